What follows belongs to an exercise in optimizing a design on an open flow for small area; a production flow would make more cautious choices.
Where RTL was checked, it was by simulation tests only, not by an equivalence proof against the original.
Order is by start time. A run may have started before the one above it ended, and the first run may already hold edits.
Some runs may be left out. An edit can pass the tests and still lose a function that they never use.
The RTL of runs 10 to 12 was laid out without a check of its function.
No driver is modelled on the clock port, so clocking that relies on it looks cheaper here than on a real chip.

==> flow/run.sh <==
#!/bin/bash
# synth_recipe.tcl (not shown) runs the flow's synth.tcl, then flattens the netlist and writes it again
# the make line also repeats each setting of config.mk as NAME=value (left out here)
make -C /OpenROAD-flow-scripts/flow DESIGN_CONFIG=/design/flow/config.mk WORK_HOME=/design/flow/orfs CLKGATE_MAP_FILE= SYNTH_SCRIPT=/design/flow/synth_recipe.tcl finish
==> flow/config.mk <==
export PLATFORM = sky130hd
export DESIGN_NAME = mvm_host_ctrl
export DESIGN_NICKNAME = mvm_host_ctrl
export VERILOG_FILES = /design/flow/design.v
export SDC_FILE = /design/flow/constraint.sdc
export NUM_CORES = 4
export LEC_CHECK = 0
export CAP_MARGIN = 20
export CORE_MARGIN = 2
export CORE_UTILIZATION = 40
export SLEW_MARGIN = 20
==> flow/constraint.sdc <==
create_clock -name core_clock -period 5.0 [get_ports {clk}]
set_input_delay 1.0000 -clock core_clock [delete_from_list [all_inputs] [get_ports {clk}]]
set_output_delay 1.0000 -clock core_clock [all_outputs]
set_load 0.01 [all_outputs]
==> flow/design.v <==
module mvm_host_ctrl #(
   parameter int k       = 8,
   parameter int b       = 8,
   parameter int timeout = 4096
) (
   input  logic                  clk,
   input  logic                  reset,
   input  logic                  cmd_valid,
   output logic                  cmd_ready,
   input  logic [1:0]            cmd_mode,
   input  logic                  in_valid,
   output logic                  in_ready,
   input  logic signed [b-1:0]   in_data,
   output logic                  loadMatrix,
   output logic                  loadVector,
   output logic                  start,
   output logic signed [b-1:0]   data_in,
   input  logic                  done,
   input  logic signed [2*b-1:0] data_out,
   output logic                  res_valid,
   input  logic                  res_ready,
   output logic signed [2*b-1:0] res_data,
   output logic                  res_last,
   output logic                  busy,
   output logic                  err
);
   localparam int NW = k*k + k;
   localparam int CW = $clog2(NW + 1);
   localparam int TW = $clog2(timeout);
   localparam int RW = $clog2(k);
   localparam logic [CW-1:0] N_ALL  = CW'(NW);
   localparam logic [CW-1:0] N_MAT  = CW'(k*k);
   localparam logic [CW-1:0] N_VEC  = CW'(k);
   localparam logic [TW-1:0] T_LAST = TW'(timeout - 2);
   localparam logic [RW-1:0] R_LAST = RW'(k - 1);
   typedef enum logic [3:0] {
      S_IDLE, S_FILL, S_LOAD1, S_STREAM1, S_LOAD2, S_STREAM2,
      S_START, S_WAIT, S_CAPTURE, S_DRAIN
   } state_t;
   state_t                state_q, state_d;
   logic [1:0]            mode_q, mode_d;
   logic [CW-1:0]         wr_cnt_q, wr_cnt_d;
   logic [CW-1:0]         rd_idx_q, rd_idx_d;
   logic [TW-1:0]         wait_cnt_q, wait_cnt_d;
   logic [RW-1:0]         cap_cnt_q, cap_cnt_d;
   logic [RW-1:0]         drn_idx_q, drn_idx_d;
   logic                  load_matrix_q, load_matrix_d;
   logic                  load_vector_q, load_vector_d;
   logic                  start_q, start_d;
   logic                  err_q, err_d;
   logic signed [b-1:0]   data_in_q, data_in_d;
   logic signed [b-1:0]   stage_q [NW];
   logic signed [2*b-1:0] res_buf_q [k];
   logic                  stage_we, res_we;
   logic                  mat_first, two_phase;
   logic [CW-1:0]         n_words, n_first;
   always_comb begin
      mat_first = (mode_q == 2'd0) || (mode_q == 2'd2);
      two_phase = !mode_q[1];
      case (mode_q)
         2'd2:    n_words = N_MAT;
         2'd3:    n_words = N_VEC;
         default: n_words = N_ALL;
      endcase
      n_first = mat_first ? N_MAT : N_VEC;
   end
   always_comb begin
      state_d    = state_q;
      mode_d     = mode_q;
      wr_cnt_d   = wr_cnt_q;
      rd_idx_d   = rd_idx_q;
      wait_cnt_d = wait_cnt_q;
      cap_cnt_d  = cap_cnt_q;
      drn_idx_d  = drn_idx_q;
      err_d      = 1'b0;
      data_in_d  = '0;
      stage_we   = 1'b0;
      res_we     = 1'b0;
      case (state_q)
         S_IDLE: begin
            wr_cnt_d = '0;
            rd_idx_d = '0;
            if (cmd_valid) begin
               mode_d  = cmd_mode;
               state_d = S_FILL;
            end
         end
         S_FILL: begin
            if (in_valid) begin
               stage_we = 1'b1;
               wr_cnt_d = wr_cnt_q + CW'(1);
               if (wr_cnt_q == n_words - CW'(1)) state_d = S_LOAD1;
            end
         end
         S_LOAD1, S_LOAD2: begin
            data_in_d = stage_q[rd_idx_q];
            rd_idx_d  = rd_idx_q + CW'(1);
            state_d   = (state_q == S_LOAD1) ? S_STREAM1 : S_STREAM2;
         end
         S_STREAM1: begin
            if (rd_idx_q == n_first) begin
               state_d = two_phase ? S_LOAD2 : S_START;
            end else begin
               data_in_d = stage_q[rd_idx_q];
               rd_idx_d  = rd_idx_q + CW'(1);
            end
         end
         S_STREAM2: begin
            if (rd_idx_q == n_words) begin
               state_d = S_START;
            end else begin
               data_in_d = stage_q[rd_idx_q];
               rd_idx_d  = rd_idx_q + CW'(1);
            end
         end
         S_START: begin
            wait_cnt_d = '0;
            state_d    = S_WAIT;
         end
         S_WAIT: begin
            if (done) begin
               cap_cnt_d = '0;
               state_d   = S_CAPTURE;
            end else if (wait_cnt_q == T_LAST) begin
               err_d   = 1'b1;
               state_d = S_IDLE;
            end else begin
               wait_cnt_d = wait_cnt_q + TW'(1);
            end
         end
         S_CAPTURE: begin
            res_we = 1'b1;
            if (cap_cnt_q == R_LAST) begin
               drn_idx_d = '0;
               state_d   = S_DRAIN;
            end else begin
               cap_cnt_d = cap_cnt_q + RW'(1);
            end
         end
         S_DRAIN: begin
            if (res_ready) begin
               if (drn_idx_q == R_LAST) state_d = S_IDLE;
               else                     drn_idx_d = drn_idx_q + RW'(1);
            end
         end
         default: state_d = S_IDLE;
      endcase
      load_matrix_d = ((state_d == S_LOAD1) &&  mat_first) || ((state_d == S_LOAD2) && !mat_first);
      load_vector_d = ((state_d == S_LOAD1) && !mat_first) || ((state_d == S_LOAD2) &&  mat_first);
      start_d       = (state_d == S_START);
   end
   always_ff @(posedge clk) begin
      if (reset) begin
         state_q       <= S_IDLE;
         mode_q        <= 2'd0;
         wr_cnt_q      <= '0;
         rd_idx_q      <= '0;
         wait_cnt_q    <= '0;
         cap_cnt_q     <= '0;
         drn_idx_q     <= '0;
         load_matrix_q <= 1'b0;
         load_vector_q <= 1'b0;
         start_q       <= 1'b0;
         err_q         <= 1'b0;
         data_in_q     <= '0;
      end else begin
         state_q       <= state_d;
         mode_q        <= mode_d;
         wr_cnt_q      <= wr_cnt_d;
         rd_idx_q      <= rd_idx_d;
         wait_cnt_q    <= wait_cnt_d;
         cap_cnt_q     <= cap_cnt_d;
         drn_idx_q     <= drn_idx_d;
         load_matrix_q <= load_matrix_d;
         load_vector_q <= load_vector_d;
         start_q       <= start_d;
         err_q         <= err_d;
         data_in_q     <= data_in_d;
      end
   end
   always_ff @(posedge clk) begin
      if (reset) begin
         for (int i = 0; i < NW; i++) stage_q[i] <= '0;
         for (int i = 0; i < k; i++)  res_buf_q[i] <= '0;
      end else begin
         if (stage_we) stage_q[wr_cnt_q] <= in_data;
         if (res_we)   res_buf_q[cap_cnt_q] <= data_out;
      end
   end
   assign cmd_ready  = (state_q == S_IDLE);
   assign in_ready   = (state_q == S_FILL);
   assign busy       = (state_q != S_IDLE);
   assign loadMatrix = load_matrix_q;
   assign loadVector = load_vector_q;
   assign start      = start_q;
   assign data_in    = data_in_q;
   assign err        = err_q;
   assign res_valid  = (state_q == S_DRAIN);
   assign res_data   = (state_q == S_DRAIN) ? res_buf_q[drn_idx_q] : '0;
   assign res_last   = (state_q == S_DRAIN) && (drn_idx_q == R_LAST);
endmodule
==> results.py, run 1 <==
metrics = {
    "clock_network": {
        "clock_sink_count": 1212,
        "htree_num_levels": 4,
        "clk_pin_slew_ps": 50,
        "cts-buffers-inserted": 132,
        "postCtsSetupBuffers": 0,
        "cts_repair_resize_count": 0,
        "clk_latency_ps": 770,
        "cts_buffer_depth": 3,
        "cts.hold.buffers_added": 0,
        "tritoncts": "built",
        "cts_root_buf": "clkbuf_16",
    },
    "sta": {
        "tightestPinTransition_ps": 1020,
        "fin_hold_ws_ps": 500,
        "max_transition_viols_final": 0,
        "final.period_utilization": 0.800,
        "max_freq_ghz": 0.250,
        "final.min_clock_period_ps": 4000,
        "setup-violations-final": 0,
        "slew_headroom": 0.321,
        "skew_ps": 32.8,
        "timing_hold_violations_final": 0,
        "totalNegativeSetupSlack_ps": 0,
        "grt_setup_unrepaired": "no",
    },
    "setup_path": {
        "worst_ep_required_time_ps": 4000,
        "worstSetupEndpointType": "primary output",
        "cp_max_fo": 32,
        "cp_data_arrival_time_ps": 3000,
        "start_kind": "register",
        "criticalPathCategory": "register to primary output",
    },
    "routing": {
        "drtPass1Iterations": 6,
        "detail_route.vias_per_cell": 5.57,
        "vias": 28894,
        "drt_iter0_drc": 3195,
        "drcViolationCount": 0,
        "route.antenna.remaining_nets": 0,
        "detail_route.wirelength_um": 139000,
        "routed_wire_length_per_instance_um": 26.8,
    },
    "global_route": {
        "grt.overflow.total": 0,
        "wire_length_of_the_first_global_routing_pass_um": 202000,
        "pin_count_of_the_biggest_net_entering_global_routing": 129,
        "number_of_antenna_violations_at_the_first_check_in_global_routing": 2,
        "first_global_vias": 28682,
        "grtUsageTotal": 0.205,
    },
    "run_status": {
        "outcome": "timing/DRC/antenna clean",
    },
    "yosys": {
        "ys_dominant_reg_cell": "edfxtp_1",
        "post-synth-top-area-fraction": 0.653,
        "synth_top_cell_by_area": "edfxtp_1",
        "synth_compound_area_frac": 0.0267,
        "dominant_combinational_cell_family_by_area_after_synthesis": "simple AND/OR/NAND/NOR gates",
        "synth_seq_cells": 1212,
        "synth_cells": 3260,
        "ys_top_cells_by_count": "edfxtp_1 (1152), and2_1 (708), mux4_2 (271)",
        "synth-async-reset-ratio": 0,
        "synth_fa_ha_area_frac": 0.00213,
        "total_number_of_yosys_warnings": 1,
        "avgSynthCellArea_um2": 16.2,
        "post-synth-top-count-cell": "edfxtp_1",
        "post_synth_and_or_nand_nor_area_fraction": 0.136,
        "yosysSeqAreaShare": 0.676,
        "yosys.area_share.xor_xnor": 0.00314,
        "yosys.cell_types.count": 87,
        "synth_top_cells_by_area": "edfxtp_1 (65%), mux4_2 (12%), and2_1 (8.4%), dfxtp_1 (2.3%), mux2i_1 (1.6%)",
        "synth_enable_flop_cells": 1152,
        "synth_mux_area_frac": 0.134,
        "netlist_area_um2": 52900,
    },
    "floorplanning": {
        "fp.coreArea_um2": 131000,
        "floorplan.initialDensity": 0.403,
        "num_rows": 133,
        "io-pin-count": 65,
        "chipHeight_um": 368,
        "die_area_um2": 135000,
        "chipWidth_um": 368,
    },
    "finish": {
        "areaGrowthSynthToFinish_pct": 12.5,
        "post_route_cells_drive_above_1_share": 0.206,
        "nets": 3367,
        "layout.cell_area.non_filler_um2": 59600,
        "fillerInstances": 11367,
    },
    "place": {
        "portBuffers": 64,
        "placed_cell_area_um2": 55400,
        "post-dp-hpwl_um": 87000,
        "globalplace.congestion": 0.899,
    },
    "job": {
        "max_cap_viol_count": 0,
    },
    "worst_hold_path": {
        "hold_path_class": "register to register",
    },
}
-- final timing paths --
kind,endpoint,slack (ps),startpoint,cells past startpoint
hold / removal,wait_cnt_q[10],500,wait_cnt_q[10],2
setup reg to reg,data_in_q[5],1510,register,6
setup / recovery,res_data[9],1000,register,5
hold reg to reg,wait_cnt_q[10],500,wait_cnt_q[10],2
-- cell usage in the layout, fill, tap and decap left out, drive strengths merged, types with 36 or more instances in the layout --
master,instances
buf,94
and2,709
edfxtp,1152
mux2i,86
a22oi,54
clkbuf,166
dfxtp,60
mux4,271
nand2,72
clkinv,61
or2,84
clkdlybuf4s50,55
nand3,36
a21oi,47
nor2,209
-- per-stage QoR --
step                cells   util  setup slack [ps]
floorplan            3260      -              2200
global placement     4946  0.422               960
detailed placement   4947  0.422              1090
CTS                  5187  0.453               856
global route         5187  0.453               832
finish               5188  0.453              1000
-- state kept, by name, indices dropped and copies added, names as in the netlist, named ones only --
name / cells
mode_q: 2
wait_cnt_q: 12
cap_cnt_q: 3
wr_cnt_q: 7
stage_q: 1024
data_in_q: 8
rd_idx_q: 7
state_q: 4
load_matrix_q: 1
start_q: 1
res_buf_q: 128
drn_idx_q: 3
load_vector_q: 1
err_q: 1
-- final cells by class --
cell class,count,area [um2],share of cell area
Sequential cell,1212,35800,0.601
Multi-Input combinational cell,1815,16000,0.268
Clock buffer,166,3490,0.0587
Tap cell,1755,2200,0.0369
Timing Repair Buffer,149,1400,0.0235
Clock inverter,74,637,0.0107
Inverter,16,60.1,0.00101
Antenna cell,1,2.50,0.0000420
-- kinds of logic (layout without fill, tap and decap cells) --
family                   count (synthesis)  after routing
AND/OR/NAND/NOR                       1220           1220
flip-flops                            1212           1212
multiplexers                           368            368
buffers and inverters                  233            405
AO/OA/AOI/OAI                          199            199
XOR/XNOR                                19             19
adder cells (fa/ha/maj)                  9              9
other                                    0              1
-- worst max-delay path: stages (launching register included) --
cell and delay, ps:
dfxtp_2 310, buf_4 520, mux4_2 580, mux2i_1 240, nor2_1 70, clkdlybuf4s50_1 480
-- per-layer routing --
| metal | global-route usage | part of all wire | up-vias |
|---|---|---|---|
| li1 | - | - | 12524 |
| met1 | 0.291 | 0.44 | 15003 |
| met2 | 0.316 | 0.47 | 1128 |
| met3 | 0.0412 | 0.069 | 235 |
| met4 | 0.0662 | 0.028 | 4 |
| met5 | 0 | 0.00024 | - |
Power of run 1 is not shown: the default activity estimate is doubtful for this run.
==> inputs of run 2 (changes only) <==
==> flow/design.v (replaced) <==
module mvm_host_ctrl #(
   parameter int k       = 8,
   parameter int b       = 8,
   parameter int timeout = 4096
) (
   input  logic                  clk,
   input  logic                  reset,
   input  logic                  cmd_valid,
   output logic                  cmd_ready,
   input  logic [1:0]            cmd_mode,
   input  logic                  in_valid,
   output logic                  in_ready,
   input  logic signed [b-1:0]   in_data,
   output logic                  loadMatrix,
   output logic                  loadVector,
   output logic                  start,
   output logic signed [b-1:0]   data_in,
   input  logic                  done,
   input  logic signed [2*b-1:0] data_out,
   output logic                  res_valid,
   input  logic                  res_ready,
   output logic signed [2*b-1:0] res_data,
   output logic                  res_last,
   output logic                  busy,
   output logic                  err
);
   localparam int NW = k*k + k;       
   localparam int TW = $clog2(timeout);
   typedef enum logic [3:0] {
      S_IDLE    = 4'd0,
      S_ERR     = 4'd1,    
      S_FILL    = 4'd2,
      S_LOAD1   = 4'd3,
      S_STREAM1 = 4'd4,
      S_LOAD2   = 4'd5,
      S_STREAM2 = 4'd6,
      S_START   = 4'd7,
      S_WAIT    = 4'd8,
      S_CAPTURE = 4'd9,
      S_DRAIN   = 4'd10
   } state_t;
   state_t           state_q, state_d;
   logic [1:0]       mode_q;
   logic [TW-1:0]    cnt_q, cnt_d;
   logic [8*NW-1:0]  ch_q;            
   logic             en;
   logic [7:0]       tap;
   wire idle    = (state_q == S_IDLE) || (state_q == S_ERR);
   wire fill    = (state_q == S_FILL);
   wire stream  = (state_q == S_STREAM1) || (state_q == S_STREAM2);
   wire capture = (state_q == S_CAPTURE);
   wire drain   = (state_q == S_DRAIN);
   wire waiting = (state_q == S_WAIT);
   wire results = capture || drain;
   wire c_71   = cnt_q[6] & (&cnt_q[2:0]);
   wire c_63   = &cnt_q[5:0];
   wire c_7    = &cnt_q[2:0];
   wire c_tmo  = &cnt_q[TW-1:1];      
   wire fill_last = mode_q[1] ? (mode_q[0] ? c_7 : c_63) : c_71;
   wire first_last = mode_q[0] ? c_7 : c_63;
   always_comb begin
      state_d = state_q;
      case (state_q)
         S_IDLE, S_ERR: if (cmd_valid) state_d = S_FILL;
                        else           state_d = S_IDLE;
         S_FILL:    if (in_valid && fill_last) state_d = S_LOAD1;
         S_LOAD1:   state_d = S_STREAM1;
         S_STREAM1: if (first_last) begin
                       if (mode_q[1]) state_d = S_START;
                       else           state_d = S_LOAD2;
                    end
         S_LOAD2:   state_d = S_STREAM2;
         S_STREAM2: if (c_71) state_d = S_START;
         S_START:   state_d = S_WAIT;
         S_WAIT:    if (done) state_d = S_CAPTURE;
                    else if (c_tmo) state_d = S_ERR;
         S_CAPTURE: if (c_7) state_d = S_DRAIN;
         S_DRAIN:   if (res_ready && c_7) state_d = S_IDLE;
         default:   state_d = S_IDLE;
      endcase
   end
   assign en = (fill && in_valid) || stream || capture || (drain && res_ready);
   wire c_clr = idle || (state_q == S_LOAD1) || (state_q == S_START) || (waiting && done);
   wire c_inc = en || waiting;
   always_comb begin
      if (c_clr) cnt_d = '0;
      else       cnt_d = cnt_q + TW'(c_inc);
   end
   always_ff @(posedge clk) begin
      if (reset) state_q <= S_IDLE;
      else       state_q <= state_d;
      cnt_q <= cnt_d;
      if (idle) mode_q <= cmd_mode;
   end
   always_ff @(posedge clk) begin
      if (en) begin
         ch_q[8*NW-1:8*(k+1)] <= ch_q[8*NW-9:8*k];
         ch_q[8*k +: 8]       <= results ? data_out[15:8] : ch_q[8*(k-1) +: 8];
         ch_q[8*k-1:8]        <= ch_q[8*k-9:0];
         ch_q[7:0]            <= results ? data_out[7:0] : in_data;
      end
   end
   always_comb begin
      case (mode_q)
         2'd2:    tap = ch_q[8*(k*k-1) +: 8];
         2'd3:    tap = ch_q[8*(k-1) +: 8];
         default: tap = ch_q[8*(NW-1) +: 8];
      endcase
   end
   assign cmd_ready  = idle;
   assign busy       = !idle;
   assign in_ready   = fill;
   assign err        = (state_q == S_ERR);
   assign start      = (state_q == S_START);
   assign loadMatrix = ((state_q == S_LOAD1) && !mode_q[0]) || ((state_q == S_LOAD2) &&  mode_q[0]);
   assign loadVector = ((state_q == S_LOAD1) &&  mode_q[0]) || ((state_q == S_LOAD2) && !mode_q[0]);
   assign data_in    = stream ? tap : '0;
   assign res_valid  = drain;
   assign res_data   = {ch_q[8*(2*k-1) +: 8], ch_q[8*(k-1) +: 8]};
   assign res_last   = drain && c_7;
endmodule
--- a/flow/config.mk
+++ b/flow/config.mk
@@ -7,5 +7,5 @@
 export LEC_CHECK = 0
 export CAP_MARGIN = 20
 export CORE_MARGIN = 2
-export CORE_UTILIZATION = 40
+export CORE_UTILIZATION = 70
 export SLEW_MARGIN = 20
==> run 2 against run 1 <==
  * Clock skew is 24 ps lower
  * Via count shrank 76%
  * Fmax grew 7.7%
  * Still clean on timing, DRC and antenna
==> results.py, run 2 <==
metrics = {
    "yosys": {
        "synth_enable_flop_cells": 578,
        "synth_cells": 770,
        "synth-async-reset-ratio": 0,
        "yosys.cell_types.count": 46,
        "total_number_of_yosys_warnings": 1,
        "synth_top_cells_by_area": "edfxtp_1 (92%), dfxtp_1 (1.7%), mux2_1 (0.96%), buf_4 (0.72%), nor2_1 (0.62%)",
        "synth_seq_cells": 594,
        "ys_top_cells_by_count": "edfxtp_1 (578), nor2_1 (31), buf_4 (18)",
        "avgSynthCellArea_um2": 24.5,
        "synth_top_cell_by_area": "edfxtp_1",
        "post-synth-top-count-cell": "edfxtp_1",
        "yosysSeqAreaShare": 0.937,
        "post-synth-top-area-fraction": 0.920,
        "ys_dominant_reg_cell": "edfxtp_1",
        "netlist_area_um2": 18900,
    },
    "setup_path": {
        "cp_data_arrival_time_ps": 2710,
        "cp_max_fo": 14,
        "worst_ep_required_time_ps": 4000,
        "worstSetupEndpointType": "primary output",
        "start_kind": "register",
        "criticalPathCategory": "register to primary output",
        "cp-startpoint": "state_q[2]",
        "regToRegStartpoint": "state_q[3]",
    },
    "sta": {
        "max_freq_ghz": 0.269,
        "grt_setup_unrepaired": "no",
        "skew_ps": 8.56,
        "final.min_clock_period_ps": 3710,
        "slew_headroom": 0.407,
        "timing_hold_violations_final": 0,
        "setup-violations-final": 0,
        "max_transition_viols_final": 0,
        "tightestPinTransition_ps": 883,
        "final.period_utilization": 0.743,
    },
    "routing": {
        "detail_route.vias_per_cell": 5.60,
        "route.antenna.remaining_nets": 0,
        "drt_iter0_drc": 829,
        "drtPass1Iterations": 6,
        "routed_wire_length_per_instance_um": 20.0,
        "drcViolationCount": 0,
        "detail_route.wirelength_um": 25000,
        "vias": 7010,
    },
    "run_status": {
        "outcome": "timing/DRC/antenna clean",
    },
    "clock_network": {
        "clk_latency_ps": 560,
        "cts_buffer_depth": 3,
        "clock_sink_count": 594,
        "cts.hold.buffers_added": 0,
        "clk_pin_slew_ps": 60,
        "postCtsSetupBuffers": 0,
        "cts_root_buf": "clkbuf_16",
        "cts-buffers-inserted": 54,
        "cts_repair_resize_count": 0,
        "tritoncts": "built",
        "htree_num_levels": 2,
    },
    "floorplanning": {
        "floorplan.initialDensity": 0.706,
        "chipWidth_um": 168,
        "die_area_um2": 28300,
        "chipHeight_um": 168,
        "io-pin-count": 65,
        "num_rows": 60,
        "fp.coreArea_um2": 26700,
    },
    "global_route": {
        "grtUsageTotal": 0.182,
        "number_of_antenna_violations_at_the_first_check_in_global_routing": 0,
        "first_global_vias": 6892,
        "wire_length_of_the_first_global_routing_pass_um": 38900,
        "grt.overflow.total": 0,
        "pin_count_of_the_biggest_net_entering_global_routing": 154,
    },
    "place": {
        "globalplace.congestion": 0.942,
        "post-dp-hpwl_um": 11500,
        "placed_cell_area_um2": 19900,
        "portBuffers": 64,
    },
    "finish": {
        "post_route_cells_drive_above_1_share": 0.100,
        "number_of_flip_flops_in_the_largest_register": 576,
        "areaGrowthSynthToFinish_pct": 14.3,
        "nets": 903,
        "layout.cell_area.non_filler_um2": 21600,
        "fillerInstances": 1262,
        "n_antenna_cell": 0,
        "largest_register": "ch_q",
        "biggestRegsByFlops": "ch_q: 576 flops, cnt_q: 12 flops, state_q: 4 flops",
        "final_cell_mix": "edfxtp_1 (578), clkdlybuf4s50_1 (64), clkbuf_16 (54)",
        "layout.cells.most_common": "edfxtp_1",
    },
    "worst_hold_path": {
        "hold_path_class": "register to register",
        "worstHoldStart": "ch_q[264]",
    },
    "job": {
        "max_cap_viol_count": 0,
    },
}
run 2: changes by cell type after synthesis, moves of 28 or more:
cell and change:
edfxtp_1 -574, a22oi_1 -54, buf_2 -47, and2_1 -707, clkbuf_1 -108, nand3_1 -28, mux4_2 -271, a21oi_1 -42
or2_2 -79, nor2_1 -137, dfxtp_1 -44, nor2_2 -33, nand2_1 -63, mux2i_1 -76
run 2: stage by stage:
stage / utilization / std cells / hold WS [ps] / TNS [ps] / setup slack, ps
floorplan: - / 770 / 400 / -558510 / -970
global placement: 0.743 / 1154 / 401 / 0 / 1510
detailed placement: 0.743 / 1154 / 405 / 0 / 1410
CTS: 0.806 / 1251 / 413 / 0 / 1310
global route: 0.806 / 1251 / 412 / 0 / 1170
finish: 0.806 / 1251 / 410 / 0 / 1290
run 2: kinds of logic after synthesis:
| logic type | synth area share |
|---|---|
| buffers and inverters | 0.0105 |
| and+or+nand+nor | 0.0192 |
| DFF | 0.937 |
| muxes | 0.0157 |
| xor gates and xnor gates | 0.00511 |
| adders and majority gates | 0.00133 |
| AOI/OAI and AO/OA | 0.0109 |
run 2: area by class of cell:
cell class | count | area, um2 | share of cell area
clock buffer | 75 | 1510 | 0.0701
clock inverter | 22 | 176 | 0.00819
inverter | 7 | 33.8 | 0.00157
multi-input combinational | 142 | 991 | 0.0460
sequential | 594 | 17700 | 0.820
tap | 341 | 427 | 0.0198
timing repair buffer | 70 | 736 | 0.0341
run 2: worst paths after layout:
check	end	slack (ps)	cells past startpoint
worst max register to register	ch_q[192]	2110	6
worst min-delay path	ch_q[272]	410	0
worst max-delay path	data_in[4]	1290	4
worst min register to register	ch_q[272]	410	0
run 2: critical path: stages (launching register included):
cell             delay [ps]
dfxtp_1                 610
nand2b_1                250
or2_1                   400
a211oi_1                290
clkdlybuf4s50_1         600
run 2: routing by layer:
metal,global-route usage,vias to the layer above,part of all wire,routed length (um)
li1,-,3223,-,-
met1,0.301,3525,0.48,12000
met2,0.255,211,0.44,11100
met3,0.0407,51,0.053,1330
met4,0.0469,0,0.022,549
met5,0,-,0,0
Power of run 2 is not shown: the default activity estimate is doubtful for this run.
==> inputs of run 3 (changes only) <==
--- a/flow/config.mk
+++ b/flow/config.mk
@@ -8,4 +8,7 @@
 export CAP_MARGIN = 20
 export CORE_MARGIN = 2
 export CORE_UTILIZATION = 70
+export CTS_BUF_LIST = sky130_fd_sc_hd__clkbuf_16
+export CTS_CLUSTER_DIAMETER = 60
+export CTS_CLUSTER_SIZE = 30
 export SLEW_MARGIN = 20
==> run 3 against run 2 <==
  * Setup slack better by 28 ps
  * Synthesized cell count unchanged
  * Die area stayed put
  * Register-to-register slack got worse by 50 ps
  * Global-route usage is 1.5 points lower
  * First-iteration DRC count shrank 7.4%
  * Highest routed layer unchanged
  * Non-clock buffer count unchanged
  * Cell area fell by 2.1%
  * Core utilization shrank 1.7 points
  * Final cell count decreased by 2.7%
  * Clock skew increased by 13 ps
  * Via count is 1.8% lower
==> results.py, run 3 <==
metrics = {
    "yosys": {
        "post-synth-top-count-cell": "edfxtp_1",
        "synth_top_cells_by_area": "edfxtp_1 (92%), dfxtp_1 (1.7%), mux2_1 (0.96%), buf_4 (0.72%), nor2_1 (0.62%)",
        "ys_top_cells_by_count": "edfxtp_1 (578), nor2_1 (31), buf_4 (18)",
        "avgSynthCellArea_um2": 24.5,
        "post-synth-top-area-fraction": 0.920,
        "total_number_of_yosys_warnings": 1,
        "yosysSeqAreaShare": 0.937,
        "ys_dominant_reg_cell": "edfxtp_1",
        "synth_cells": 770,
        "synth_enable_flop_cells": 578,
        "synth-async-reset-ratio": 0,
        "yosys.cell_types.count": 46,
        "netlist_area_um2": 18900,
        "synth_top_cell_by_area": "edfxtp_1",
        "synth_seq_cells": 594,
    },
    "finish": {
        "largest_register": "ch_q",
        "areaGrowthSynthToFinish_pct": 11.9,
        "layout.cells.most_common": "edfxtp_1",
        "n_antenna_cell": 0,
        "number_of_flip_flops_in_the_largest_register": 576,
        "post_route_cells_drive_above_1_share": 0.0856,
        "multi_input_comb_area_um2": 991,
        "final_cell_mix": "edfxtp_1 (578), clkdlybuf4s50_1 (64), clkbuf_16 (37)",
        "layout.area.seq_um2": 17700,
        "biggestRegsByFlops": "ch_q: 576 flops, cnt_q: 12 flops, state_q: 4 flops",
        "fillerInstances": 1334,
        "nets": 884,
    },
    "sta": {
        "skew_ps": 21.4,
        "grt_setup_unrepaired": "no",
        "final.period_utilization": 0.737,
        "max_freq_ghz": 0.271,
        "final.min_clock_period_ps": 3690,
        "tightestPinTransition_ps": 910,
        "slew_headroom": 0.389,
        "setup-violations-final": 0,
        "timing_hold_violations_final": 0,
        "max_transition_viols_final": 0,
        "postLayoutSetupSlackWorst_ps": 1310,
    },
    "global_route": {
        "number_of_antenna_violations_at_the_first_check_in_global_routing": 0,
        "grt.overflow.total": 0,
        "grtUsageTotal": 0.167,
        "wire_length_of_the_first_global_routing_pass_um": 36100,
        "first_global_vias": 6438,
        "pin_count_of_the_biggest_net_entering_global_routing": 154,
    },
    "setup_path": {
        "worstSetupEndpointType": "primary output",
        "criticalPathCategory": "register to primary output",
        "start_kind": "register",
        "worst_ep_required_time_ps": 4000,
        "cp_max_fo": 14,
        "cp_data_arrival_time_ps": 2690,
    },
    "clock_network": {
        "clock_sink_count": 594,
        "cts_repair_resize_count": 0,
        "cts.hold.buffers_added": 0,
        "cts_buffer_depth": 3,
        "tritoncts": "built",
        "clk_pin_slew_ps": 90,
        "cts_root_buf": "clkbuf_16",
        "clk_latency_ps": 530,
        "cts-buffers-inserted": 35,
        "htree_num_levels": 2,
        "postCtsSetupBuffers": 0,
    },
    "place": {
        "dpl_worst_slack_ps": 1410,
        "globalplace.congestion": 0.942,
        "post-dp-hpwl_um": 11500,
        "portBuffers": 64,
    },
    "floorplanning": {
        "floorplan.initialDensity": 0.706,
        "io-pin-count": 65,
        "die_area_um2": 28300,
        "num_rows": 60,
        "fp.coreArea_um2": 26700,
        "chipWidth_um": 168,
        "chipHeight_um": 168,
    },
    "routing": {
        "vias": 6886,
        "detail_route.vias_per_cell": 5.66,
        "drtPass1Iterations": 6,
        "routed_wire_length_per_instance_um": 19.2,
        "detail_route.wirelength_um": 23300,
        "drt_iter0_drc": 768,
        "route.antenna.remaining_nets": 0,
        "drcViolationCount": 0,
    },
    "worst_hold_path": {
        "hold_path_class": "register to register",
    },
    "job": {
        "max_cap_viol_count": 0,
    },
    "run_status": {
        "outcome": "timing/DRC/antenna clean",
    },
}
run 3: cell type report:
type                       count  area share
clock buffer                  37      0.0439
clock inverter                26      0.0150
inverter                       7     0.00160
multi-input combinational    142      0.0469
sequential                   594       0.838
tap                          341      0.0202
timing repair buffer          70      0.0349
run 3: final timing paths:
path              start          to  slack [ps]  depth (start not counted)
min            ch_q[21]    ch_q[29]         410                          0
min reg2reg    ch_q[21]    ch_q[29]         410                          0
max          state_q[2]  data_in[6]        1310                          4
max reg2reg  state_q[3]   ch_q[240]        2060                          6
run 3: logic make-up after synthesis:
| kind of cell | share of synthesized area |
|---|---|
| fa+ha+maj | 0.00133 |
| buf+inv | 0.0105 |
| flops | 0.937 |
| compound gates | 0.0109 |
| xor+xnor | 0.00511 |
| mux | 0.0157 |
| simple gates | 0.0192 |
run 3: layer usage:
layer	up-vias	share of wire	wire length [um]	track usage
li1	3183	-	-	-
met1	3478	0.49	11500	0.283
met2	179	0.44	10200	0.234
met3	46	0.047	1110	0.0287
met4	0	0.021	499	0.0480
met5	-	0	0	0
run 3: critical path: stages, from the launching register on:
cell             delay [ps]
dfxtp_1                 610
nand2b_1                250
or2_1                   400
a211oi_1                300
clkdlybuf4s50_1         600
run 3: through the flow:
stage          setup TNS, ps   util  hold slack [ps]  instance area (um2)  instances
3_5_place_dp               0  0.743              405                19900       1154
3_3_place_gp               0  0.743              401                19900       1154
2_1_floorplan        -558510      -              400                18900        770
6_report                   0  0.790              414                21100       1217
4_1_cts                    0  0.790              412                21100       1217
5_1_grt                    0  0.790              415                21100       1217
Power of run 3 is not shown: the default activity estimate is doubtful for this run.
==> inputs of run 4 (changes only) <==
--- a/flow/config.mk
+++ b/flow/config.mk
@@ -8,7 +8,7 @@
 export CAP_MARGIN = 20
 export CORE_MARGIN = 2
 export CORE_UTILIZATION = 70
-export CTS_BUF_LIST = sky130_fd_sc_hd__clkbuf_16
-export CTS_CLUSTER_DIAMETER = 60
-export CTS_CLUSTER_SIZE = 30
+export CTS_BUF_LIST = sky130_fd_sc_hd__clkbuf_8
+export CTS_CLUSTER_DIAMETER = 40
+export CTS_CLUSTER_SIZE = 18
 export SLEW_MARGIN = 20
==> run 4 against run 3 <==
  * Still clean
  * Final cell count increased by 2.0%
  * Via count increased by 0.52%
  * Hold slack got worse by 6.8 ps
  * Non-clock buffer count unchanged
  * Sequential cell count unchanged
  * Clock skew decreased by 1.0 ps
  * Global-route usage decreased by 0.42 points
  * Critical endpoint unchanged
  * Highest routed layer unchanged
==> results.py, run 4 <==
metrics = {
    "clock_network": {
        "cts_buffer_depth": 3,
        "postCtsSetupBuffers": 0,
        "clock_sink_count": 594,
        "cts_repair_resize_count": 0,
        "tritoncts": "built",
        "cts.hold.buffers_added": 0,
        "clk_pin_slew_ps": 100,
        "cts-buffers-inserted": 50,
        "htree_num_levels": 2,
        "clk_latency_ps": 580,
        "cts_root_buf": "clkbuf_8",
    },
    "sta": {
        "slew_headroom": 0.439,
        "grt_setup_unrepaired": "no",
        "final.min_clock_period_ps": 3730,
        "max_transition_viols_final": 0,
        "setup-violations-final": 0,
        "skew_ps": 20.4,
        "tightestPinTransition_ps": 836,
        "max_freq_ghz": 0.268,
        "final.period_utilization": 0.745,
        "timing_hold_violations_final": 0,
    },
    "floorplanning": {
        "floorplan.initialDensity": 0.706,
        "die_area_um2": 28300,
        "fp.coreArea_um2": 26700,
        "chipHeight_um": 168,
        "chipWidth_um": 168,
        "num_rows": 60,
        "io-pin-count": 65,
    },
    "yosys": {
        "synth_top_cells_by_area": "edfxtp_1 (92%), dfxtp_1 (1.7%), mux2_1 (0.96%), buf_4 (0.72%), nor2_1 (0.62%)",
        "synth_enable_flop_cells": 578,
        "synth_seq_cells": 594,
        "ys_top_cells_by_count": "edfxtp_1 (578), nor2_1 (31), buf_4 (18)",
        "ys_dominant_reg_cell": "edfxtp_1",
        "post-synth-top-count-cell": "edfxtp_1",
        "total_number_of_yosys_warnings": 1,
        "synth_top_cell_by_area": "edfxtp_1",
        "synth-async-reset-ratio": 0,
        "avgSynthCellArea_um2": 24.5,
        "post-synth-top-area-fraction": 0.920,
        "yosys.cell_types.count": 46,
        "yosysSeqAreaShare": 0.937,
        "netlist_area_um2": 18900,
        "synth_cells": 770,
    },
    "routing": {
        "drt_iter0_drc": 771,
        "drtPass1Iterations": 6,
        "vias": 6922,
        "routed_wire_length_per_instance_um": 18.3,
        "detail_route.wirelength_um": 22700,
        "detail_route.vias_per_cell": 5.58,
        "route.antenna.remaining_nets": 0,
        "drcViolationCount": 0,
    },
    "setup_path": {
        "rrSetupSlack_ps": 2070,
        "crit_slowest_cell": "dfxtp_1",
        "cp_max_fo": 14,
        "cp_data_arrival_time_ps": 2730,
        "start_kind": "register",
        "cp-startpoint": "state_q[2]",
        "worstSetupEndpointType": "primary output",
        "worst_r2r_path_depth": 6,
        "r2r_end": "ch_q[385]",
        "regToRegStartpoint": "state_q[3]",
        "endpoint": "data_in[6]",
        "criticalPathCategory": "register to primary output",
        "cpPeakStageDelay_ps": 610,
        "crit_path_cell_trace": "nand2b_1, or2_1, a211oi_1, clkdlybuf4s50_1",
        "worst_ep_required_time_ps": 4000,
    },
    "global_route": {
        "grt.overflow.total": 0,
        "wire_length_of_the_first_global_routing_pass_um": 35400,
        "first_global_vias": 6458,
        "grtUsageTotal": 0.163,
        "pin_count_of_the_biggest_net_entering_global_routing": 154,
        "number_of_antenna_violations_at_the_first_check_in_global_routing": 0,
    },
    "finish": {
        "largest_register": "ch_q",
        "layout.cells.most_common": "edfxtp_1",
        "final_cell_mix": "edfxtp_1 (578), clkdlybuf4s50_1 (64), clkbuf_8 (51)",
        "biggestRegsByFlops": "ch_q: 576 flops, cnt_q: 12 flops, state_q: 4 flops",
        "number_of_flip_flops_in_the_largest_register": 576,
        "nets": 899,
        "layout.area.seq_um2": 17700,
        "n_antenna_cell": 0,
        "fillerInstances": 1350,
        "areaGrowthSynthToFinish_pct": 11.3,
        "multi_input_comb_area_um2": 991,
        "post_route_cells_drive_above_1_share": 0.111,
        "layout.core_utilization": 0.785,
        "layout.cell_area.non_filler_um2": 21000,
    },
    "run_status": {
        "outcome": "timing/DRC/antenna clean",
    },
    "place": {
        "globalplace.congestion": 0.942,
        "post-dp-hpwl_um": 11500,
        "portBuffers": 64,
        "placed_cell_area_um2": 19900,
    },
    "job": {
        "max_cap_viol_count": 0,
    },
    "worst_hold_path": {
        "hold_path_class": "register to register",
    },
}
-- run 4: changes by cell type in the layout (fill, tap and decap cells not counted) --
| cell | change |
|---|---|
| clkbuf_16 | -37 |
| clkinv_1 | +1 |
| clkinv_4 | -3 |
| inv_16 | -1 |
| clkinv_8 | -1 |
| inv_1 | -2 |
| clkinvlp_4 | +6 |
| inv_6 | +4 |
| clkbuf_8 | +51 |
| clkinv_2 | +3 |
| bufinv_16 | +2 |
| inv_12 | +1 |
-- run 4: per-layer routing --
| layer | global-route usage | vias to the layer above | wire length [um] |
|---|---|---|---|
| met3 | 0.0360 | 50 | 1140 |
| li1 | - | 3217 | - |
| met1 | 0.278 | 3472 | 11500 |
| met2 | 0.217 | 183 | 9680 |
| met4 | 0.0510 | 0 | 444 |
| met5 | 0 | - | 0 |
-- run 4: per-stage QoR --
stage,hold WS [ps],cells,TNS (ps),setup WS [ps]
after floorplan,400,770,-558510,-970
after global placement,401,1154,0,1510
after detailed placement,405,1154,0,1410
after CTS,412,1241,0,1250
after global routing,413,1241,0,1120
final,407,1241,0,1270
-- run 4: how the worst min path moves through the flow --
stage                    from         to  slack (ps)  cells after the start
global route        ch_q[137]  ch_q[145]         410                      0
finish               ch_q[88]   ch_q[96]         410                      0
detailed placement  ch_q[165]  ch_q[173]         400                      0
floorplan            ch_q[92]  ch_q[100]         400                      0
global placement     ch_q[13]   ch_q[21]         400                      0
CTS                  ch_q[88]   ch_q[96]         410                      0
-- run 4: cell type report --
class,instances,share of cell area
inverters,7,0.00161
multi-input cells,142,0.0472
repair buffers,70,0.0351
well taps,341,0.0203
clock inverters,36,0.0201
clock buffers,51,0.0334
flip-flops and latches,594,0.842
-- run 4: cell families after synthesis --
family          Yosys count  share of synthesized area
fa+ha+maj                 2                    0.00133
buf+inv                  34                     0.0105
xor+xnor                 11                    0.00511
simple gates             72                     0.0192
mux                      27                     0.0157
flops                   594                      0.937
compound gates           30                     0.0109
-- run 4: critical path, delay by kind of cell (launching register included) --
family                 cells  cell delay, ps
AOI/OAI and AO/OA          1             310
buffers and inverters      1             600
DFF                        1             610
and+or+nand+nor            2             650
Power of run 4 is not shown: the default activity estimate is doubtful for this run.
==> inputs of run 5 (changes only) <==
==> flow/flow/run.sh (new file) <==
#!/bin/bash
# The standard layout, with two changes: the ports get the smallest buffer
# (sky130 buf_1) instead of the one buffer_ports picks by default, and clock
# tree synthesis inserts no dummy loads. Every other step is the standard flow's own.
set -euo pipefail
cd "$(dirname "$0")/.."
bash standard.sh \
  "BUFFER_PORTS_ARGS=-buffer_cell sky130_fd_sc_hd__buf_1" \
  "CTS_ARGS=-sink_clustering_enable -repair_clock_nets -dont_use_dummy_load -buf_list sky130_fd_sc_hd__clkbuf_8 -sink_clustering_size 18 -sink_clustering_max_diameter 40" \
  finish > standard.log 2>&1
==> flow/standard.sh (new file) <==
#!/bin/bash
# synth_recipe.tcl (not shown) runs the flow's synth.tcl, then flattens the netlist and writes it again
# the make line also repeats each setting of config.mk as NAME=value (left out here)
make -C /OpenROAD-flow-scripts/flow DESIGN_CONFIG=/design/flow/config.mk WORK_HOME=/design/flow/orfs CLKGATE_MAP_FILE= SYNTH_SCRIPT=/design/flow/synth_recipe.tcl "${@:-finish}"
--- a/flow/config.mk
+++ b/flow/config.mk
@@ -8,7 +8,4 @@
 export CAP_MARGIN = 20
 export CORE_MARGIN = 2
 export CORE_UTILIZATION = 70
-export CTS_BUF_LIST = sky130_fd_sc_hd__clkbuf_8
-export CTS_CLUSTER_DIAMETER = 40
-export CTS_CLUSTER_SIZE = 18
 export SLEW_MARGIN = 20
removed: flow/run.sh
==> run 5 against run 4 <==
  * Still clean on timing, DRC and antenna
  * Count of clock-buffer cells in the layout decreased by 1
  * Cell area decreased by 3.5%
  * First-iteration DRC count decreased by 31%
  * Global-route usage increased by 0.10 points
  * Hold slack got worse by 57 ps
  * Synthesized cell count unchanged
  * Non-clock buffer count increased by 5
  * Synthesized area unchanged
  * Final cell count decreased by 2.6%
  * Sequential cell count unchanged
  * Critical path type unchanged
  * Highest routed layer unchanged
==> results.py, run 5 <==
metrics = {
    "finish": {
        "layout.core_utilization": 0.758,
        "biggestRegsByFlops": "ch_q: 576 flops, cnt_q: 12 flops, state_q: 4 flops",
        "largest_register": "ch_q",
        "number_of_flip_flops_in_the_largest_register": 576,
        "nets": 904,
        "n_antenna_cell": 0,
        "layout.cells.most_common": "edfxtp_1",
        "post_route_cells_drive_above_1_share": 0.0806,
        "final_cell_mix": "edfxtp_1 (578), buf_1 (64), clkbuf_8 (50)",
        "areaGrowthSynthToFinish_pct": 7.38,
    },
    "sta": {
        "setup-violations-final": 0,
        "max_freq_ghz": 0.300,
        "skew_ps": 73.4,
        "slew_headroom": 0.382,
        "tightestPinTransition_ps": 921,
        "timing_hold_violations_final": 0,
        "grt_setup_unrepaired": "no",
        "final.min_clock_period_ps": 3330,
        "max_transition_viols_final": 0,
        "final.period_utilization": 0.667,
    },
    "job": {
        "max_cap_viol_count": 0,
    },
    "floorplanning": {
        "chipHeight_um": 168,
        "chipWidth_um": 168,
        "floorplan.initialDensity": 0.706,
        "num_rows": 60,
        "io-pin-count": 65,
        "fp.coreArea_um2": 26700,
        "die_area_um2": 28300,
    },
    "routing": {
        "detail_route.wirelength_um": 22900,
        "detail_route.vias_per_cell": 5.64,
        "routed_wire_length_per_instance_um": 18.9,
        "vias": 6822,
        "route.antenna.remaining_nets": 0,
        "drt_iter0_drc": 533,
        "drtPass1Iterations": 4,
        "drcViolationCount": 0,
    },
    "place": {
        "post-dp-hpwl_um": 12300,
        "globalplace.congestion": 0.792,
        "portBuffers": 64,
    },
    "global_route": {
        "number_of_antenna_violations_at_the_first_check_in_global_routing": 1,
        "first_global_vias": 6555,
        "pin_count_of_the_biggest_net_entering_global_routing": 85,
        "grtUsageTotal": 0.164,
        "wire_length_of_the_first_global_routing_pass_um": 35500,
        "grt.overflow.total": 0,
    },
    "clock_network": {
        "cts_buffer_depth": 3,
        "postCtsSetupBuffers": 0,
        "cts-buffers-inserted": 50,
        "clk_pin_slew_ps": 100,
        "tritoncts": "built",
        "htree_num_levels": 2,
        "clock_sink_count": 594,
        "cts.hold.buffers_added": 0,
        "cts_repair_resize_count": 0,
        "clk_latency_ps": 590,
        "cts_root_buf": "clkbuf_8",
    },
    "yosys": {
        "synth_top_cells_by_area": "edfxtp_1 (92%), dfxtp_1 (1.7%), mux2_1 (0.96%), buf_4 (0.72%), nor2_1 (0.62%)",
        "synth_seq_cells": 594,
        "synth_top_cell_by_area": "edfxtp_1",
        "post-synth-top-area-fraction": 0.920,
        "synth_cells": 770,
        "ys_dominant_reg_cell": "edfxtp_1",
        "yosys.cell_types.count": 46,
        "ys_top_cells_by_count": "edfxtp_1 (578), nor2_1 (31), buf_4 (18)",
        "synth-async-reset-ratio": 0,
        "netlist_area_um2": 18900,
        "yosysSeqAreaShare": 0.937,
        "post-synth-top-count-cell": "edfxtp_1",
        "total_number_of_yosys_warnings": 1,
        "synth_enable_flop_cells": 578,
        "avgSynthCellArea_um2": 24.5,
    },
    "worst_hold_path": {
        "hold_path_class": "register to register",
        "worstHoldStart": "ch_q[552]",
    },
    "run_status": {
        "outcome": "timing/DRC/antenna clean",
    },
    "setup_path": {
        "cp_data_arrival_time_ps": 2330,
        "worst_ep_required_time_ps": 4000,
        "criticalPathCategory": "register to primary output",
        "cp_max_fo": 14,
        "worstSetupEndpointType": "primary output",
        "cp-startpoint": "state_q[2]",
        "regToRegStartpoint": "state_q[3]",
        "start_kind": "register",
    },
}
-- run 5: final timing paths --
path | end | slack (ps) | cells past startpoint
max | data_in[4] | 1670 | 4
min | ch_q[560] | 350 | 0
max reg2reg | ch_q[552] | 2160 | 6
min reg2reg | ch_q[560] | 350 | 0
-- run 5: kinds of logic (layout without fill, tap and decap cells) --
family	count (synthesis)	in the layout	share of synthesized area
AOI/OAI and AO/OA	30	30	0.0109
muxes	27	27	0.0157
and+or+nand+nor	72	72	0.0192
adders and majority gates	2	2	0.00133
DFF	594	594	0.937
buffers and inverters	34	132	0.0105
xor gates and xnor gates	11	11	0.00511
-- run 5: area by class of cell --
class,count,area [um2]
clock buffer,50,688
timing repair buffer,75,435
multi-input combinational,142,991
sequential,594,17700
fill,1397,6470
inverter,7,33.8
tap,341,427
-- run 5: worst max-delay path: stages (launching register included) --
cell	delay [ps]
dfxtp_1	630
nand2b_1	260
or2_1	390
a211oi_1	330
buf_1	190
-- run 5: routing by layer --
layer,wire length (um),part of all wire,up-vias,global-route usage
li1,-,-,3182,-
met1,11300,0.50,3427,0.279
met2,9630,0.42,167,0.221
met3,1380,0.060,46,0.0339
met4,498,0.022,0,0.0521
met5,0,0,-,0
-- run 5: through the flow --
stage | instance area (um2) | TNS (ps) | hold WS, ps | setup WS (ps) | instances
after floorplan | 18900 | -558510 | 400 | -970 | 770
after global placement | 19600 | 0 | 401 | 1850 | 1159
after detailed placement | 19600 | 0 | 405 | 1810 | 1159
after CTS | 20300 | 0 | 349 | 1650 | 1209
after global routing | 20300 | 0 | 389 | 1460 | 1209
final | 20300 | 0 | 350 | 1670 | 1209
Power of run 5 is not shown: the default activity estimate is doubtful for this run.
==> inputs of run 6 (changes only) <==
--- a/flow/flow/run.sh
+++ b/flow/flow/run.sh
@@ -6,5 +6,5 @@
 cd "$(dirname "$0")/.."
 bash standard.sh \
   "BUFFER_PORTS_ARGS=-buffer_cell sky130_fd_sc_hd__buf_1" \
-  "CTS_ARGS=-sink_clustering_enable -repair_clock_nets -dont_use_dummy_load -buf_list sky130_fd_sc_hd__clkbuf_8 -sink_clustering_size 18 -sink_clustering_max_diameter 40" \
+  "CTS_ARGS=-sink_clustering_enable -repair_clock_nets -dont_use_dummy_load -buf_list sky130_fd_sc_hd__clkbuf_8 -sink_clustering_size 24 -sink_clustering_max_diameter 40" \
   finish > standard.log 2>&1
==> run 6 against run 5 <==
  * Hold slack gained 18 ps
  * Sequential cell count is the same
  * Synthesized area is the same
==> results.py, run 6 <==
metrics = {
    "routing": {
        "vias": 6831,
        "met3WireLength_um": 1220,
        "drtPass1Iterations": 4,
        "met1Wirelength_um": 11500,
        "detail_route.wirelength_um": 23000,
        "drt_iter0_drc": 603,
        "maxUsedRoutingLayer": "met4",
        "route.antenna.remaining_nets": 0,
        "detail_route.vias_per_cell": 5.66,
        "met2WireLength_um": 9680,
        "drcViolationCount": 0,
        "routed_wire_length_per_instance_um": 19.0,
    },
    "finish": {
        "areaGrowthSynthToFinish_pct": 7.24,
        "layout.core_utilization": 0.757,
        "final_cell_mix": "edfxtp_1 (578), buf_1 (64), clkbuf_8 (48)",
        "biggestRegsByFlops": "ch_q: 576 flops, cnt_q: 12 flops, state_q: 4 flops",
        "n_antenna_cell": 0,
        "layout.cells.most_common": "edfxtp_1",
        "nets": 902,
        "final_cell_count_no_fill": 1207,
        "post_route_cells_drive_above_1_share": 0.0785,
        "number_of_flip_flops_in_the_largest_register": 576,
        "fillerInstances": 1413,
        "largest_register": "ch_q",
    },
    "yosys": {
        "post-synth-top-area-fraction": 0.920,
        "total_number_of_yosys_warnings": 1,
        "ys_top_cells_by_count": "edfxtp_1 (578), nor2_1 (31), buf_4 (18)",
        "avgSynthCellArea_um2": 24.5,
        "ys_dominant_reg_cell": "edfxtp_1",
        "synth-async-reset-ratio": 0,
        "synth_seq_cells": 594,
        "synth_top_cell_by_area": "edfxtp_1",
        "synth_cells": 770,
        "netlist_area_um2": 18900,
        "synth_top_cells_by_area": "edfxtp_1 (92%), dfxtp_1 (1.7%), mux2_1 (0.96%), buf_4 (0.72%), nor2_1 (0.62%)",
        "yosys.cell_types.count": 46,
        "yosysSeqAreaShare": 0.937,
        "post-synth-top-count-cell": "edfxtp_1",
        "synth_enable_flop_cells": 578,
    },
    "run_status": {
        "outcome": "timing/DRC/antenna clean",
    },
    "worst_hold_path": {
        "min_path_cells": 0,
        "worstHoldStart": "ch_q[552]",
        "hold_path_class": "register to register",
        "min_delay_worst_endpoint": "ch_q[560]",
    },
    "sta": {
        "skew_ps": 79.6,
        "timing_hold_violations_final": 0,
        "final.min_clock_period_ps": 3360,
        "setup-violations-final": 0,
        "grt_setup_unrepaired": "no",
        "fin_hold_ws_ps": 368,
        "final.period_utilization": 0.672,
        "max_freq_ghz": 0.297,
        "max_transition_viols_final": 0,
        "slew_headroom": 0.389,
        "tightestPinTransition_ps": 910,
    },
    "setup_path": {
        "rrSetupSlack_ps": 2180,
        "worst_ep_required_time_ps": 4000,
        "regToRegStartpoint": "state_q[3]",
        "start_kind": "register",
        "worst_r2r_path_depth": 6,
        "criticalPathCategory": "register to primary output",
        "cp_data_arrival_time_ps": 2360,
        "r2r_end": "ch_q[552]",
        "cp_max_fo": 14,
        "worstSetupEndpointType": "primary output",
    },
    "clock_network": {
        "clock_sink_count": 594,
        "tritoncts": "built",
        "cts_buffer_depth": 3,
        "postCtsSetupBuffers": 0,
        "cts_root_buf": "clkbuf_8",
        "clk_latency_ps": 600,
        "cts.hold.buffers_added": 0,
        "cts-buffers-inserted": 48,
        "clk_pin_slew_ps": 100,
        "cts_repair_resize_count": 0,
        "htree_num_levels": 2,
    },
    "floorplanning": {
        "chipHeight_um": 168,
        "fp.coreArea_um2": 26700,
        "num_rows": 60,
        "die_area_um2": 28300,
        "chipWidth_um": 168,
        "floorplan.initialDensity": 0.706,
        "io-pin-count": 65,
    },
    "place": {
        "placedCellCount": 1159,
        "portBuffers": 64,
        "post-dp-hpwl_um": 12300,
        "globalplace.congestion": 0.792,
    },
    "global_route": {
        "first_global_vias": 6555,
        "wire_length_of_the_first_global_routing_pass_um": 35400,
        "grtUsageTotal": 0.164,
        "number_of_antenna_violations_at_the_first_check_in_global_routing": 1,
        "pin_count_of_the_biggest_net_entering_global_routing": 85,
        "grt.overflow.total": 0,
    },
    "job": {
        "max_cap_viol_count": 0,
    },
}
run 6: cell type report:
type	instances	area, um2	share of cell area
clock buffers	48	661	0.0327
inverters	7	33.8	0.00167
multi-input cells	142	991	0.0490
flip-flops and latches	594	17700	0.874
well taps	341	427	0.0211
repair buffers	75	435	0.0215
run 6: layer usage:
metal,vias to the layer above,track usage
met2,161,0.220
met4,0,0.0562
met5,-,0
met1,3453,0.279
met3,46,0.0315
li1,3171,-
run 6: worst max-delay path by stage:
stage	from	end	slack (ps)	depth (start not counted)
global placement	in_valid	ch_q[504]	1850	7
global route	state_q[2]	data_in[1]	1460	4
detailed placement	in_valid	ch_q[488]	1810	7
finish	state_q[2]	data_in[4]	1640	4
CTS	state_q[2]	data_in[1]	1630	4
floorplan	in_valid	ch_q[0]	-970	5
run 6: through the flow:
step	cell area (um2)	setup WS [ps]	TNS [ps]
2_1_floorplan	18900	-970	-558510
3_3_place_gp	19600	1850	0
3_5_place_dp	19600	1810	0
4_1_cts	20200	1630	0
5_1_grt	20200	1460	0
6_report	20200	1640	0
run 6: cell families after synthesis:
| kind of cell | after synthesis | synth area share |
|---|---|---|
| DFF | 594 | 0.937 |
| xor gates and xnor gates | 11 | 0.00511 |
| and+or+nand+nor | 72 | 0.0192 |
| muxes | 27 | 0.0157 |
| AOI/OAI and AO/OA | 30 | 0.0109 |
| adders and majority gates | 2 | 0.00133 |
| buffers and inverters | 34 | 0.0105 |
run 6: critical path: stages, from the launching register on:
cell and delay (ps):
dfxtp_1 630, nand2b_1 260, or2_1 400, a211oi_1 350
buf_1 200
Power of run 6 is not shown: the default activity estimate is doubtful for this run.
==> inputs of run 7 (changes only) <==
--- a/flow/flow/run.sh
+++ b/flow/flow/run.sh
@@ -6,5 +6,5 @@
 cd "$(dirname "$0")/.."
 bash standard.sh \
   "BUFFER_PORTS_ARGS=-buffer_cell sky130_fd_sc_hd__buf_1" \
-  "CTS_ARGS=-sink_clustering_enable -repair_clock_nets -dont_use_dummy_load -buf_list sky130_fd_sc_hd__clkbuf_8 -sink_clustering_size 24 -sink_clustering_max_diameter 40" \
+  "CTS_ARGS=-sink_clustering_enable -repair_clock_nets -dont_use_dummy_load -buf_list sky130_fd_sc_hd__clkbuf_16 -sink_clustering_size 14 -sink_clustering_max_diameter 67" \
   finish > standard.log 2>&1
--- a/flow/config.mk
+++ b/flow/config.mk
@@ -8,4 +8,7 @@
 export CAP_MARGIN = 20
 export CORE_MARGIN = 2
 export CORE_UTILIZATION = 70
+export CTS_BUF_LIST = sky130_fd_sc_hd__clkbuf_16
+export CTS_CLUSTER_DIAMETER = 67
+export CTS_CLUSTER_SIZE = 14
 export SLEW_MARGIN = 20
==> run 7 against run 6 <==
  * Via count grew 1.3%
  * Critical path type unchanged
  * Cell area is 2.7% higher
  * Fmax rose by 1.1%
  * Highest routed layer unchanged
==> results.py, run 7 <==
metrics = {
    "floorplanning": {
        "chipWidth_um": 168,
        "num_rows": 60,
        "floorplan.initialDensity": 0.706,
        "io-pin-count": 65,
        "die_area_um2": 28300,
        "fp.coreArea_um2": 26700,
        "chipHeight_um": 168,
    },
    "finish": {
        "layout.cells.most_common": "edfxtp_1",
        "layout.cell_area.non_filler_um2": 20800,
        "number_of_flip_flops_in_the_largest_register": 576,
        "nets": 902,
        "final_cell_mix": "edfxtp_1 (578), buf_1 (64), clkbuf_16 (48)",
        "biggestRegsByFlops": "ch_q: 576 flops, cnt_q: 12 flops, state_q: 4 flops",
        "post_route_cells_drive_above_1_share": 0.0785,
        "n_antenna_cell": 0,
        "layout.core_utilization": 0.777,
        "areaGrowthSynthToFinish_pct": 10.1,
        "largest_register": "ch_q",
    },
    "global_route": {
        "grt.overflow.total": 0,
        "number_of_antenna_violations_at_the_first_check_in_global_routing": 0,
        "grtUsageTotal": 0.182,
        "first_global_vias": 6854,
        "wire_length_of_the_first_global_routing_pass_um": 38600,
        "pin_count_of_the_biggest_net_entering_global_routing": 85,
    },
    "yosys": {
        "synth_enable_flop_cells": 578,
        "dominant_combinational_cell_family_by_area_after_synthesis": "simple AND/OR/NAND/NOR gates",
        "post-synth-top-area-fraction": 0.920,
        "synth_mux_area_frac": 0.0157,
        "total_number_of_yosys_warnings": 1,
        "ys_dominant_reg_cell": "edfxtp_1",
        "synth_top_cell_by_area": "edfxtp_1",
        "synth_fa_ha_area_frac": 0.00133,
        "synth_compound_area_frac": 0.0109,
        "post-synth-top-count-cell": "edfxtp_1",
        "synth-async-reset-ratio": 0,
        "synth_top_cells_by_area": "edfxtp_1 (92%), dfxtp_1 (1.7%), mux2_1 (0.96%), buf_4 (0.72%), nor2_1 (0.62%)",
        "yosys.area_share.xor_xnor": 0.00511,
        "netlist_area_um2": 18900,
        "synth_seq_cells": 594,
        "yosysSeqAreaShare": 0.937,
        "avgSynthCellArea_um2": 24.5,
        "synth_cells": 770,
        "ys_top_cells_by_count": "edfxtp_1 (578), nor2_1 (31), buf_4 (18)",
        "post_synth_and_or_nand_nor_area_fraction": 0.0192,
        "yosys.cell_types.count": 46,
    },
    "place": {
        "globalplace.congestion": 0.792,
        "post-dp-hpwl_um": 12300,
        "dpl_worst_slack_ps": 1810,
        "portBuffers": 64,
        "placed_cell_area_um2": 19600,
    },
    "clock_network": {
        "clock_sink_count": 594,
        "clk_latency_ps": 550,
        "cts-buffers-inserted": 48,
        "cts.hold.buffers_added": 0,
        "cts_buffer_depth": 3,
        "htree_num_levels": 2,
        "cts_root_buf": "clkbuf_16",
        "postCtsSetupBuffers": 0,
        "tritoncts": "built",
        "cts_repair_resize_count": 0,
        "clk_pin_slew_ps": 60,
    },
    "setup_path": {
        "cp_data_arrival_time_ps": 2330,
        "worstSetupEndpointType": "primary output",
        "criticalPathCategory": "register to primary output",
        "worst_ep_required_time_ps": 4000,
        "cp_max_fo": 14,
        "crit_slowest_cell": "dfxtp_1",
        "start_kind": "register",
        "cpPeakStageDelay_ps": 630,
        "crit_path_cell_trace": "nand2b_1, or2_1, a211oi_1, buf_1",
    },
    "sta": {
        "setup-violations-final": 0,
        "slew_headroom": 0.408,
        "grt_setup_unrepaired": "no",
        "final.min_clock_period_ps": 3330,
        "final.period_utilization": 0.665,
        "timing_hold_violations_final": 0,
        "max_transition_viols_final": 0,
        "tightestPinTransition_ps": 882,
        "max_freq_ghz": 0.301,
        "skew_ps": 46.5,
        "postLayoutSetupSlackWorst_ps": 1670,
    },
    "routing": {
        "route.antenna.remaining_nets": 0,
        "drtPass1Iterations": 4,
        "vias": 6919,
        "drcViolationCount": 0,
        "routed_wire_length_per_instance_um": 20.8,
        "drt_iter0_drc": 500,
        "detail_route.vias_per_cell": 5.73,
        "detail_route.wirelength_um": 25100,
    },
    "run_status": {
        "outcome": "timing/DRC/antenna clean",
    },
    "job": {
        "max_cap_viol_count": 0,
    },
    "worst_hold_path": {
        "hold_path_class": "register to register",
    },
}
[run 7: worst paths after layout]
check | from | endpoint | slack, ps | depth (start not counted)
worst max-delay path | state_q[2] | data_in[5] | 1670 | 4
worst min-delay path | ch_q[448] | ch_q[456] | 380 | 0
worst max register to register | state_q[3] | ch_q[488] | 2160 | 6
worst min register to register | ch_q[448] | ch_q[456] | 380 | 0
[run 7: critical path, delay by kind of cell, from the launching register on]
kind | cells | cell delay (ps)
flops | 1 | 630
simple gates | 2 | 660
buf+inv | 1 | 190
compound gates | 1 | 320
[run 7: cell families after synthesis]
kind of cell,count (synthesis)
simple gates,72
mux,27
buf+inv,34
xor+xnor,11
fa+ha+maj,2
flops,594
compound gates,30
[run 7: per-stage QoR]
step           hold slack, ps  setup TNS, ps  instances
4_1_cts                   387              0       1207
3_5_place_dp              405              0       1159
3_3_place_gp              401              0       1159
6_report                  385              0       1207
2_1_floorplan             400        -558510        770
5_1_grt                   397              0       1207
[run 7: cell type report]
type	instances	area, um2
clock buffer	48	1200
timing repair buffer	75	435
tap	341	427
fill	1334	5960
sequential	594	17700
inverter	7	33.8
multi-input combinational	142	991
[run 7: routing by layer]
layer / share of wire / track usage / vias up
met3: 0.048 / 0.0404 / 31
met2: 0.46 / 0.265 / 185
met1: 0.48 / 0.294 / 3525
li1: - / - / 3178
met4: 0.016 / 0.0435 / 0
met5: 0 / 0 / -
Power of run 7 is not shown: the default activity estimate is doubtful for this run.
==> inputs of run 8 (changes only) <==
--- a/flow/flow/run.sh
+++ b/flow/flow/run.sh
@@ -6,5 +6,5 @@
 cd "$(dirname "$0")/.."
 bash standard.sh \
   "BUFFER_PORTS_ARGS=-buffer_cell sky130_fd_sc_hd__buf_1" \
-  "CTS_ARGS=-sink_clustering_enable -repair_clock_nets -dont_use_dummy_load -buf_list sky130_fd_sc_hd__clkbuf_16 -sink_clustering_size 14 -sink_clustering_max_diameter 67" \
+  "CTS_ARGS=-sink_clustering_enable -repair_clock_nets -dont_use_dummy_load -buf_list {sky130_fd_sc_hd__clkbuf_4 sky130_fd_sc_hd__clkbuf_8} -sink_clustering_size 16 -sink_clustering_max_diameter 40" \
   finish > standard.log 2>&1
--- a/flow/config.mk
+++ b/flow/config.mk
@@ -8,7 +8,4 @@
 export CAP_MARGIN = 20
 export CORE_MARGIN = 2
 export CORE_UTILIZATION = 70
-export CTS_BUF_LIST = sky130_fd_sc_hd__clkbuf_16
-export CTS_CLUSTER_DIAMETER = 67
-export CTS_CLUSTER_SIZE = 14
 export SLEW_MARGIN = 20
==> run 8 against run 7 <==
  * Clock skew increased by 14 ps
  * Critical path type unchanged
  * Highest routed layer unchanged
  * Sequential cell count unchanged
  * Largest cell class unchanged
  * Via count decreased by 1.5%
  * Die area unchanged
  * Synthesized cell count unchanged
  * Cell area decreased by 2.4%
  * Setup slack got worse by 30 ps
==> results.py, run 8 <==
metrics = {
    "place": {
        "globalplace.congestion": 0.792,
        "dpl_worst_slack_ps": 1810,
        "portBuffers": 64,
        "post-dp-hpwl_um": 12300,
        "placed_cell_area_um2": 19600,
    },
    "clock_network": {
        "cts.hold.buffers_added": 0,
        "cts_buffer_depth": 3,
        "tritoncts": "built",
        "cts_root_buf": "clkbuf_8",
        "clock_sink_count": 594,
        "clk_pin_slew_ps": 90,
        "cts-buffers-inserted": 51,
        "postCtsSetupBuffers": 0,
        "cts_repair_resize_count": 0,
        "clk_latency_ps": 590,
        "htree_num_levels": 2,
    },
    "run_status": {
        "outcome": "timing/DRC/antenna clean",
    },
    "finish": {
        "post_route_cells_drive_above_1_share": 0.0817,
        "n_antenna_cell": 0,
        "nets": 905,
        "largest_register": "ch_q",
        "layout.cell_area.non_filler_um2": 20300,
        "number_of_flip_flops_in_the_largest_register": 576,
        "layout.cells.most_common": "edfxtp_1",
        "biggestRegsByFlops": "ch_q: 576 flops, cnt_q: 12 flops, state_q: 4 flops",
        "areaGrowthSynthToFinish_pct": 7.46,
        "final_cell_mix": "edfxtp_1 (578), buf_1 (64), clkbuf_8 (51)",
    },
    "routing": {
        "vias": 6814,
        "drt_iter0_drc": 550,
        "detail_route.vias_per_cell": 5.63,
        "routed_wire_length_per_instance_um": 19.0,
        "drtPass1Iterations": 4,
        "drcViolationCount": 0,
        "route.antenna.remaining_nets": 0,
        "detail_route.wirelength_um": 23000,
    },
    "floorplanning": {
        "fp.coreArea_um2": 26700,
        "chipWidth_um": 168,
        "floorplan.initialDensity": 0.706,
        "die_area_um2": 28300,
        "chipHeight_um": 168,
        "io-pin-count": 65,
        "num_rows": 60,
    },
    "sta": {
        "skew_ps": 60.1,
        "final.period_utilization": 0.671,
        "max_transition_viols_final": 0,
        "postLayoutSetupSlackWorst_ps": 1640,
        "totalNegativeSetupSlack_ps": 0,
        "timing_hold_violations_final": 0,
        "fin_hold_ws_ps": 370,
        "setup-violations-final": 0,
        "grt_setup_unrepaired": "no",
        "tightestPinTransition_ps": 917,
        "final.min_clock_period_ps": 3360,
        "slew_headroom": 0.384,
        "max_freq_ghz": 0.298,
    },
    "yosys": {
        "ys_top_cells_by_count": "edfxtp_1 (578), nor2_1 (31), buf_4 (18)",
        "avgSynthCellArea_um2": 24.5,
        "synth-async-reset-ratio": 0,
        "total_number_of_yosys_warnings": 1,
        "yosysSeqAreaShare": 0.937,
        "synth_top_cell_by_area": "edfxtp_1",
        "post-synth-top-count-cell": "edfxtp_1",
        "synth_top_cells_by_area": "edfxtp_1 (92%), dfxtp_1 (1.7%), mux2_1 (0.96%), buf_4 (0.72%), nor2_1 (0.62%)",
        "synth_cells": 770,
        "ys_dominant_reg_cell": "edfxtp_1",
        "synth_enable_flop_cells": 578,
        "synth_seq_cells": 594,
        "yosys.cell_types.count": 46,
        "post-synth-top-area-fraction": 0.920,
        "netlist_area_um2": 18900,
    },
    "global_route": {
        "number_of_antenna_violations_at_the_first_check_in_global_routing": 1,
        "wire_length_of_the_first_global_routing_pass_um": 35700,
        "grt.overflow.total": 0,
        "pin_count_of_the_biggest_net_entering_global_routing": 85,
        "first_global_vias": 6565,
        "grtUsageTotal": 0.165,
    },
    "setup_path": {
        "criticalPathCategory": "register to primary output",
        "worstSetupEndpointType": "primary output",
        "r2r_end": "ch_q[552]",
        "worst_ep_required_time_ps": 4000,
        "rrSetupSlack_ps": 2170,
        "cp_data_arrival_time_ps": 2360,
        "endpoint": "data_in[4]",
        "start_kind": "register",
        "cp_max_fo": 14,
        "cp-startpoint": "state_q[2]",
        "worst_r2r_path_depth": 6,
        "regToRegStartpoint": "state_q[3]",
    },
    "job": {
        "max_cap_viol_count": 0,
    },
    "worst_hold_path": {
        "hold_path_class": "register to register",
    },
}
==> run 8: cell types whose count changed in the layout (fill, tap and decap cells not counted) <==
cell       before  now
clkbuf_8        0   51
clkbuf_16      48    0
==> run 8: worst min-delay path by stage <==
stage,from,to,slack [ps],cells past startpoint
final,ch_q[552],ch_q[560],370,0
after global routing,ch_q[552],ch_q[560],400,0
after CTS,ch_q[552],ch_q[560],370,0
after detailed placement,ch_q[108],ch_q[116],400,0
after global placement,ch_q[45],ch_q[53],400,0
after floorplan,ch_q[92],ch_q[100],400,0
==> run 8: critical path: stages (launching register included) <==
cell      delay (ps)
dfxtp_1          630
nand2b_1         260
or2_1            400
a211oi_1         340
buf_1            200
==> run 8: kinds of logic after synthesis <==
family	after synthesis	synth area share
flip-flops	594	0.937
AND/OR/NAND/NOR	72	0.0192
buffers and inverters	34	0.0105
AO/OA/AOI/OAI	30	0.0109
multiplexers	27	0.0157
XOR/XNOR	11	0.00511
adder cells (fa/ha/maj)	2	0.00133
==> run 8: cell type report <==
type | instances | area [um2]
Sequential cell | 594 | 17700
Fill cell | 1391 | 6460
Multi-Input combinational cell | 142 | 991
Clock buffer | 51 | 702
Timing Repair Buffer | 75 | 435
Tap cell | 341 | 427
Inverter | 7 | 33.8
==> run 8: per-stage QoR <==
step,instances,util
2_1_floorplan,770,-
3_3_place_gp,1159,0.732
3_5_place_dp,1159,0.732
4_1_cts,1210,0.758
5_1_grt,1210,0.758
6_report,1210,0.758
==> run 8: per-layer routing <==
layer  share of wire  global-route usage
met1            0.50               0.281
met2            0.42               0.222
met3           0.060              0.0357
met4           0.020              0.0502
met5               0                   0
Power of run 8 is not shown: the default activity estimate is doubtful for this run.
==> inputs of run 9 (changes only) <==
==> flow/flow/run.sh (replaced) <==
#!/bin/bash
# The standard layout, with two changes: the ports get the smallest buffer
# (sky130 buf_1) instead of the one buffer_ports picks by default, and clock
# tree synthesis inserts no dummy loads. Every other step is the standard flow's own.
set -euo pipefail
cd "$(dirname "$0")/.."
bash standard.sh \
  "BUFFER_PORTS_ARGS=-buffer_cell sky130_fd_sc_hd__buf_1" \
  "CTS_ARGS=-sink_clustering_enable -repair_clock_nets -dont_use_dummy_load -buf_list sky130_fd_sc_hd__clkbuf_4 -sink_clustering_size 12 -sink_clustering_max_diameter 30" \
  finish > standard.log 2>&1
==> run 9 against run 8 <==
  * Sequential cell count stayed put
  * Synthesized area stayed put
  * Still clean
  * Die area unchanged
  * Core utilization down 0.17 points
  * Register-to-register slack worse by 40 ps
  * Critical endpoint is now data_in[1]
==> results.py, run 9 <==
metrics = {
    "setup_path": {
        "worst_ep_required_time_ps": 4000,
        "crit_path_cell_trace": "nand2b_1, or2_1, a211oi_1, buf_1",
        "worst_r2r_path_depth": 6,
        "regToRegStartpoint": "state_q[3]",
        "rrSetupSlack_ps": 2130,
        "r2r_end": "ch_q[480]",
        "criticalPathCategory": "register to primary output",
        "worstSetupEndpointType": "primary output",
        "critical_path.top_delay_family": "simple AND/OR/NAND/NOR gates",
        "critical_path.n_buffers_inverters": 1,
        "cpPeakStageDelay_ps": 640,
        "cp_data_arrival_time_ps": 2490,
        "cp_max_fo": 14,
        "crit_slowest_cell": "dfxtp_1",
        "start_kind": "register",
    },
    "global_route": {
        "pin_count_of_the_biggest_net_entering_global_routing": 85,
        "first_global_vias": 6833,
        "wire_length_of_the_first_global_routing_pass_um": 36500,
        "grt.overflow.total": 0,
        "number_of_antenna_violations_at_the_first_check_in_global_routing": 2,
        "grtUsageTotal": 0.170,
    },
    "sta": {
        "tightestPinTransition_ps": 909,
        "final.min_clock_period_ps": 3490,
        "max_transition_viols_final": 0,
        "slew_headroom": 0.390,
        "skew_ps": 71.8,
        "totalNegativeSetupSlack_ps": 0,
        "timing_hold_violations_final": 0,
        "final.period_utilization": 0.699,
        "setup-violations-final": 0,
        "max_freq_ghz": 0.286,
        "grt_setup_unrepaired": "no",
        "postLayoutSetupSlackWorst_ps": 1510,
    },
    "worst_hold_path": {
        "min_delay_worst_endpoint": "ch_q[572]",
        "worstHoldStart": "ch_q[564]",
        "hold_path_class": "register to register",
        "min_path_cells": 0,
    },
    "yosys": {
        "synth-async-reset-ratio": 0,
        "dominant_combinational_cell_family_by_area_after_synthesis": "simple AND/OR/NAND/NOR gates",
        "synth_cells": 770,
        "post-synth-top-count-cell": "edfxtp_1",
        "ys_dominant_reg_cell": "edfxtp_1",
        "yosysSeqAreaShare": 0.937,
        "synth_top_cells_by_area": "edfxtp_1 (92%), dfxtp_1 (1.7%), mux2_1 (0.96%), buf_4 (0.72%), nor2_1 (0.62%)",
        "yosys.cell_types.count": 46,
        "ys_top_cells_by_count": "edfxtp_1 (578), nor2_1 (31), buf_4 (18)",
        "netlist_area_um2": 18900,
        "avgSynthCellArea_um2": 24.5,
        "total_number_of_yosys_warnings": 1,
        "synth_compound_area_frac": 0.0109,
        "synth_fa_ha_area_frac": 0.00133,
        "synth_enable_flop_cells": 578,
        "post_synth_and_or_nand_nor_area_fraction": 0.0192,
        "post-synth-top-area-fraction": 0.920,
        "synth_seq_cells": 594,
        "yosys.area_share.xor_xnor": 0.00511,
        "synth_mux_area_frac": 0.0157,
        "synth_top_cell_by_area": "edfxtp_1",
    },
    "clock_network": {
        "cts.hold.buffers_added": 0,
        "clk_pin_slew_ps": 70,
        "clock_sink_count": 594,
        "postCtsSetupBuffers": 0,
        "cts_root_buf": "clkbuf_4",
        "tritoncts": "built",
        "cts-buffers-inserted": 87,
        "clk_latency_ps": 710,
        "cts_repair_resize_count": 0,
        "cts_buffer_depth": 3,
        "htree_num_levels": 3,
    },
    "floorplanning": {
        "floorplan.initialDensity": 0.706,
        "chipHeight_um": 168,
        "chipWidth_um": 168,
        "io-pin-count": 65,
        "num_rows": 60,
        "die_area_um2": 28300,
        "fp.coreArea_um2": 26700,
    },
    "finish": {
        "final_cell_mix": "edfxtp_1 (578), clkbuf_4 (87), buf_1 (64)",
        "layout.cells.most_common": "edfxtp_1",
        "post_route_cells_drive_above_1_share": 0.118,
        "biggestRegsByFlops": "ch_q: 576 flops, cnt_q: 12 flops, state_q: 4 flops",
        "areaGrowthSynthToFinish_pct": 7.21,
        "number_of_flip_flops_in_the_largest_register": 576,
        "layout.core_utilization": 0.757,
        "nets": 941,
        "largest_register": "ch_q",
        "final_cell_count_no_fill": 1247,
    },
    "routing": {
        "drt_iter0_drc": 563,
        "vias": 7011,
        "route.antenna.remaining_nets": 0,
        "detail_route.wirelength_um": 23400,
        "detail_route.vias_per_cell": 5.62,
        "drcViolationCount": 0,
        "routed_wire_length_per_instance_um": 18.7,
        "drtPass1Iterations": 4,
    },
    "run_status": {
        "outcome": "timing/DRC/antenna clean",
    },
    "place": {
        "post-dp-hpwl_um": 12300,
        "placedCellCount": 1159,
        "dpl_worst_slack_ps": 1810,
        "globalplace.congestion": 0.792,
        "portBuffers": 64,
    },
    "job": {
        "max_cap_viol_count": 0,
    },
}
[run 9: changes by cell type in the layout (fill, tap and decap cells not counted)]
cell | before | now
clkbuf_8 | 51 | 0
clkbuf_4 | 0 | 87
diode_2 | 0 | 1
[run 9: worst reg2reg max path: cells and delay by family (launching register included)]
kind | cells | cell delay, ps
simple gates | 3 | 1030
flops | 1 | 610
buf+inv | 1 | 490
compound gates | 2 | 350
[run 9: area by class of cell]
type,count,area (um2)
clock buffer,87,653
sequential,594,17700
fill,1425,6510
inverter,7,33.8
antenna,1,2.50
tap,341,427
multi-input combinational,142,991
timing repair buffer,75,435
[run 9: worst max-delay path by stage]
stage | cells after the start | to | slack [ps] | from
global route | 4 | data_in[1] | 1270 | state_q[2]
CTS | 4 | data_in[1] | 1470 | state_q[2]
global placement | 7 | ch_q[504] | 1850 | in_valid
detailed placement | 7 | ch_q[488] | 1810 | in_valid
finish | 4 | data_in[1] | 1510 | state_q[2]
floorplan | 5 | ch_q[0] | -970 | in_valid
[run 9: stage by stage]
| stage | instance area, um2 | hold slack [ps] |
|---|---|---|
| 6_report | 20200 | 365 |
| 5_1_grt | 20200 | 365 |
| 3_3_place_gp | 19600 | 401 |
| 4_1_cts | 20200 | 365 |
| 3_5_place_dp | 19600 | 405 |
| 2_1_floorplan | 18900 | 400 |
[run 9: kinds of logic after synthesis]
family / Yosys count
mux: 27
xor+xnor: 11
simple gates: 72
flops: 594
compound gates: 30
fa+ha+maj: 2
buf+inv: 34
[run 9: routing by layer]
metal | up-vias | wire length [um] | GRT usage
li1 | 3280 | - | -
met3 | 50 | 1450 | 0.0456
met5 | - | 0 | 0
met2 | 186 | 9870 | 0.219
met1 | 3495 | 11500 | 0.287
met4 | 0 | 515 | 0.0630
Power of run 9 is not shown: the default activity estimate is doubtful for this run.
==> inputs of run 10 (changes only) <==
--- a/flow/design.v
+++ b/flow/design.v
@@ -92,14 +92,15 @@
       cnt_q <= cnt_d;
       if (idle) mode_q <= cmd_mode;
    end
-   always_ff @(posedge clk) begin
-      if (en) begin
-         ch_q[8*NW-1:8*(k+1)] <= ch_q[8*NW-9:8*k];
-         ch_q[8*k +: 8]       <= results ? data_out[15:8] : ch_q[8*(k-1) +: 8];
-         ch_q[8*k-1:8]        <= ch_q[8*k-9:0];
-         ch_q[7:0]            <= results ? data_out[7:0] : in_data;
-      end
+   wire hold = idle || (state_q == S_LOAD1) || (state_q == S_LOAD2) || (state_q == S_START) || waiting
+               || (fill && !in_valid) || (drain && !res_ready);
+   logic [8*NW-1:0] shin;
+   always_comb begin
+      shin                    = {ch_q[8*NW-9:0], 8'h00};
+      shin[8*k +: 8]          = results ? data_out[15:8] : ch_q[8*(k-1) +: 8];
+      shin[7:0]               = results ? data_out[7:0] : in_data;
    end
+   always_ff @(posedge clk) ch_q <= ({8*NW{en}} & shin) | ({8*NW{hold}} & ch_q);
    always_comb begin
       case (mode_q)
          2'd2:    tap = ch_q[8*(k*k-1) +: 8];
--- a/flow/flow/run.sh
+++ b/flow/flow/run.sh
@@ -6,5 +6,5 @@
 cd "$(dirname "$0")/.."
 bash standard.sh \
   "BUFFER_PORTS_ARGS=-buffer_cell sky130_fd_sc_hd__buf_1" \
-  "CTS_ARGS=-sink_clustering_enable -repair_clock_nets -dont_use_dummy_load -buf_list sky130_fd_sc_hd__clkbuf_4 -sink_clustering_size 12 -sink_clustering_max_diameter 30" \
+  "CTS_ARGS=-sink_clustering_enable -repair_clock_nets -dont_use_dummy_load -buf_list sky130_fd_sc_hd__clkbuf_8 -sink_clustering_size 24 -sink_clustering_max_diameter 40" \
   finish > standard.log 2>&1
==> run 10 against run 9 <==
  * Final cell count is 45% higher
  * Non-clock buffer count unchanged
  * Core utilization fell by 2.9 points
  * Clock skew shrank 6.6 ps
  * Critical path type unchanged
  * Critical endpoint unchanged
==> results.py, run 10 <==
metrics = {
    "yosys": {
        "synth_seq_cells": 594,
        "synth-async-reset-ratio": 0,
        "netlist_area_um2": 19000,
        "ys_dominant_reg_cell": "dfxtp_1",
        "synth_cells": 1495,
        "avgSynthCellArea_um2": 12.7,
        "total_number_of_yosys_warnings": 1,
        "yosysSeqAreaShare": 0.628,
        "yosys.cell_types.count": 42,
        "post-synth-top-area-fraction": 0.625,
        "ys_top_cells_by_count": "dfxtp_1 (592), a22o_1 (560), buf_2 (75)",
        "synth_top_cell_by_area": "dfxtp_1",
        "post-synth-top-count-cell": "dfxtp_1",
        "synth_top_cells_by_area": "dfxtp_1 (63%), a22o_1 (26%), buf_4 (2.5%), buf_2 (2.0%), mux2i_1 (1.3%)",
        "synth_enable_flop_cells": 2,
    },
    "sta": {
        "skew_ps": 65.1,
        "fin_hold_ws_ps": 427,
        "grt_setup_unrepaired": "no",
        "max_transition_viols_final": 0,
        "final.period_utilization": 0.695,
        "slew_headroom": 0.360,
        "totalNegativeSetupSlack_ps": 0,
        "timing_hold_violations_final": 0,
        "tightestPinTransition_ps": 960,
        "final.min_clock_period_ps": 3480,
        "max_freq_ghz": 0.288,
        "setup-violations-final": 0,
    },
    "worst_hold_path": {
        "min_path_cells": 1,
        "worstHoldStart": "ch_q[551]",
        "min_delay_worst_endpoint": "ch_q[559]",
        "hold_path_class": "register to register",
    },
    "floorplanning": {
        "chipHeight_um": 169,
        "num_rows": 60,
        "floorplan.initialDensity": 0.707,
        "io-pin-count": 65,
        "chipWidth_um": 169,
        "die_area_um2": 28400,
        "fp.coreArea_um2": 26800,
    },
    "place": {
        "globalplace.congestion": 0.830,
        "placedCellCount": 1755,
        "post-dp-hpwl_um": 16600,
        "portBuffers": 64,
    },
    "global_route": {
        "grt.overflow.total": 0,
        "number_of_antenna_violations_at_the_first_check_in_global_routing": 0,
        "pin_count_of_the_biggest_net_entering_global_routing": 188,
        "wire_length_of_the_first_global_routing_pass_um": 50800,
        "first_global_vias": 10565,
        "grtUsageTotal": 0.209,
    },
    "clock_network": {
        "cts_root_buf": "clkbuf_8",
        "cts-buffers-inserted": 49,
        "cts_repair_resize_count": 0,
        "tritoncts": "built",
        "htree_num_levels": 2,
        "postCtsSetupBuffers": 0,
        "clk_latency_ps": 610,
        "cts.hold.buffers_added": 0,
        "clock_sink_count": 594,
        "cts_buffer_depth": 3,
        "clk_pin_slew_ps": 100,
    },
    "setup_path": {
        "worstSetupEndpointType": "primary output",
        "crit_slowest_cell": "dfxtp_1",
        "cp_data_arrival_time_ps": 2480,
        "critical_path.n_buffers_inverters": 1,
        "regToRegStartpoint": "state_q[0]",
        "critical_path.top_delay_family": "flip-flops",
        "cp_max_fo": 18,
        "timing.critical_path.depth": 3,
        "worst_r2r_path_depth": 11,
        "r2r_end": "cnt_q[10]",
        "cpPeakStageDelay_ps": 650,
        "crit_path_cell_trace": "or3b_1, a211oi_1, buf_1",
        "worst_ep_required_time_ps": 4000,
        "start_kind": "register",
        "rrSetupSlack_ps": 2010,
        "criticalPathCategory": "register to primary output",
    },
    "finish": {
        "largest_register": "ch_q",
        "nets": 1499,
        "areaGrowthSynthToFinish_pct": 2.86,
        "layout.core_utilization": 0.728,
        "number_of_flip_flops_in_the_largest_register": 576,
        "final_cell_mix": "dfxtp_1 (592), a22o_1 (560), buf_1 (64)",
        "final_cell_count_no_fill": 1804,
        "post_route_cells_drive_above_1_share": 0.0465,
        "n_antenna_cell": 0,
        "biggestRegsByFlops": "ch_q: 576 flops, cnt_q: 12 flops, state_q: 4 flops",
        "layout.cells.most_common": "dfxtp_1",
        "fillerInstances": 1952,
    },
    "run_status": {
        "outcome": "timing/DRC/antenna clean",
    },
    "routing": {
        "drcViolationCount": 0,
        "detail_route.wirelength_um": 30100,
        "route.antenna.remaining_nets": 0,
        "routed_wire_length_per_instance_um": 16.7,
        "drt_iter0_drc": 874,
        "vias": 11272,
        "detail_route.vias_per_cell": 6.25,
        "drtPass1Iterations": 5,
    },
    "job": {
        "max_cap_viol_count": 0,
    },
}
## run 10: cell types whose count changed after synthesis, moves of 11 or more
cell | previous run | this run
nand2_1 | 8 | 26
dfxtp_1 | 16 | 592
buf_6 | 0 | 11
edfxtp_1 | 578 | 2
o21ai_0 | 3 | 23
buf_4 | 18 | 64
buf_2 | 1 | 75
mux2_1 | 16 | 0
mux2i_1 | 10 | 24
a22o_1 | 0 | 560
## run 10: worst register-to-register path, delay by kind of cell (launching register included)
family / cells / cell delay (ps)
compound gates: 3 / 1000
fa+ha+maj: 2 / 470
simple gates: 5 / 570
xor+xnor: 1 / 130
flops: 1 / 720
## run 10: area by class of cell
type	instances	area (um2)	share of cell area
repair buffers	75	423	0.0217
flip-flops and latches	594	11900	0.611
multi-input cells	739	6040	0.310
well taps	341	427	0.0219
clock buffers	49	674	0.0346
inverters	6	22.5	0.00116
## run 10: routing by layer
| metal | GRT usage | vias up | share of wire |
|---|---|---|---|
| met3 | 0.0367 | 48 | 0.040 |
| met4 | 0.0648 | 0 | 0.020 |
| met1 | 0.315 | 5463 | 0.53 |
| met5 | 0 | - | 0 |
| li1 | - | 5575 | - |
| met2 | 0.310 | 186 | 0.41 |
## run 10: worst max-delay path by stage
stage	startpoint	end
detailed placement	in_valid	cnt_q[10]
floorplan	in_valid	cnt_q[10]
finish	state_q[2]	data_in[1]
global placement	in_valid	cnt_q[10]
global route	state_q[2]	data_in[2]
CTS	state_q[2]	data_in[3]
## run 10: per-stage QoR
stage	area, um2	worst slack, ps
after CTS	19500	1560
after detailed placement	18800	1650
after global routing	19500	1430
after floorplan	19000	2190
after global placement	18800	1780
final	19500	1520
## run 10: kinds of logic after synthesis
kind of cell,count (synthesis),synth area share
muxes,24,0.0127
buffers and inverters,162,0.0541
DFF,594,0.628
xor gates and xnor gates,12,0.00554
adders and majority gates,2,0.00132
and+or+nand+nor,92,0.0228
AOI/OAI and AO/OA,609,0.275
Power of run 10 is not shown: the default activity estimate is doubtful for this run.
==> inputs of run 11 (changes only) <==
--- a/flow/flow/run.sh
+++ b/flow/flow/run.sh
@@ -6,5 +6,5 @@
 cd "$(dirname "$0")/.."
 bash standard.sh \
   "BUFFER_PORTS_ARGS=-buffer_cell sky130_fd_sc_hd__buf_1" \
-  "CTS_ARGS=-sink_clustering_enable -repair_clock_nets -dont_use_dummy_load -buf_list sky130_fd_sc_hd__clkbuf_8 -sink_clustering_size 24 -sink_clustering_max_diameter 40" \
+  "CTS_ARGS=-sink_clustering_enable -repair_clock_nets -dont_use_dummy_load -buf_list sky130_fd_sc_hd__clkbuf_16 -sink_clustering_size 40 -sink_clustering_max_diameter 60" \
   finish > standard.log 2>&1
==> run 11 against run 10 <==
  * Largest cell class unchanged
  * Fmax up 0.18%
  * Critical path type unchanged
  * Hold slack better by 23 ps
  * Via count down 0.30%
  * Setup slack better by 6.3 ps
  * Critical endpoint is now data_in[2]
  * Synthesized cell count unchanged
  * Sequential cell count unchanged
  * Final cell count down 0.83%
  * Synthesized area unchanged
  * Non-clock buffer count unchanged
==> results.py, run 11 <==
metrics = {
    "setup_path": {
        "cp_max_fo": 18,
        "worstSetupEndpointType": "primary output",
        "worst_ep_required_time_ps": 4000,
        "start_kind": "register",
        "cp_data_arrival_time_ps": 2470,
        "criticalPathCategory": "register to primary output",
    },
    "finish": {
        "areaGrowthSynthToFinish_pct": 3.79,
        "layout.cells.most_common": "dfxtp_1",
        "largest_register": "ch_q",
        "nets": 1484,
        "post_route_cells_drive_above_1_share": 0.0366,
        "fillerInstances": 1920,
        "layout.cell_area.non_filler_um2": 19700,
        "final_cell_mix": "dfxtp_1 (592), a22o_1 (560), buf_1 (64)",
        "biggestRegsByFlops": "ch_q: 576 flops, cnt_q: 12 flops, state_q: 4 flops",
        "n_antenna_cell": 0,
        "number_of_flip_flops_in_the_largest_register": 576,
    },
    "yosys": {
        "synth_top_cells_by_area": "dfxtp_1 (63%), a22o_1 (26%), buf_4 (2.5%), buf_2 (2.0%), mux2i_1 (1.3%)",
        "post-synth-top-count-cell": "dfxtp_1",
        "avgSynthCellArea_um2": 12.7,
        "synth_seq_cells": 594,
        "synth_enable_flop_cells": 2,
        "synth_top_cell_by_area": "dfxtp_1",
        "synth-async-reset-ratio": 0,
        "synth_cells": 1495,
        "yosys.cell_types.count": 42,
        "ys_top_cells_by_count": "dfxtp_1 (592), a22o_1 (560), buf_2 (75)",
        "ys_dominant_reg_cell": "dfxtp_1",
        "total_number_of_yosys_warnings": 1,
        "yosysSeqAreaShare": 0.628,
        "post-synth-top-area-fraction": 0.625,
        "netlist_area_um2": 19000,
    },
    "routing": {
        "detail_route.wirelength_um": 29900,
        "drt_iter0_drc": 894,
        "drcViolationCount": 0,
        "routed_wire_length_per_instance_um": 16.7,
        "drtPass1Iterations": 6,
        "vias": 11238,
        "route.antenna.remaining_nets": 0,
        "detail_route.vias_per_cell": 6.28,
    },
    "sta": {
        "tightestPinTransition_ps": 964,
        "final.min_clock_period_ps": 3470,
        "final.period_utilization": 0.694,
        "grt_setup_unrepaired": "no",
        "timing_hold_violations_final": 0,
        "setup-violations-final": 0,
        "max_transition_viols_final": 0,
        "totalNegativeSetupSlack_ps": 0,
        "skew_ps": 36.9,
        "max_freq_ghz": 0.288,
        "slew_headroom": 0.357,
    },
    "floorplanning": {
        "fp.coreArea_um2": 26800,
        "die_area_um2": 28400,
        "floorplan.initialDensity": 0.707,
        "io-pin-count": 65,
        "chipHeight_um": 169,
        "chipWidth_um": 169,
        "num_rows": 60,
    },
    "place": {
        "placed_cell_area_um2": 18800,
        "globalplace.congestion": 0.830,
        "post-dp-hpwl_um": 16600,
        "portBuffers": 64,
    },
    "clock_network": {
        "cts_buffer_depth": 3,
        "htree_num_levels": 2,
        "postCtsSetupBuffers": 0,
        "cts.hold.buffers_added": 0,
        "clk_pin_slew_ps": 100,
        "cts-buffers-inserted": 34,
        "cts_repair_resize_count": 0,
        "cts_root_buf": "clkbuf_16",
        "clock_sink_count": 594,
        "tritoncts": "built",
        "clk_latency_ps": 520,
    },
    "worst_hold_path": {
        "hold_path_class": "register to register",
    },
    "global_route": {
        "wire_length_of_the_first_global_routing_pass_um": 50300,
        "number_of_antenna_violations_at_the_first_check_in_global_routing": 0,
        "first_global_vias": 10378,
        "pin_count_of_the_biggest_net_entering_global_routing": 188,
        "grtUsageTotal": 0.207,
        "grt.overflow.total": 0,
    },
    "job": {
        "max_cap_viol_count": 0,
    },
    "run_status": {
        "outcome": "timing/DRC/antenna clean",
    },
}
## run 11: final cells by class
| class | instances | area [um2] | area share |
|---|---|---|---|
| clock buffer | 34 | 851 | 0.0432 |
| inverter | 6 | 22.5 | 0.00114 |
| timing repair buffer | 75 | 423 | 0.0215 |
| tap | 341 | 427 | 0.0217 |
| multi-input combinational | 739 | 6040 | 0.307 |
| sequential | 594 | 11900 | 0.605 |
## run 11: worst max-delay path, stage by stage, from the launching register on
cell and delay [ps]:
dfxtp_1 670, or3b_1 590, a211oi_1 460, buf_1 220
## run 11: metrics by stage
step | std cells | util | hold WS [ps] | setup WS (ps)
2_1_floorplan | 1495 | - | 425 | 2190
3_3_place_gp | 1755 | 0.702 | 437 | 1780
3_5_place_dp | 1755 | 0.702 | 445 | 1650
4_1_cts | 1789 | 0.734 | 451 | 1580
5_1_grt | 1789 | 0.734 | 467 | 1460
6_report | 1789 | 0.734 | 450 | 1530
## run 11: per-layer routing
layer / vias up / part of all wire / wire, um / global-route usage
li1: 5548 / - / - / -
met1: 5458 / 0.52 / 15700 / 0.318
met2: 187 / 0.42 / 12500 / 0.303
met3: 45 / 0.038 / 1140 / 0.0309
met4: 0 / 0.021 / 622 / 0.0645
met5: - / 0 / 0 / 0
## run 11: logic make-up after synthesis
kind of cell               count (synthesis)  share of synthesized area
muxes                                     24                     0.0127
xor gates and xnor gates                  12                    0.00554
adders and majority gates                  2                    0.00132
DFF                                      594                      0.628
AOI/OAI and AO/OA                        609                      0.275
buffers and inverters                    162                     0.0541
and+or+nand+nor                           92                     0.0228
## run 11: worst paths after layout
check | depth (start not counted) | slack (ps) | endpoint | start
setup / recovery | 3 | 1530 | data_in[2] | state_q[2]
hold / removal | 1 | 450 | ch_q[543] | ch_q[535]
hold reg to reg | 1 | 450 | ch_q[543] | ch_q[535]
setup reg to reg | 11 | 1950 | cnt_q[10] | state_q[0]
Power of run 11 is not shown: the default activity estimate is doubtful for this run.
==> inputs of run 12 (changes only) <==
--- a/flow/flow/run.sh
+++ b/flow/flow/run.sh
@@ -6,5 +6,5 @@
 cd "$(dirname "$0")/.."
 bash standard.sh \
   "BUFFER_PORTS_ARGS=-buffer_cell sky130_fd_sc_hd__buf_1" \
-  "CTS_ARGS=-sink_clustering_enable -repair_clock_nets -dont_use_dummy_load -buf_list sky130_fd_sc_hd__clkbuf_16 -sink_clustering_size 40 -sink_clustering_max_diameter 60" \
+  "CTS_ARGS=-sink_clustering_enable -repair_clock_nets -dont_use_dummy_load -buf_list sky130_fd_sc_hd__clkbuf_4 -sink_clustering_size 12 -sink_clustering_max_diameter 30" \
   finish > standard.log 2>&1
==> run 12 against run 11 <==
  * Die area unchanged
  * Critical path depth is the same
  * Sequential cell count did not move
  * Via count is 2.7% higher
  * Final cell count is 3.3% higher
  * Cell area decreased by 0.83%
  * Global-route usage grew 0.59 points
  * Synthesized area unchanged
  * First-iteration DRC count down 13%
  * Hold slack lost 38 ps
  * Critical path type unchanged
  * Critical endpoint is now data_in[1]
==> results.py, run 12 <==
metrics = {
    "run_status": {
        "outcome": "timing/DRC/antenna clean",
    },
    "finish": {
        "post_route_cells_drive_above_1_share": 0.0731,
        "fillerInstances": 1962,
        "multi_input_comb_area_um2": 6040,
        "final_cell_mix": "dfxtp_1 (592), a22o_1 (560), clkbuf_4 (91)",
        "layout.cell_area.non_filler_um2": 19500,
        "layout.cells.most_common": "dfxtp_1",
        "biggestRegsByFlops": "ch_q: 576 flops, cnt_q: 12 flops, state_q: 4 flops",
        "layout.core_utilization": 0.728,
        "number_of_flip_flops_in_the_largest_register": 576,
        "areaGrowthSynthToFinish_pct": 2.93,
        "layout.area.seq_um2": 11900,
        "nets": 1541,
        "largest_register": "ch_q",
    },
    "routing": {
        "detail_route.vias_per_cell": 6.25,
        "drt_iter0_drc": 780,
        "drtPass1Iterations": 5,
        "drcViolationCount": 0,
        "routed_wire_length_per_instance_um": 16.4,
        "route.antenna.remaining_nets": 0,
        "detail_route.wirelength_um": 30400,
        "vias": 11541,
    },
    "global_route": {
        "first_global_vias": 10988,
        "grtUsageTotal": 0.213,
        "wire_length_of_the_first_global_routing_pass_um": 51600,
        "grt.overflow.total": 0,
        "number_of_antenna_violations_at_the_first_check_in_global_routing": 2,
        "pin_count_of_the_biggest_net_entering_global_routing": 188,
    },
    "yosys": {
        "synth-async-reset-ratio": 0,
        "synth_seq_cells": 594,
        "netlist_area_um2": 19000,
        "yosysSeqAreaShare": 0.628,
        "synth_top_cell_by_area": "dfxtp_1",
        "total_number_of_yosys_warnings": 1,
        "yosys.cell_types.count": 42,
        "synth_enable_flop_cells": 2,
        "ys_top_cells_by_count": "dfxtp_1 (592), a22o_1 (560), buf_2 (75)",
        "synth_cells": 1495,
        "ys_dominant_reg_cell": "dfxtp_1",
        "post-synth-top-area-fraction": 0.625,
        "avgSynthCellArea_um2": 12.7,
        "post-synth-top-count-cell": "dfxtp_1",
        "synth_top_cells_by_area": "dfxtp_1 (63%), a22o_1 (26%), buf_4 (2.5%), buf_2 (2.0%), mux2i_1 (1.3%)",
    },
    "clock_network": {
        "postCtsSetupBuffers": 0,
        "cts_buffer_depth": 3,
        "cts_root_buf": "clkbuf_4",
        "cts.hold.buffers_added": 0,
        "clk_latency_ps": 730,
        "clk_pin_slew_ps": 110,
        "cts-buffers-inserted": 91,
        "clock_sink_count": 594,
        "htree_num_levels": 3,
        "tritoncts": "built",
        "cts_repair_resize_count": 0,
    },
    "sta": {
        "max_freq_ghz": 0.275,
        "slew_headroom": 0.359,
        "tightestPinTransition_ps": 962,
        "setup-violations-final": 0,
        "skew_ps": 74.5,
        "grt_setup_unrepaired": "no",
        "max_transition_viols_final": 0,
        "totalNegativeSetupSlack_ps": 0,
        "timing_hold_violations_final": 0,
        "final.period_utilization": 0.727,
        "final.min_clock_period_ps": 3630,
    },
    "place": {
        "globalplace.congestion": 0.830,
        "placed_cell_area_um2": 18800,
        "post-dp-hpwl_um": 16600,
        "portBuffers": 64,
    },
    "setup_path": {
        "worstSetupEndpointType": "primary output",
        "criticalPathCategory": "register to primary output",
        "r2r_end": "cnt_q[10]",
        "start_kind": "register",
        "worst_r2r_path_depth": 11,
        "regToRegStartpoint": "state_q[0]",
        "cp_data_arrival_time_ps": 2630,
        "rrSetupSlack_ps": 1950,
        "worst_ep_required_time_ps": 4000,
        "cp_max_fo": 18,
    },
    "floorplanning": {
        "io-pin-count": 65,
        "num_rows": 60,
        "fp.coreArea_um2": 26800,
        "chipHeight_um": 169,
        "floorplan.initialDensity": 0.707,
        "chipWidth_um": 169,
        "die_area_um2": 28400,
    },
    "worst_hold_path": {
        "worstHoldStart": "ch_q[344]",
        "min_delay_worst_endpoint": "ch_q[352]",
        "hold_path_class": "register to register",
        "min_path_cells": 1,
    },
    "job": {
        "max_cap_viol_count": 0,
    },
}
run 12: worst max-delay path: stages (launching register included):
cell and delay [ps]:
dfxtp_1 670, or3b_1 590, a211oi_1 470, buf_1 210
run 12: metrics by stage:
step                      hold WS [ps]  worst slack (ps)  instances
after global routing               423              1270       1848
after global placement             437              1780       1755
after detailed placement           445              1650       1755
after floorplan                    425              2190       1495
after CTS                          407              1390       1846
final                              412              1370       1848
run 12: kinds of logic after synthesis:
family                     after synthesis  synth area share
AOI/OAI and AO/OA                      609             0.275
xor gates and xnor gates                12           0.00554
adders and majority gates                2           0.00132
buffers and inverters                  162            0.0541
DFF                                    594             0.628
muxes                                   24            0.0127
and+or+nand+nor                         92            0.0228
run 12: routing by layer:
layer,track usage,part of all wire
met5,0,0
met1,0.310,0.52
met2,0.315,0.42
met3,0.0409,0.042
met4,0.0858,0.022
run 12: worst max path at each step:
stage | startpoint | to | cells after the start
after floorplan | in_valid | cnt_q[10] | 11
after global placement | in_valid | cnt_q[10] | 11
after detailed placement | in_valid | cnt_q[10] | 11
after CTS | state_q[2] | data_in[3] | 3
after global routing | state_q[2] | data_in[2] | 3
final | state_q[2] | data_in[1] | 3
run 12: layout make-up:
type | instances | area share
Tap cell | 341 | 0.0219
Inverter | 6 | 0.00115
Sequential cell | 594 | 0.610
Antenna cell | 2 | 0.000256
Clock buffer | 91 | 0.0350
Multi-Input combinational cell | 739 | 0.310
Timing Repair Buffer | 75 | 0.0217
Power of run 12 is not shown: the default activity estimate is doubtful for this run.
==> inputs of run 13 (changes only) <==
--- a/flow/design.v
+++ b/flow/design.v
@@ -44,14 +44,12 @@
    logic [TW-1:0]    cnt_q, cnt_d;
    logic [8*NW-1:0]  ch_q;            
    logic             en;
-   logic [7:0]       tap;
    wire idle    = (state_q == S_IDLE) || (state_q == S_ERR);
    wire fill    = (state_q == S_FILL);
    wire stream  = (state_q == S_STREAM1) || (state_q == S_STREAM2);
    wire capture = (state_q == S_CAPTURE);
    wire drain   = (state_q == S_DRAIN);
    wire waiting = (state_q == S_WAIT);
-   wire results = capture || drain;
    wire c_71   = cnt_q[6] & (&cnt_q[2:0]);
    wire c_63   = &cnt_q[5:0];
    wire c_7    = &cnt_q[2:0];
@@ -79,7 +77,9 @@
          default:   state_d = S_IDLE;
       endcase
    end
-   assign en = (fill && in_valid) || stream || capture || (drain && res_ready);
+   wire sh_in  = (fill && in_valid) || stream;
+   wire sh_res = capture || (drain && res_ready);
+   assign en = sh_in || sh_res;
    wire c_clr = idle || (state_q == S_LOAD1) || (state_q == S_START) || (waiting && done);
    wire c_inc = en || waiting;
    always_comb begin
@@ -94,20 +94,21 @@
    end
    wire hold = idle || (state_q == S_LOAD1) || (state_q == S_LOAD2) || (state_q == S_START) || waiting
                || (fill && !in_valid) || (drain && !res_ready);
-   logic [8*NW-1:0] shin;
-   always_comb begin
-      shin                    = {ch_q[8*NW-9:0], 8'h00};
-      shin[8*k +: 8]          = results ? data_out[15:8] : ch_q[8*(k-1) +: 8];
-      shin[7:0]               = results ? data_out[7:0] : in_data;
+   always_ff @(posedge clk) begin
+      ch_q[7:0]                <= ({8{sh_in}} & in_data)
+                                | ({8{sh_res}} & data_out[7:0])
+                                | ({8{hold}} & ch_q[7:0]);
+      ch_q[8*k-1:8]            <= ({8*(k-1){en}} & ch_q[8*k-9:0])
+                                | ({8*(k-1){hold}} & ch_q[8*k-1:8]);
+      ch_q[8*k +: 8]           <= ({8{sh_in}} & ch_q[8*(k-1) +: 8])
+                                | ({8{sh_res}} & data_out[15:8])
+                                | ({8{hold}} & ch_q[8*k +: 8]);
+      ch_q[8*NW-1:8*(k+1)]     <= ({8*(NW-k-1){en}} & ch_q[8*NW-9:8*k])
+                                | ({8*(NW-k-1){hold}} & ch_q[8*NW-1:8*(k+1)]);
    end
-   always_ff @(posedge clk) ch_q <= ({8*NW{en}} & shin) | ({8*NW{hold}} & ch_q);
-   always_comb begin
-      case (mode_q)
-         2'd2:    tap = ch_q[8*(k*k-1) +: 8];
-         2'd3:    tap = ch_q[8*(k-1) +: 8];
-         default: tap = ch_q[8*(NW-1) +: 8];
-      endcase
-   end
+   wire t_all = stream && !mode_q[1];
+   wire t_mat = stream && (mode_q == 2'd2);
+   wire t_vec = stream && (mode_q == 2'd3);
    assign cmd_ready  = idle;
    assign busy       = !idle;
    assign in_ready   = fill;
@@ -115,7 +116,9 @@
    assign start      = (state_q == S_START);
    assign loadMatrix = ((state_q == S_LOAD1) && !mode_q[0]) || ((state_q == S_LOAD2) &&  mode_q[0]);
    assign loadVector = ((state_q == S_LOAD1) &&  mode_q[0]) || ((state_q == S_LOAD2) && !mode_q[0]);
-   assign data_in    = stream ? tap : '0;
+   assign data_in    = ({8{t_all}} & ch_q[8*(NW-1) +: 8])
+                     | ({8{t_mat}} & ch_q[8*(k*k-1) +: 8])
+                     | ({8{t_vec}} & ch_q[8*(k-1) +: 8]);
    assign res_valid  = drain;
    assign res_data   = {ch_q[8*(2*k-1) +: 8], ch_q[8*(k-1) +: 8]};
    assign res_last   = drain && c_7;
==> run 13 against run 12 <==
  * Routed wire length down 2.3%
  * Final cell count about the same
  * Clock skew up 24 ps
  * Sequential share of layout area up 0.34 points
  * Global-route usage down 0.19 points
  * Setup slack better by 180 ps
  * Non-clock buffer count up 4
  * Via count down 1.3%
  * Critical path depth unchanged
  * Count of clock-buffer cells in the layout down 6
  * Highest routed layer is now met5
==> results.py, run 13 <==
metrics = {
    "run_status": {
        "outcome": "timing/DRC/antenna clean",
    },
    "sta": {
        "skew_ps": 98.7,
        "final.period_utilization": 0.690,
        "timing_hold_violations_final": 0,
        "slew_headroom": 0.350,
        "tightestPinTransition_ps": 974,
        "postLayoutSetupSlackWorst_ps": 1550,
        "grt_setup_unrepaired": "no",
        "totalNegativeSetupSlack_ps": 0,
        "max_transition_viols_final": 0,
        "max_freq_ghz": 0.290,
        "final.min_clock_period_ps": 3450,
        "setup-violations-final": 0,
    },
    "worst_hold_path": {
        "hold_path_class": "register to register",
    },
    "yosys": {
        "total_number_of_yosys_warnings": 1,
        "post-synth-top-area-fraction": 0.632,
        "netlist_area_um2": 18800,
        "synth_cells": 1499,
        "synth_top_cell_by_area": "dfxtp_1",
        "avgSynthCellArea_um2": 12.5,
        "ys_dominant_reg_cell": "dfxtp_1",
        "synth-async-reset-ratio": 0,
        "synth_top_cells_by_area": "dfxtp_1 (63%), a22o_1 (26%), buf_2 (2.8%), buf_4 (1.2%), nand2_1 (0.88%)",
        "synth_enable_flop_cells": 2,
        "yosys.cell_types.count": 42,
        "post-synth-top-count-cell": "dfxtp_1",
        "synth_seq_cells": 594,
        "yosysSeqAreaShare": 0.635,
        "ys_top_cells_by_count": "dfxtp_1 (592), a22o_1 (560), buf_2 (106)",
    },
    "routing": {
        "drtPass1Iterations": 5,
        "vias": 11396,
        "detail_route.wirelength_um": 29700,
        "drcViolationCount": 0,
        "route.antenna.remaining_nets": 0,
        "routed_wire_length_per_instance_um": 16.1,
        "detail_route.vias_per_cell": 6.17,
        "drt_iter0_drc": 813,
    },
    "place": {
        "dpl_worst_slack_ps": 1340,
        "placed_cell_area_um2": 18800,
        "globalplace.congestion": 0.843,
        "post-dp-hpwl_um": 17000,
        "portBuffers": 64,
    },
    "setup_path": {
        "cpPeakStageDelay_ps": 680,
        "worstSetupEndpointType": "primary output",
        "criticalPathCategory": "register to primary output",
        "crit_path_cell_trace": "or3b_1, a211oi_1, buf_1",
        "worst_ep_required_time_ps": 4000,
        "cp_data_arrival_time_ps": 2450,
        "cp_max_fo": 18,
        "crit_slowest_cell": "dfxtp_1",
        "critical_path.top_delay_family": "flip-flops",
        "critical_path.n_buffers_inverters": 1,
        "start_kind": "register",
    },
    "clock_network": {
        "tritoncts": "built",
        "htree_num_levels": 3,
        "cts_root_buf": "clkbuf_4",
        "clk_pin_slew_ps": 120,
        "clock_sink_count": 594,
        "postCtsSetupBuffers": 0,
        "cts-buffers-inserted": 85,
        "cts_repair_resize_count": 0,
        "cts.hold.buffers_added": 0,
        "cts_buffer_depth": 3,
        "clk_latency_ps": 700,
    },
    "floorplanning": {
        "io-pin-count": 65,
        "num_rows": 59,
        "fp.coreArea_um2": 26200,
        "die_area_um2": 28100,
        "chipHeight_um": 168,
        "chipWidth_um": 168,
        "floorplan.initialDensity": 0.716,
    },
    "finish": {
        "biggestRegsByFlops": "ch_q: 576 flops, cnt_q: 12 flops, state_q: 4 flops",
        "layout.core_utilization": 0.740,
        "fillerInstances": 1842,
        "largest_register": "ch_q",
        "layout.cells.most_common": "dfxtp_1",
        "layout.area.seq_um2": 11900,
        "multi_input_comb_area_um2": 5980,
        "areaGrowthSynthToFinish_pct": 3.44,
        "number_of_flip_flops_in_the_largest_register": 576,
        "final_cell_mix": "dfxtp_1 (592), a22o_1 (560), clkbuf_4 (85)",
        "post_route_cells_drive_above_1_share": 0.0716,
        "layout.cell_area.non_filler_um2": 19400,
        "nets": 1545,
    },
    "global_route": {
        "first_global_vias": 10772,
        "pin_count_of_the_biggest_net_entering_global_routing": 199,
        "grt.overflow.total": 0,
        "wire_length_of_the_first_global_routing_pass_um": 50500,
        "grtUsageTotal": 0.211,
        "number_of_antenna_violations_at_the_first_check_in_global_routing": 2,
    },
    "job": {
        "max_cap_viol_count": 0,
    },
}
-- run 13: changes by cell type in the layout (fill, tap and decap cells not counted), moves of 3 or more --
cell      before  now
nand2_1       26   44
buf_4          3    9
a22oi_1        0   16
mux2i_1       24    8
clkbuf_4      91   85
o21ai_0       23    4
nor4_1         0    3
-- run 13: layout make-up --
type / instances / area share
tap: 335 / 0.0216
clock buffer: 85 / 0.0329
sequential: 594 / 0.614
antenna: 4 / 0.000516
inverter: 6 / 0.00116
timing repair buffer: 79 / 0.0221
multi-input combinational: 744 / 0.308
-- run 13: cells by family (layout without fill, tap and decap cells) --
logic type,Yosys count,count (layout),synth area share
buffers and inverters,161,170,0.0471
DFF,594,594,0.635
xor gates and xnor gates,12,12,0.00560
other,0,4,0
muxes,8,8,0.00427
AOI/OAI and AO/OA,606,606,0.279
and+or+nand+nor,115,115,0.0273
adders and majority gates,3,3,0.00200
-- run 13: path summary, 6_finish.rpt --
path	from	slack (ps)	depth (start not counted)	to
setup / recovery	state_q[2]	1550	3	data_in[4]
hold / removal	ch_q[499]	410	1	ch_q[507]
setup reg to reg	state_q[1]	1660	7	ch_q[422]
hold reg to reg	ch_q[499]	410	1	ch_q[507]
-- run 13: through the flow --
| step | hold WS [ps] | instances |
|---|---|---|
| final | 415 | 1847 |
| after global routing | 437 | 1847 |
| after CTS | 426 | 1843 |
| after detailed placement | 431 | 1758 |
| after global placement | 427 | 1758 |
| after floorplan | 416 | 1499 |
-- run 13: routing by layer --
layer | up-vias | GRT usage | share of wire
met3 | 66 | 0.0423 | 0.039
met4 | 2 | 0.0794 | 0.023
met1 | 5458 | 0.298 | 0.50
met2 | 206 | 0.324 | 0.44
met5 | - | 0 | 0.00024
li1 | 5664 | - | -
-- run 13: worst reg2reg max path: cells and delay by family, from the launching register on --
family                 cells  cell delay [ps]
flip-flops                 1              660
AND/OR/NAND/NOR            2              380
AO/OA/AOI/OAI              2              460
buffers and inverters      3             1740
Power of run 13 is not shown: the default activity estimate is doubtful for this run.
==> inputs of run 14 (changes only) <==
--- a/flow/config.mk
+++ b/flow/config.mk
@@ -7,5 +7,5 @@
 export LEC_CHECK = 0
 export CAP_MARGIN = 20
 export CORE_MARGIN = 2
-export CORE_UTILIZATION = 70
+export CORE_UTILIZATION = 85
 export SLEW_MARGIN = 20
==> run 14 against run 13 <==
  * Non-clock buffer count decreased by 1
  * Register-to-register slack better by 350 ps
  * Clock skew grew 9.3 ps
  * Critical path depth is the same
  * Via count grew 2.7%
  * Cell area decreased by 0.70%
  * Die area down 17%
  * Hold slack worse by 24 ps
  * Sequential share of layout area is 0.43 points higher
  * Count of clock-buffer cells in the layout down 7
  * Final cell count decreased by 3.6%
==> results.py, run 14 <==
metrics = {
    "setup_path": {
        "cp_max_fo": 18,
        "cpPeakStageDelay_ps": 650,
        "worstSetupEndpointType": "primary output",
        "crit_path_cell_trace": "or3b_1, a211oi_1, buf_1",
        "critical_path.top_delay_family": "flip-flops",
        "endpoint": "data_in[7]",
        "start_kind": "register",
        "timing.critical_path.depth": 3,
        "worst_r2r_path_depth": 12,
        "rrSetupSlack_ps": 2010,
        "crit_slowest_cell": "dfxtp_1",
        "cp_data_arrival_time_ps": 2460,
        "worst_ep_required_time_ps": 4000,
        "r2r_end": "cnt_q[10]",
        "cp-startpoint": "state_q[2]",
        "regToRegStartpoint": "state_q[3]",
        "criticalPathCategory": "register to primary output",
        "critical_path.n_buffers_inverters": 1,
    },
    "yosys": {
        "post-synth-top-area-fraction": 0.632,
        "synth_mux_area_frac": 0.00427,
        "synth_enable_flop_cells": 2,
        "synth_top_cells_by_area": "dfxtp_1 (63%), a22o_1 (26%), buf_2 (2.8%), buf_4 (1.2%), nand2_1 (0.88%)",
        "synth-async-reset-ratio": 0,
        "synth_seq_cells": 594,
        "netlist_area_um2": 18800,
        "synth_top_cell_by_area": "dfxtp_1",
        "ys_top_cells_by_count": "dfxtp_1 (592), a22o_1 (560), buf_2 (106)",
        "synth_fa_ha_area_frac": 0.00200,
        "synth_compound_area_frac": 0.279,
        "yosys.cell_types.count": 42,
        "ys_dominant_reg_cell": "dfxtp_1",
        "yosysSeqAreaShare": 0.635,
        "post_synth_and_or_nand_nor_area_fraction": 0.0273,
        "dominant_combinational_cell_family_by_area_after_synthesis": "compound AO/OA/AOI/OAI gates",
        "avgSynthCellArea_um2": 12.5,
        "yosys.area_share.xor_xnor": 0.00560,
        "post-synth-top-count-cell": "dfxtp_1",
        "total_number_of_yosys_warnings": 1,
        "synth_cells": 1499,
    },
    "global_route": {
        "pin_count_of_the_biggest_net_entering_global_routing": 250,
        "grtUsageTotal": 0.272,
        "grt.overflow.total": 0,
        "wire_length_of_the_first_global_routing_pass_um": 53600,
        "number_of_antenna_violations_at_the_first_check_in_global_routing": 1,
        "first_global_vias": 11198,
    },
    "clock_network": {
        "cts.hold.buffers_added": 0,
        "htree_num_levels": 3,
        "cts_root_buf": "clkbuf_4",
        "postCtsSetupBuffers": 0,
        "clk_pin_slew_ps": 90,
        "cts-buffers-inserted": 78,
        "clock_sink_count": 594,
        "tritoncts": "built",
        "cts_buffer_depth": 3,
        "cts_repair_resize_count": 0,
        "clk_latency_ps": 700,
    },
    "job": {
        "max_cap_viol_count": 0,
    },
    "routing": {
        "route.antenna.remaining_nets": 0,
        "drtPass1Iterations": 5,
        "detail_route.wirelength_um": 32500,
        "drcViolationCount": 0,
        "drt_iter0_drc": 1062,
        "vias": 11703,
        "detail_route.vias_per_cell": 6.57,
        "routed_wire_length_per_instance_um": 18.2,
    },
    "sta": {
        "final.min_clock_period_ps": 3460,
        "max_freq_ghz": 0.289,
        "max_transition_viols_final": 0,
        "timing_hold_violations_final": 0,
        "setup-violations-final": 0,
        "tightestPinTransition_ps": 1040,
        "totalNegativeSetupSlack_ps": 0,
        "fin_hold_ws_ps": 391,
        "slew_headroom": 0.310,
        "grt_setup_unrepaired": "no",
        "skew_ps": 108,
        "final.period_utilization": 0.692,
    },
    "finish": {
        "fillerInstances": 1015,
        "multi_input_comb_area_um2": 5980,
        "layout.area.seq_um2": 11900,
        "biggestRegsByFlops": "ch_q: 576 flops, cnt_q: 12 flops, state_q: 4 flops",
        "areaGrowthSynthToFinish_pct": 2.71,
        "largest_register": "ch_q",
        "layout.cells.most_common": "dfxtp_1",
        "post_route_cells_drive_above_1_share": 0.0667,
        "nets": 1537,
        "final_cell_mix": "dfxtp_1 (592), a22o_1 (560), clkbuf_4 (78)",
        "number_of_flip_flops_in_the_largest_register": 576,
    },
    "floorplanning": {
        "io-pin-count": 65,
        "fp.coreArea_um2": 21800,
        "chipHeight_um": 153,
        "die_area_um2": 23300,
        "num_rows": 54,
        "floorplan.initialDensity": 0.862,
        "chipWidth_um": 153,
    },
    "place": {
        "portBuffers": 64,
        "post-dp-hpwl_um": 19100,
        "globalplace.congestion": 0.873,
    },
    "worst_hold_path": {
        "hold_path_class": "register to register",
    },
    "run_status": {
        "outcome": "timing/DRC/antenna clean",
    },
}
## run 14: cell counts after synthesis
Identical to the previous run, type by type.
## run 14: metrics by stage
step | cells | setup WS [ps] | cell area (um2) | utilization
after floorplan | 1499 | 1980 | 18800 | -
after global placement | 1702 | 1710 | 18700 | 0.859
after detailed placement | 1702 | 1650 | 18700 | 0.859
after CTS | 1780 | 1560 | 19300 | 0.886
after global routing | 1781 | 1390 | 19300 | 0.886
final | 1781 | 1540 | 19300 | 0.886
## run 14: final cells by class
class	instances	share of cell area
well taps	280	0.0182
clock buffers	78	0.0304
multi-input cells	744	0.310
diodes	1	0.000130
flip-flops and latches	594	0.618
inverters	6	0.00117
repair buffers	78	0.0218
## run 14: worst register-to-register path, cell delays in order, from the launching register on
cell and delay [ps]:
dfxtp_1 590, nand2b_1 250, a21oi_2 160, buf_4 250, or2_4 370, nand2b_1 200, ha_1 150, ha_1 190
nand2_1 80, nor3_1 240, and3_1 210, xnor2_1 120, nor2_1 60
## run 14: how the worst min path moves through the flow
stage,startpoint,end,slack [ps],cells past startpoint
6_report,ch_q[146],ch_q[154],390,1
2_1_floorplan,ch_q[0],ch_q[0],420,2
3_5_place_dp,ch_q[1],ch_q[1],430,2
4_1_cts,ch_q[146],ch_q[154],400,1
5_1_grt,ch_q[146],ch_q[154],410,1
3_3_place_gp,ch_q[2],ch_q[2],430,2
## run 14: layer usage
layer,wire [um],track usage
met3,1510,0.0472
met5,0,0
met2,15500,0.436
met1,14900,0.381
met4,612,0.0939
## run 14: cell families (layout without fill, tap and decap cells)
group	Yosys count	in the layout
AOI/OAI and AO/OA	606	606
DFF	594	594
adders and majority gates	3	3
other	0	1
and+or+nand+nor	115	115
muxes	8	8
xor gates and xnor gates	12	12
buffers and inverters	161	162
Power of run 14 is not shown: the default activity estimate is doubtful for this run.
==> inputs of run 15 (changes only) <==
--- a/flow/config.mk
+++ b/flow/config.mk
@@ -5,7 +5,7 @@
 export SDC_FILE = /design/flow/constraint.sdc
 export NUM_CORES = 4
 export LEC_CHECK = 0
-export CAP_MARGIN = 20
+export CAP_MARGIN = 0
 export CORE_MARGIN = 2
 export CORE_UTILIZATION = 85
-export SLEW_MARGIN = 20
+export SLEW_MARGIN = 0
==> run 15 against run 14 <==
  * Cell area stayed put
  * Hold slack did not move
  * Highest routed layer unchanged
  * Clock skew did not move
  * Synthesized area unchanged
  * Still clean on timing, DRC and antenna
==> results.py, run 15 <==
metrics = {
    "setup_path": {
        "cp_data_arrival_time_ps": 2460,
        "crit_path_cell_trace": "or3b_1, a211oi_1, buf_1",
        "cpPeakStageDelay_ps": 650,
        "crit_slowest_cell": "dfxtp_1",
        "worstSetupEndpointType": "primary output",
        "cp_max_fo": 18,
        "start_kind": "register",
        "worst_ep_required_time_ps": 4000,
        "criticalPathCategory": "register to primary output",
    },
    "finish": {
        "post_route_cells_drive_above_1_share": 0.0667,
        "fillerInstances": 1015,
        "largest_register": "ch_q",
        "nets": 1537,
        "layout.cells.most_common": "dfxtp_1",
        "biggestRegsByFlops": "ch_q: 576 flops, cnt_q: 12 flops, state_q: 4 flops",
        "final_cell_mix": "dfxtp_1 (592), a22o_1 (560), clkbuf_4 (78)",
        "areaGrowthSynthToFinish_pct": 2.71,
        "number_of_flip_flops_in_the_largest_register": 576,
    },
    "routing": {
        "detail_route.wirelength_um": 32500,
        "routed_wire_length_per_instance_um": 18.2,
        "vias": 11703,
        "drcViolationCount": 0,
        "drtPass1Iterations": 5,
        "drt_iter0_drc": 1062,
        "detail_route.vias_per_cell": 6.57,
        "route.antenna.remaining_nets": 0,
    },
    "yosys": {
        "post-synth-top-area-fraction": 0.632,
        "synth_cells": 1499,
        "netlist_area_um2": 18800,
        "avgSynthCellArea_um2": 12.5,
        "synth-async-reset-ratio": 0,
        "post-synth-top-count-cell": "dfxtp_1",
        "synth_top_cell_by_area": "dfxtp_1",
        "synth_enable_flop_cells": 2,
        "synth_seq_cells": 594,
        "ys_dominant_reg_cell": "dfxtp_1",
        "ys_top_cells_by_count": "dfxtp_1 (592), a22o_1 (560), buf_2 (106)",
        "synth_top_cells_by_area": "dfxtp_1 (63%), a22o_1 (26%), buf_2 (2.8%), buf_4 (1.2%), nand2_1 (0.88%)",
        "total_number_of_yosys_warnings": 1,
        "yosys.cell_types.count": 42,
        "yosysSeqAreaShare": 0.635,
    },
    "global_route": {
        "grt.overflow.total": 0,
        "number_of_antenna_violations_at_the_first_check_in_global_routing": 1,
        "first_global_vias": 11198,
        "pin_count_of_the_biggest_net_entering_global_routing": 250,
        "grtUsageTotal": 0.272,
        "wire_length_of_the_first_global_routing_pass_um": 53600,
    },
    "sta": {
        "final.period_utilization": 0.692,
        "max_freq_ghz": 0.289,
        "fin_hold_ws_ps": 391,
        "timing_hold_violations_final": 0,
        "slew_headroom": 0.310,
        "setup-violations-final": 0,
        "max_transition_viols_final": 0,
        "totalNegativeSetupSlack_ps": 0,
        "grt_setup_unrepaired": "no",
        "skew_ps": 108,
        "final.min_clock_period_ps": 3460,
        "tightestPinTransition_ps": 1040,
        "postLayoutSetupSlackWorst_ps": 1540,
    },
    "clock_network": {
        "tritoncts": "built",
        "cts_repair_resize_count": 0,
        "postCtsSetupBuffers": 0,
        "clk_latency_ps": 700,
        "htree_num_levels": 3,
        "cts.hold.buffers_added": 0,
        "cts_buffer_depth": 3,
        "cts-buffers-inserted": 78,
        "cts_root_buf": "clkbuf_4",
        "clk_pin_slew_ps": 90,
        "clock_sink_count": 594,
    },
    "place": {
        "globalplace.congestion": 0.873,
        "dpl_worst_slack_ps": 1650,
        "portBuffers": 64,
        "post-dp-hpwl_um": 19100,
    },
    "run_status": {
        "outcome": "timing/DRC/antenna clean",
    },
    "floorplanning": {
        "chipWidth_um": 153,
        "chipHeight_um": 153,
        "io-pin-count": 65,
        "num_rows": 54,
        "fp.coreArea_um2": 21800,
        "die_area_um2": 23300,
        "floorplan.initialDensity": 0.862,
    },
    "job": {
        "max_cap_viol_count": 0,
    },
    "worst_hold_path": {
        "hold_path_class": "register to register",
    },
}
==> run 15: cell counts after synthesis <==
No cell type changed its count.
==> run 15: worst max-delay path, delay by kind of cell (launching register included) <==
family	cells	cell delay, ps
buf+inv	1	190
flops	1	650
simple gates	1	590
compound gates	1	370
==> run 15: final timing paths <==
check             start          to  slack, ps  cells past startpoint
max          state_q[2]  data_in[7]       1540                      3
min           ch_q[146]   ch_q[154]        390                      1
max reg2reg  state_q[3]   cnt_q[10]       2010                     12
min reg2reg   ch_q[146]   ch_q[154]        390                      1
==> run 15: metrics by stage <==
| step | std cells | cell area, um2 | util |
|---|---|---|---|
| floorplan | 1499 | 18800 | - |
| global placement | 1702 | 18700 | 0.859 |
| detailed placement | 1702 | 18700 | 0.859 |
| CTS | 1780 | 19300 | 0.886 |
| global route | 1781 | 19300 | 0.886 |
| finish | 1781 | 19300 | 0.886 |
==> run 15: area by class of cell <==
class / count / area (um2) / share of cell area
Inverter: 6 / 22.5 / 0.00117
Multi-Input combinational cell: 744 / 5980 / 0.310
Timing Repair Buffer: 78 / 420 / 0.0218
Sequential cell: 594 / 11900 / 0.618
Clock buffer: 78 / 586 / 0.0304
Antenna cell: 1 / 2.50 / 0.000130
Tap cell: 280 / 350 / 0.0182
==> run 15: cells by family after synthesis <==
kind of cell	share of synthesized area
and+or+nand+nor	0.0273
adders and majority gates	0.00200
buffers and inverters	0.0471
muxes	0.00427
xor gates and xnor gates	0.00560
DFF	0.635
AOI/OAI and AO/OA	0.279
==> run 15: routing by layer <==
layer / vias to the layer above / track usage / part of all wire
li1: 5644 / - / -
met1: 5712 / 0.381 / 0.46
met2: 284 / 0.436 / 0.48
met3: 63 / 0.0472 / 0.046
met4: 0 / 0.0939 / 0.019
met5: - / 0 / 0
Power of run 15 is not shown: the default activity estimate is doubtful for this run.
==> inputs of run 16 (changes only) <==
--- a/flow/design.v
+++ b/flow/design.v
@@ -79,9 +79,9 @@
    end
    wire sh_in  = (fill && in_valid) || stream;
    wire sh_res = capture || (drain && res_ready);
-   assign en = sh_in || sh_res;
+   assign en = sh_in || sh_res || idle || waiting || (state_q == S_START);
    wire c_clr = idle || (state_q == S_LOAD1) || (state_q == S_START) || (waiting && done);
-   wire c_inc = en || waiting;
+   wire c_inc = en;
    always_comb begin
       if (c_clr) cnt_d = '0;
       else       cnt_d = cnt_q + TW'(c_inc);
@@ -92,7 +92,7 @@
       cnt_q <= cnt_d;
       if (idle) mode_q <= cmd_mode;
    end
-   wire hold = idle || (state_q == S_LOAD1) || (state_q == S_LOAD2) || (state_q == S_START) || waiting
+   wire hold = (state_q == S_LOAD1) || (state_q == S_LOAD2)
                || (fill && !in_valid) || (drain && !res_ready);
    always_ff @(posedge clk) begin
       ch_q[7:0]                <= ({8{sh_in}} & in_data)
--- a/flow/config.mk
+++ b/flow/config.mk
@@ -7,5 +7,5 @@
 export LEC_CHECK = 0
 export CAP_MARGIN = 0
 export CORE_MARGIN = 2
-export CORE_UTILIZATION = 85
+export CORE_UTILIZATION = 90
 export SLEW_MARGIN = 0
==> run 16 against run 15 <==
  * The flow now stops in global placement without I/O
  * Synthesized cell count fell by 1.0%
  * Synthesized area fell by 0.28%
==> results.py, run 16 <==
metrics = {
    "run_status": {
        "outcome": "stopped before the end",
        "failed_stage": "global placement without I/O",
        "tool.error": "[ERROR GPL-0301] Utilization 100.594 % exceeds 100%.",
    },
    "yosys": {
        "synth_enable_flop_cells": 2,
        "dominant_combinational_cell_family_by_area_after_synthesis": "compound AO/OA/AOI/OAI gates",
        "yosys.cell_types.count": 38,
        "synth_fa_ha_area_frac": 0.00201,
        "total_number_of_yosys_warnings": 1,
        "ys_top_cells_by_count": "dfxtp_1 (592), a22o_1 (560), buf_2 (99)",
        "avgSynthCellArea_um2": 12.6,
        "ys_dominant_reg_cell": "dfxtp_1",
        "synth_top_cells_by_area": "dfxtp_1 (63%), a22o_1 (26%), buf_2 (2.6%), buf_4 (1.2%), a222oi_1 (0.86%)",
        "post_synth_and_or_nand_nor_area_fraction": 0.0205,
        "synth_top_cell_by_area": "dfxtp_1",
        "yosysSeqAreaShare": 0.637,
        "synth-async-reset-ratio": 0,
        "synth_cells": 1484,
        "synth_compound_area_frac": 0.283,
        "post-synth-top-count-cell": "dfxtp_1",
        "synth_seq_cells": 594,
        "netlist_area_um2": 18700,
        "synth_mux_area_frac": 0.00428,
        "post-synth-top-area-fraction": 0.634,
        "yosys.area_share.xor_xnor": 0.00515,
    },
    "floorplanning": {
        "chipWidth_um": 148,
        "num_rows": 52,
        "chipHeight_um": 148,
        "floorplan.initialDensity": 0.922,
    },
}
run 16: cell families after synthesis:
kind of cell	Yosys count
adders and majority gates	3
and+or+nand+nor	79
xor gates and xnor gates	11
muxes	8
DFF	594
AOI/OAI and AO/OA	611
buffers and inverters	178
==> inputs of run 17 (changes only) <==
--- a/flow/flow/run.sh
+++ b/flow/flow/run.sh
@@ -6,5 +6,5 @@
 cd "$(dirname "$0")/.."
 bash standard.sh \
   "BUFFER_PORTS_ARGS=-buffer_cell sky130_fd_sc_hd__buf_1" \
-  "CTS_ARGS=-sink_clustering_enable -repair_clock_nets -dont_use_dummy_load -buf_list sky130_fd_sc_hd__clkbuf_4 -sink_clustering_size 12 -sink_clustering_max_diameter 30" \
+  "CTS_ARGS=-sink_clustering_enable -repair_clock_nets -dont_use_dummy_load -buf_list {sky130_fd_sc_hd__clkbuf_2 sky130_fd_sc_hd__clkbuf_4 sky130_fd_sc_hd__clkbuf_8} -sink_clustering_size 10 -sink_clustering_max_diameter 25" \
   finish > standard.log 2>&1
==> run 17 against run 16 <==
  * Synthesized cell count is the same
  * The run again fails in global placement without I/O
  * Synthesized area is the same
==> results.py, run 17 <==
metrics = {
    "floorplanning": {
        "chipHeight_um": 148,
        "num_rows": 52,
        "chipWidth_um": 148,
        "floorplan.initialDensity": 0.922,
    },
    "yosys": {
        "post-synth-top-count-cell": "dfxtp_1",
        "post-synth-top-area-fraction": 0.634,
        "yosysSeqAreaShare": 0.637,
        "synth-async-reset-ratio": 0,
        "synth_cells": 1484,
        "yosys.cell_types.count": 38,
        "synth_enable_flop_cells": 2,
        "synth_seq_cells": 594,
        "ys_top_cells_by_count": "dfxtp_1 (592), a22o_1 (560), buf_2 (99)",
        "ys_dominant_reg_cell": "dfxtp_1",
        "total_number_of_yosys_warnings": 1,
        "netlist_area_um2": 18700,
        "synth_top_cell_by_area": "dfxtp_1",
        "avgSynthCellArea_um2": 12.6,
        "synth_top_cells_by_area": "dfxtp_1 (63%), a22o_1 (26%), buf_2 (2.6%), buf_4 (1.2%), a222oi_1 (0.86%)",
    },
    "run_status": {
        "failed_stage": "global placement without I/O",
        "tool.error": "[ERROR GPL-0301] Utilization 100.594 % exceeds 100%.",
        "outcome": "stopped before the end",
    },
}
==> run 17: cell counts after synthesis <==
Identical to the previous run, type by type.
==> run 17: logic make-up after synthesis <==
| family | count (synthesis) | synth area share |
|---|---|---|
| fa+ha+maj | 3 | 0.00201 |
| mux | 8 | 0.00428 |
| xor+xnor | 11 | 0.00515 |
| compound gates | 611 | 0.283 |
| flops | 594 | 0.637 |
| simple gates | 79 | 0.0205 |
| buf+inv | 178 | 0.0486 |
==> inputs of run 18 (changes only) <==
==> flow/flow/run.sh (replaced) <==
#!/bin/bash
# The standard layout, with two changes: the ports get the smallest buffer
# (sky130 buf_1) instead of the one buffer_ports picks by default, and clock
# tree synthesis inserts no dummy loads. Every other step is the standard flow's own.
set -euo pipefail
cd "$(dirname "$0")/.."
bash standard.sh \
  "BUFFER_PORTS_ARGS=-buffer_cell sky130_fd_sc_hd__buf_1" \
  "CTS_ARGS=-sink_clustering_enable -repair_clock_nets -dont_use_dummy_load -buf_list sky130_fd_sc_hd__clkbuf_4 -sink_clustering_size 12 -sink_clustering_max_diameter 30" \
  finish > standard.log 2>&1
--- a/flow/config.mk
+++ b/flow/config.mk
@@ -7,5 +7,5 @@
 export LEC_CHECK = 0
 export CAP_MARGIN = 0
 export CORE_MARGIN = 2
-export CORE_UTILIZATION = 90
+export CORE_UTILIZATION = 85
 export SLEW_MARGIN = 0
==> run 18 against run 17 <==
  * Now clean on timing, DRC and antenna
  * Synthesized cell count did not move
  * Synthesized area is the same
==> results.py, run 18 <==
metrics = {
    "floorplanning": {
        "num_rows": 54,
        "chipWidth_um": 152,
        "chipHeight_um": 152,
        "floorplan.initialDensity": 0.863,
        "fp.coreArea_um2": 21700,
        "die_area_um2": 23200,
        "io-pin-count": 65,
    },
    "finish": {
        "layout.cells.most_common": "dfxtp_1",
        "multi_input_comb_area_um2": 5910,
        "final_cell_mix": "dfxtp_1 (592), a22o_1 (560), clkbuf_4 (74)",
        "fillerInstances": 1004,
        "final_cell_count_no_fill": 1755,
        "nets": 1511,
        "layout.area.seq_um2": 11900,
        "number_of_flip_flops_in_the_largest_register": 576,
        "areaGrowthSynthToFinish_pct": 2.67,
        "layout.cell_area.non_filler_um2": 19200,
        "biggestRegsByFlops": "ch_q: 576 flops, cnt_q: 12 flops, state_q: 4 flops",
        "largest_register": "ch_q",
        "post_route_cells_drive_above_1_share": 0.0590,
    },
    "yosys": {
        "synth_enable_flop_cells": 2,
        "total_number_of_yosys_warnings": 1,
        "yosysSeqAreaShare": 0.637,
        "netlist_area_um2": 18700,
        "post-synth-top-area-fraction": 0.634,
        "synth-async-reset-ratio": 0,
        "synth_cells": 1484,
        "ys_top_cells_by_count": "dfxtp_1 (592), a22o_1 (560), buf_2 (99)",
        "avgSynthCellArea_um2": 12.6,
        "synth_top_cell_by_area": "dfxtp_1",
        "synth_top_cells_by_area": "dfxtp_1 (63%), a22o_1 (26%), buf_2 (2.6%), buf_4 (1.2%), a222oi_1 (0.86%)",
        "post-synth-top-count-cell": "dfxtp_1",
        "synth_seq_cells": 594,
        "ys_dominant_reg_cell": "dfxtp_1",
        "yosys.cell_types.count": 38,
    },
    "sta": {
        "tightestPinTransition_ps": 797,
        "slew_headroom": 0.467,
        "max_transition_viols_final": 0,
        "final.period_utilization": 0.704,
        "final.min_clock_period_ps": 3520,
        "timing_hold_violations_final": 0,
        "fin_hold_ws_ps": 412,
        "totalNegativeSetupSlack_ps": 0,
        "grt_setup_unrepaired": "no",
        "max_freq_ghz": 0.284,
        "setup-violations-final": 0,
        "skew_ps": 73.9,
    },
    "global_route": {
        "number_of_antenna_violations_at_the_first_check_in_global_routing": 1,
        "pin_count_of_the_biggest_net_entering_global_routing": 201,
        "wire_length_of_the_first_global_routing_pass_um": 53500,
        "grtUsageTotal": 0.272,
        "grt.overflow.total": 0,
        "first_global_vias": 11072,
    },
    "clock_network": {
        "clk_pin_slew_ps": 110,
        "clock_sink_count": 594,
        "clk_latency_ps": 720,
        "tritoncts": "built",
        "cts-buffers-inserted": 74,
        "postCtsSetupBuffers": 0,
        "cts_buffer_depth": 3,
        "cts_root_buf": "clkbuf_4",
        "cts_repair_resize_count": 0,
        "htree_num_levels": 3,
        "cts.hold.buffers_added": 0,
    },
    "place": {
        "placedCellCount": 1680,
        "post-dp-hpwl_um": 18900,
        "globalplace.congestion": 0.822,
        "placed_cell_area_um2": 18600,
        "portBuffers": 64,
    },
    "routing": {
        "drtPass1Iterations": 5,
        "drt_iter0_drc": 1066,
        "drcViolationCount": 0,
        "detail_route.wirelength_um": 32100,
        "detail_route.vias_per_cell": 6.59,
        "route.antenna.remaining_nets": 0,
        "vias": 11565,
        "routed_wire_length_per_instance_um": 18.3,
    },
    "setup_path": {
        "regToRegStartpoint": "state_q[2]",
        "cp_data_arrival_time_ps": 2520,
        "worst_r2r_path_depth": 7,
        "r2r_end": "ch_q[2]",
        "endpoint": "data_in[2]",
        "criticalPathCategory": "register to primary output",
        "cp_max_fo": 17,
        "worst_ep_required_time_ps": 4000,
        "start_kind": "register",
        "rrSetupSlack_ps": 2190,
        "worstSetupEndpointType": "primary output",
        "cp-startpoint": "state_q[2]",
    },
    "run_status": {
        "outcome": "timing/DRC/antenna clean",
    },
    "job": {
        "max_cap_viol_count": 0,
    },
    "worst_hold_path": {
        "hold_path_class": "register to register",
    },
}
## run 18: cell counts after synthesis
Identical to the previous run, type by type.
## run 18: routing by layer
metal  vias to the layer above  share of wire  global-route usage
met5                         -              0                   0
li1                       5595              -                   -
met2                       271           0.48               0.429
met4                         0          0.026               0.100
met1                      5629           0.45               0.379
met3                        70          0.045              0.0512
## run 18: layout make-up
cell class / count / area share
Clock buffer: 74 / 0.0289
Tap cell: 280 / 0.0182
Inverter: 21 / 0.00410
Timing Repair Buffer: 73 / 0.0206
Antenna cell: 1 / 0.000130
Multi-Input combinational cell: 712 / 0.308
Sequential cell: 594 / 0.620
## run 18: per-stage QoR
stage | utilization | setup WS [ps]
CTS | 0.885 | 1510
finish | 0.886 | 1480
detailed placement | 0.860 | 1840
floorplan | - | 2220
global route | 0.886 | 1330
global placement | 0.860 | 1960
## run 18: cells by family after synthesis
family,count (synthesis),synth area share
xor+xnor,11,0.00515
compound gates,611,0.283
mux,8,0.00428
flops,594,0.637
simple gates,79,0.0205
fa+ha+maj,3,0.00201
buf+inv,178,0.0486
## run 18: critical path, cell delays in order, from the launching register on
cell	delay, ps
dfxtp_1	670
or3b_1	610
a211oi_1	330
buf_1	190
## run 18: how the worst min path moves through the flow
stage              start        end  slack [ps]  cells past startpoint
3_5_place_dp   ch_q[327]  ch_q[335]         450                      1
2_1_floorplan   ch_q[64]   ch_q[72]         440                      1
3_3_place_gp   ch_q[135]  ch_q[143]         450                      1
5_1_grt        ch_q[512]  ch_q[520]         430                      1
6_report       ch_q[424]  ch_q[432]         410                      1
4_1_cts        ch_q[424]  ch_q[432]         420                      1
Power of run 18 is not shown: the default activity estimate is doubtful for this run.
==> inputs of run 19 (changes only) <==
--- a/flow/flow/run.sh
+++ b/flow/flow/run.sh
@@ -6,5 +6,5 @@
 cd "$(dirname "$0")/.."
 bash standard.sh \
   "BUFFER_PORTS_ARGS=-buffer_cell sky130_fd_sc_hd__buf_1" \
-  "CTS_ARGS=-sink_clustering_enable -repair_clock_nets -dont_use_dummy_load -buf_list sky130_fd_sc_hd__clkbuf_4 -sink_clustering_size 12 -sink_clustering_max_diameter 30" \
+  "CTS_ARGS=-sink_clustering_enable -repair_clock_nets -dont_use_dummy_load -buf_list {sky130_fd_sc_hd__clkbuf_2 sky130_fd_sc_hd__clkbuf_4 sky130_fd_sc_hd__clkbuf_8} -sink_clustering_size 10 -sink_clustering_max_diameter 25" \
   finish > standard.log 2>&1
==> run 19 against run 18 <==
  * Still clean on timing, DRC and antenna
  * Hold slack improved by 27 ps
  * Clock skew fell by 5.2 ps
  * Synthesized area unchanged
  * Core utilization increased by 3.7 points
  * Sequential share of layout area is 2.5 points lower
  * Cell area up 4.2%
  * Global-route usage is 7.9 points higher
  * Die area is the same
  * Critical path type unchanged
==> results.py, run 19 <==
metrics = {
    "setup_path": {
        "cp_data_arrival_time_ps": 2640,
        "worstSetupEndpointType": "primary output",
        "worst_ep_required_time_ps": 4000,
        "cp_max_fo": 17,
        "criticalPathCategory": "register to primary output",
        "start_kind": "register",
    },
    "clock_network": {
        "postCtsSetupBuffers": 0,
        "clk_latency_ps": 640,
        "clk_pin_slew_ps": 70,
        "htree_num_levels": 3,
        "cts.hold.buffers_added": 0,
        "tritoncts": "built",
        "cts_root_buf": "clkbuf_8",
        "cts_repair_resize_count": 0,
        "cts-buffers-inserted": 99,
        "cts_buffer_depth": 3,
        "clock_sink_count": 594,
    },
    "finish": {
        "largest_register": "ch_q",
        "biggestRegsByFlops": "ch_q: 576 flops, cnt_q: 12 flops, state_q: 4 flops",
        "nets": 1536,
        "number_of_flip_flops_in_the_largest_register": 576,
        "areaGrowthSynthToFinish_pct": 6.97,
        "n_antenna_cell": 0,
        "layout.cells.most_common": "dfxtp_1",
        "post_route_cells_drive_above_1_share": 0.0747,
        "final_cell_mix": "dfxtp_1 (592), a22o_1 (560), clkbuf_8 (99)",
    },
    "sta": {
        "grt_setup_unrepaired": "no",
        "max_freq_ghz": 0.275,
        "slew_headroom": 0.424,
        "setup-violations-final": 0,
        "skew_ps": 68.7,
        "final.min_clock_period_ps": 3640,
        "final.period_utilization": 0.728,
        "totalNegativeSetupSlack_ps": 0,
        "tightestPinTransition_ps": 864,
        "timing_hold_violations_final": 0,
        "max_transition_viols_final": 0,
    },
    "yosys": {
        "netlist_area_um2": 18700,
        "ys_dominant_reg_cell": "dfxtp_1",
        "avgSynthCellArea_um2": 12.6,
        "total_number_of_yosys_warnings": 1,
        "post-synth-top-count-cell": "dfxtp_1",
        "synth_seq_cells": 594,
        "synth_enable_flop_cells": 2,
        "synth_top_cells_by_area": "dfxtp_1 (63%), a22o_1 (26%), buf_2 (2.6%), buf_4 (1.2%), a222oi_1 (0.86%)",
        "post-synth-top-area-fraction": 0.634,
        "yosys.cell_types.count": 38,
        "ys_top_cells_by_count": "dfxtp_1 (592), a22o_1 (560), buf_2 (99)",
        "yosysSeqAreaShare": 0.637,
        "synth_top_cell_by_area": "dfxtp_1",
        "synth_cells": 1484,
        "synth-async-reset-ratio": 0,
    },
    "job": {
        "max_cap_viol_count": 0,
    },
    "floorplanning": {
        "io-pin-count": 65,
        "die_area_um2": 23200,
        "chipHeight_um": 152,
        "floorplan.initialDensity": 0.863,
        "fp.coreArea_um2": 21700,
        "chipWidth_um": 152,
        "num_rows": 54,
    },
    "routing": {
        "detail_route.wirelength_um": 41100,
        "drt_iter0_drc": 1488,
        "route.antenna.remaining_nets": 0,
        "routed_wire_length_per_instance_um": 23.1,
        "drtPass1Iterations": 7,
        "drcViolationCount": 0,
        "detail_route.vias_per_cell": 7.01,
        "vias": 12468,
    },
    "global_route": {
        "number_of_antenna_violations_at_the_first_check_in_global_routing": 0,
        "wire_length_of_the_first_global_routing_pass_um": 66400,
        "pin_count_of_the_biggest_net_entering_global_routing": 201,
        "grtUsageTotal": 0.351,
        "grt.overflow.total": 0,
        "first_global_vias": 12721,
    },
    "place": {
        "globalplace.congestion": 0.822,
        "portBuffers": 64,
        "post-dp-hpwl_um": 18900,
    },
    "worst_hold_path": {
        "hold_path_class": "register to register",
    },
    "run_status": {
        "outcome": "timing/DRC/antenna clean",
    },
}
## run 19: worst max-delay path, stage by stage, from the launching register on
cell,delay [ps]
dfxtp_1,720
or3b_1,640
a211oi_1,430
buf_1,220
## run 19: area by class of cell
type                       instances  area (um2)
inverter                          21        78.8
clock buffer                      99        1360
tap                              280         350
sequential                       594       11900
multi-input combinational        712        5910
fill                             687        1680
timing repair buffer              73         395
## run 19: cell families after synthesis
logic type | count (synthesis) | share of synthesized area
buffers and inverters | 178 | 0.0486
XOR/XNOR | 11 | 0.00515
flip-flops | 594 | 0.637
adder cells (fa/ha/maj) | 3 | 0.00201
AND/OR/NAND/NOR | 79 | 0.0205
multiplexers | 8 | 0.00428
AO/OA/AOI/OAI | 611 | 0.283
## run 19: metrics by stage
stage	utilization	std cells	instance area [um2]	hold slack, ps	setup WS (ps)
finish	0.923	1779	20000	440	1360
global route	0.923	1779	20000	442	1360
CTS	0.923	1779	20000	442	1460
detailed placement	0.860	1680	18600	453	1840
global placement	0.860	1680	18600	447	1960
floorplan	-	1484	18700	441	2220
## run 19: final timing paths
| check | start | endpoint | slack [ps] | depth (start not counted) |
|---|---|---|---|---|
| max reg2reg | state_q[2] | ch_q[7] | 2010 | 7 |
| min reg2reg | ch_q[380] | ch_q[388] | 440 | 1 |
| min | ch_q[380] | ch_q[388] | 440 | 1 |
| max | state_q[2] | data_in[2] | 1360 | 3 |
## run 19: layer usage
metal	vias to the layer above	wire, um	GRT usage
met5	-	0	0
met4	0	1630	0.160
met3	145	2220	0.0728
met2	504	21100	0.598
met1	6177	16200	0.432
li1	5642	-	-
Power of run 19 is not shown: the default activity estimate is doubtful for this run.
==> inputs of run 20 (changes only) <==
==> flow/flow/run.sh (replaced) <==
#!/bin/bash
# The standard layout, with two changes: the ports get the smallest buffer
# (sky130 buf_1) instead of the one buffer_ports picks by default, and clock
# tree synthesis inserts no dummy loads. Every other step is the standard flow's own.
set -euo pipefail
cd "$(dirname "$0")/.."
bash standard.sh \
  "BUFFER_PORTS_ARGS=-buffer_cell sky130_fd_sc_hd__buf_1" \
  "CTS_ARGS=-sink_clustering_enable -repair_clock_nets -dont_use_dummy_load -buf_list sky130_fd_sc_hd__clkbuf_4 -sink_clustering_size 12 -sink_clustering_max_diameter 30" \
  "REMOVE_ABC_BUFFERS=1" \
  "RECOVER_POWER=100" \
  finish > standard.log 2>&1
==> run 20 against run 19 <==
  * Now fails the layout checks on max-capacitance violations, max-slew violations
  * Critical path depth up 2
  * Global-route usage down 7.5 points
  * Routed wire length down 21%
  * Hold slack worse by 41 ps
  * Synthesized cell count unchanged
  * Die area unchanged
  * Register-to-register slack worse by 920 ps
==> results.py, run 20 <==
metrics = {
    "finish": {
        "largest_register": "ch_q",
        "nets": 1511,
        "areaGrowthSynthToFinish_pct": 2.33,
        "layout.core_utilization": 0.883,
        "biggestRegsByFlops": "ch_q: 576 flops, cnt_q: 12 flops, state_q: 4 flops",
        "final_cell_mix": "dfxtp_1 (592), a22o_1 (560), clkbuf_4 (77)",
        "fillerInstances": 992,
        "number_of_flip_flops_in_the_largest_register": 576,
        "layout.cells.most_common": "dfxtp_1",
        "post_route_cells_drive_above_1_share": 0.0570,
    },
    "place": {
        "globalplace.congestion": 0.789,
        "post-dp-hpwl_um": 18800,
        "portBuffers": 64,
    },
    "floorplanning": {
        "floorplan.initialDensity": 0.863,
        "fp.coreArea_um2": 21700,
        "num_rows": 54,
        "chipHeight_um": 152,
        "io-pin-count": 65,
        "die_area_um2": 23200,
        "chipWidth_um": 152,
    },
    "sta": {
        "max_freq_ghz": 0.256,
        "final.period_utilization": 0.782,
        "tightestPinTransition_ps": 2080,
        "timing_hold_violations_final": 0,
        "max_transition_viols_final": 296,
        "setup-violations-final": 0,
        "totalNegativeSetupSlack_ps": 0,
        "slew_headroom": -0.385,
        "final.min_clock_period_ps": 3910,
        "grt_setup_unrepaired": "no",
        "skew_ps": 91.6,
    },
    "routing": {
        "drcViolationCount": 0,
        "detail_route.vias_per_cell": 6.60,
        "routed_wire_length_per_instance_um": 18.5,
        "vias": 11586,
        "drtPass1Iterations": 6,
        "drt_iter0_drc": 899,
        "route.antenna.remaining_nets": 0,
        "detail_route.wirelength_um": 32500,
    },
    "yosys": {
        "ys_top_cells_by_count": "dfxtp_1 (592), a22o_1 (560), buf_2 (99)",
        "yosysSeqAreaShare": 0.637,
        "yosys.cell_types.count": 38,
        "synth_top_cell_by_area": "dfxtp_1",
        "avgSynthCellArea_um2": 12.6,
        "synth_seq_cells": 594,
        "ys_dominant_reg_cell": "dfxtp_1",
        "synth_enable_flop_cells": 2,
        "synth_compound_area_frac": 0.283,
        "total_number_of_yosys_warnings": 1,
        "synth_top_cells_by_area": "dfxtp_1 (63%), a22o_1 (26%), buf_2 (2.6%), buf_4 (1.2%), a222oi_1 (0.86%)",
        "post-synth-top-area-fraction": 0.634,
        "synth-async-reset-ratio": 0,
        "yosys.area_share.xor_xnor": 0.00515,
        "netlist_area_um2": 18700,
        "post-synth-top-count-cell": "dfxtp_1",
        "post_synth_and_or_nand_nor_area_fraction": 0.0205,
        "synth_mux_area_frac": 0.00428,
        "synth_cells": 1484,
        "synth_fa_ha_area_frac": 0.00201,
        "dominant_combinational_cell_family_by_area_after_synthesis": "compound AO/OA/AOI/OAI gates",
    },
    "run_status": {
        "outcome": "finished with violations",
        "layout.failed_checks": "max-capacitance violations, max-slew violations",
    },
    "clock_network": {
        "cts-buffers-inserted": 76,
        "clock_sink_count": 594,
        "postCtsSetupBuffers": 0,
        "cts_root_buf": "clkbuf_4",
        "cts_buffer_depth": 3,
        "cts.hold.buffers_added": 0,
        "clk_pin_slew_ps": 90,
        "tritoncts": "built",
        "clk_latency_ps": 700,
        "cts_repair_resize_count": 0,
        "htree_num_levels": 3,
    },
    "global_route": {
        "wire_length_of_the_first_global_routing_pass_um": 54200,
        "grtUsageTotal": 0.276,
        "pin_count_of_the_biggest_net_entering_global_routing": 219,
        "number_of_antenna_violations_at_the_first_check_in_global_routing": 1,
        "grt.overflow.total": 0,
        "first_global_vias": 11160,
    },
    "setup_path": {
        "worst_r2r_path_depth": 5,
        "cp_max_fo": 203,
        "criticalPathCategory": "register to register",
        "worst_ep_required_time_ps": 5580,
        "cp_data_arrival_time_ps": 4490,
        "start_kind": "register",
        "worstSetupEndpointType": "register",
    },
    "worst_hold_path": {
        "min_path_cells": 1,
        "hold_path_class": "register to register",
    },
    "job": {
        "max_cap_viol_count": 2,
    },
}
[run 20: cell counts after synthesis]
No cell type changed its count.
[run 20: kinds of logic (layout without fill, tap and decap cells)]
logic type                 after synthesis  after routing
and+or+nand+nor                         79             79
buffers and inverters                  178            168
DFF                                    594            594
other                                    0              1
xor gates and xnor gates                11             11
adders and majority gates                3              3
AOI/OAI and AO/OA                      611            611
muxes                                    8              8
[run 20: final cells by class]
class	count	area (um2)	share of cell area
flip-flops and latches	594	11900	0.622
repair buffers	71	340	0.0178
inverters	21	78.8	0.00412
well taps	280	350	0.0183
diodes	1	2.50	0.000131
multi-input cells	712	5890	0.308
clock buffers	76	571	0.0298
[run 20: stage by stage]
step                      instance area [um2]  std cells  hold WS, ps  worst slack [ps]
after floorplan                         17900       1327          441            -19920
after global placement                  18600       1678          447              1800
after detailed placement                18600       1678          452              1720
after CTS                               19200       1754          400              1530
after global routing                    19100       1755          416               783
final                                   19100       1755          398              1090
[run 20: worst paths after layout]
kind                                 start         to  slack [ps]
worst min register to register   ch_q[419]  ch_q[427]         400
worst max-delay path            state_q[1]  ch_q[365]        1090
worst max register to register  state_q[1]  ch_q[365]        1090
worst min-delay path             ch_q[419]  ch_q[427]         400
[run 20: critical path, stage by stage, from the launching register on]
cell and delay (ps):
dfxtp_1 650, nor2b_1 130, o21ai_0 280, o311a_4 670
clkbuf_4 1610, a22o_1 290
[run 20: metal layers]
layer  global-route usage  up-vias  share of wire
met5                    0        -              0
met4               0.0917        0          0.020
met3               0.0546       57          0.040
met2                0.444      240           0.49
met1                0.380     5680           0.46
li1                     -     5609              -
Power of run 20 is not shown: the default activity estimate is doubtful for this run.
==> inputs of run 21 (changes only) <==
--- a/flow/flow/run.sh
+++ b/flow/flow/run.sh
@@ -7,6 +7,4 @@
 bash standard.sh \
   "BUFFER_PORTS_ARGS=-buffer_cell sky130_fd_sc_hd__buf_1" \
   "CTS_ARGS=-sink_clustering_enable -repair_clock_nets -dont_use_dummy_load -buf_list sky130_fd_sc_hd__clkbuf_4 -sink_clustering_size 12 -sink_clustering_max_diameter 30" \
-  "REMOVE_ABC_BUFFERS=1" \
-  "RECOVER_POWER=100" \
   finish > standard.log 2>&1
--- a/flow/config.mk
+++ b/flow/config.mk
@@ -5,7 +5,7 @@
 export SDC_FILE = /design/flow/constraint.sdc
 export NUM_CORES = 4
 export LEC_CHECK = 0
-export CAP_MARGIN = 0
+export CAP_MARGIN = 20
 export CORE_MARGIN = 2
 export CORE_UTILIZATION = 85
-export SLEW_MARGIN = 0
+export SLEW_MARGIN = 20
==> run 21 against run 20 <==
  * Now clean on timing, DRC and antenna
  * Core utilization increased by 0.29 points
  * Setup slack improved by 390 ps
  * Global-route usage decreased by 0.37 points
  * Cell area increased by 0.33%
  * Register-to-register slack improved by 1100 ps
  * Synthesized area unchanged
  * Critical path type is now register to primary output
  * Largest cell class unchanged
==> results.py, run 21 <==
metrics = {
    "setup_path": {
        "crit_slowest_cell": "dfxtp_1",
        "worst_r2r_path_depth": 7,
        "criticalPathCategory": "register to primary output",
        "worst_ep_required_time_ps": 4000,
        "crit_path_cell_trace": "or3b_1, a211oi_1, buf_1",
        "worstSetupEndpointType": "primary output",
        "cpPeakStageDelay_ps": 670,
        "timing.critical_path.depth": 3,
        "critical_path.n_buffers_inverters": 1,
        "start_kind": "register",
        "critical_path.top_delay_family": "flip-flops",
        "cp_max_fo": 17,
        "cp_data_arrival_time_ps": 2520,
    },
    "global_route": {
        "number_of_antenna_violations_at_the_first_check_in_global_routing": 1,
        "wire_length_of_the_first_global_routing_pass_um": 53500,
        "grt.overflow.total": 0,
        "grtUsageTotal": 0.272,
        "first_global_vias": 11072,
        "pin_count_of_the_biggest_net_entering_global_routing": 201,
    },
    "yosys": {
        "synth_top_cells_by_area": "dfxtp_1 (63%), a22o_1 (26%), buf_2 (2.6%), buf_4 (1.2%), a222oi_1 (0.86%)",
        "netlist_area_um2": 18700,
        "avgSynthCellArea_um2": 12.6,
        "yosys.cell_types.count": 38,
        "ys_dominant_reg_cell": "dfxtp_1",
        "ys_top_cells_by_count": "dfxtp_1 (592), a22o_1 (560), buf_2 (99)",
        "synth_seq_cells": 594,
        "synth_cells": 1484,
        "post-synth-top-count-cell": "dfxtp_1",
        "yosysSeqAreaShare": 0.637,
        "post-synth-top-area-fraction": 0.634,
        "total_number_of_yosys_warnings": 1,
        "synth-async-reset-ratio": 0,
        "synth_enable_flop_cells": 2,
        "synth_top_cell_by_area": "dfxtp_1",
    },
    "clock_network": {
        "cts-buffers-inserted": 74,
        "htree_num_levels": 3,
        "clk_pin_slew_ps": 110,
        "cts_buffer_depth": 3,
        "clock_sink_count": 594,
        "clk_latency_ps": 720,
        "cts.hold.buffers_added": 0,
        "tritoncts": "built",
        "cts_repair_resize_count": 0,
        "cts_root_buf": "clkbuf_4",
        "postCtsSetupBuffers": 0,
    },
    "finish": {
        "fillerInstances": 1004,
        "nets": 1511,
        "largest_register": "ch_q",
        "layout.core_utilization": 0.886,
        "layout.cell_area.non_filler_um2": 19200,
        "biggestRegsByFlops": "ch_q: 576 flops, cnt_q: 12 flops, state_q: 4 flops",
        "post_route_cells_drive_above_1_share": 0.0590,
        "areaGrowthSynthToFinish_pct": 2.67,
        "final_cell_mix": "dfxtp_1 (592), a22o_1 (560), clkbuf_4 (74)",
        "layout.area.seq_um2": 11900,
        "layout.cells.most_common": "dfxtp_1",
        "multi_input_comb_area_um2": 5910,
        "number_of_flip_flops_in_the_largest_register": 576,
    },
    "place": {
        "globalplace.congestion": 0.822,
        "placed_cell_area_um2": 18600,
        "portBuffers": 64,
        "post-dp-hpwl_um": 18900,
    },
    "floorplanning": {
        "fp.coreArea_um2": 21700,
        "num_rows": 54,
        "chipHeight_um": 152,
        "io-pin-count": 65,
        "chipWidth_um": 152,
        "die_area_um2": 23200,
        "floorplan.initialDensity": 0.863,
    },
    "sta": {
        "tightestPinTransition_ps": 797,
        "grt_setup_unrepaired": "no",
        "skew_ps": 73.9,
        "slew_headroom": 0.467,
        "timing_hold_violations_final": 0,
        "final.period_utilization": 0.704,
        "setup-violations-final": 0,
        "fin_hold_ws_ps": 412,
        "max_transition_viols_final": 0,
        "max_freq_ghz": 0.284,
        "final.min_clock_period_ps": 3520,
        "totalNegativeSetupSlack_ps": 0,
    },
    "routing": {
        "routed_wire_length_per_instance_um": 18.3,
        "drt_iter0_drc": 1066,
        "drcViolationCount": 0,
        "detail_route.vias_per_cell": 6.59,
        "vias": 11565,
        "detail_route.wirelength_um": 32100,
        "route.antenna.remaining_nets": 0,
        "drtPass1Iterations": 5,
    },
    "worst_hold_path": {
        "hold_path_class": "register to register",
        "min_path_cells": 1,
    },
    "job": {
        "max_cap_viol_count": 0,
    },
    "run_status": {
        "outcome": "timing/DRC/antenna clean",
    },
}
[run 21: per-layer routing]
layer  share of wire  track usage  up-vias  routed length, um
met5               0            0        -                  0
met4           0.026        0.100        0                837
met2            0.48        0.429      271              15400
met1            0.45        0.379     5629              14400
met3           0.045       0.0512       70               1430
li1                -            -     5595                  -
[run 21: area by class of cell]
class	instances	share of cell area
sequential	594	0.620
clock buffer	74	0.0289
antenna	1	0.000130
tap	280	0.0182
multi-input combinational	712	0.308
inverter	21	0.00410
timing repair buffer	73	0.0206
[run 21: worst reg2reg max path, delay by kind of cell (launching register included)]
kind            cells  cell delay [ps]
compound gates      4             1070
buf+inv             2              700
flops               1              670
simple gates        1              270
[run 21: cell families after synthesis]
group           after synthesis  synth area share
compound gates              611             0.283
flops                       594             0.637
buf+inv                     178            0.0486
simple gates                 79            0.0205
xor+xnor                     11           0.00515
mux                           8           0.00428
fa+ha+maj                     3           0.00201
[run 21: worst paths after layout]
| path | slack [ps] | startpoint | to |
|---|---|---|---|
| hold / removal | 410 | ch_q[424] | ch_q[432] |
| hold reg to reg | 410 | ch_q[424] | ch_q[432] |
| setup reg to reg | 2190 | state_q[2] | ch_q[2] |
| setup / recovery | 1480 | state_q[2] | data_in[2] |
[run 21: metrics by stage]
stage	worst slack, ps	std cells
2_1_floorplan	2220	1484
3_3_place_gp	1960	1680
3_5_place_dp	1840	1680
4_1_cts	1510	1754
5_1_grt	1330	1755
6_report	1480	1755
Power of run 21 is not shown: the default activity estimate is doubtful for this run.
==> inputs of run 22 (changes only) <==
--- a/flow/design.v
+++ b/flow/design.v
@@ -94,17 +94,26 @@
    end
    wire hold = (state_q == S_LOAD1) || (state_q == S_LOAD2)
                || (fill && !in_valid) || (drain && !res_ready);
+   logic pol_q;
    always_ff @(posedge clk) begin
-      ch_q[7:0]                <= ({8{sh_in}} & in_data)
-                                | ({8{sh_res}} & data_out[7:0])
-                                | ({8{hold}} & ch_q[7:0]);
-      ch_q[8*k-1:8]            <= ({8*(k-1){en}} & ch_q[8*k-9:0])
-                                | ({8*(k-1){hold}} & ch_q[8*k-1:8]);
-      ch_q[8*k +: 8]           <= ({8{sh_in}} & ch_q[8*(k-1) +: 8])
-                                | ({8{sh_res}} & data_out[15:8])
-                                | ({8{hold}} & ch_q[8*k +: 8]);
-      ch_q[8*NW-1:8*(k+1)]     <= ({8*(NW-k-1){en}} & ch_q[8*NW-9:8*k])
-                                | ({8*(NW-k-1){hold}} & ch_q[8*NW-1:8*(k+1)]);
+      if (reset) pol_q <= 1'b0;
+      else       pol_q <= !pol_q;
+   end
+   wire [7:0] pol8  = {8{pol_q}};
+   wire [7:0] in_p  = in_data ^ pol8;
+   wire [7:0] lo_p  = data_out[7:0] ^ pol8;
+   wire [7:0] hi_p  = data_out[15:8] ^ pol8;
+   always_ff @(posedge clk) begin
+      ch_q[7:0]                <= ~(({8{sh_in}} & in_p)
+                                  | ({8{sh_res}} & lo_p)
+                                  | ({8{hold}} & ch_q[7:0]));
+      ch_q[8*k-1:8]            <= ~((ch_q[8*k-9:0] | {8*(k-1){hold}})
+                                  & (ch_q[8*k-1:8] | {8*(k-1){en}}));
+      ch_q[8*k +: 8]           <= ~(({8{sh_in}} & ch_q[8*(k-1) +: 8])
+                                  | ({8{sh_res}} & hi_p)
+                                  | ({8{hold}} & ch_q[8*k +: 8]));
+      ch_q[8*NW-1:8*(k+1)]     <= ~((ch_q[8*NW-9:8*k] | {8*(NW-k-1){hold}})
+                                  & (ch_q[8*NW-1:8*(k+1)] | {8*(NW-k-1){en}}));
    end
    wire t_all = stream && !mode_q[1];
    wire t_mat = stream && (mode_q == 2'd2);
@@ -116,10 +125,10 @@
    assign start      = (state_q == S_START);
    assign loadMatrix = ((state_q == S_LOAD1) && !mode_q[0]) || ((state_q == S_LOAD2) &&  mode_q[0]);
    assign loadVector = ((state_q == S_LOAD1) &&  mode_q[0]) || ((state_q == S_LOAD2) && !mode_q[0]);
-   assign data_in    = ({8{t_all}} & ch_q[8*(NW-1) +: 8])
-                     | ({8{t_mat}} & ch_q[8*(k*k-1) +: 8])
-                     | ({8{t_vec}} & ch_q[8*(k-1) +: 8]);
+   assign data_in    = (({8{t_all}} & ch_q[8*(NW-1) +: 8])
+                      | ({8{t_mat}} & ch_q[8*(k*k-1) +: 8])
+                      | ({8{t_vec}} & ch_q[8*(k-1) +: 8])) ^ {8{stream && pol_q}};
    assign res_valid  = drain;
-   assign res_data   = {ch_q[8*(2*k-1) +: 8], ch_q[8*(k-1) +: 8]};
+   assign res_data   = {ch_q[8*(2*k-1) +: 8], ch_q[8*(k-1) +: 8]} ^ {2{pol8}};
    assign res_last   = drain && c_7;
 endmodule
==> run 22 against run 21 <==
  * Highest routed layer unchanged
  * Critical endpoint is now data_in[4]
  * Synthesized cell count grew 2.2%
  * Die area shrank 4.5%
  * Cell area shrank 5.1%
  * Clock skew grew 30 ps
  * Sequential cell count grew 1
  * Via count grew 2.5%
==> results.py, run 22 <==
metrics = {
    "yosys": {
        "synth_enable_flop_cells": 2,
        "post-synth-top-count-cell": "dfxtp_1",
        "total_number_of_yosys_warnings": 1,
        "synth_top_cells_by_area": "dfxtp_1 (67%), o22ai_1 (20%), buf_4 (2.1%), buf_6 (1.5%), xor2_1 (1.3%)",
        "yosysSeqAreaShare": 0.668,
        "synth-async-reset-ratio": 0,
        "netlist_area_um2": 17800,
        "post-synth-top-area-fraction": 0.665,
        "synth_top_cell_by_area": "dfxtp_1",
        "yosys.cell_types.count": 45,
        "synth_cells": 1517,
        "avgSynthCellArea_um2": 11.8,
        "ys_top_cells_by_count": "dfxtp_1 (593), o22ai_1 (562), buf_4 (51)",
        "synth_seq_cells": 595,
        "ys_dominant_reg_cell": "dfxtp_1",
    },
    "setup_path": {
        "criticalPathCategory": "register to primary output",
        "cpPeakStageDelay_ps": 760,
        "crit_slowest_cell": "edfxtp_1",
        "start_kind": "register",
        "rrSetupSlack_ps": 2090,
        "r2r_end": "ch_q[346]",
        "worst_r2r_path_depth": 5,
        "cp_max_fo": 13,
        "crit_path_cell_trace": "mux2i_1, a21oi_1, xnor2_1, nor2_1, buf_1",
        "cp_data_arrival_time_ps": 2220,
        "regToRegStartpoint": "state_q[1]",
        "worst_ep_required_time_ps": 4000,
        "worstSetupEndpointType": "primary output",
    },
    "clock_network": {
        "postCtsSetupBuffers": 0,
        "clk_latency_ps": 710,
        "tritoncts": "built",
        "cts_root_buf": "clkbuf_4",
        "cts_buffer_depth": 3,
        "htree_num_levels": 3,
        "cts.hold.buffers_added": 0,
        "cts_repair_resize_count": 0,
        "clock_sink_count": 595,
        "cts-buffers-inserted": 73,
        "clk_pin_slew_ps": 110,
    },
    "floorplanning": {
        "io-pin-count": 65,
        "die_area_um2": 22200,
        "num_rows": 53,
        "fp.coreArea_um2": 20800,
        "chipHeight_um": 149,
        "chipWidth_um": 149,
        "floorplan.initialDensity": 0.857,
    },
    "place": {
        "post-dp-hpwl_um": 18600,
        "placed_cell_area_um2": 17700,
        "globalplace.congestion": 0.888,
        "dpl_worst_slack_ps": 1780,
        "portBuffers": 64,
    },
    "finish": {
        "largest_register": "ch_q",
        "biggestRegsByFlops": "ch_q: 576 flops, cnt_q: 12 flops, state_q: 4 flops",
        "final_cell_mix": "dfxtp_1 (592), o22ai_1 (561), clkbuf_4 (73)",
        "nets": 1557,
        "layout.cell_area.non_filler_um2": 18200,
        "number_of_flip_flops_in_the_largest_register": 576,
        "post_route_cells_drive_above_1_share": 0.0605,
        "layout.cells.most_common": "dfxtp_1",
        "areaGrowthSynthToFinish_pct": 2.11,
    },
    "sta": {
        "slew_headroom": 0.248,
        "timing_hold_violations_final": 0,
        "skew_ps": 104,
        "final.min_clock_period_ps": 3220,
        "tightestPinTransition_ps": 1120,
        "grt_setup_unrepaired": "no",
        "final.period_utilization": 0.644,
        "postLayoutSetupSlackWorst_ps": 1780,
        "fin_hold_ws_ps": 371,
        "totalNegativeSetupSlack_ps": 0,
        "max_transition_viols_final": 0,
        "max_freq_ghz": 0.310,
        "setup-violations-final": 0,
    },
    "worst_hold_path": {
        "hold_path_class": "register to register",
        "min_path_cells": 1,
        "worstHoldStart": "ch_q[530]",
        "min_delay_worst_endpoint": "ch_q[538]",
    },
    "routing": {
        "drtPass1Iterations": 5,
        "routed_wire_length_per_instance_um": 17.4,
        "drt_iter0_drc": 813,
        "route.antenna.remaining_nets": 0,
        "detail_route.vias_per_cell": 6.60,
        "vias": 11858,
        "detail_route.wirelength_um": 31300,
        "drcViolationCount": 0,
    },
    "job": {
        "max_cap_viol_count": 0,
    },
    "global_route": {
        "number_of_antenna_violations_at_the_first_check_in_global_routing": 2,
        "pin_count_of_the_biggest_net_entering_global_routing": 236,
        "wire_length_of_the_first_global_routing_pass_um": 50900,
        "grt.overflow.total": 0,
        "grtUsageTotal": 0.276,
        "first_global_vias": 11072,
    },
    "run_status": {
        "outcome": "timing/DRC/antenna clean",
    },
}
## run 22: cell count changes after synthesis, moves of 10 or more
cell and change:
buf_6 +23, o22ai_1 +560, inv_1 -10, buf_4 +22, xnor2_1 +11, xor2_1 +21
buf_2 -61, a22o_1 -560
## run 22: logic make-up (layout without fill, tap and decap cells)
group	after synthesis	after routing	synth area share
compound gates	628	628	0.226
flops	595	595	0.668
buf+inv	157	160	0.0565
simple gates	83	83	0.0217
xor+xnor	43	43	0.0211
mux	8	8	0.00449
fa+ha+maj	3	3	0.00210
other cells	0	2	0
## run 22: how the worst max path moves through the flow
stage                          from    endpoint  slack [ps]  cells after the start
after floorplan           res_ready   cnt_q[10]        2150                     12
after global placement    res_ready   cnt_q[10]        1870                     11
after CTS                     pol_q  data_in[4]        1700                      3
final                     mode_q[0]  data_in[4]        1780                      5
after global routing      mode_q[0]  data_in[5]        1610                      5
after detailed placement  res_ready   cnt_q[10]        1780                     11
## run 22: worst max-delay path, delay by kind of cell, from the launching register on
kind / cells / cell delay [ps]
AO/OA/AOI/OAI: 1 / 100
flip-flops: 1 / 760
XOR/XNOR: 1 / 170
multiplexers: 1 / 270
buffers and inverters: 1 / 160
AND/OR/NAND/NOR: 1 / 110
## run 22: final cells by class
type | count | area, um2
inverters | 11 | 41.3
multi-input cells | 765 | 4930
well taps | 275 | 344
clock buffers | 73 | 548
fillers | 1039 | 2600
flip-flops and latches | 595 | 11900
diodes | 2 | 5.00
repair buffers | 76 | 418
## run 22: routing by layer
layer,part of all wire,up-vias,global-route usage
li1,-,5873,-
met3,0.040,71,0.0535
met4,0.023,0,0.0967
met1,0.44,5643,0.373
met5,0,-,0
met2,0.49,271,0.451
## run 22: stage by stage
step,utilization,instances
2_1_floorplan,-,1517
3_3_place_gp,0.849,1722
3_5_place_dp,0.849,1722
4_1_cts,0.875,1795
5_1_grt,0.875,1797
6_report,0.875,1797
Power of run 22 is not shown: the default activity estimate is doubtful for this run.
==> inputs of run 23 (changes only) <==
--- a/flow/flow/run.sh
+++ b/flow/flow/run.sh
@@ -6,5 +6,5 @@
 cd "$(dirname "$0")/.."
 bash standard.sh \
   "BUFFER_PORTS_ARGS=-buffer_cell sky130_fd_sc_hd__buf_1" \
-  "CTS_ARGS=-sink_clustering_enable -repair_clock_nets -dont_use_dummy_load -buf_list sky130_fd_sc_hd__clkbuf_4 -sink_clustering_size 12 -sink_clustering_max_diameter 30" \
+  "CTS_ARGS=-sink_clustering_enable -repair_clock_nets -dont_use_dummy_load -buf_list sky130_fd_sc_hd__clkbuf_4 -sink_clustering_size 16 -sink_clustering_max_diameter 25" \
   finish > standard.log 2>&1
==> run 23 against run 22 <==
  * Still clean
  * Sequential share of layout area fell by 0.45 points
  * Synthesized area stayed put
  * Fmax decreased by 1.1%
  * Via count grew 0.79%
  * Cell area increased by 0.69%
  * First-iteration DRC count grew 13%
  * Routed wire length up 0.69%
  * Setup slack lost 35 ps
  * Synthesized cell count did not move
==> results.py, run 23 <==
metrics = {
    "place": {
        "placedCellCount": 1722,
        "portBuffers": 64,
        "post-dp-hpwl_um": 18600,
        "globalplace.congestion": 0.888,
    },
    "routing": {
        "vias": 11952,
        "detail_route.wirelength_um": 31500,
        "drcViolationCount": 0,
        "drtPass1Iterations": 8,
        "route.antenna.remaining_nets": 0,
        "drt_iter0_drc": 918,
        "routed_wire_length_per_instance_um": 17.4,
        "detail_route.vias_per_cell": 6.59,
    },
    "job": {
        "max_cap_viol_count": 0,
    },
    "setup_path": {
        "cpPeakStageDelay_ps": 700,
        "criticalPathCategory": "register to primary output",
        "critical_path.top_delay_family": "simple AND/OR/NAND/NOR gates",
        "cp_max_fo": 21,
        "crit_slowest_cell": "dfxtp_1",
        "worst_ep_required_time_ps": 4000,
        "critical_path.n_buffers_inverters": 1,
        "crit_path_cell_trace": "nor2b_1, nand3_1, nor2_1, buf_1",
        "worstSetupEndpointType": "primary output",
        "start_kind": "register",
        "cp_data_arrival_time_ps": 2260,
    },
    "global_route": {
        "number_of_antenna_violations_at_the_first_check_in_global_routing": 1,
        "grt.overflow.total": 0,
        "wire_length_of_the_first_global_routing_pass_um": 50900,
        "grtUsageTotal": 0.276,
        "pin_count_of_the_biggest_net_entering_global_routing": 236,
        "first_global_vias": 11155,
    },
    "clock_network": {
        "cts_root_buf": "clkbuf_4",
        "cts_buffer_depth": 3,
        "tritoncts": "built",
        "cts-buffers-inserted": 90,
        "clock_sink_count": 595,
        "cts_repair_resize_count": 0,
        "cts.hold.buffers_added": 0,
        "clk_pin_slew_ps": 110,
        "htree_num_levels": 3,
        "clk_latency_ps": 690,
        "postCtsSetupBuffers": 0,
    },
    "yosys": {
        "yosys.cell_types.count": 45,
        "synth_top_cells_by_area": "dfxtp_1 (67%), o22ai_1 (20%), buf_4 (2.1%), buf_6 (1.5%), xor2_1 (1.3%)",
        "yosysSeqAreaShare": 0.668,
        "post-synth-top-area-fraction": 0.665,
        "synth-async-reset-ratio": 0,
        "synth_seq_cells": 595,
        "ys_dominant_reg_cell": "dfxtp_1",
        "total_number_of_yosys_warnings": 1,
        "synth_cells": 1517,
        "post-synth-top-count-cell": "dfxtp_1",
        "netlist_area_um2": 17800,
        "avgSynthCellArea_um2": 11.8,
        "synth_top_cell_by_area": "dfxtp_1",
        "synth_enable_flop_cells": 2,
        "ys_top_cells_by_count": "dfxtp_1 (593), o22ai_1 (562), buf_4 (51)",
    },
    "sta": {
        "timing_hold_violations_final": 0,
        "totalNegativeSetupSlack_ps": 0,
        "grt_setup_unrepaired": "no",
        "skew_ps": 72.3,
        "final.period_utilization": 0.651,
        "setup-violations-final": 0,
        "max_freq_ghz": 0.307,
        "final.min_clock_period_ps": 3260,
        "max_transition_viols_final": 0,
        "slew_headroom": 0.229,
        "tightestPinTransition_ps": 1150,
    },
    "finish": {
        "post_route_cells_drive_above_1_share": 0.0709,
        "largest_register": "ch_q",
        "nets": 1574,
        "fillerInstances": 998,
        "final_cell_count_no_fill": 1813,
        "areaGrowthSynthToFinish_pct": 2.81,
        "biggestRegsByFlops": "ch_q: 576 flops, cnt_q: 12 flops, state_q: 4 flops",
        "final_cell_mix": "dfxtp_1 (592), o22ai_1 (561), clkbuf_4 (90)",
        "layout.cells.most_common": "dfxtp_1",
        "number_of_flip_flops_in_the_largest_register": 576,
    },
    "floorplanning": {
        "chipWidth_um": 149,
        "floorplan.initialDensity": 0.857,
        "fp.coreArea_um2": 20800,
        "io-pin-count": 65,
        "num_rows": 53,
        "die_area_um2": 22200,
        "chipHeight_um": 149,
    },
    "run_status": {
        "outcome": "timing/DRC/antenna clean",
    },
    "worst_hold_path": {
        "hold_path_class": "register to register",
    },
}
[run 23: changes by cell type in the layout (fill, tap and decap cells not counted)]
cell      delta
clkbuf_4    +17
diode_2      -1
[run 23: final timing paths]
path                            startpoint        end  slack (ps)  depth (start not counted)
worst max-delay path            state_q[1]   res_last        1740                          4
worst min-delay path             ch_q[538]  ch_q[546]         360                          1
worst max register to register  state_q[1]  ch_q[415]        1940                          5
worst min register to register   ch_q[538]  ch_q[546]         360                          1
[run 23: cell type report]
cell class | count | area [um2] | share of cell area
tap | 275 | 344 | 0.0187
inverter | 11 | 41.3 | 0.00225
sequential | 595 | 11900 | 0.650
antenna | 1 | 2.50 | 0.000136
clock buffer | 90 | 676 | 0.0368
multi-input combinational | 765 | 4930 | 0.269
timing repair buffer | 76 | 418 | 0.0228
[run 23: cells by family after synthesis]
kind of cell / synth area share
compound gates: 0.226
xor+xnor: 0.0211
fa+ha+maj: 0.00210
buf+inv: 0.0565
flops: 0.668
mux: 0.00449
simple gates: 0.0217
[run 23: worst register-to-register path: stages (launching register included)]
cell and delay (ps):
dfxtp_1 700, nor2b_1 330, nand3_1 240, o22ai_4 830, buf_12 470, o22ai_1 340
[run 23: metrics by stage]
stage | setup WS, ps | cell area [um2] | hold slack (ps) | util
after floorplan | 2150 | 17800 | 411 | -
after global placement | 1870 | 17700 | 416 | 0.849
after detailed placement | 1780 | 17700 | 422 | 0.849
after CTS | 1690 | 18300 | 361 | 0.881
after global routing | 1590 | 18400 | 365 | 0.881
final | 1740 | 18400 | 364 | 0.881
[run 23: layer usage]
layer,vias up,wire length (um),part of all wire,global-route usage
li1,5924,-,-,-
met1,5649,14000,0.45,0.368
met2,304,15400,0.49,0.448
met3,75,1240,0.040,0.0508
met4,0,752,0.024,0.117
met5,-,0,0,0
Power of run 23 is not shown: the default activity estimate is doubtful for this run.
==> inputs of run 24 (changes only) <==
--- a/flow/design.v
+++ b/flow/design.v
@@ -100,15 +100,15 @@
       else       pol_q <= !pol_q;
    end
    wire [7:0] pol8  = {8{pol_q}};
-   wire [7:0] in_p  = in_data ^ pol8;
-   wire [7:0] lo_p  = data_out[7:0] ^ pol8;
    wire [7:0] hi_p  = data_out[15:8] ^ pol8;
    always_ff @(posedge clk) begin
-      ch_q[7:0]                <= ~(({8{sh_in}} & in_p)
-                                  | ({8{sh_res}} & lo_p)
-                                  | ({8{hold}} & ch_q[7:0]));
-      ch_q[8*k-1:8]            <= ~((ch_q[8*k-9:0] | {8*(k-1){hold}})
-                                  & (ch_q[8*k-1:8] | {8*(k-1){en}}));
+      ch_q[7:0]                <= ({8{sh_in}} & in_data)
+                                | ({8{sh_res}} & data_out[7:0])
+                                | ({8{hold}} & ch_q[7:0]);
+      ch_q[15:8]               <= ~(((ch_q[7:0] ^ pol8) | {8{hold}})
+                                  & (ch_q[15:8] | {8{en}}));
+      ch_q[8*k-1:16]           <= ~((ch_q[8*k-9:8] | {8*(k-2){hold}})
+                                  & (ch_q[8*k-1:16] | {8*(k-2){en}}));
       ch_q[8*k +: 8]           <= ~(({8{sh_in}} & ch_q[8*(k-1) +: 8])
                                   | ({8{sh_res}} & hi_p)
                                   | ({8{hold}} & ch_q[8*k +: 8]));
--- a/flow/flow/run.sh
+++ b/flow/flow/run.sh
@@ -6,5 +6,5 @@
 cd "$(dirname "$0")/.."
 bash standard.sh \
   "BUFFER_PORTS_ARGS=-buffer_cell sky130_fd_sc_hd__buf_1" \
-  "CTS_ARGS=-sink_clustering_enable -repair_clock_nets -dont_use_dummy_load -buf_list sky130_fd_sc_hd__clkbuf_4 -sink_clustering_size 16 -sink_clustering_max_diameter 25" \
+  "CTS_ARGS=-sink_clustering_enable -repair_clock_nets -dont_use_dummy_load -buf_list sky130_fd_sc_hd__clkbuf_4 -sink_clustering_size 12 -sink_clustering_max_diameter 30" \
   finish > standard.log 2>&1
==> run 24 against run 23 <==
  * Setup slack worse by 83 ps
  * Cell area down 1.1%
  * Synthesized area down 1.5%
  * Synthesized cell count down 0.40%
  * Die area decreased by 1.5%
  * Register-to-register slack better by 120 ps
  * Routed wire length rose by 5.9%
  * Critical path type unchanged
  * Highest routed layer unchanged
==> results.py, run 24 <==
metrics = {
    "run_status": {
        "outcome": "timing/DRC/antenna clean",
    },
    "finish": {
        "fillerInstances": 896,
        "layout.cell_area.non_filler_um2": 18200,
        "nets": 1555,
        "number_of_flip_flops_in_the_largest_register": 576,
        "final_cell_mix": "dfxtp_1 (592), o22ai_1 (561), clkbuf_4 (72)",
        "largest_register": "ch_q",
        "biggestRegsByFlops": "ch_q: 576 flops, cnt_q: 12 flops, state_q: 4 flops",
        "post_route_cells_drive_above_1_share": 0.0606,
        "layout.core_utilization": 0.897,
        "areaGrowthSynthToFinish_pct": 3.25,
        "layout.cells.most_common": "dfxtp_1",
    },
    "routing": {
        "detail_route.wirelength_um": 33300,
        "drcViolationCount": 0,
        "route.antenna.remaining_nets": 0,
        "vias": 11919,
        "routed_wire_length_per_instance_um": 18.6,
        "detail_route.vias_per_cell": 6.66,
        "drt_iter0_drc": 1071,
        "drtPass1Iterations": 6,
    },
    "global_route": {
        "globalRouteMet1Util": 0.392,
        "global_route.peak_usage_layer": "met2",
        "grt.overflow.total": 0,
        "first_global_vias": 11389,
        "grt.met3_usage": 0.0565,
        "wire_length_of_the_first_global_routing_pass_um": 53700,
        "number_of_antenna_violations_at_the_first_check_in_global_routing": 1,
        "pin_count_of_the_biggest_net_entering_global_routing": 221,
        "grt_util_met2": 0.502,
        "grtUsageTotal": 0.297,
    },
    "setup_path": {
        "cp_max_fo": 22,
        "start_kind": "register",
        "worst_ep_required_time_ps": 4000,
        "cp_data_arrival_time_ps": 2340,
        "worstSetupEndpointType": "primary output",
        "criticalPathCategory": "register to primary output",
    },
    "sta": {
        "totalNegativeSetupSlack_ps": 0,
        "postLayoutSetupSlackWorst_ps": 1660,
        "tightestPinTransition_ps": 924,
        "max_freq_ghz": 0.299,
        "final.period_utilization": 0.668,
        "grt_setup_unrepaired": "no",
        "timing_hold_violations_final": 0,
        "max_transition_viols_final": 0,
        "slew_headroom": 0.384,
        "setup-violations-final": 0,
        "skew_ps": 57.6,
        "final.min_clock_period_ps": 3340,
    },
    "yosys": {
        "synth_seq_cells": 595,
        "synth_top_cells_by_area": "dfxtp_1 (68%), o22ai_1 (20%), buf_2 (2.0%), xor2_1 (1.9%), buf_4 (1.6%)",
        "synth-async-reset-ratio": 0,
        "post-synth-top-count-cell": "dfxtp_1",
        "post-synth-top-area-fraction": 0.675,
        "yosys.cell_types.count": 38,
        "yosysSeqAreaShare": 0.679,
        "ys_top_cells_by_count": "dfxtp_1 (593), o22ai_1 (562), buf_2 (69)",
        "ys_dominant_reg_cell": "dfxtp_1",
        "avgSynthCellArea_um2": 11.6,
        "synth_cells": 1511,
        "netlist_area_um2": 17600,
        "total_number_of_yosys_warnings": 1,
        "synth_top_cell_by_area": "dfxtp_1",
        "synth_enable_flop_cells": 2,
    },
    "floorplanning": {
        "floorplan.initialDensity": 0.869,
        "num_rows": 52,
        "die_area_um2": 21800,
        "chipHeight_um": 148,
        "chipWidth_um": 148,
        "io-pin-count": 65,
        "fp.coreArea_um2": 20200,
    },
    "clock_network": {
        "cts_buffer_depth": 3,
        "clk_latency_ps": 710,
        "cts.hold.buffers_added": 0,
        "cts_root_buf": "clkbuf_4",
        "clock_sink_count": 595,
        "postCtsSetupBuffers": 0,
        "cts-buffers-inserted": 72,
        "cts_repair_resize_count": 0,
        "htree_num_levels": 3,
        "tritoncts": "built",
        "clk_pin_slew_ps": 120,
    },
    "job": {
        "max_cap_viol_count": 0,
    },
    "place": {
        "post-dp-hpwl_um": 19500,
        "placed_cell_area_um2": 17600,
        "globalplace.congestion": 0.825,
        "dpl_worst_slack_ps": 1770,
        "portBuffers": 64,
    },
    "worst_hold_path": {
        "hold_path_class": "register to register",
    },
}
==> run 24: cells by family after synthesis <==
group | synth area share
AO/OA/AOI/OAI | 0.218
XOR/XNOR | 0.0259
adder cells (fa/ha/maj) | 0.00214
buffers and inverters | 0.0465
flip-flops | 0.679
multiplexers | 0.00520
AND/OR/NAND/NOR | 0.0231
==> run 24: cell type report <==
class	instances	area (um2)	share of cell area
inverters	15	56.3	0.00310
diodes	1	2.50	0.000138
repair buffers	77	425	0.0234
flip-flops and latches	595	11900	0.657
multi-input cells	759	4860	0.268
clock buffers	72	541	0.0298
well taps	270	338	0.0186
==> run 24: worst paths after layout <==
check                   from     endpoint  slack [ps]  cells after the start
hold reg to reg    ch_q[280]    ch_q[288]         400                      1
setup reg to reg  state_q[2]     ch_q[70]        2060                      6
setup / recovery       pol_q  res_data[9]        1660                      3
hold / removal     ch_q[280]    ch_q[288]         400                      1
==> run 24: worst max-delay path: stages (launching register included) <==
cell and delay, ps:
dfxtp_2 730, buf_4 490, xor2_1 250, buf_1 180
==> run 24: layer usage <==
layer / vias up / share of wire / wire length [um]
met4: 0 / 0.021 / 710
met5: - / 0 / 0
met2: 332 / 0.49 / 16500
met1: 5698 / 0.43 / 14200
met3: 72 / 0.057 / 1910
li1: 5817 / - / -
==> run 24: stage by stage <==
step / hold slack [ps] / instances
2_1_floorplan: 411 / 1511
3_3_place_gp: 416 / 1716
3_5_place_dp: 421 / 1716
4_1_cts: 395 / 1788
5_1_grt: 406 / 1789
6_report: 397 / 1789
Power of run 24 is not shown: the default activity estimate is doubtful for this run.
==> inputs of run 25 (changes only) <==
--- a/flow/config.mk
+++ b/flow/config.mk
@@ -7,5 +7,5 @@
 export LEC_CHECK = 0
 export CAP_MARGIN = 20
 export CORE_MARGIN = 2
-export CORE_UTILIZATION = 85
+export CORE_UTILIZATION = 80
 export SLEW_MARGIN = 20
==> run 25 against run 24 <==
  * Sequential share of layout area decreased by 0.19 points
  * First-iteration DRC count decreased by 17%
  * Die area increased by 6.1%
  * Register-to-register slack got worse by 130 ps
  * Count of clock-buffer cells in the layout increased by 4
  * Core utilization decreased by 5.8 points
==> results.py, run 25 <==
metrics = {
    "setup_path": {
        "cp_max_fo": 11,
        "worstSetupEndpointType": "primary output",
        "criticalPathCategory": "register to primary output",
        "regToRegStartpoint": "state_q[2]",
        "cpPeakStageDelay_ps": 760,
        "cp_data_arrival_time_ps": 2320,
        "cp-startpoint": "mode_q[0]",
        "worst_ep_required_time_ps": 4000,
        "critical_path.top_delay_family": "flip-flops",
        "crit_path_cell_trace": "mux2i_1, a21oi_1, xnor2_1, nor2_1, buf_1",
        "crit_slowest_cell": "edfxtp_1",
        "start_kind": "register",
        "critical_path.n_buffers_inverters": 1,
    },
    "floorplanning": {
        "die_area_um2": 23200,
        "chipHeight_um": 152,
        "fp.coreArea_um2": 21700,
        "io-pin-count": 65,
        "num_rows": 54,
        "chipWidth_um": 152,
        "floorplan.initialDensity": 0.811,
    },
    "sta": {
        "max_transition_viols_final": 0,
        "setup-violations-final": 0,
        "fin_hold_ws_ps": 374,
        "skew_ps": 80.1,
        "tightestPinTransition_ps": 1010,
        "grt_setup_unrepaired": "no",
        "timing_hold_violations_final": 0,
        "slew_headroom": 0.330,
        "final.min_clock_period_ps": 3320,
        "totalNegativeSetupSlack_ps": 0,
        "final.period_utilization": 0.665,
        "max_freq_ghz": 0.301,
    },
    "routing": {
        "detail_route.wirelength_um": 30300,
        "routed_wire_length_per_instance_um": 16.8,
        "drtPass1Iterations": 8,
        "vias": 11640,
        "drcViolationCount": 0,
        "detail_route.vias_per_cell": 6.45,
        "drt_iter0_drc": 887,
        "route.antenna.remaining_nets": 0,
    },
    "place": {
        "globalplace.congestion": 0.862,
        "placedCellCount": 1725,
        "post-dp-hpwl_um": 17700,
        "portBuffers": 64,
    },
    "worst_hold_path": {
        "hold_path_class": "register to register",
        "worstHoldStart": "ch_q[486]",
    },
    "finish": {
        "nets": 1560,
        "final_cell_mix": "dfxtp_1 (592), o22ai_1 (561), clkbuf_4 (76)",
        "layout.cells.most_common": "dfxtp_1",
        "largest_register": "ch_q",
        "final_cell_count_no_fill": 1804,
        "number_of_flip_flops_in_the_largest_register": 576,
        "biggestRegsByFlops": "ch_q: 576 flops, cnt_q: 12 flops, state_q: 4 flops",
        "post_route_cells_drive_above_1_share": 0.0637,
        "areaGrowthSynthToFinish_pct": 3.54,
        "layout.core_utilization": 0.839,
        "fillerInstances": 1269,
    },
    "clock_network": {
        "postCtsSetupBuffers": 0,
        "htree_num_levels": 3,
        "clk_latency_ps": 730,
        "clk_pin_slew_ps": 110,
        "clock_sink_count": 595,
        "cts-buffers-inserted": 76,
        "tritoncts": "built",
        "cts_repair_resize_count": 0,
        "cts.hold.buffers_added": 0,
        "cts_root_buf": "clkbuf_4",
        "cts_buffer_depth": 3,
    },
    "yosys": {
        "avgSynthCellArea_um2": 11.6,
        "synth_top_cell_by_area": "dfxtp_1",
        "yosysSeqAreaShare": 0.679,
        "total_number_of_yosys_warnings": 1,
        "synth-async-reset-ratio": 0,
        "post-synth-top-area-fraction": 0.675,
        "ys_top_cells_by_count": "dfxtp_1 (593), o22ai_1 (562), buf_2 (69)",
        "ys_dominant_reg_cell": "dfxtp_1",
        "synth_cells": 1511,
        "post-synth-top-count-cell": "dfxtp_1",
        "synth_top_cells_by_area": "dfxtp_1 (68%), o22ai_1 (20%), buf_2 (2.0%), xor2_1 (1.9%), buf_4 (1.6%)",
        "synth_enable_flop_cells": 2,
        "netlist_area_um2": 17600,
        "synth_seq_cells": 595,
        "yosys.cell_types.count": 38,
    },
    "global_route": {
        "grtUsageTotal": 0.254,
        "grt.overflow.total": 0,
        "pin_count_of_the_biggest_net_entering_global_routing": 299,
        "number_of_antenna_violations_at_the_first_check_in_global_routing": 1,
        "first_global_vias": 11035,
        "wire_length_of_the_first_global_routing_pass_um": 50300,
    },
    "job": {
        "max_cap_viol_count": 0,
    },
    "run_status": {
        "outcome": "timing/DRC/antenna clean",
    },
}
-- run 25: metal layers --
metal	vias to the layer above	GRT usage	wire length, um
met1	5518	0.344	13500
met2	237	0.415	14700
met5	-	0	0
met3	64	0.0449	1360
li1	5821	-	-
met4	0	0.0957	691
-- run 25: path summary, 6_finish.rpt --
kind | end | slack, ps | cells after the start
worst min-delay path | ch_q[494] | 370 | 1
worst max-delay path | data_in[2] | 1680 | 5
worst max register to register | ch_q[367] | 1930 | 7
worst min register to register | ch_q[494] | 370 | 1
-- run 25: cells by family after synthesis --
| kind of cell | count (synthesis) | share of synthesized area |
|---|---|---|
| compound gates | 607 | 0.218 |
| flops | 595 | 0.679 |
| buf+inv | 157 | 0.0465 |
| simple gates | 88 | 0.0231 |
| xor+xnor | 52 | 0.0259 |
| mux | 9 | 0.00520 |
| fa+ha+maj | 3 | 0.00214 |
-- run 25: final cells by class --
class                      instances  area, um2  share of cell area
antenna                            1       2.50            0.000137
sequential                       595      11900               0.656
tap                              280        350              0.0192
multi-input combinational        759       4860               0.267
timing repair buffer              78        435              0.0239
inverter                          15       56.3             0.00309
clock buffer                      76        571              0.0313
-- run 25: metrics by stage --
step                cell area (um2)  worst slack [ps]
finish                        18200              1680
global route                  18200              1590
CTS                           18100              1660
detailed placement            17600              1820
global placement              17600              1880
floorplan                     17600              2190
Power of run 25 is not shown: the default activity estimate is doubtful for this run.
==> inputs of run 26 (changes only) <==
--- a/flow/flow/run.sh
+++ b/flow/flow/run.sh
@@ -6,5 +6,5 @@
 cd "$(dirname "$0")/.."
 bash standard.sh \
   "BUFFER_PORTS_ARGS=-buffer_cell sky130_fd_sc_hd__buf_1" \
-  "CTS_ARGS=-sink_clustering_enable -repair_clock_nets -dont_use_dummy_load -buf_list sky130_fd_sc_hd__clkbuf_4 -sink_clustering_size 12 -sink_clustering_max_diameter 30" \
+  "CTS_ARGS=-sink_clustering_enable -repair_clock_nets -dont_use_dummy_load -buf_list sky130_fd_sc_hd__clkbuf_4 -sink_clustering_size 12 -sink_clustering_max_diameter 30 -balance_levels" \
   finish > standard.log 2>&1
--- a/flow/config.mk
+++ b/flow/config.mk
@@ -7,5 +7,5 @@
 export LEC_CHECK = 0
 export CAP_MARGIN = 20
 export CORE_MARGIN = 2
-export CORE_UTILIZATION = 80
+export CORE_UTILIZATION = 85
 export SLEW_MARGIN = 20
==> run 26 against run 25 <==
  * Setup slack worse by 16 ps
  * Clock skew down 22 ps
  * Sequential cell count unchanged
  * Count of clock-buffer cells in the layout down 4
  * Still clean on timing, DRC and antenna
  * Sequential share of layout area up 0.19 points
  * Largest cell class unchanged
  * Global-route usage up 4.3 points
  * Synthesized area unchanged
  * First-iteration DRC count up 21%
  * Critical path depth down 2
  * Synthesized cell count unchanged
  * Highest routed layer unchanged
  * Critical endpoint is now res_data[9]
==> results.py, run 26 <==
metrics = {
    "run_status": {
        "outcome": "timing/DRC/antenna clean",
    },
    "finish": {
        "layout.cells.most_common": "dfxtp_1",
        "biggestRegsByFlops": "ch_q: 576 flops, cnt_q: 12 flops, state_q: 4 flops",
        "number_of_flip_flops_in_the_largest_register": 576,
        "final_cell_mix": "dfxtp_1 (592), o22ai_1 (561), clkbuf_4 (72)",
        "largest_register": "ch_q",
        "areaGrowthSynthToFinish_pct": 3.25,
        "nets": 1555,
        "fillerInstances": 896,
        "post_route_cells_drive_above_1_share": 0.0606,
    },
    "setup_path": {
        "endpoint": "res_data[9]",
        "worst_r2r_path_depth": 6,
        "regToRegStartpoint": "state_q[2]",
        "start_kind": "register",
        "crit_slowest_cell": "dfxtp_2",
        "timing.critical_path.depth": 3,
        "r2r_end": "ch_q[70]",
        "criticalPathCategory": "register to primary output",
        "cp_max_fo": 22,
        "cp_data_arrival_time_ps": 2340,
        "cpPeakStageDelay_ps": 730,
        "critical_path.top_delay_family": "flip-flops",
        "critical_path.n_buffers_inverters": 2,
        "rrSetupSlack_ps": 2060,
        "cp-startpoint": "pol_q",
        "crit_path_cell_trace": "buf_4, xor2_1, buf_1",
        "worst_ep_required_time_ps": 4000,
        "worstSetupEndpointType": "primary output",
    },
    "job": {
        "max_cap_viol_count": 0,
    },
    "routing": {
        "drcViolationCount": 0,
        "drtPass1Iterations": 6,
        "detail_route.wirelength_um": 33300,
        "vias": 11919,
        "route.antenna.remaining_nets": 0,
        "drt_iter0_drc": 1071,
        "detail_route.vias_per_cell": 6.66,
        "routed_wire_length_per_instance_um": 18.6,
    },
    "clock_network": {
        "clk_latency_ps": 710,
        "clock_sink_count": 595,
        "cts_buffer_depth": 3,
        "cts.hold.buffers_added": 0,
        "htree_num_levels": 3,
        "tritoncts": "built",
        "clk_pin_slew_ps": 120,
        "cts_repair_resize_count": 0,
        "cts-buffers-inserted": 72,
        "cts_root_buf": "clkbuf_4",
        "postCtsSetupBuffers": 0,
    },
    "yosys": {
        "synth_top_cells_by_area": "dfxtp_1 (68%), o22ai_1 (20%), buf_2 (2.0%), xor2_1 (1.9%), buf_4 (1.6%)",
        "post-synth-top-area-fraction": 0.675,
        "netlist_area_um2": 17600,
        "yosys.area_share.xor_xnor": 0.0259,
        "ys_dominant_reg_cell": "dfxtp_1",
        "synth-async-reset-ratio": 0,
        "dominant_combinational_cell_family_by_area_after_synthesis": "compound AO/OA/AOI/OAI gates",
        "yosysSeqAreaShare": 0.679,
        "synth_fa_ha_area_frac": 0.00214,
        "total_number_of_yosys_warnings": 1,
        "yosys.cell_types.count": 38,
        "synth_seq_cells": 595,
        "post-synth-top-count-cell": "dfxtp_1",
        "synth_mux_area_frac": 0.00520,
        "synth_enable_flop_cells": 2,
        "post_synth_and_or_nand_nor_area_fraction": 0.0231,
        "ys_top_cells_by_count": "dfxtp_1 (593), o22ai_1 (562), buf_2 (69)",
        "synth_cells": 1511,
        "synth_top_cell_by_area": "dfxtp_1",
        "synth_compound_area_frac": 0.218,
        "avgSynthCellArea_um2": 11.6,
    },
    "global_route": {
        "grt.overflow.total": 0,
        "pin_count_of_the_biggest_net_entering_global_routing": 221,
        "grtUsageTotal": 0.297,
        "number_of_antenna_violations_at_the_first_check_in_global_routing": 1,
        "first_global_vias": 11389,
        "grt.met3_usage": 0.0565,
        "grt_util_met2": 0.502,
        "global_route.peak_usage_layer": "met2",
        "wire_length_of_the_first_global_routing_pass_um": 53700,
        "globalRouteMet1Util": 0.392,
    },
    "floorplanning": {
        "floorplan.initialDensity": 0.869,
        "chipHeight_um": 148,
        "chipWidth_um": 148,
        "io-pin-count": 65,
        "num_rows": 52,
        "die_area_um2": 21800,
        "fp.coreArea_um2": 20200,
    },
    "place": {
        "globalplace.congestion": 0.825,
        "portBuffers": 64,
        "post-dp-hpwl_um": 19500,
    },
    "sta": {
        "totalNegativeSetupSlack_ps": 0,
        "tightestPinTransition_ps": 924,
        "max_freq_ghz": 0.299,
        "timing_hold_violations_final": 0,
        "max_transition_viols_final": 0,
        "skew_ps": 57.6,
        "grt_setup_unrepaired": "no",
        "final.period_utilization": 0.668,
        "final.min_clock_period_ps": 3340,
        "setup-violations-final": 0,
        "slew_headroom": 0.384,
    },
    "worst_hold_path": {
        "hold_path_class": "register to register",
    },
}
[run 26: cell count changes in the layout (fill, tap and decap cells not counted)]
| cell | before | now |
|---|---|---|
| buf_4 | 8 | 6 |
| clkbuf_4 | 76 | 72 |
| buf_12 | 4 | 7 |
| buf_16 | 2 | 0 |
[run 26: cell families after synthesis]
family          count (synthesis)
compound gates                607
xor+xnor                       52
fa+ha+maj                       3
buf+inv                       157
flops                         595
mux                             9
simple gates                   88
[run 26: final cells by class]
class | count | area, um2 | area share
antenna | 1 | 2.50 | 0.000138
clock buffer | 72 | 541 | 0.0298
inverter | 15 | 56.3 | 0.00310
multi-input combinational | 759 | 4860 | 0.268
sequential | 595 | 11900 | 0.657
tap | 270 | 338 | 0.0186
timing repair buffer | 77 | 425 | 0.0234
[run 26: worst min path at each step]
stage / from / depth (start not counted) / slack, ps / to
5_1_grt: ch_q[280] / 1 / 410 / ch_q[288]
2_1_floorplan: ch_q[64] / 1 / 410 / ch_q[72]
6_report: ch_q[280] / 1 / 400 / ch_q[288]
3_5_place_dp: ch_q[469] / 1 / 420 / ch_q[477]
3_3_place_gp: ch_q[520] / 1 / 420 / ch_q[528]
4_1_cts: ch_q[280] / 1 / 400 / ch_q[288]
[run 26: layer usage]
metal	up-vias	part of all wire
met5	-	0
met4	0	0.021
met3	72	0.057
met2	332	0.49
met1	5698	0.43
li1	5817	-
[run 26: stage by stage]
step	hold WS (ps)	util	std cells	instance area [um2]	setup slack (ps)
2_1_floorplan	411	-	1511	17600	2190
3_3_place_gp	416	0.870	1716	17600	1910
3_5_place_dp	421	0.870	1716	17600	1770
4_1_cts	395	0.897	1788	18100	1640
5_1_grt	406	0.897	1789	18200	1570
6_report	397	0.897	1789	18200	1660
Power of run 26 is not shown: the default activity estimate is doubtful for this run.
==> inputs of run 27 (changes only) <==
--- a/flow/flow/run.sh
+++ b/flow/flow/run.sh
@@ -6,5 +6,5 @@
 cd "$(dirname "$0")/.."
 bash standard.sh \
   "BUFFER_PORTS_ARGS=-buffer_cell sky130_fd_sc_hd__buf_1" \
-  "CTS_ARGS=-sink_clustering_enable -repair_clock_nets -dont_use_dummy_load -buf_list sky130_fd_sc_hd__clkbuf_4 -sink_clustering_size 12 -sink_clustering_max_diameter 30 -balance_levels" \
+  "CTS_ARGS=-sink_clustering_enable -repair_clock_nets -dont_use_dummy_load -buf_list sky130_fd_sc_hd__clkbuf_4 -sink_clustering_size 13 -sink_clustering_max_diameter 30" \
   finish > standard.log 2>&1
==> run 27 against run 26 <==
  * Setup slack improved by 14 ps
  * Cell area barely moved
  * Sequential cell count did not move
  * Via count fell by 0.52%
  * Fmax rose by 0.42%
  * Die area did not move
  * Still clean
  * Core utilization fell by 0.074 points
  * Synthesized area did not move
  * First-iteration DRC count fell by 5.4%
  * Critical path type unchanged
==> results.py, run 27 <==
metrics = {
    "setup_path": {
        "critical_path.n_buffers_inverters": 2,
        "cp_max_fo": 22,
        "timing.critical_path.depth": 3,
        "crit_slowest_cell": "dfxtp_2",
        "cp_data_arrival_time_ps": 2330,
        "worst_r2r_path_depth": 7,
        "endpoint": "res_data[15]",
        "critical_path.top_delay_family": "flip-flops",
        "criticalPathCategory": "register to primary output",
        "r2r_end": "ch_q[1]",
        "crit_path_cell_trace": "buf_4, xor2_1, buf_1",
        "cpPeakStageDelay_ps": 730,
        "cp-startpoint": "pol_q",
        "worst_ep_required_time_ps": 4000,
        "rrSetupSlack_ps": 2090,
        "worstSetupEndpointType": "primary output",
        "regToRegStartpoint": "state_q[2]",
        "start_kind": "register",
    },
    "worst_hold_path": {
        "hold_path_class": "register to register",
    },
    "global_route": {
        "grt.overflow.total": 0,
        "grtUsageTotal": 0.293,
        "first_global_vias": 11342,
        "pin_count_of_the_biggest_net_entering_global_routing": 221,
        "number_of_antenna_violations_at_the_first_check_in_global_routing": 1,
        "wire_length_of_the_first_global_routing_pass_um": 53000,
    },
    "finish": {
        "biggestRegsByFlops": "ch_q: 576 flops, cnt_q: 12 flops, state_q: 4 flops",
        "layout.area.seq_um2": 11900,
        "layout.core_utilization": 0.896,
        "nets": 1553,
        "multi_input_comb_area_um2": 4860,
        "largest_register": "ch_q",
        "post_route_cells_drive_above_1_share": 0.0594,
        "areaGrowthSynthToFinish_pct": 3.16,
        "fillerInstances": 903,
        "number_of_flip_flops_in_the_largest_register": 576,
        "final_cell_mix": "dfxtp_1 (592), o22ai_1 (561), clkbuf_4 (70)",
        "layout.cells.most_common": "dfxtp_1",
    },
    "floorplanning": {
        "die_area_um2": 21800,
        "io-pin-count": 65,
        "num_rows": 52,
        "floorplan.initialDensity": 0.869,
        "fp.coreArea_um2": 20200,
        "chipWidth_um": 148,
        "chipHeight_um": 148,
    },
    "routing": {
        "drtPass1Iterations": 8,
        "routed_wire_length_per_instance_um": 18.2,
        "detail_route.wirelength_um": 32600,
        "drcViolationCount": 0,
        "vias": 11857,
        "detail_route.vias_per_cell": 6.64,
        "drt_iter0_drc": 1013,
        "route.antenna.remaining_nets": 0,
    },
    "sta": {
        "final.period_utilization": 0.665,
        "tightestPinTransition_ps": 927,
        "grt_setup_unrepaired": "no",
        "max_freq_ghz": 0.301,
        "postLayoutSetupSlackWorst_ps": 1670,
        "timing_hold_violations_final": 0,
        "skew_ps": 56.4,
        "setup-violations-final": 0,
        "totalNegativeSetupSlack_ps": 0,
        "final.min_clock_period_ps": 3330,
        "slew_headroom": 0.382,
        "max_transition_viols_final": 0,
    },
    "clock_network": {
        "cts_root_buf": "clkbuf_4",
        "htree_num_levels": 3,
        "cts.hold.buffers_added": 0,
        "cts_repair_resize_count": 0,
        "clock_sink_count": 595,
        "postCtsSetupBuffers": 0,
        "cts_buffer_depth": 3,
        "cts-buffers-inserted": 70,
        "clk_pin_slew_ps": 120,
        "tritoncts": "built",
        "clk_latency_ps": 700,
    },
    "yosys": {
        "ys_dominant_reg_cell": "dfxtp_1",
        "ys_top_cells_by_count": "dfxtp_1 (593), o22ai_1 (562), buf_2 (69)",
        "synth_seq_cells": 595,
        "post-synth-top-area-fraction": 0.675,
        "yosysSeqAreaShare": 0.679,
        "post-synth-top-count-cell": "dfxtp_1",
        "synth_top_cell_by_area": "dfxtp_1",
        "synth_mux_area_frac": 0.00520,
        "netlist_area_um2": 17600,
        "yosys.cell_types.count": 38,
        "dominant_combinational_cell_family_by_area_after_synthesis": "compound AO/OA/AOI/OAI gates",
        "post_synth_and_or_nand_nor_area_fraction": 0.0231,
        "total_number_of_yosys_warnings": 1,
        "synth-async-reset-ratio": 0,
        "synth_cells": 1511,
        "synth_top_cells_by_area": "dfxtp_1 (68%), o22ai_1 (20%), buf_2 (2.0%), xor2_1 (1.9%), buf_4 (1.6%)",
        "yosys.area_share.xor_xnor": 0.0259,
        "avgSynthCellArea_um2": 11.6,
        "synth_compound_area_frac": 0.218,
        "synth_enable_flop_cells": 2,
        "synth_fa_ha_area_frac": 0.00214,
    },
    "job": {
        "max_cap_viol_count": 0,
    },
    "run_status": {
        "outcome": "timing/DRC/antenna clean",
    },
    "place": {
        "dpl_worst_slack_ps": 1770,
        "post-dp-hpwl_um": 19500,
        "portBuffers": 64,
        "globalplace.congestion": 0.825,
    },
}
run 27: cell counts after synthesis:
No cell type changed its count.
run 27: worst min-delay path by stage:
stage               startpoint   endpoint  slack [ps]  cells past startpoint
finish               ch_q[477]  ch_q[485]         390                      1
global route         ch_q[102]  ch_q[110]         390                      1
CTS                  ch_q[361]  ch_q[369]         370                      1
detailed placement   ch_q[469]  ch_q[477]         420                      1
global placement     ch_q[520]  ch_q[528]         420                      1
floorplan             ch_q[64]   ch_q[72]         410                      1
run 27: layout make-up:
class	instances	share of cell area
flip-flops and latches	595	0.658
multi-input cells	759	0.268
clock buffers	70	0.0290
repair buffers	77	0.0235
well taps	270	0.0186
inverters	15	0.00310
diodes	1	0.000138
run 27: kinds of logic (layout without fill, tap and decap cells):
kind of cell / after synthesis / count (layout)
AO/OA/AOI/OAI: 607 / 607
buffers and inverters: 157 / 162
other: 0 / 1
adder cells (fa/ha/maj): 3 / 3
flip-flops: 595 / 595
AND/OR/NAND/NOR: 88 / 88
multiplexers: 9 / 9
XOR/XNOR: 52 / 52
run 27: metrics by stage:
step | cells | cell area (um2) | hold WS (ps)
after global routing | 1787 | 18100 | 395
final | 1787 | 18100 | 393
after detailed placement | 1716 | 17600 | 421
after floorplan | 1511 | 17600 | 411
after global placement | 1716 | 17600 | 416
after CTS | 1786 | 18100 | 374
run 27: layer usage:
layer  track usage  up-vias  wire, um
li1              -     5827         -
met1         0.392     5662     14200
met2         0.488      308     16100
met3        0.0559       60      1690
met4        0.0938        0       654
met5             0        -         0
Power of run 27 is not shown: the default activity estimate is doubtful for this run.
==> inputs of run 28 (changes only) <==
--- a/flow/flow/run.sh
+++ b/flow/flow/run.sh
@@ -6,5 +6,5 @@
 cd "$(dirname "$0")/.."
 bash standard.sh \
   "BUFFER_PORTS_ARGS=-buffer_cell sky130_fd_sc_hd__buf_1" \
-  "CTS_ARGS=-sink_clustering_enable -repair_clock_nets -dont_use_dummy_load -buf_list sky130_fd_sc_hd__clkbuf_4 -sink_clustering_size 13 -sink_clustering_max_diameter 30" \
+  "CTS_ARGS=-sink_clustering_enable -repair_clock_nets -dont_use_dummy_load -buf_list sky130_fd_sc_hd__clkbuf_4 -sink_clustering_size 12 -sink_clustering_max_diameter 33" \
   finish > standard.log 2>&1
==> run 28 against run 27 <==
  * First-iteration DRC count grew 0.69%
  * Synthesized cell count is the same
  * Highest routed layer unchanged
  * Clock skew increased by 14 ps
  * Sequential cell count is the same
  * Global-route usage decreased by 0.30 points
==> results.py, run 28 <==
metrics = {
    "finish": {
        "areaGrowthSynthToFinish_pct": 2.78,
        "final_cell_count_no_fill": 1778,
        "post_route_cells_drive_above_1_share": 0.0537,
        "biggestRegsByFlops": "ch_q: 576 flops, cnt_q: 12 flops, state_q: 4 flops",
        "nets": 1544,
        "multi_input_comb_area_um2": 4860,
        "number_of_flip_flops_in_the_largest_register": 576,
        "layout.area.seq_um2": 11900,
        "final_cell_mix": "dfxtp_1 (592), o22ai_1 (561), buf_1 (64)",
        "fillerInstances": 946,
        "layout.cells.most_common": "dfxtp_1",
        "largest_register": "ch_q",
    },
    "worst_hold_path": {
        "hold_path_class": "register to register",
    },
    "place": {
        "portBuffers": 64,
        "placedCellCount": 1716,
        "globalplace.congestion": 0.825,
        "dpl_worst_slack_ps": 1770,
        "post-dp-hpwl_um": 19500,
    },
    "setup_path": {
        "worstSetupEndpointType": "primary output",
        "endpoint": "res_data[15]",
        "cp_max_fo": 22,
        "rrSetupSlack_ps": 2040,
        "cp_data_arrival_time_ps": 2350,
        "r2r_end": "ch_q[220]",
        "worst_r2r_path_depth": 6,
        "regToRegStartpoint": "state_q[2]",
        "worst_ep_required_time_ps": 4000,
        "criticalPathCategory": "register to primary output",
        "cp-startpoint": "pol_q",
        "start_kind": "register",
    },
    "clock_network": {
        "cts_root_buf": "clkbuf_4",
        "cts-buffers-inserted": 61,
        "clk_latency_ps": 720,
        "cts_repair_resize_count": 0,
        "tritoncts": "built",
        "clk_pin_slew_ps": 110,
        "cts.hold.buffers_added": 0,
        "postCtsSetupBuffers": 0,
        "cts_buffer_depth": 3,
        "clock_sink_count": 595,
        "htree_num_levels": 2,
    },
    "floorplanning": {
        "fp.coreArea_um2": 20200,
        "chipWidth_um": 148,
        "num_rows": 52,
        "io-pin-count": 65,
        "floorplan.initialDensity": 0.869,
        "chipHeight_um": 148,
        "die_area_um2": 21800,
    },
    "global_route": {
        "number_of_antenna_violations_at_the_first_check_in_global_routing": 1,
        "first_global_vias": 11217,
        "wire_length_of_the_first_global_routing_pass_um": 52800,
        "pin_count_of_the_biggest_net_entering_global_routing": 221,
        "grt.overflow.total": 0,
        "grtUsageTotal": 0.290,
    },
    "sta": {
        "max_transition_viols_final": 0,
        "tightestPinTransition_ps": 899,
        "grt_setup_unrepaired": "no",
        "max_freq_ghz": 0.298,
        "totalNegativeSetupSlack_ps": 0,
        "timing_hold_violations_final": 0,
        "postLayoutSetupSlackWorst_ps": 1650,
        "skew_ps": 70.3,
        "slew_headroom": 0.401,
        "final.min_clock_period_ps": 3350,
        "setup-violations-final": 0,
        "final.period_utilization": 0.671,
    },
    "yosys": {
        "synth_enable_flop_cells": 2,
        "post-synth-top-count-cell": "dfxtp_1",
        "synth-async-reset-ratio": 0,
        "ys_dominant_reg_cell": "dfxtp_1",
        "avgSynthCellArea_um2": 11.6,
        "total_number_of_yosys_warnings": 1,
        "synth_top_cell_by_area": "dfxtp_1",
        "yosys.cell_types.count": 38,
        "post-synth-top-area-fraction": 0.675,
        "yosysSeqAreaShare": 0.679,
        "netlist_area_um2": 17600,
        "synth_cells": 1511,
        "synth_top_cells_by_area": "dfxtp_1 (68%), o22ai_1 (20%), buf_2 (2.0%), xor2_1 (1.9%), buf_4 (1.6%)",
        "synth_seq_cells": 595,
        "ys_top_cells_by_count": "dfxtp_1 (593), o22ai_1 (562), buf_2 (69)",
    },
    "routing": {
        "vias": 11845,
        "detail_route.vias_per_cell": 6.66,
        "route.antenna.remaining_nets": 0,
        "routed_wire_length_per_instance_um": 18.3,
        "drt_iter0_drc": 1020,
        "detail_route.wirelength_um": 32500,
        "drcViolationCount": 0,
        "drtPass1Iterations": 7,
    },
    "run_status": {
        "outcome": "timing/DRC/antenna clean",
    },
    "job": {
        "max_cap_viol_count": 0,
    },
}
[run 28: cell counts after synthesis]
Identical to the previous run, type by type.
[run 28: critical path, stage by stage (launching register included)]
cell     delay, ps
dfxtp_2        740
buf_4          470
xor2_1         220
buf_1          210
[run 28: area by class of cell]
| type | count | area share |
|---|---|---|
| flip-flops and latches | 595 | 0.660 |
| multi-input cells | 759 | 0.269 |
| clock buffers | 61 | 0.0253 |
| repair buffers | 77 | 0.0235 |
| well taps | 270 | 0.0187 |
| inverters | 15 | 0.00312 |
| diodes | 1 | 0.000138 |
[run 28: routing by layer]
layer  share of wire  track usage  wire [um]
met3           0.046       0.0460       1500
met5               0            0          0
met4           0.021       0.0867        684
met2            0.50        0.487      16100
met1            0.44        0.393      14200
[run 28: cell families after synthesis]
logic type	share of synthesized area
buf+inv	0.0465
mux	0.00520
simple gates	0.0231
flops	0.679
xor+xnor	0.0259
fa+ha+maj	0.00214
compound gates	0.218
[run 28: how the worst min path moves through the flow]
stage / cells after the start / endpoint / from
finish: 1 / ch_q[545] / ch_q[537]
global route: 1 / ch_q[552] / ch_q[544]
CTS: 1 / ch_q[545] / ch_q[537]
detailed placement: 1 / ch_q[477] / ch_q[469]
global placement: 1 / ch_q[528] / ch_q[520]
floorplan: 1 / ch_q[72] / ch_q[64]
[run 28: metrics by stage]
stage	utilization	cell area, um2	hold slack [ps]
final	0.893	18100	398
after detailed placement	0.870	17600	421
after global routing	0.893	18100	408
after floorplan	-	17600	411
after global placement	0.870	17600	416
after CTS	0.893	18100	398
Power of run 28 is not shown: the default activity estimate is doubtful for this run.
==> inputs of run 29 (changes only) <==
--- a/flow/flow/run.sh
+++ b/flow/flow/run.sh
@@ -6,5 +6,5 @@
 cd "$(dirname "$0")/.."
 bash standard.sh \
   "BUFFER_PORTS_ARGS=-buffer_cell sky130_fd_sc_hd__buf_1" \
-  "CTS_ARGS=-sink_clustering_enable -repair_clock_nets -dont_use_dummy_load -buf_list sky130_fd_sc_hd__clkbuf_4 -sink_clustering_size 12 -sink_clustering_max_diameter 33" \
+  "CTS_ARGS=-sink_clustering_enable -repair_clock_nets -dont_use_dummy_load -buf_list sky130_fd_sc_hd__clkbuf_4 -sink_clustering_size 12 -sink_clustering_max_diameter 32" \
   finish > standard.log 2>&1
==> run 29 against run 28 <==
  * Still clean on timing, DRC and antenna
  * Hold slack improved by 1.2 ps
  * Core utilization rose by 0.22 points
  * Sequential cell count did not move
  * Via count fell by 0.32%
  * Setup slack improved by 31 ps
  * First-iteration DRC count fell by 11%
  * Die area did not move
  * Clock skew rose by 3.5 ps
  * Critical endpoint unchanged
==> results.py, run 29 <==
metrics = {
    "clock_network": {
        "clk_pin_slew_ps": 110,
        "cts_root_buf": "clkbuf_4",
        "cts_buffer_depth": 3,
        "clock_sink_count": 595,
        "htree_num_levels": 3,
        "postCtsSetupBuffers": 0,
        "cts.hold.buffers_added": 0,
        "clk_latency_ps": 700,
        "tritoncts": "built",
        "cts-buffers-inserted": 67,
        "cts_repair_resize_count": 0,
    },
    "floorplanning": {
        "num_rows": 52,
        "die_area_um2": 21800,
        "floorplan.initialDensity": 0.869,
        "fp.coreArea_um2": 20200,
        "chipWidth_um": 148,
        "io-pin-count": 65,
        "chipHeight_um": 148,
    },
    "sta": {
        "final.period_utilization": 0.665,
        "max_freq_ghz": 0.301,
        "setup-violations-final": 0,
        "timing_hold_violations_final": 0,
        "max_transition_viols_final": 0,
        "skew_ps": 73.8,
        "totalNegativeSetupSlack_ps": 0,
        "grt_setup_unrepaired": "no",
        "slew_headroom": 0.394,
        "fin_hold_ws_ps": 400,
        "final.min_clock_period_ps": 3320,
        "tightestPinTransition_ps": 910,
    },
    "yosys": {
        "synth_seq_cells": 595,
        "ys_dominant_reg_cell": "dfxtp_1",
        "netlist_area_um2": 17600,
        "avgSynthCellArea_um2": 11.6,
        "ys_top_cells_by_count": "dfxtp_1 (593), o22ai_1 (562), buf_2 (69)",
        "synth_cells": 1511,
        "synth_enable_flop_cells": 2,
        "post-synth-top-area-fraction": 0.675,
        "total_number_of_yosys_warnings": 1,
        "post-synth-top-count-cell": "dfxtp_1",
        "synth_top_cell_by_area": "dfxtp_1",
        "synth_top_cells_by_area": "dfxtp_1 (68%), o22ai_1 (20%), buf_2 (2.0%), xor2_1 (1.9%), buf_4 (1.6%)",
        "yosysSeqAreaShare": 0.679,
        "synth-async-reset-ratio": 0,
        "yosys.cell_types.count": 38,
    },
    "setup_path": {
        "crit_slowest_cell": "dfxtp_2",
        "r2r_end": "ch_q[1]",
        "cp_data_arrival_time_ps": 2320,
        "critical_path.n_buffers_inverters": 2,
        "criticalPathCategory": "register to primary output",
        "rrSetupSlack_ps": 2090,
        "worst_ep_required_time_ps": 4000,
        "critical_path.top_delay_family": "flip-flops",
        "start_kind": "register",
        "worstSetupEndpointType": "primary output",
        "cpPeakStageDelay_ps": 730,
        "crit_path_cell_trace": "buf_4, xor2_1, buf_1",
        "regToRegStartpoint": "state_q[2]",
        "cp_max_fo": 22,
        "worst_r2r_path_depth": 7,
    },
    "routing": {
        "detail_route.vias_per_cell": 6.62,
        "drt_iter0_drc": 904,
        "routed_wire_length_per_instance_um": 18.0,
        "drtPass1Iterations": 8,
        "route.antenna.remaining_nets": 0,
        "vias": 11807,
        "detail_route.wirelength_um": 32200,
        "drcViolationCount": 0,
    },
    "global_route": {
        "pin_count_of_the_biggest_net_entering_global_routing": 221,
        "grt.overflow.total": 0,
        "grtUsageTotal": 0.291,
        "first_global_vias": 11249,
        "number_of_antenna_violations_at_the_first_check_in_global_routing": 1,
        "wire_length_of_the_first_global_routing_pass_um": 52600,
    },
    "worst_hold_path": {
        "min_delay_worst_endpoint": "ch_q[52]",
        "worstHoldStart": "ch_q[44]",
        "hold_path_class": "register to register",
        "min_path_cells": 1,
    },
    "finish": {
        "nets": 1550,
        "largest_register": "ch_q",
        "final_cell_mix": "dfxtp_1 (592), o22ai_1 (561), clkbuf_4 (67)",
        "number_of_flip_flops_in_the_largest_register": 576,
        "biggestRegsByFlops": "ch_q: 576 flops, cnt_q: 12 flops, state_q: 4 flops",
        "layout.cells.most_common": "dfxtp_1",
        "fillerInstances": 930,
        "areaGrowthSynthToFinish_pct": 3.03,
        "post_route_cells_drive_above_1_share": 0.0575,
    },
    "place": {
        "portBuffers": 64,
        "post-dp-hpwl_um": 19500,
        "globalplace.congestion": 0.825,
    },
    "run_status": {
        "outcome": "timing/DRC/antenna clean",
    },
    "job": {
        "max_cap_viol_count": 0,
    },
}
==> run 29: cell count changes in the layout (fill, tap and decap cells not counted), sizes merged <==
cell / delta
clkbuf: +6
==> run 29: routing by layer <==
metal	share of wire	up-vias	track usage
li1	-	5824	-
met1	0.43	5660	0.386
met2	0.50	265	0.488
met3	0.048	58	0.0559
met4	0.020	0	0.0957
met5	0	-	0
==> run 29: worst max path at each step <==
stage	startpoint	end	depth (start not counted)
after floorplan	res_ready	cnt_q[10]	12
after global placement	res_ready	cnt_q[10]	11
after detailed placement	res_ready	cnt_q[10]	11
after CTS	pol_q	res_data[15]	3
after global routing	pol_q	res_data[15]	3
final	pol_q	res_data[15]	3
==> run 29: cell families (layout without fill, tap and decap cells) <==
kind of cell,count (synthesis),after routing,share of synthesized area
AOI/OAI and AO/OA,607,607,0.218
and+or+nand+nor,88,88,0.0231
buffers and inverters,157,159,0.0465
xor gates and xnor gates,52,52,0.0259
muxes,9,9,0.00520
adders and majority gates,3,3,0.00214
DFF,595,595,0.679
other,0,1,0
==> run 29: cell type report <==
cell class              count  area (um2)  area share
repair buffers             77         425      0.0235
multi-input cells         759        4860       0.268
diodes                      1        2.50    0.000138
well taps                 270         338      0.0187
inverters                  15        56.3     0.00311
flip-flops and latches    595       11900       0.659
clock buffers              67         503      0.0278
==> run 29: through the flow <==
step / cell area [um2] / worst slack [ps] / instances / util
4_1_cts: 18100 / 1650 / 1783 / 0.895
2_1_floorplan: 17600 / 2190 / 1511 / -
3_5_place_dp: 17600 / 1770 / 1716 / 0.870
6_report: 18100 / 1680 / 1784 / 0.895
5_1_grt: 18100 / 1550 / 1784 / 0.895
3_3_place_gp: 17600 / 1910 / 1716 / 0.870
Power of run 29 is not shown: the default activity estimate is doubtful for this run.
==> inputs of run 30 (changes only) <==
==> flow/flow/run.sh (replaced) <==
#!/bin/bash
# The standard layout, with two changes: the ports get the smallest buffer
# (sky130 buf_1) instead of the one buffer_ports picks by default, and clock
# tree synthesis inserts no dummy loads; after it, a leaf clock buffer whose
# flip-flops would see a slow clock edge is upsized (flow/fix_clk.tcl).
# Every other step is the standard flow's own.
set -euo pipefail
cd "$(dirname "$0")/.."
bash standard.sh \
  "BUFFER_PORTS_ARGS=-buffer_cell sky130_fd_sc_hd__buf_1" \
  "CTS_ARGS=-sink_clustering_enable -repair_clock_nets -dont_use_dummy_load -buf_list sky130_fd_sc_hd__clkbuf_4 -sink_clustering_size 12 -sink_clustering_max_diameter 33" \
  "POST_CTS_TCL=$PWD/flow/fix_clk.tcl" \
  finish > standard.log 2>&1
==> flow/flow/fix_clk.tcl (new file) <==
# Runs at the end of clock tree synthesis (ORFS's POST_CTS_TCL hook).
# A leaf clock buffer whose flip-flop clock pins see a slow edge under the
# placement's estimated parasitics is replaced by the next stronger clock
# buffer, then the placement is legalised again.
set limit_ps 116
estimate_parasitics -placement
set slow [dict create]
foreach pin [all_registers -clock_pins -edge_triggered] {
  set worst 0
  foreach edge {rise fall} {
    foreach a {min max} {
      set s [get_property $pin slew_${a}_$edge]
      set worst [expr {max($worst, [sta::time_ui_sta $s] * 1e12)}]
    }
  }
  if {$worst > $limit_ps} {
    foreach drv [get_pins -of_objects [get_nets -of_objects $pin] -filter "direction==output"] {
      dict set slow [get_full_name [get_cells -of_objects $drv]] $worst
    }
  }
}
foreach name [dict keys $slow] {
  set inst [get_cells $name]
  if {[get_property $inst ref_name] eq "sky130_fd_sc_hd__clkbuf_4"} {
    puts "fix_clk: $name [format %.1f [dict get $slow $name]] ps -> sky130_fd_sc_hd__clkbuf_8"
    replace_cell $inst sky130_fd_sc_hd__clkbuf_8
  }
}
detailed_placement
check_placement -verbose
estimate_parasitics -placement
==> run 30 against run 29 <==
  * Still clean
  * Sequential share of layout area barely moved
  * Clock skew is 17 ps higher
  * Register-to-register slack got worse by 30 ps
  * Critical path depth did not move
  * Final cell count down 0.34%
  * Routed wire length is 2.3% higher
  * Count of clock-buffer cells in the layout shrank 6
  * Hold slack worse by 2.7 ps
  * Sequential cell count unchanged
  * Global-route usage increased by 0.42 points
  * Largest cell class unchanged
==> results.py, run 30 <==
metrics = {
    "yosys": {
        "avgSynthCellArea_um2": 11.6,
        "post-synth-top-area-fraction": 0.675,
        "netlist_area_um2": 17600,
        "post-synth-top-count-cell": "dfxtp_1",
        "synth_fa_ha_area_frac": 0.00214,
        "synth_compound_area_frac": 0.218,
        "total_number_of_yosys_warnings": 1,
        "post_synth_and_or_nand_nor_area_fraction": 0.0231,
        "synth_top_cell_by_area": "dfxtp_1",
        "synth_enable_flop_cells": 2,
        "synth-async-reset-ratio": 0,
        "dominant_combinational_cell_family_by_area_after_synthesis": "compound AO/OA/AOI/OAI gates",
        "yosysSeqAreaShare": 0.679,
        "yosys.cell_types.count": 38,
        "ys_top_cells_by_count": "dfxtp_1 (593), o22ai_1 (562), buf_2 (69)",
        "yosys.area_share.xor_xnor": 0.0259,
        "ys_dominant_reg_cell": "dfxtp_1",
        "synth_top_cells_by_area": "dfxtp_1 (68%), o22ai_1 (20%), buf_2 (2.0%), xor2_1 (1.9%), buf_4 (1.6%)",
        "synth_seq_cells": 595,
        "synth_cells": 1511,
        "synth_mux_area_frac": 0.00520,
    },
    "place": {
        "placed_cell_area_um2": 17600,
        "portBuffers": 64,
        "post-dp-hpwl_um": 19500,
        "placedCellCount": 1716,
        "globalplace.congestion": 0.825,
    },
    "clock_network": {
        "clk_pin_slew_ps": 110,
        "clk_latency_ps": 740,
        "clock_sink_count": 595,
        "tritoncts": "built",
    },
    "global_route": {
        "grtUsageTotal": 0.295,
        "wire_length_of_the_first_global_routing_pass_um": 53700,
        "pin_count_of_the_biggest_net_entering_global_routing": 221,
        "first_global_vias": 11284,
        "number_of_antenna_violations_at_the_first_check_in_global_routing": 1,
        "grt.overflow.total": 0,
    },
    "setup_path": {
        "endpoint": "res_data[15]",
        "worstSetupEndpointType": "primary output",
        "rrSetupSlack_ps": 2060,
        "start_kind": "register",
        "cp_max_fo": 22,
        "critical_path.n_buffers_inverters": 2,
        "worst_r2r_path_depth": 6,
        "criticalPathCategory": "register to primary output",
        "timing.critical_path.depth": 3,
        "regToRegStartpoint": "state_q[2]",
        "cpPeakStageDelay_ps": 720,
        "cp_data_arrival_time_ps": 2360,
        "r2r_end": "ch_q[220]",
        "critical_path.top_delay_family": "flip-flops",
        "crit_path_cell_trace": "buf_4, xor2_1, buf_1",
        "cp-startpoint": "pol_q",
        "crit_slowest_cell": "dfxtp_2",
        "worst_ep_required_time_ps": 4000,
    },
    "finish": {
        "nets": 1544,
        "areaGrowthSynthToFinish_pct": 2.95,
        "final_cell_count_no_fill": 1778,
        "layout.core_utilization": 0.895,
        "fillerInstances": 937,
        "layout.area.seq_um2": 11900,
        "post_route_cells_drive_above_1_share": 0.0537,
        "largest_register": "ch_q",
        "layout.cell_area.non_filler_um2": 18100,
        "multi_input_comb_area_um2": 4860,
        "number_of_flip_flops_in_the_largest_register": 576,
        "final_cell_mix": "dfxtp_1 (592), o22ai_1 (561), buf_1 (64)",
        "biggestRegsByFlops": "ch_q: 576 flops, cnt_q: 12 flops, state_q: 4 flops",
        "layout.cells.most_common": "dfxtp_1",
    },
    "routing": {
        "routed_wire_length_per_instance_um": 18.5,
        "detail_route.vias_per_cell": 6.67,
        "vias": 11862,
        "drcViolationCount": 0,
        "drt_iter0_drc": 1023,
        "detail_route.wirelength_um": 32900,
        "route.antenna.remaining_nets": 0,
        "drtPass1Iterations": 7,
    },
    "floorplanning": {
        "floorplan.initialDensity": 0.869,
        "chipWidth_um": 148,
        "num_rows": 52,
        "die_area_um2": 21800,
        "io-pin-count": 65,
        "fp.coreArea_um2": 20200,
        "chipHeight_um": 148,
    },
    "sta": {
        "totalNegativeSetupSlack_ps": 0,
        "max_freq_ghz": 0.298,
        "timing_hold_violations_final": 0,
        "grt_setup_unrepaired": "no",
        "final.min_clock_period_ps": 3360,
        "max_transition_viols_final": 0,
        "skew_ps": 90.4,
        "final.period_utilization": 0.672,
        "setup-violations-final": 0,
        "tightestPinTransition_ps": 914,
        "slew_headroom": 0.391,
    },
    "run_status": {
        "outcome": "timing/DRC/antenna clean",
    },
    "worst_hold_path": {
        "hold_path_class": "register to register",
        "worstHoldStart": "ch_q[289]",
    },
    "job": {
        "max_cap_viol_count": 0,
    },
}
[run 30: cell types whose count changed in the layout (fill, tap and decap cells not counted)]
cell      delta
clkbuf_8     +5
clkbuf_4    -11
[run 30: layout make-up]
class | instances | area share
diodes | 1 | 0.000138
clock buffers | 61 | 0.0270
inverters | 15 | 0.00311
multi-input cells | 759 | 0.268
flip-flops and latches | 595 | 0.659
well taps | 270 | 0.0187
repair buffers | 77 | 0.0235
[run 30: through the flow]
step | worst slack [ps] | hold slack [ps]
5_1_grt | 1510 | 408
3_3_place_gp | 1910 | 416
3_5_place_dp | 1770 | 421
2_1_floorplan | 2190 | 411
6_report | 1640 | 397
[run 30: worst min-delay path by stage]
| stage | endpoint | depth (start not counted) |
|---|---|---|
| after floorplan | ch_q[72] | 1 |
| after global placement | ch_q[528] | 1 |
| after detailed placement | ch_q[477] | 1 |
| after global routing | ch_q[552] | 1 |
| final | ch_q[297] | 1 |
[run 30: per-layer routing]
metal	up-vias	GRT usage	part of all wire
met2	320	0.505	0.50
met1	5688	0.398	0.43
met5	-	0	0
li1	5794	-	-
met3	60	0.0438	0.047
met4	0	0.0819	0.018
[run 30: kinds of logic after synthesis]
group	after synthesis
compound gates	607
xor+xnor	52
fa+ha+maj	3
buf+inv	157
flops	595
mux	9
simple gates	88
[run 30: worst reg2reg max path, cell delays in order (launching register included)]
cell,delay (ps)
dfxtp_1,670
nor2b_1,310
o21ai_1,140
o21a_1,170
o22ai_4,680
buf_4,620
o22ai_1,220
Power of run 30 is not shown: the default activity estimate is doubtful for this run.
==> inputs of run 31 (changes only) <==
--- a/flow/flow/run.sh
+++ b/flow/flow/run.sh
@@ -8,6 +8,6 @@
 cd "$(dirname "$0")/.."
 bash standard.sh \
   "BUFFER_PORTS_ARGS=-buffer_cell sky130_fd_sc_hd__buf_1" \
-  "CTS_ARGS=-sink_clustering_enable -repair_clock_nets -dont_use_dummy_load -buf_list sky130_fd_sc_hd__clkbuf_4 -sink_clustering_size 12 -sink_clustering_max_diameter 33" \
+  "CTS_ARGS=-sink_clustering_enable -repair_clock_nets -dont_use_dummy_load -buf_list sky130_fd_sc_hd__clkbuf_4 -sink_clustering_size 12 -sink_clustering_max_diameter 50" \
   "POST_CTS_TCL=$PWD/flow/fix_clk.tcl" \
   finish > standard.log 2>&1
==> run 31 against run 30 <==
  * Highest routed layer unchanged
  * Largest cell class unchanged
  * Setup slack worse by 6.1 ps
  * Fmax is 0.18% lower
  * Synthesized area stayed put
  * Core utilization is 0.18 points higher
  * Sequential cell count stayed put
  * Die area stayed put
==> results.py, run 31 <==
metrics = {
    "sta": {
        "skew_ps": 103,
        "grt_setup_unrepaired": "no",
        "timing_hold_violations_final": 0,
        "final.min_clock_period_ps": 3370,
        "max_freq_ghz": 0.297,
        "setup-violations-final": 0,
        "totalNegativeSetupSlack_ps": 0,
        "slew_headroom": 0.378,
        "final.period_utilization": 0.673,
        "max_transition_viols_final": 0,
        "tightestPinTransition_ps": 932,
    },
    "clock_network": {
        "clk_pin_slew_ps": 110,
        "tritoncts": "built",
        "clock_sink_count": 595,
        "clk_latency_ps": 770,
    },
    "routing": {
        "vias": 11819,
        "detail_route.wirelength_um": 32700,
        "drtPass1Iterations": 6,
        "drcViolationCount": 0,
        "detail_route.vias_per_cell": 6.67,
        "drt_iter0_drc": 909,
        "route.antenna.remaining_nets": 0,
        "routed_wire_length_per_instance_um": 18.5,
    },
    "floorplanning": {
        "die_area_um2": 21800,
        "floorplan.initialDensity": 0.869,
        "fp.coreArea_um2": 20200,
        "num_rows": 52,
        "chipWidth_um": 148,
        "chipHeight_um": 148,
        "io-pin-count": 65,
    },
    "yosys": {
        "ys_dominant_reg_cell": "dfxtp_1",
        "synth_enable_flop_cells": 2,
        "avgSynthCellArea_um2": 11.6,
        "post-synth-top-area-fraction": 0.675,
        "yosys.cell_types.count": 38,
        "ys_top_cells_by_count": "dfxtp_1 (593), o22ai_1 (562), buf_2 (69)",
        "synth_top_cell_by_area": "dfxtp_1",
        "yosysSeqAreaShare": 0.679,
        "synth-async-reset-ratio": 0,
        "synth_top_cells_by_area": "dfxtp_1 (68%), o22ai_1 (20%), buf_2 (2.0%), xor2_1 (1.9%), buf_4 (1.6%)",
        "total_number_of_yosys_warnings": 1,
        "synth_cells": 1511,
        "netlist_area_um2": 17600,
        "post-synth-top-count-cell": "dfxtp_1",
        "synth_seq_cells": 595,
    },
    "setup_path": {
        "cp_data_arrival_time_ps": 2370,
        "cp_max_fo": 11,
        "crit_path_cell_trace": "mux2i_1, a21oi_1, xnor2_1, nor2_1, buf_1",
        "cpPeakStageDelay_ps": 770,
        "start_kind": "register",
        "worstSetupEndpointType": "primary output",
        "worst_ep_required_time_ps": 4000,
        "criticalPathCategory": "register to primary output",
        "crit_slowest_cell": "edfxtp_1",
    },
    "finish": {
        "fillerInstances": 925,
        "areaGrowthSynthToFinish_pct": 3.16,
        "layout.cells.most_common": "dfxtp_1",
        "largest_register": "ch_q",
        "layout.area.seq_um2": 11900,
        "biggestRegsByFlops": "ch_q: 576 flops, cnt_q: 12 flops, state_q: 4 flops",
        "final_cell_mix": "dfxtp_1 (592), o22ai_1 (561), buf_1 (64)",
        "post_route_cells_drive_above_1_share": 0.0500,
        "nets": 1538,
        "number_of_flip_flops_in_the_largest_register": 576,
        "multi_input_comb_area_um2": 4860,
    },
    "place": {
        "post-dp-hpwl_um": 19500,
        "globalplace.congestion": 0.825,
        "portBuffers": 64,
    },
    "global_route": {
        "grtUsageTotal": 0.291,
        "first_global_vias": 11186,
        "grt.overflow.total": 0,
        "number_of_antenna_violations_at_the_first_check_in_global_routing": 1,
        "pin_count_of_the_biggest_net_entering_global_routing": 221,
        "wire_length_of_the_first_global_routing_pass_um": 52900,
    },
    "job": {
        "max_cap_viol_count": 0,
    },
    "run_status": {
        "outcome": "timing/DRC/antenna clean",
    },
    "worst_hold_path": {
        "hold_path_class": "register to register",
    },
}
run 31: layout make-up:
class                   instances  share of cell area
inverters                      15             0.00310
repair buffers                 77              0.0235
multi-input cells             759               0.268
diodes                          1            0.000138
clock buffers                  55              0.0290
well taps                     270              0.0186
flip-flops and latches        595               0.658
run 31: routing by layer:
layer | up-vias | part of all wire | GRT usage
met3 | 68 | 0.049 | 0.0466
met2 | 292 | 0.49 | 0.482
met1 | 5667 | 0.44 | 0.399
met5 | - | 0 | 0
met4 | 0 | 0.021 | 0.0929
li1 | 5792 | - | -
run 31: worst paths after layout:
check | from | end | slack, ps | cells past startpoint
setup / recovery | mode_q[0] | data_in[6] | 1630 | 5
hold / removal | ch_q[333] | ch_q[341] | 380 | 1
setup reg to reg | state_q[2] | ch_q[1] | 2090 | 7
hold reg to reg | ch_q[333] | ch_q[341] | 380 | 1
run 31: stage by stage:
step / util / setup slack, ps / std cells / hold WS (ps) / cell area [um2]
floorplan: - / 2190 / 1511 / 411 / 17600
global placement: 0.870 / 1910 / 1716 / 416 / 17600
detailed placement: 0.870 / 1770 / 1716 / 421 / 17600
global route: 0.896 / 1540 / 1772 / 399 / 18100
finish: 0.896 / 1630 / 1772 / 377 / 18100
run 31: kinds of logic after synthesis:
| kind of cell | Yosys count | share of synthesized area |
|---|---|---|
| xor+xnor | 52 | 0.0259 |
| buf+inv | 157 | 0.0465 |
| compound gates | 607 | 0.218 |
| flops | 595 | 0.679 |
| fa+ha+maj | 3 | 0.00214 |
| simple gates | 88 | 0.0231 |
| mux | 9 | 0.00520 |
run 31: critical path: cells and delay by family (launching register included):
| kind | cells | cell delay [ps] |
|---|---|---|
| flops | 1 | 770 |
| mux | 1 | 290 |
| buf+inv | 1 | 180 |
| xor+xnor | 1 | 170 |
| simple gates | 1 | 150 |
| compound gates | 1 | 130 |
Power of run 31 is not shown: the default activity estimate is doubtful for this run.
==> inputs of run 32 (changes only) <==
--- a/flow/flow/run.sh
+++ b/flow/flow/run.sh
@@ -8,6 +8,6 @@
 cd "$(dirname "$0")/.."
 bash standard.sh \
   "BUFFER_PORTS_ARGS=-buffer_cell sky130_fd_sc_hd__buf_1" \
-  "CTS_ARGS=-sink_clustering_enable -repair_clock_nets -dont_use_dummy_load -buf_list sky130_fd_sc_hd__clkbuf_4 -sink_clustering_size 12 -sink_clustering_max_diameter 50" \
+  "CTS_ARGS=-sink_clustering_enable -repair_clock_nets -dont_use_dummy_load -buf_list sky130_fd_sc_hd__clkbuf_4 -sink_clustering_size 13 -sink_clustering_max_diameter 40" \
   "POST_CTS_TCL=$PWD/flow/fix_clk.tcl" \
   finish > standard.log 2>&1
==> run 32 against run 31 <==
  * Global-route usage grew 2.2 points
  * Via count is 1.1% higher
  * Clock skew down 23 ps
  * Sequential share of layout area fell by 0.38 points
  * Final cell count hardly changed
  * First-iteration DRC count rose by 17%
  * Setup slack worse by 6.0 ps
==> results.py, run 32 <==
metrics = {
    "setup_path": {
        "worst_r2r_path_depth": 6,
        "worstSetupEndpointType": "primary output",
        "criticalPathCategory": "register to primary output",
        "start_kind": "register",
        "cp_max_fo": 11,
        "worst_ep_required_time_ps": 4000,
        "cp_data_arrival_time_ps": 2370,
    },
    "finish": {
        "nets": 1537,
        "largest_register": "ch_q",
        "number_of_flip_flops_in_the_largest_register": 576,
        "fillerInstances": 875,
        "layout.cells.most_common": "dfxtp_1",
        "post_route_cells_drive_above_1_share": 0.0493,
        "final_cell_mix": "dfxtp_1 (592), o22ai_1 (561), buf_1 (64)",
        "biggestRegsByFlops": "ch_q: 576 flops, cnt_q: 12 flops, state_q: 4 flops",
        "layout.cell_area.non_filler_um2": 18200,
        "areaGrowthSynthToFinish_pct": 3.76,
    },
    "yosys": {
        "post-synth-top-area-fraction": 0.675,
        "ys_dominant_reg_cell": "dfxtp_1",
        "yosys.cell_types.count": 38,
        "synth_top_cells_by_area": "dfxtp_1 (68%), o22ai_1 (20%), buf_2 (2.0%), xor2_1 (1.9%), buf_4 (1.6%)",
        "yosysSeqAreaShare": 0.679,
        "synth_enable_flop_cells": 2,
        "synth-async-reset-ratio": 0,
        "synth_top_cell_by_area": "dfxtp_1",
        "post-synth-top-count-cell": "dfxtp_1",
        "ys_top_cells_by_count": "dfxtp_1 (593), o22ai_1 (562), buf_2 (69)",
        "netlist_area_um2": 17600,
        "avgSynthCellArea_um2": 11.6,
        "synth_seq_cells": 595,
        "total_number_of_yosys_warnings": 1,
        "synth_cells": 1511,
    },
    "sta": {
        "tightestPinTransition_ps": 977,
        "skew_ps": 79.9,
        "setup-violations-final": 0,
        "max_transition_viols_final": 0,
        "max_freq_ghz": 0.297,
        "final.period_utilization": 0.675,
        "postLayoutSetupSlackWorst_ps": 1630,
        "grt_setup_unrepaired": "no",
        "slew_headroom": 0.348,
        "totalNegativeSetupSlack_ps": 0,
        "final.min_clock_period_ps": 3370,
        "timing_hold_violations_final": 0,
    },
    "worst_hold_path": {
        "hold_path_class": "register to register",
        "min_path_cells": 1,
    },
    "floorplanning": {
        "fp.coreArea_um2": 20200,
        "chipWidth_um": 148,
        "num_rows": 52,
        "chipHeight_um": 148,
        "floorplan.initialDensity": 0.869,
        "io-pin-count": 65,
        "die_area_um2": 21800,
    },
    "global_route": {
        "pin_count_of_the_biggest_net_entering_global_routing": 221,
        "grt.overflow.total": 0,
        "wire_length_of_the_first_global_routing_pass_um": 56200,
        "first_global_vias": 11391,
        "grtUsageTotal": 0.313,
        "number_of_antenna_violations_at_the_first_check_in_global_routing": 1,
    },
    "routing": {
        "drt_iter0_drc": 1067,
        "detail_route.vias_per_cell": 6.75,
        "drtPass1Iterations": 8,
        "routed_wire_length_per_instance_um": 19.9,
        "route.antenna.remaining_nets": 0,
        "vias": 11947,
        "detail_route.wirelength_um": 35300,
        "drcViolationCount": 0,
    },
    "place": {
        "placed_cell_area_um2": 17600,
        "portBuffers": 64,
        "dpl_worst_slack_ps": 1770,
        "post-dp-hpwl_um": 19500,
        "globalplace.congestion": 0.825,
    },
    "job": {
        "max_cap_viol_count": 0,
    },
    "clock_network": {
        "clk_latency_ps": 790,
        "clk_pin_slew_ps": 120,
        "tritoncts": "built",
        "clock_sink_count": 595,
    },
    "run_status": {
        "outcome": "timing/DRC/antenna clean",
    },
}
run 32: cell counts after synthesis:
Identical to the previous run, type by type.
run 32: cell type report:
type                    instances  area, um2  share of cell area
diodes                          1       2.50            0.000137
inverters                      15       56.3             0.00309
well taps                     270        338              0.0185
clock buffers                  54        631              0.0346
multi-input cells             759       4860               0.266
flip-flops and latches        595      11900               0.654
repair buffers                 77        425              0.0233
run 32: worst paths after layout:
check | startpoint | end | slack (ps)
setup / recovery | mode_q[0] | data_in[6] | 1630
hold / removal | ch_q[502] | ch_q[510] | 380
setup reg to reg | state_q[2] | ch_q[70] | 1980
hold reg to reg | ch_q[502] | ch_q[510] | 380
run 32: cells by family after synthesis:
logic type,Yosys count,synth area share
compound gates,607,0.218
flops,595,0.679
buf+inv,157,0.0465
simple gates,88,0.0231
xor+xnor,52,0.0259
mux,9,0.00520
fa+ha+maj,3,0.00214
run 32: metal layers:
layer / vias to the layer above / global-route usage / wire length, um
met2: 332 / 0.529 / 17800
met1: 5787 / 0.418 / 15000
met4: 0 / 0.101 / 764
met3: 62 / 0.0512 / 1680
li1: 5766 / - / -
met5: - / 0 / 0
run 32: stage by stage:
stage,std cells,util,hold slack [ps]
global placement,1716,0.870,416
finish,1771,0.901,383
detailed placement,1716,0.870,421
floorplan,1511,-,411
global route,1771,0.901,397
run 32: worst max-delay path: stages (launching register included):
cell and delay, ps:
edfxtp_1 780, mux2i_1 290, a21oi_1 110, xnor2_1 170, nor2_1 150, buf_1 190
Power of run 32 is not shown: the default activity estimate is doubtful for this run.
==> inputs of run 33 (changes only) <==
--- a/flow/flow/run.sh
+++ b/flow/flow/run.sh
@@ -8,6 +8,6 @@
 cd "$(dirname "$0")/.."
 bash standard.sh \
   "BUFFER_PORTS_ARGS=-buffer_cell sky130_fd_sc_hd__buf_1" \
-  "CTS_ARGS=-sink_clustering_enable -repair_clock_nets -dont_use_dummy_load -buf_list sky130_fd_sc_hd__clkbuf_4 -sink_clustering_size 13 -sink_clustering_max_diameter 40" \
+  "CTS_ARGS=-sink_clustering_enable -repair_clock_nets -dont_use_dummy_load -buf_list sky130_fd_sc_hd__clkbuf_4 -sink_clustering_size 12 -sink_clustering_max_diameter 40" \
   "POST_CTS_TCL=$PWD/flow/fix_clk.tcl" \
   finish > standard.log 2>&1
==> run 33 against run 32 <==
  * Critical endpoint is now res_data[15]
  * Core utilization is 0.82 points lower
  * Clock skew is 7.0 ps higher
  * Die area stayed put
  * Routed wire length is 9.1% lower
  * Synthesized cell count stayed put
  * Global-route usage is 2.8 points lower
  * Count of clock-buffer cells in the layout is 3 higher
  * Critical path depth is 2 lower
  * Largest cell class unchanged
  * Register-to-register slack better by 110 ps
  * Non-clock buffer count stayed put
==> results.py, run 33 <==
metrics = {
    "global_route": {
        "first_global_vias": 11099,
        "number_of_antenna_violations_at_the_first_check_in_global_routing": 1,
        "grt.overflow.total": 0,
        "pin_count_of_the_biggest_net_entering_global_routing": 221,
        "wire_length_of_the_first_global_routing_pass_um": 52100,
        "grtUsageTotal": 0.285,
    },
    "finish": {
        "post_route_cells_drive_above_1_share": 0.0512,
        "biggestRegsByFlops": "ch_q: 576 flops, cnt_q: 12 flops, state_q: 4 flops",
        "nets": 1540,
        "areaGrowthSynthToFinish_pct": 2.82,
        "number_of_flip_flops_in_the_largest_register": 576,
        "layout.cells.most_common": "dfxtp_1",
        "largest_register": "ch_q",
        "final_cell_mix": "dfxtp_1 (592), o22ai_1 (561), buf_1 (64)",
    },
    "sta": {
        "slew_headroom": 0.384,
        "skew_ps": 86.9,
        "max_freq_ghz": 0.300,
        "setup-violations-final": 0,
        "final.min_clock_period_ps": 3330,
        "timing_hold_violations_final": 0,
        "grt_setup_unrepaired": "no",
        "tightestPinTransition_ps": 924,
        "totalNegativeSetupSlack_ps": 0,
        "final.period_utilization": 0.666,
        "max_transition_viols_final": 0,
    },
    "clock_network": {
        "clk_pin_slew_ps": 110,
        "clock_sink_count": 595,
        "clk_latency_ps": 710,
        "tritoncts": "built",
    },
    "setup_path": {
        "endpoint": "res_data[15]",
        "criticalPathCategory": "register to primary output",
        "cpPeakStageDelay_ps": 730,
        "cp_max_fo": 22,
        "worst_r2r_path_depth": 6,
        "crit_path_cell_trace": "buf_4, xor2_1, buf_1",
        "timing.critical_path.depth": 3,
        "critical_path.n_buffers_inverters": 2,
        "start_kind": "register",
        "cp_data_arrival_time_ps": 2330,
        "r2r_end": "ch_q[70]",
        "regToRegStartpoint": "state_q[2]",
        "cp-startpoint": "pol_q",
        "critical_path.top_delay_family": "flip-flops",
        "worstSetupEndpointType": "primary output",
        "worst_ep_required_time_ps": 4000,
        "rrSetupSlack_ps": 2090,
        "crit_slowest_cell": "dfxtp_2",
    },
    "yosys": {
        "yosysSeqAreaShare": 0.679,
        "post-synth-top-count-cell": "dfxtp_1",
        "synth_seq_cells": 595,
        "ys_top_cells_by_count": "dfxtp_1 (593), o22ai_1 (562), buf_2 (69)",
        "synth_enable_flop_cells": 2,
        "total_number_of_yosys_warnings": 1,
        "synth_cells": 1511,
        "synth_top_cells_by_area": "dfxtp_1 (68%), o22ai_1 (20%), buf_2 (2.0%), xor2_1 (1.9%), buf_4 (1.6%)",
        "post-synth-top-area-fraction": 0.675,
        "synth-async-reset-ratio": 0,
        "ys_dominant_reg_cell": "dfxtp_1",
        "netlist_area_um2": 17600,
        "yosys.cell_types.count": 38,
        "avgSynthCellArea_um2": 11.6,
        "synth_top_cell_by_area": "dfxtp_1",
    },
    "routing": {
        "drtPass1Iterations": 5,
        "drt_iter0_drc": 1002,
        "route.antenna.remaining_nets": 0,
        "detail_route.wirelength_um": 32100,
        "vias": 11739,
        "detail_route.vias_per_cell": 6.62,
        "routed_wire_length_per_instance_um": 18.1,
        "drcViolationCount": 0,
    },
    "place": {
        "portBuffers": 64,
        "globalplace.congestion": 0.825,
        "post-dp-hpwl_um": 19500,
    },
    "job": {
        "max_cap_viol_count": 0,
    },
    "floorplanning": {
        "num_rows": 52,
        "die_area_um2": 21800,
        "floorplan.initialDensity": 0.869,
        "fp.coreArea_um2": 20200,
        "chipHeight_um": 148,
        "io-pin-count": 65,
        "chipWidth_um": 148,
    },
    "worst_hold_path": {
        "hold_path_class": "register to register",
    },
    "run_status": {
        "outcome": "timing/DRC/antenna clean",
    },
}
## run 33: per-stage QoR
stage	setup slack (ps)	cell area (um2)	hold WS, ps	cells	util
finish	1670	18100	391	1774	0.893
global route	1560	18100	400	1774	0.893
detailed placement	1770	17600	421	1716	0.870
global placement	1910	17600	416	1716	0.870
floorplan	2190	17600	411	1511	-
## run 33: how the worst min path moves through the flow
stage	startpoint	end	slack (ps)	depth (start not counted)
final	ch_q[403]	ch_q[411]	390	1
after global routing	ch_q[32]	ch_q[40]	400	1
after detailed placement	ch_q[469]	ch_q[477]	420	1
after global placement	ch_q[520]	ch_q[528]	420	1
after floorplan	ch_q[64]	ch_q[72]	410	1
## run 33: layout make-up
class,instances,area [um2]
Antenna cell,1,2.50
Clock buffer,57,465
Fill cell,949,2160
Inverter,15,56.3
Multi-Input combinational cell,759,4860
Sequential cell,595,11900
Tap cell,270,338
Timing Repair Buffer,77,425
## run 33: kinds of logic after synthesis
family	count (synthesis)	synth area share
buffers and inverters	157	0.0465
multiplexers	9	0.00520
XOR/XNOR	52	0.0259
AO/OA/AOI/OAI	607	0.218
adder cells (fa/ha/maj)	3	0.00214
flip-flops	595	0.679
AND/OR/NAND/NOR	88	0.0231
## run 33: routing by layer
layer | global-route usage | vias to the layer above | part of all wire
li1 | - | 5780 | -
met1 | 0.391 | 5617 | 0.44
met2 | 0.478 | 284 | 0.50
met3 | 0.0420 | 58 | 0.045
met4 | 0.0871 | 0 | 0.020
met5 | 0 | - | 0
Power of run 33 is not shown: the default activity estimate is doubtful for this run.
==> inputs of run 34 (changes only) <==
--- a/flow/flow/fix_clk.tcl
+++ b/flow/flow/fix_clk.tcl
@@ -2,7 +2,7 @@
 # A leaf clock buffer whose flip-flop clock pins see a slow edge under the
 # placement's estimated parasitics is replaced by the next stronger clock
 # buffer, then the placement is legalised again.
-set limit_ps 116
+set limit_ps 118
 estimate_parasitics -placement
 set slow [dict create]
 foreach pin [all_registers -clock_pins -edge_triggered] {
==> run 34 against run 33 <==
  * Clock skew is 1.0 ps lower
  * Sequential cell count is the same
  * Register-to-register slack about the same
  * Hold slack hardly changed
  * Via count about the same
  * Count of clock-buffer cells in the layout is the same
  * Die area unchanged
  * Critical path depth is the same
  * Routed wire length about the same
  * Non-clock buffer count unchanged
  * Critical path type unchanged
  * Largest cell class unchanged
==> results.py, run 34 <==
metrics = {
    "run_status": {
        "outcome": "timing/DRC/antenna clean",
    },
    "yosys": {
        "ys_dominant_reg_cell": "dfxtp_1",
        "synth_top_cell_by_area": "dfxtp_1",
        "synth_compound_area_frac": 0.218,
        "synth_enable_flop_cells": 2,
        "post_synth_and_or_nand_nor_area_fraction": 0.0231,
        "synth_seq_cells": 595,
        "yosysSeqAreaShare": 0.679,
        "ys_top_cells_by_count": "dfxtp_1 (593), o22ai_1 (562), buf_2 (69)",
        "total_number_of_yosys_warnings": 1,
        "synth_fa_ha_area_frac": 0.00214,
        "netlist_area_um2": 17600,
        "synth-async-reset-ratio": 0,
        "dominant_combinational_cell_family_by_area_after_synthesis": "compound AO/OA/AOI/OAI gates",
        "post-synth-top-area-fraction": 0.675,
        "post-synth-top-count-cell": "dfxtp_1",
        "synth_top_cells_by_area": "dfxtp_1 (68%), o22ai_1 (20%), buf_2 (2.0%), xor2_1 (1.9%), buf_4 (1.6%)",
        "synth_cells": 1511,
        "avgSynthCellArea_um2": 11.6,
        "yosys.area_share.xor_xnor": 0.0259,
        "synth_mux_area_frac": 0.00520,
        "yosys.cell_types.count": 38,
    },
    "worst_hold_path": {
        "hold_path_class": "register to register",
    },
    "place": {
        "dpl_worst_slack_ps": 1770,
        "post-dp-hpwl_um": 19500,
        "globalplace.congestion": 0.825,
        "portBuffers": 64,
    },
    "setup_path": {
        "endpoint": "res_data[15]",
        "crit_path_cell_trace": "buf_4, xor2_1, buf_1",
        "rrSetupSlack_ps": 2080,
        "crit_slowest_cell": "dfxtp_2",
        "worstSetupEndpointType": "primary output",
        "cp_data_arrival_time_ps": 2330,
        "cp-startpoint": "pol_q",
        "r2r_end": "ch_q[70]",
        "cpPeakStageDelay_ps": 740,
        "worst_r2r_path_depth": 6,
        "worst_ep_required_time_ps": 4000,
        "cp_max_fo": 22,
        "start_kind": "register",
        "criticalPathCategory": "register to primary output",
        "regToRegStartpoint": "state_q[2]",
    },
    "sta": {
        "timing_hold_violations_final": 0,
        "postLayoutSetupSlackWorst_ps": 1670,
        "final.period_utilization": 0.666,
        "setup-violations-final": 0,
        "slew_headroom": 0.380,
        "totalNegativeSetupSlack_ps": 0,
        "max_transition_viols_final": 0,
        "final.min_clock_period_ps": 3330,
        "grt_setup_unrepaired": "no",
        "max_freq_ghz": 0.300,
        "skew_ps": 85.9,
        "tightestPinTransition_ps": 930,
    },
    "floorplanning": {
        "fp.coreArea_um2": 20200,
        "num_rows": 52,
        "chipWidth_um": 148,
        "io-pin-count": 65,
        "die_area_um2": 21800,
        "chipHeight_um": 148,
        "floorplan.initialDensity": 0.869,
    },
    "finish": {
        "biggestRegsByFlops": "ch_q: 576 flops, cnt_q: 12 flops, state_q: 4 flops",
        "layout.cells.most_common": "dfxtp_1",
        "multi_input_comb_area_um2": 4860,
        "nets": 1540,
        "largest_register": "ch_q",
        "final_cell_mix": "dfxtp_1 (592), o22ai_1 (561), buf_1 (64)",
        "areaGrowthSynthToFinish_pct": 2.78,
        "post_route_cells_drive_above_1_share": 0.0512,
        "number_of_flip_flops_in_the_largest_register": 576,
        "layout.core_utilization": 0.893,
        "fillerInstances": 951,
        "layout.area.seq_um2": 11900,
    },
    "clock_network": {
        "clk_latency_ps": 710,
        "clock_sink_count": 595,
        "clk_pin_slew_ps": 110,
        "tritoncts": "built",
    },
    "routing": {
        "detail_route.wirelength_um": 32100,
        "routed_wire_length_per_instance_um": 18.1,
        "drcViolationCount": 0,
        "detail_route.vias_per_cell": 6.61,
        "vias": 11735,
        "route.antenna.remaining_nets": 0,
        "drtPass1Iterations": 6,
        "drt_iter0_drc": 979,
    },
    "global_route": {
        "number_of_antenna_violations_at_the_first_check_in_global_routing": 1,
        "pin_count_of_the_biggest_net_entering_global_routing": 221,
        "grt.overflow.total": 0,
        "first_global_vias": 11110,
        "wire_length_of_the_first_global_routing_pass_um": 52100,
        "grtUsageTotal": 0.285,
    },
    "job": {
        "max_cap_viol_count": 0,
    },
}
==> run 34: logic make-up after synthesis <==
kind of cell	count (synthesis)
compound gates	607
flops	595
fa+ha+maj	3
xor+xnor	52
buf+inv	157
simple gates	88
mux	9
==> run 34: area by class of cell <==
class,instances,share of cell area
sequential,595,0.660
timing repair buffer,77,0.0235
multi-input combinational,759,0.269
antenna,1,0.000138
inverter,15,0.00312
tap,270,0.0187
clock buffer,57,0.0254
==> run 34: worst min-delay path by stage <==
| stage | to | start | slack (ps) | depth (start not counted) |
|---|---|---|---|---|
| after detailed placement | ch_q[477] | ch_q[469] | 420 | 1 |
| after global routing | ch_q[245] | ch_q[237] | 410 | 1 |
| after floorplan | ch_q[72] | ch_q[64] | 410 | 1 |
| after global placement | ch_q[528] | ch_q[520] | 420 | 1 |
| final | ch_q[411] | ch_q[403] | 390 | 1 |
==> run 34: stage by stage <==
stage / area [um2] / cells / hold slack (ps)
3_5_place_dp: 17600 / 1716 / 421
2_1_floorplan: 17600 / 1511 / 411
3_3_place_gp: 17600 / 1716 / 416
6_report: 18100 / 1774 / 391
5_1_grt: 18100 / 1774 / 405
==> run 34: critical path, delay by kind of cell, from the launching register on <==
family    cells  cell delay, ps
flops         1             740
buf+inv       2             680
xor+xnor      1             210
==> run 34: layer usage <==
layer,track usage,share of wire,up-vias
li1,-,-,5794
met1,0.390,0.44,5599
met2,0.480,0.49,281
met3,0.0417,0.043,61
met4,0.0876,0.022,0
met5,0,0,-
Power of run 34 is not shown: the default activity estimate is doubtful for this run.
==> inputs of run 35 (changes only) <==
--- a/flow/flow/run.sh
+++ b/flow/flow/run.sh
@@ -8,6 +8,6 @@
 cd "$(dirname "$0")/.."
 bash standard.sh \
   "BUFFER_PORTS_ARGS=-buffer_cell sky130_fd_sc_hd__buf_1" \
-  "CTS_ARGS=-sink_clustering_enable -repair_clock_nets -dont_use_dummy_load -buf_list sky130_fd_sc_hd__clkbuf_4 -sink_clustering_size 12 -sink_clustering_max_diameter 40" \
+  "CTS_ARGS=-sink_clustering_enable -repair_clock_nets -dont_use_dummy_load -buf_list sky130_fd_sc_hd__clkbuf_4 -sink_clustering_size 12 -sink_clustering_max_diameter 35" \
   "POST_CTS_TCL=$PWD/flow/fix_clk.tcl" \
   finish > standard.log 2>&1
--- a/flow/flow/fix_clk.tcl
+++ b/flow/flow/fix_clk.tcl
@@ -2,7 +2,7 @@
 # A leaf clock buffer whose flip-flop clock pins see a slow edge under the
 # placement's estimated parasitics is replaced by the next stronger clock
 # buffer, then the placement is legalised again.
-set limit_ps 118
+set limit_ps 116
 estimate_parasitics -placement
 set slow [dict create]
 foreach pin [all_registers -clock_pins -edge_triggered] {
==> run 35 against run 34 <==
  * Still clean on timing, DRC and antenna
  * Die area unchanged
  * Count of clock-buffer cells in the layout increased by 2
  * Fmax decreased by 1.0%
  * Cell area about the same
  * Setup slack got worse by 35 ps
  * Critical path depth unchanged
  * First-iteration DRC count increased by 5.2%
  * Highest routed layer unchanged
==> results.py, run 35 <==
metrics = {
    "finish": {
        "layout.cell_area.non_filler_um2": 18100,
        "largest_register": "ch_q",
        "nets": 1542,
        "post_route_cells_drive_above_1_share": 0.0525,
        "biggestRegsByFlops": "ch_q: 576 flops, cnt_q: 12 flops, state_q: 4 flops",
        "final_cell_count_no_fill": 1776,
        "layout.cells.most_common": "dfxtp_1",
        "number_of_flip_flops_in_the_largest_register": 576,
        "final_cell_mix": "dfxtp_1 (592), o22ai_1 (561), buf_1 (64)",
        "areaGrowthSynthToFinish_pct": 2.87,
    },
    "global_route": {
        "grt.overflow.total": 0,
        "first_global_vias": 11156,
        "pin_count_of_the_biggest_net_entering_global_routing": 221,
        "grtUsageTotal": 0.286,
        "wire_length_of_the_first_global_routing_pass_um": 52200,
        "number_of_antenna_violations_at_the_first_check_in_global_routing": 1,
    },
    "routing": {
        "vias": 11771,
        "detail_route.vias_per_cell": 6.63,
        "route.antenna.remaining_nets": 0,
        "drcViolationCount": 0,
        "drt_iter0_drc": 1030,
        "routed_wire_length_per_instance_um": 18.0,
        "detail_route.wirelength_um": 32000,
        "drtPass1Iterations": 7,
    },
    "yosys": {
        "total_number_of_yosys_warnings": 1,
        "netlist_area_um2": 17600,
        "synth_top_cell_by_area": "dfxtp_1",
        "yosysSeqAreaShare": 0.679,
        "synth_seq_cells": 595,
        "synth_cells": 1511,
        "avgSynthCellArea_um2": 11.6,
        "ys_dominant_reg_cell": "dfxtp_1",
        "ys_top_cells_by_count": "dfxtp_1 (593), o22ai_1 (562), buf_2 (69)",
        "yosys.cell_types.count": 38,
        "synth_top_cells_by_area": "dfxtp_1 (68%), o22ai_1 (20%), buf_2 (2.0%), xor2_1 (1.9%), buf_4 (1.6%)",
        "post-synth-top-count-cell": "dfxtp_1",
        "synth_enable_flop_cells": 2,
        "synth-async-reset-ratio": 0,
        "post-synth-top-area-fraction": 0.675,
    },
    "place": {
        "post-dp-hpwl_um": 19500,
        "placedCellCount": 1716,
        "globalplace.congestion": 0.825,
        "portBuffers": 64,
        "placed_cell_area_um2": 17600,
    },
    "setup_path": {
        "worstSetupEndpointType": "primary output",
        "crit_slowest_cell": "dfxtp_2",
        "criticalPathCategory": "register to primary output",
        "cp_data_arrival_time_ps": 2360,
        "start_kind": "register",
        "worst_ep_required_time_ps": 4000,
        "crit_path_cell_trace": "buf_4, xor2_1, buf_1",
        "critical_path.top_delay_family": "flip-flops",
        "cpPeakStageDelay_ps": 750,
        "critical_path.n_buffers_inverters": 2,
        "timing.critical_path.depth": 3,
        "cp_max_fo": 22,
        "worst_r2r_path_depth": 6,
    },
    "sta": {
        "max_transition_viols_final": 0,
        "final.min_clock_period_ps": 3360,
        "setup-violations-final": 0,
        "final.period_utilization": 0.672,
        "totalNegativeSetupSlack_ps": 0,
        "grt_setup_unrepaired": "no",
        "timing_hold_violations_final": 0,
        "skew_ps": 63.8,
        "max_freq_ghz": 0.297,
        "tightestPinTransition_ps": 1000,
        "slew_headroom": 0.331,
    },
    "floorplanning": {
        "floorplan.initialDensity": 0.869,
        "io-pin-count": 65,
        "fp.coreArea_um2": 20200,
        "num_rows": 52,
        "chipWidth_um": 148,
        "die_area_um2": 21800,
        "chipHeight_um": 148,
    },
    "worst_hold_path": {
        "hold_path_class": "register to register",
        "min_path_cells": 1,
    },
    "run_status": {
        "outcome": "timing/DRC/antenna clean",
    },
    "clock_network": {
        "clock_sink_count": 595,
        "tritoncts": "built",
        "clk_latency_ps": 720,
        "clk_pin_slew_ps": 120,
    },
    "job": {
        "max_cap_viol_count": 0,
    },
}
-- run 35: cell counts after synthesis --
No cell type changed its count.
-- run 35: path summary, 6_finish.rpt --
| kind | startpoint | end | slack (ps) |
|---|---|---|---|
| max | pol_q | res_data[15] | 1640 |
| min | ch_q[42] | ch_q[50] | 400 |
| max reg2reg | state_q[2] | ch_q[70] | 2110 |
| min reg2reg | ch_q[42] | ch_q[50] | 400 |
-- run 35: per-stage QoR --
stage	worst slack (ps)	util	hold slack, ps
floorplan	2190	-	411
global placement	1910	0.870	416
detailed placement	1770	0.870	421
global route	1520	0.894	408
finish	1640	0.894	398
-- run 35: per-layer routing --
metal / GRT usage / vias up / part of all wire
met5: 0 / - / 0
met4: 0.0933 / 0 / 0.022
met3: 0.0441 / 62 / 0.043
met2: 0.476 / 298 / 0.49
met1: 0.392 / 5629 / 0.44
li1: - / 5782 / -
-- run 35: area by class of cell --
cell class,instances,area (um2)
clock buffers,59,474
multi-input cells,759,4860
well taps,270,338
diodes,1,2.50
repair buffers,77,425
flip-flops and latches,595,11900
inverters,15,56.3
fillers,945,2150
-- run 35: cell families (layout without fill, tap and decap cells) --
| group | count (synthesis) | after routing | synth area share |
|---|---|---|---|
| AOI/OAI and AO/OA | 607 | 607 | 0.218 |
| buffers and inverters | 157 | 151 | 0.0465 |
| adders and majority gates | 3 | 3 | 0.00214 |
| muxes | 9 | 9 | 0.00520 |
| and+or+nand+nor | 88 | 88 | 0.0231 |
| xor gates and xnor gates | 52 | 52 | 0.0259 |
| DFF | 595 | 595 | 0.679 |
| other | 0 | 1 | 0 |
Power of run 35 is not shown: the default activity estimate is doubtful for this run.

[port drivers added, routing unchanged]
The flow's constraints put no driver on any port. The routed layouts listed below were extracted and timed again, unchanged, in two steps.
Step 1: set_driving_cell puts a clkbuf_16 on clk and a buf_2 on each other input, an assumption about the parent block.
Step 2 moves the port delays by t, midway between the first and last clock arrival at a register: inputs arrive t later, outputs are due t later. That takes back most of the time a late clock gives input paths.
Three values: ideal, step 1, step 2; two values: the first two.
run	t (ns)	setup slack, ns	worst hold slack (ns)	worst setup path after step 2	worst data-port slew with drivers (ns)
run 1	0.842	1.000 / 0.917 / 1.041	0.500 / 0.500 / 0.500	input to register	0.06
run 2	0.607	1.287 / 1.237 / 1.375	0.410 / 0.410 / 0.410	input to register	0.06
run 3	0.566	1.315 / 1.270 / 1.350	0.414 / 0.414 / 0.414	input to register	0.04
run 4	0.617	1.274 / 1.227 / 1.372	0.407 / 0.407 / 0.407	input to register	0.04
run 5	0.592	1.667 / 1.624 / 1.762	0.350 / 0.350 / 0.350	input to register	0.05
run 6	0.606	1.639 / 1.589 / 1.793	0.368 / 0.368 / 0.368	input to register	0.05
run 7	0.582	1.674 / 1.623 / 1.779	0.385 / 0.385 / 0.385	input to register	0.05
run 8	0.597	1.644 / 1.602 / 1.782	0.370 / 0.370 / 0.370	input to register	0.05
run 9	0.700	1.506 / 1.463 / 1.798	0.365 / 0.365 / 0.365	input to register	0.05
run 10	0.617	1.524 / 1.474 / 1.662	0.427 / 0.427 / 0.427	input to register	0.04
run 11	0.559	1.530 / 1.478 / 1.654	0.450 / 0.450 / 0.450	input to register	0.04
run 12	0.721	1.367 / 1.320 / 1.645	0.412 / 0.412 / 0.412	input to register	0.04
run 13	0.693	1.551 / 1.504 / 1.269	0.415 / 0.415 / 0.415	input to register	0.04
run 14	0.694	1.542 / 1.495 / 1.629	0.391 / 0.391 / 0.391	input to register	0.03
run 15	0.694	1.542 / 1.495 / 1.629	0.391 / 0.391 / 0.391	input to register	0.03
run 18	0.733	1.480 / 1.431 / 1.749	0.412 / 0.412 / 0.412	input to register	0.04
run 19	0.644	1.360 / 1.316 / 1.630	0.440 / 0.440 / 0.440	input to register	0.06
run 20	0.709	1.090 / 1.090 / 0.769	0.398 / 0.398 / 0.398	input to register	0.05
run 21	0.733	1.480 / 1.431 / 1.749	0.412 / 0.412 / 0.412	input to register	0.04
run 22	0.703	1.778 / 1.735 / 1.727	0.371 / 0.371 / 0.371	input to register	0.05
run 23	0.706	1.744 / 1.699 / 1.744	0.364 / 0.364 / 0.364	input to register	0.05
run 24	0.716	1.660 / 1.617 / 1.724	0.397 / 0.397 / 0.397	input to register	0.06
run 25	0.726	1.676 / 1.635 / 1.598	0.374 / 0.374 / 0.374	input to register	0.05
run 26	0.716	1.660 / 1.617 / 1.724	0.397 / 0.397 / 0.397	input to register	0.06
run 27	0.705	1.674 / 1.632 / 1.711	0.393 / 0.393 / 0.393	input to register	0.06
run 28	0.731	1.646 / 1.599 / 1.706	0.398 / 0.398 / 0.398	input to register	0.06
run 29	0.706	1.676 / 1.632 / 1.705	0.400 / 0.400 / 0.400	input to register	0.06
run 30	0.738	1.639 / 1.593 / 1.742	0.397 / 0.397 / 0.397	input to register	0.06
run 31	0.764	1.633 / 1.586 / 1.720	0.377 / 0.377 / 0.377	input to register	0.06
run 32	0.775	1.627 / 1.586 / 1.683	0.383 / 0.383 / 0.383	input to register	0.06
run 33	0.729	1.670 / 1.627 / 1.706	0.391 / 0.391 / 0.391	input to register	0.07
run 34	0.729	1.672 / 1.630 / 1.703	0.391 / 0.391 / 0.391	input to register	0.07
run 35	0.728	1.638 / 1.595 / 1.689	0.398 / 0.398 / 0.398	input to register	0.06
The setup slack of run 20, which loses most, moves by 0.000 ns with the drivers and by -0.321 ns with both steps.
